From an optimization exercise on the open Yosys and OpenROAD flow, aimed at small area and a short achievable clock period; shortcuts taken in it are not production practice.
Function was checked by simulation only, so behaviour that the tests miss may differ from the original.
The runs stand in the order in which they began. Some may have run side by side, so a run need not build on the results above it, and the first need not be the original design.
The series may have gaps, and a smaller design here may also do less where the tests do not look.
Power is estimated from default activity; no workload was simulated.

==> design/flow/design.v <==
package sine_mix_pkg;
    typedef enum logic [1:0] {
        IDLE  = 2'd0,
        RUN   = 2'd1,
        DRAIN = 2'd2,
        WAIT  = 2'd3
    } state_t;
    localparam int unsigned FRAME_LEN_MIN = 2;
    localparam int unsigned FRAME_LEN_MAX = 1023;
    localparam int unsigned CNT_WIDTH     = 10;
endpackage
module signed_mult_pipe #(
    parameter int A_WIDTH = 16,
    parameter int B_WIDTH = 32,
    parameter int P_WIDTH = 48
) (
    input  logic                      clk,
    input  logic                      rst_n,
    input  logic signed [A_WIDTH-1:0] a,
    input  logic signed [B_WIDTH-1:0] b,
    input  logic                      in_valid,
    input  logic                      in_sof,
    input  logic                      in_eof,
    output logic signed [P_WIDTH-1:0] p,
    output logic                      out_valid,
    output logic                      out_sof,
    output logic                      out_eof
);
    logic signed [A_WIDTH-1:0] a_q;
    logic signed [B_WIDTH-1:0] b_q;
    logic                      v_q;
    logic                      sof_q;
    logic                      eof_q;
    logic signed [P_WIDTH-1:0] a_ext;
    logic signed [P_WIDTH-1:0] b_ext;
    assign a_ext = {{(P_WIDTH-A_WIDTH){a_q[A_WIDTH-1]}}, a_q};
    assign b_ext = {{(P_WIDTH-B_WIDTH){b_q[B_WIDTH-1]}}, b_q};
    always_ff @(posedge clk or negedge rst_n) begin
        if (!rst_n) begin
            a_q       <= '0;
            b_q       <= '0;
            v_q       <= 1'b0;
            sof_q     <= 1'b0;
            eof_q     <= 1'b0;
            p         <= '0;
            out_valid <= 1'b0;
            out_sof   <= 1'b0;
            out_eof   <= 1'b0;
        end else begin
            v_q     <= in_valid;
            sof_q   <= in_valid & in_sof;
            eof_q   <= in_valid & in_eof;
            if (in_valid) begin
                a_q <= a;
                b_q <= b;
            end
            out_valid <= v_q;
            out_sof   <= v_q & sof_q;
            out_eof   <= v_q & eof_q;
            if (v_q) begin
                p <= a_ext * b_ext;
            end
        end
    end
endmodule
module sine_mix_framer #(
    parameter int                   ADC_WIDTH    = 16,
    parameter int                   REF_WIDTH    = 32,
    parameter int                   C_DATA_WIDTH = 48,
    parameter logic [sine_mix_pkg::CNT_WIDTH-1:0] FRAME_LEN    = 10'd1000
) (
    input  logic                           clk,
    input  logic                           rst_n,
    input  logic signed [ADC_WIDTH-1:0]    adc_data,
    input  logic signed [REF_WIDTH-1:0]    ref_data,
    input  logic                           adc_valid,
    input  logic                           frame_start,
    input  logic                           cont_mode,
    output logic signed [C_DATA_WIDTH-1:0] DATA_out,
    output logic                           DATA_out_valid,
    output logic                           DATA_sof,
    output logic                           DATA_eof,
    input  logic                           DATA_out_ready,
    output logic                           busy,
    output logic [15:0]                    drop_count
);
    if (C_DATA_WIDTH != ADC_WIDTH + REF_WIDTH) begin : g_bad_width
        $error("C_DATA_WIDTH must equal ADC_WIDTH + REF_WIDTH");
    end
    if (FRAME_LEN < sine_mix_pkg::FRAME_LEN_MIN || FRAME_LEN > sine_mix_pkg::FRAME_LEN_MAX) begin : g_bad_len
        $error("FRAME_LEN outside legal range");
    end
    sine_mix_pkg::state_t               state;
    logic [sine_mix_pkg::CNT_WIDTH-1:0] cnt;
    logic                 eof_done;
    logic                 accept;
    logic                 first;
    logic                 last;
    assign accept = (state == sine_mix_pkg::RUN) && adc_valid;
    assign first  = (cnt == '0);
    assign last   = (cnt == FRAME_LEN - 10'd1);
    assign busy   = (state != sine_mix_pkg::IDLE);
    always_ff @(posedge clk or negedge rst_n) begin
        if (!rst_n) begin
            state      <= sine_mix_pkg::IDLE;
            cnt        <= '0;
            eof_done   <= 1'b0;
            drop_count <= '0;
        end else begin
            if (adc_valid && state != sine_mix_pkg::RUN && drop_count != 16'hFFFF) begin
                drop_count <= drop_count + 16'd1;
            end
            case (state)
                sine_mix_pkg::IDLE: begin
                    if ((frame_start || cont_mode) && DATA_out_ready) begin
                        state <= sine_mix_pkg::RUN;
                        cnt   <= '0;
                    end
                end
                sine_mix_pkg::RUN: begin
                    if (adc_valid) begin
                        cnt <= cnt + 10'd1;
                        if (last) begin
                            state    <= sine_mix_pkg::DRAIN;
                            eof_done <= 1'b0;
                        end
                    end
                end
                sine_mix_pkg::DRAIN: begin
                    if (DATA_eof) begin
                        eof_done <= 1'b1;
                    end
                    if (eof_done && !DATA_out_ready) begin
                        state    <= sine_mix_pkg::WAIT;
                        eof_done <= 1'b0;
                    end
                end
                sine_mix_pkg::WAIT: begin
                    if (DATA_out_ready) begin
                        state <= cont_mode ? sine_mix_pkg::RUN : sine_mix_pkg::IDLE;
                        cnt   <= '0;
                    end
                end
                default: state <= sine_mix_pkg::IDLE;
            endcase
        end
    end
    signed_mult_pipe #(
        .A_WIDTH (ADC_WIDTH),
        .B_WIDTH (REF_WIDTH),
        .P_WIDTH (C_DATA_WIDTH)
    ) u_mult (
        .clk       (clk),
        .rst_n     (rst_n),
        .a         (adc_data),
        .b         (ref_data),
        .in_valid  (accept),
        .in_sof    (first),
        .in_eof    (last),
        .p         (DATA_out),
        .out_valid (DATA_out_valid),
        .out_sof   (DATA_sof),
        .out_eof   (DATA_eof)
    );
endmodule
==> design/flow/run.sh <==
#!/bin/bash
# synth_recipe.tcl (not shown) runs the flow's synth.tcl, then flattens the netlist and writes it again
# the make line also repeats each setting of config.mk as NAME=value (left out here)
make -C /OpenROAD-flow-scripts/flow DESIGN_CONFIG=/design/flow/config.mk WORK_HOME=/design/flow/orfs CLKGATE_MAP_FILE= SYNTH_SCRIPT=/design/flow/synth_recipe.tcl finish
==> design/flow/config.mk <==
export PLATFORM = sky130hd
export DESIGN_NAME = sine_mix_framer
export DESIGN_NICKNAME = sine_mix_framer
export VERILOG_FILES = /design/flow/design.v
export SDC_FILE = /design/flow/constraint.sdc
export NUM_CORES = 4
export LEC_CHECK = 0
export CAP_MARGIN = 20
export CORE_MARGIN = 2
export CORE_UTILIZATION = 40
export SLEW_MARGIN = 20
==> design/flow/constraint.sdc <==
create_clock -name core_clock -period 7.0 [get_ports {clk}]
set_input_delay 1.4000 -clock core_clock [delete_from_list [all_inputs] [get_ports {clk}]]
set_output_delay 1.4000 -clock core_clock [all_outputs]
set_load 0.01 [all_outputs]
==> summary.txt, run 1 <==
Synth
  – Post-synthesis adder-cell area fraction: 48.5%
  – Post-Synthesis Cells: 2,453
  – Sequential area share after synthesis: 14.1%
  – Post-synthesis xor/xnor area fraction: 2.38%
  – Synthesized area: 23,200 sq um
  – Largest family of logic cells by synthesized area: adder cells
  – Synth async-reset ratio: 100%
  – Number of enable flip-flop cells after synthesis: 0
  – Synth Net Count: 3,114
  – Simple-Gate Fraction of Synth Area: 14.7%
  – Yosys reg bits: 131
  – Post-synthesis mux area share: 4.00%
  – Post-synthesis compound-gate area fraction: 5.31%
  – Most used DFF post-synth: dfrtp_1
  – Yosys cell types: 66
  – YS warnings: 2
  – Mapped Avg Cell Area: 9.46 sq um

STA
  – Worst-Margin Slew: 0.926 ns
  – Max-slew violation count: 0
  – RSZ-0062 raised after global routing: false
  – FMAX: 0.148 GHz
  – Fin crit period: 6.76 ns
  – Clock skew: 0.0199 ns
  – Final Cycle Share: 96.6%
  – Setup Viol. Count Final: 0
  – Final hold violation count: 0
  – Max-Slew Margin vs Limit: 38.2%
  – Setup TNS: 0 ns

Die
  – Die width: 245 microns
  – Die area: 59,900 sq um
  – Die Height: 245 microns
  – Initial Util: 40.4%
  – Core area: 57,500 sq um
  – I/O pins: 122
  – Row Count: 88

Critical path
  – Top cell by count, worst path: fa_1
  – Cell family with most CP delay: adder cells
  – R2R depth: 21
  – Critical path cell sequence: and2_1, fa_1, inv_1, fa_1, fa_1, inv_1, fa_1, fa_1, inv_1, fa_1, inv_1, ha_1, a21oi_1, o21ai_0, a221o_1, a21oi_1, a21oi_1, o21ai_1, o21ai_0, o41ai_1, a31o_2
  – CP endpoint kind: register
  – Max incr delay on CP: 0.93 ns
  – Worst endpoint data arrival time: 7.19 ns
  – Worst R2R Start: u_mult.b_q[16]
  – Slowest cell on crit path: dfrtp_1
  – Critical path class: register to register
  – Critical Path RT: 7.42 ns
  – Crit Reg-Reg Endpoint: u_mult.p[47]
  – R2R setup slack: 0.24 ns
  – Critical Path Start Type: register
  – Worst Path Max Fanout: 17
  – CP Buf/Inv Count: 4

Outcome
  – Status: no timing/DRC/antenna violations

Global routing
  – Largest net degree at the start of global routing: 76
  – Remaining global-route overflow: 0
  – First-pass GRT wire length: 103,000 microns
  – Initial antenna violation count: 0
  – Gr usage total: 22.2%
  – Vias in the first global route: 18,789

Min path
  – Hold Path Stages: 1
  – Min-Delay Path Class: register to register
  – Worst hold endpoint: u_mult.out_sof
  – HP Start: u_mult.sof_q

Cells and area
  – Final Non-Filler Cells: 3,341
  – Antenna Cells: 0
  – Final nets: 3,224
  – P&R area growth vs syn: 12.6%
  – Share of cells above drive strength 1: 8.58%

Clocking
  – # hold bufs at CTS: 0
  – Deepest clock path buffer count: 2
  – CTS Sinks: 131
  – CTS H-Tree Depth: 4
  – Postcts setup bufs: 0
  – CTS tree: done
  – Clock Latency Late Sink: 0.49 ns
  – CTS clk-pin slew, worst paths: 0.07 ns
  – Root buffer cell: clkbuf_16
  – Post-cts sizing count: 0
  – Cts bufs inserted: 17

Placed design
  – GPL Wtd Cong: 0.878
  – Number of port buffers: 121
  – Inst Count DP: 3,309
  – DP HPWL: 49,400 microns

Routing
  – ANT nets after route: 0
  – Via-to-Cell Ratio: 5.02
  – Routed vias: 16,775
  – Routed WL: 61,200 microns
  – Avg WL per Cell: 18.3 microns
  – DRC errors left: 0
  – First-iteration detailed-routing DRC count: 856
  – DRT Pass-1 Iters: 5

Run
  – Max_cap viols: 0
worst reg2reg max path: cells and delay by family (launching register included):
| family | cells | cell delay (ns) |
|---|---|---|
| and+or+nand+nor | 1 | 0.29 |
| DFF | 1 | 0.93 |
| AOI/OAI and AO/OA | 9 | 1.98 |
| buffers and inverters | 4 | 0.25 |
| adders and majority gates | 7 | 3.23 |
worst max path at each step:
stage | slack (ns) | to | depth (start not counted) | startpoint
floorplan | 0.70 | u_mult.p[45] | 20 | u_mult.b_q[31]
CTS | 0.05 | u_mult.p[45] | 21 | u_mult.a_q[4]
global route | 0.01 | u_mult.p[41] | 20 | u_mult.a_q[13]
global placement | 0.07 | u_mult.p[47] | 21 | u_mult.a_q[4]
detailed placement | 0.12 | u_mult.p[38] | 22 | u_mult.a_q[4]
finish | 0.24 | u_mult.p[47] | 21 | u_mult.b_q[16]
area by class of cell:
| cell class | instances | area [sq um] |
|---|---|---|
| inverters | 572 | 2150 |
| multi-input cells | 1642 | 17400 |
| fillers | 5527 | 31300 |
| repair buffers | 199 | 1810 |
| clock buffers | 21 | 470 |
| flip-flops and latches | 131 | 3290 |
| well taps | 765 | 957 |
| clock inverters | 11 | 92.6 |
routing by layer:
metal | track usage, % | vias to the layer above | wire length, microns
met5 | 0 | - | 0
met4 | 7.28 | 0 | 1670
met3 | 4.57 | 93 | 4020
met2 | 34.8 | 510 | 28400
met1 | 30.8 | 8671 | 27100
li1 | - | 7501 | -
layout by cell type (no fill, tap or decap), types with 4 or more instances in the layout:
cell             instances
inv_1                  569
fa_1                   486
nand2_1                340
and2_1                 204
ha_1                   121
dfrtp_1                120
clkdlybuf4s50_1        120
mux2_2                  81
buf_4                   77
nor2_1                  65
a21oi_1                 50
xnor2_1                 44
a21o_1                  30
o21ai_0                 28
nand3_1                 26
xor2_1                  19
clkbuf_16               17
nand2b_1                14
nand4_1                 14
nor3_1                  12
dfrtp_2                 11
nor2b_1                  8
a211oi_1                 7
o21a_1                   7
or3_1                    6
o21ai_1                  5
a31oi_1                  5
o21bai_1                 4
a211o_1                  4
o211ai_1                 4
o31ai_1                  4
inv_6                    4
cell families after synthesis:
| kind of cell | count (synthesis) |
|---|---|
| buf+inv | 680 |
| xor+xnor | 63 |
| fa+ha+maj | 607 |
| mux | 82 |
| compound gates | 180 |
| flops | 131 |
| simple gates | 710 |
state kept, by name (all words and copies together), names as in the netlist:
register / flops
u_mult.out_valid: 1
u_mult.b_q: 32
u_mult.p: 48
u_mult.v_q: 1
u_mult.a_q: 16
state: 2
u_mult.sof_q: 1
eof_done: 1
cnt: 10
u_mult.out_sof: 1
drop_count: 16
u_mult.out_eof: 1
u_mult.eof_q: 1
cells in the mapped netlist (8+ instances only):
cell type | n | area share, %
mux2_2 | 81 | 3.9
nand3_1 | 26 | 0.56
nand2b_1 | 14 | 0.38
and2_1 | 204 | 5.5
o21ai_0 | 28 | 0.60
nand2_1 | 340 | 5.5
ha_1 | 121 | 6.5
a21oi_1 | 50 | 1.1
clkbuf_1 | 101 | 1.6
nor2_1 | 65 | 1.1
fa_1 | 486 | 42
xnor2_1 | 44 | 1.7
a21o_1 | 30 | 0.97
nor2b_1 | 8 | 0.22
inv_1 | 569 | 9.2
dfrtp_1 | 131 | 14
xor2_1 | 19 | 0.72
nand4_1 | 14 | 0.38
nor3_1 | 12 | 0.26
stage by stage:
step / hold slack, ns / setup slack [ns] / util, % / instance area (sq um)
2_1_floorplan: 0.379 / 0.703 / - / 23200
3_3_place_gp: 0.448 / 0.0681 / 44.5 / 25600
3_5_place_dp: 0.456 / 0.122 / 44.5 / 25600
4_1_cts: 0.466 / 0.0530 / 45.4 / 26100
5_1_grt: 0.481 / 0.0117 / 45.5 / 26100
6_report: 0.460 / 0.236 / 45.5 / 26100
Power of run 1 is not shown: default switching activity piles up to over one toggle a cycle in this logic, so the estimate is an artifact.
==> run 2, diff against run 1 <==
==> design/flow/design.v (replaced) <==
package sine_mix_pkg;
    typedef enum logic [1:0] {
        IDLE  = 2'd0,
        RUN   = 2'd1,
        DRAIN = 2'd2,
        WAIT  = 2'd3
    } state_t;
    localparam int unsigned FRAME_LEN_MIN = 2;
    localparam int unsigned FRAME_LEN_MAX = 1023;
    localparam int unsigned CNT_WIDTH     = 10;
endpackage
module signed_mult_pipe #(
    parameter int A_WIDTH = 16,
    parameter int B_WIDTH = 32,
    parameter int P_WIDTH = 48
) (
    input  logic                      clk,
    input  logic                      rst_n,
    input  logic signed [A_WIDTH-1:0] a,
    input  logic signed [B_WIDTH-1:0] b,
    output logic signed [P_WIDTH-1:0] p
);
    logic [7:0] bd_one, bd_two, bd_neg;
    logic [7:0] e_one, e_two, e_neg;
    logic [16:0] a_x;
    assign a_x = {a, 1'b0};
    logic [31:0] b_q;
    logic [47:0] s0, s1, sum_o;
    logic [10:0] bg_d, bp_d, bg_q, bp_q;
    logic [11:0] bc;
    logic [47:0] p_q;
    logic pp1;
    logic pp2;
    logic pp3;
    logic pp4;
    logic pp5;
    logic pp6;
    logic pp7;
    logic pp8;
    logic pp9;
    logic pp10;
    logic pp11;
    logic pp12;
    logic pp13;
    logic pp14;
    logic pp15;
    logic pp16;
    logic pp17;
    logic pp18;
    logic pp19;
    logic pp20;
    logic pp21;
    logic pp22;
    logic pp23;
    logic pp24;
    logic pp25;
    logic pp26;
    logic pp27;
    logic pp28;
    logic pp29;
    logic pp30;
    logic pp31;
    logic pp32;
    logic pp33;
    logic ns34;
    logic pp35;
    logic pp36;
    logic pp37;
    logic pp38;
    logic pp39;
    logic pp40;
    logic pp41;
    logic pp42;
    logic pp43;
    logic pp44;
    logic pp45;
    logic pp46;
    logic pp47;
    logic pp48;
    logic pp49;
    logic pp50;
    logic pp51;
    logic pp52;
    logic pp53;
    logic pp54;
    logic pp55;
    logic pp56;
    logic pp57;
    logic pp58;
    logic pp59;
    logic pp60;
    logic pp61;
    logic pp62;
    logic pp63;
    logic pp64;
    logic pp65;
    logic pp66;
    logic pp67;
    logic ns68;
    logic pp69;
    logic pp70;
    logic pp71;
    logic pp72;
    logic pp73;
    logic pp74;
    logic pp75;
    logic pp76;
    logic pp77;
    logic pp78;
    logic pp79;
    logic pp80;
    logic pp81;
    logic pp82;
    logic pp83;
    logic pp84;
    logic pp85;
    logic pp86;
    logic pp87;
    logic pp88;
    logic pp89;
    logic pp90;
    logic pp91;
    logic pp92;
    logic pp93;
    logic pp94;
    logic pp95;
    logic pp96;
    logic pp97;
    logic pp98;
    logic pp99;
    logic pp100;
    logic pp101;
    logic ns102;
    logic pp103;
    logic pp104;
    logic pp105;
    logic pp106;
    logic pp107;
    logic pp108;
    logic pp109;
    logic pp110;
    logic pp111;
    logic pp112;
    logic pp113;
    logic pp114;
    logic pp115;
    logic pp116;
    logic pp117;
    logic pp118;
    logic pp119;
    logic pp120;
    logic pp121;
    logic pp122;
    logic pp123;
    logic pp124;
    logic pp125;
    logic pp126;
    logic pp127;
    logic pp128;
    logic pp129;
    logic pp130;
    logic pp131;
    logic pp132;
    logic pp133;
    logic pp134;
    logic pp135;
    logic ns136;
    logic pp137;
    logic pp138;
    logic pp139;
    logic pp140;
    logic pp141;
    logic pp142;
    logic pp143;
    logic pp144;
    logic pp145;
    logic pp146;
    logic pp147;
    logic pp148;
    logic pp149;
    logic pp150;
    logic pp151;
    logic pp152;
    logic pp153;
    logic pp154;
    logic pp155;
    logic pp156;
    logic pp157;
    logic pp158;
    logic pp159;
    logic pp160;
    logic pp161;
    logic pp162;
    logic pp163;
    logic pp164;
    logic pp165;
    logic pp166;
    logic pp167;
    logic pp168;
    logic pp169;
    logic ns170;
    logic pp171;
    logic pp172;
    logic pp173;
    logic pp174;
    logic pp175;
    logic pp176;
    logic pp177;
    logic pp178;
    logic pp179;
    logic pp180;
    logic pp181;
    logic pp182;
    logic pp183;
    logic pp184;
    logic pp185;
    logic pp186;
    logic pp187;
    logic pp188;
    logic pp189;
    logic pp190;
    logic pp191;
    logic pp192;
    logic pp193;
    logic pp194;
    logic pp195;
    logic pp196;
    logic pp197;
    logic pp198;
    logic pp199;
    logic pp200;
    logic pp201;
    logic pp202;
    logic pp203;
    logic ns204;
    logic pp205;
    logic pp206;
    logic pp207;
    logic pp208;
    logic pp209;
    logic pp210;
    logic pp211;
    logic pp212;
    logic pp213;
    logic pp214;
    logic pp215;
    logic pp216;
    logic pp217;
    logic pp218;
    logic pp219;
    logic pp220;
    logic pp221;
    logic pp222;
    logic pp223;
    logic pp224;
    logic pp225;
    logic pp226;
    logic pp227;
    logic pp228;
    logic pp229;
    logic pp230;
    logic pp231;
    logic pp232;
    logic pp233;
    logic pp234;
    logic pp235;
    logic pp236;
    logic pp237;
    logic ns238;
    logic pp239;
    logic pp240;
    logic pp241;
    logic pp242;
    logic pp243;
    logic pp244;
    logic pp245;
    logic pp246;
    logic pp247;
    logic pp248;
    logic pp249;
    logic pp250;
    logic pp251;
    logic pp252;
    logic pp253;
    logic pp254;
    logic pp255;
    logic pp256;
    logic pp257;
    logic pp258;
    logic pp259;
    logic pp260;
    logic pp261;
    logic pp262;
    logic pp263;
    logic pp264;
    logic pp265;
    logic pp266;
    logic pp267;
    logic pp268;
    logic pp269;
    logic pp270;
    logic pp271;
    logic ns272;
    logic hs273;
    logic hc274;
    logic hs275;
    logic hc276;
    logic fs277;
    logic fc278;
    logic hs279;
    logic hc280;
    logic fs281;
    logic fc282;
    logic hs283;
    logic hc284;
    logic fs285;
    logic fc286;
    logic fs287;
    logic fc288;
    logic hs289;
    logic hc290;
    logic fs291;
    logic fc292;
    logic fs293;
    logic fc294;
    logic hs295;
    logic hc296;
    logic fs297;
    logic fc298;
    logic fs299;
    logic fc300;
    logic hs301;
    logic hc302;
    logic fs303;
    logic fc304;
    logic fs305;
    logic fc306;
    logic hs307;
    logic hc308;
    logic fs309;
    logic fc310;
    logic fs311;
    logic fc312;
    logic hs313;
    logic hc314;
    logic fs315;
    logic fc316;
    logic fs317;
    logic fc318;
    logic hs319;
    logic hc320;
    logic fs321;
    logic fc322;
    logic fs323;
    logic fc324;
    logic hs325;
    logic hc326;
    logic fs327;
    logic fc328;
    logic fs329;
    logic fc330;
    logic hs331;
    logic hc332;
    logic fs333;
    logic fc334;
    logic fs335;
    logic fc336;
    logic hs337;
    logic hc338;
    logic fs339;
    logic fc340;
    logic fs341;
    logic fc342;
    logic hs343;
    logic hc344;
    logic fs345;
    logic fc346;
    logic fs347;
    logic fc348;
    logic hs349;
    logic hc350;
    logic fs351;
    logic fc352;
    logic fs353;
    logic fc354;
    logic hs355;
    logic hc356;
    logic fs357;
    logic fc358;
    logic fs359;
    logic fc360;
    logic hs361;
    logic hc362;
    logic fs363;
    logic fc364;
    logic fs365;
    logic fc366;
    logic hs367;
    logic hc368;
    logic fs369;
    logic fc370;
    logic fs371;
    logic fc372;
    logic hs373;
    logic hc374;
    logic fs375;
    logic fc376;
    logic fs377;
    logic fc378;
    logic hs379;
    logic hc380;
    logic fs381;
    logic fc382;
    logic fs383;
    logic fc384;
    logic hs385;
    logic hc386;
    logic fs387;
    logic fc388;
    logic fs389;
    logic fc390;
    logic hs391;
    logic hc392;
    logic fs393;
    logic fc394;
    logic fs395;
    logic fc396;
    logic hs397;
    logic hc398;
    logic fs399;
    logic fc400;
    logic fs401;
    logic fc402;
    logic hs403;
    logic hc404;
    logic fs405;
    logic fc406;
    logic fs407;
    logic fc408;
    logic hs409;
    logic hc410;
    logic fs411;
    logic fc412;
    logic fs413;
    logic fc414;
    logic fs415;
    logic fc416;
    logic hs417;
    logic hc418;
    logic hs419;
    logic hc420;
    logic hs421;
    logic hc422;
    logic fs423;
    logic fc424;
    logic hs425;
    logic hc426;
    logic fs427;
    logic fc428;
    logic hs429;
    logic hc430;
    logic fs431;
    logic fc432;
    logic fs433;
    logic fc434;
    logic fs435;
    logic fc436;
    logic fs437;
    logic fc438;
    logic fs439;
    logic fc440;
    logic fs441;
    logic fc442;
    logic fs443;
    logic fc444;
    logic fs445;
    logic fc446;
    logic fs447;
    logic fc448;
    logic fs449;
    logic fc450;
    logic fs451;
    logic fc452;
    logic fs453;
    logic fc454;
    logic fs455;
    logic fc456;
    logic fs457;
    logic fc458;
    logic fs459;
    logic fc460;
    logic fs461;
    logic fc462;
    logic fs463;
    logic fc464;
    logic fs465;
    logic fc466;
    logic fs467;
    logic fc468;
    logic fs469;
    logic fc470;
    logic fs471;
    logic fc472;
    logic fs473;
    logic fc474;
    logic fs475;
    logic fc476;
    logic fs477;
    logic fc478;
    logic fs479;
    logic fc480;
    logic fs481;
    logic fc482;
    logic fs483;
    logic fc484;
    logic fs485;
    logic fc486;
    logic fs487;
    logic fc488;
    logic fs489;
    logic fc490;
    logic fs491;
    logic fc492;
    logic fs493;
    logic fc494;
    logic fs495;
    logic fc496;
    logic fs497;
    logic fc498;
    logic fs499;
    logic fc500;
    logic fs501;
    logic fc502;
    logic fs503;
    logic fc504;
    logic fs505;
    logic fc506;
    logic fs507;
    logic fc508;
    logic fs509;
    logic fc510;
    logic fs511;
    logic fc512;
    logic fs513;
    logic fc514;
    logic fs515;
    logic fc516;
    logic fs517;
    logic fc518;
    logic fs519;
    logic fc520;
    logic fs521;
    logic fc522;
    logic fs523;
    logic fc524;
    logic fs525;
    logic fc526;
    logic fs527;
    logic fc528;
    logic fs529;
    logic fc530;
    logic fs531;
    logic fc532;
    logic fs533;
    logic fc534;
    logic fs535;
    logic fc536;
    logic fs537;
    logic fc538;
    logic fs539;
    logic fc540;
    logic fs541;
    logic fc542;
    logic fs543;
    logic fc544;
    logic fs545;
    logic fc546;
    logic fs547;
    logic fc548;
    logic hs549;
    logic hc550;
    logic fs551;
    logic fc552;
    logic hs553;
    logic hc554;
    logic hs555;
    logic hc556;
    logic hs557;
    logic hc558;
    logic fs559;
    logic fc560;
    logic fs561;
    logic fc562;
    logic fs563;
    logic fc564;
    logic fs565;
    logic fc566;
    logic fs567;
    logic fc568;
    logic fs569;
    logic fc570;
    logic fs571;
    logic fc572;
    logic fs573;
    logic fc574;
    logic fs575;
    logic fc576;
    logic fs577;
    logic fc578;
    logic fs579;
    logic fc580;
    logic fs581;
    logic fc582;
    logic fs583;
    logic fc584;
    logic fs585;
    logic fc586;
    logic fs587;
    logic fc588;
    logic fs589;
    logic fc590;
    logic fs591;
    logic fc592;
    logic fs593;
    logic fc594;
    logic fs595;
    logic fc596;
    logic fs597;
    logic fc598;
    logic fs599;
    logic fc600;
    logic fs601;
    logic fc602;
    logic fs603;
    logic fc604;
    logic fs605;
    logic fc606;
    logic fs607;
    logic fc608;
    logic fs609;
    logic fc610;
    logic fs611;
    logic fc612;
    logic fs613;
    logic fc614;
    logic fs615;
    logic fc616;
    logic fs617;
    logic fc618;
    logic fs619;
    logic fc620;
    logic fs621;
    logic fc622;
    logic fs623;
    logic fc624;
    logic fs625;
    logic fc626;
    logic fs627;
    logic fc628;
    logic fs629;
    logic fc630;
    logic fs631;
    logic fc632;
    logic hs633;
    logic hc634;
    logic hs635;
    logic hc636;
    logic hs637;
    logic hc638;
    logic fs639;
    logic fc640;
    logic fs641;
    logic fc642;
    logic fs643;
    logic fc644;
    logic fs645;
    logic fc646;
    logic fs647;
    logic fc648;
    logic fs649;
    logic fc650;
    logic fs651;
    logic fc652;
    logic fs653;
    logic fc654;
    logic fs655;
    logic fc656;
    logic fs657;
    logic fc658;
    logic fs659;
    logic fc660;
    logic fs661;
    logic fc662;
    logic fs663;
    logic fc664;
    logic fs665;
    logic fc666;
    logic fs667;
    logic fc668;
    logic fs669;
    logic fc670;
    logic fs671;
    logic fc672;
    logic fs673;
    logic fc674;
    logic fs675;
    logic fc676;
    logic fs677;
    logic fc678;
    logic fs679;
    logic fc680;
    logic fs681;
    logic fc682;
    logic fs683;
    logic fc684;
    logic fs685;
    logic fc686;
    logic fs687;
    logic fc688;
    logic fs689;
    logic fc690;
    logic fs691;
    logic fc692;
    logic fs693;
    logic fc694;
    logic fs695;
    logic fc696;
    logic fs697;
    logic fc698;
    logic fs699;
    logic fc700;
    logic fs701;
    logic fc702;
    logic fs703;
    logic fc704;
    logic fs705;
    logic fc706;
    logic fs707;
    logic fc708;
    logic fs709;
    logic fc710;
    logic fs711;
    logic fc712;
    logic fs713;
    logic fc714;
    logic fs715;
    logic fc716;
    logic fs717;
    logic fc718;
    logic fs719;
    logic fc720;
    logic hs721;
    logic hc722;
    logic cg723;
    logic cg724;
    logic cg725;
    logic cg726;
    logic cg727;
    logic cg728;
    logic cg729;
    logic cg730;
    logic cg731;
    logic cg732;
    logic cg733;
    logic cg734;
    logic cg735;
    logic cg736;
    logic cg737;
    logic cg738;
    logic cg739;
    logic cg740;
    logic cg741;
    logic cg742;
    logic cg743;
    logic cg744;
    logic cg745;
    logic cg746;
    logic cg747;
    logic cg748;
    logic cg749;
    logic cg750;
    logic cg751;
    logic cg752;
    logic cg753;
    logic cg754;
    logic cg755;
    logic cg756;
    logic cg757;
    logic cg758;
    logic cg759;
    logic cg760;
    logic cg761;
    logic cg762;
    logic cg763;
    logic cg764;
    logic cg765;
    logic cg766;
    logic cg767;
    logic cg768;
    logic cg769;
    logic cg770;
    logic cp771;
    logic cp772;
    logic cp773;
    logic cp774;
    logic cp775;
    logic cp776;
    logic cp777;
    logic cp778;
    logic cp779;
    logic cp780;
    logic cp781;
    logic cp782;
    logic cp783;
    logic cp784;
    logic cp785;
    logic cp786;
    logic cp787;
    logic cp788;
    logic cp789;
    logic cp790;
    logic cp791;
    logic cp792;
    logic cp793;
    logic cp794;
    logic cp795;
    logic cp796;
    logic cp797;
    logic cp798;
    logic cp799;
    logic cp800;
    logic cp801;
    logic cp802;
    logic cp803;
    logic cp804;
    logic cp805;
    logic cp806;
    logic cp807;
    logic cp808;
    logic cp809;
    logic cp810;
    logic cp811;
    logic cp812;
    logic cp813;
    logic cp814;
    logic cp815;
    logic cp816;
    logic cp817;
    logic cp818;
    logic pg819;
    logic pp_820;
    logic pg821;
    logic pp_822;
    logic pg823;
    logic pp_824;
    logic pg825;
    logic pp_826;
    logic pg827;
    logic pp_828;
    logic pg829;
    logic pp_830;
    logic pg831;
    logic pp_832;
    logic pg833;
    logic pp_834;
    logic pg835;
    logic pp_836;
    logic pg837;
    logic pp_838;
    logic pg839;
    logic pp_840;
    logic pg841;
    logic pp_842;
    logic pg843;
    logic pp_844;
    logic pg845;
    logic pp_846;
    logic pg847;
    logic pp_848;
    logic pg849;
    logic pp_850;
    logic pg851;
    logic pp_852;
    logic pg853;
    logic pp_854;
    logic pg855;
    logic pp_856;
    logic pg857;
    logic pp_858;
    logic pg859;
    logic pp_860;
    logic pg861;
    logic pp_862;
    logic pg863;
    logic pp_864;
    logic pg865;
    logic pp_866;
    logic pg867;
    logic pp_868;
    logic pg869;
    logic pp_870;
    logic pg871;
    logic pp_872;
    logic pg873;
    logic pp_874;
    logic pg875;
    logic pp_876;
    logic pg877;
    logic pp_878;
    logic pg879;
    logic pp_880;
    logic pg881;
    logic pp_882;
    logic pg883;
    logic pp_884;
    logic pg885;
    logic pp_886;
    logic pg887;
    logic pp_888;
    logic pg889;
    logic pp_890;
    logic pg891;
    logic pp_892;
    logic pg893;
    logic pp_894;
    logic pg895;
    logic pp_896;
    logic pg897;
    logic pp_898;
    logic pg899;
    logic pp_900;
    logic pg901;
    logic pp_902;
    logic pg903;
    logic pp_904;
    logic pg905;
    logic pp_906;
    logic pg907;
    logic pp_908;
    logic pg909;
    logic pp_910;
    logic pg911;
    logic pp_912;
    logic pg913;
    logic pp_914;
    logic pg915;
    logic pp_916;
    logic pg917;
    logic pp_918;
    logic pg919;
    logic pp_920;
    logic pg921;
    logic pp_922;
    logic pg923;
    logic pp_924;
    logic pg925;
    logic pp_926;
    logic pg927;
    logic pp_928;
    logic pg929;
    logic pp_930;
    logic pg931;
    logic pp_932;
    logic pg933;
    logic pp_934;
    logic pg935;
    logic pp_936;
    logic pg937;
    logic pp_938;
    for (genvar i = 0; i < 8; i++) begin : g_enc
        assign e_one[i] = a_x[2*i+1] ^ a_x[2*i];
        assign e_two[i] = (a_x[2*i+2] & ~a_x[2*i+1] & ~a_x[2*i]) | (~a_x[2*i+2] & a_x[2*i+1] & a_x[2*i]);
        assign e_neg[i] = a_x[2*i+2];
    end
    assign pp1 = (bd_one[0] & b_q[0]) ^ bd_neg[0];
    assign pp2 = ((bd_one[0] & b_q[1]) | (bd_two[0] & b_q[0])) ^ bd_neg[0];
    assign pp3 = ((bd_one[0] & b_q[2]) | (bd_two[0] & b_q[1])) ^ bd_neg[0];
    assign pp4 = ((bd_one[0] & b_q[3]) | (bd_two[0] & b_q[2])) ^ bd_neg[0];
    assign pp5 = ((bd_one[0] & b_q[4]) | (bd_two[0] & b_q[3])) ^ bd_neg[0];
    assign pp6 = ((bd_one[0] & b_q[5]) | (bd_two[0] & b_q[4])) ^ bd_neg[0];
    assign pp7 = ((bd_one[0] & b_q[6]) | (bd_two[0] & b_q[5])) ^ bd_neg[0];
    assign pp8 = ((bd_one[0] & b_q[7]) | (bd_two[0] & b_q[6])) ^ bd_neg[0];
    assign pp9 = ((bd_one[0] & b_q[8]) | (bd_two[0] & b_q[7])) ^ bd_neg[0];
    assign pp10 = ((bd_one[0] & b_q[9]) | (bd_two[0] & b_q[8])) ^ bd_neg[0];
    assign pp11 = ((bd_one[0] & b_q[10]) | (bd_two[0] & b_q[9])) ^ bd_neg[0];
    assign pp12 = ((bd_one[0] & b_q[11]) | (bd_two[0] & b_q[10])) ^ bd_neg[0];
    assign pp13 = ((bd_one[0] & b_q[12]) | (bd_two[0] & b_q[11])) ^ bd_neg[0];
    assign pp14 = ((bd_one[0] & b_q[13]) | (bd_two[0] & b_q[12])) ^ bd_neg[0];
    assign pp15 = ((bd_one[0] & b_q[14]) | (bd_two[0] & b_q[13])) ^ bd_neg[0];
    assign pp16 = ((bd_one[0] & b_q[15]) | (bd_two[0] & b_q[14])) ^ bd_neg[0];
    assign pp17 = ((bd_one[0] & b_q[16]) | (bd_two[0] & b_q[15])) ^ bd_neg[0];
    assign pp18 = ((bd_one[0] & b_q[17]) | (bd_two[0] & b_q[16])) ^ bd_neg[0];
    assign pp19 = ((bd_one[0] & b_q[18]) | (bd_two[0] & b_q[17])) ^ bd_neg[0];
    assign pp20 = ((bd_one[0] & b_q[19]) | (bd_two[0] & b_q[18])) ^ bd_neg[0];
    assign pp21 = ((bd_one[0] & b_q[20]) | (bd_two[0] & b_q[19])) ^ bd_neg[0];
    assign pp22 = ((bd_one[0] & b_q[21]) | (bd_two[0] & b_q[20])) ^ bd_neg[0];
    assign pp23 = ((bd_one[0] & b_q[22]) | (bd_two[0] & b_q[21])) ^ bd_neg[0];
    assign pp24 = ((bd_one[0] & b_q[23]) | (bd_two[0] & b_q[22])) ^ bd_neg[0];
    assign pp25 = ((bd_one[0] & b_q[24]) | (bd_two[0] & b_q[23])) ^ bd_neg[0];
    assign pp26 = ((bd_one[0] & b_q[25]) | (bd_two[0] & b_q[24])) ^ bd_neg[0];
    assign pp27 = ((bd_one[0] & b_q[26]) | (bd_two[0] & b_q[25])) ^ bd_neg[0];
    assign pp28 = ((bd_one[0] & b_q[27]) | (bd_two[0] & b_q[26])) ^ bd_neg[0];
    assign pp29 = ((bd_one[0] & b_q[28]) | (bd_two[0] & b_q[27])) ^ bd_neg[0];
    assign pp30 = ((bd_one[0] & b_q[29]) | (bd_two[0] & b_q[28])) ^ bd_neg[0];
    assign pp31 = ((bd_one[0] & b_q[30]) | (bd_two[0] & b_q[29])) ^ bd_neg[0];
    assign pp32 = ((bd_one[0] & b_q[31]) | (bd_two[0] & b_q[30])) ^ bd_neg[0];
    assign pp33 = ((bd_one[0] & b_q[31]) | (bd_two[0] & b_q[31])) ^ bd_neg[0];
    assign ns34 = ~pp33;
    assign pp35 = (bd_one[1] & b_q[0]) ^ bd_neg[1];
    assign pp36 = ((bd_one[1] & b_q[1]) | (bd_two[1] & b_q[0])) ^ bd_neg[1];
    assign pp37 = ((bd_one[1] & b_q[2]) | (bd_two[1] & b_q[1])) ^ bd_neg[1];
    assign pp38 = ((bd_one[1] & b_q[3]) | (bd_two[1] & b_q[2])) ^ bd_neg[1];
    assign pp39 = ((bd_one[1] & b_q[4]) | (bd_two[1] & b_q[3])) ^ bd_neg[1];
    assign pp40 = ((bd_one[1] & b_q[5]) | (bd_two[1] & b_q[4])) ^ bd_neg[1];
    assign pp41 = ((bd_one[1] & b_q[6]) | (bd_two[1] & b_q[5])) ^ bd_neg[1];
    assign pp42 = ((bd_one[1] & b_q[7]) | (bd_two[1] & b_q[6])) ^ bd_neg[1];
    assign pp43 = ((bd_one[1] & b_q[8]) | (bd_two[1] & b_q[7])) ^ bd_neg[1];
    assign pp44 = ((bd_one[1] & b_q[9]) | (bd_two[1] & b_q[8])) ^ bd_neg[1];
    assign pp45 = ((bd_one[1] & b_q[10]) | (bd_two[1] & b_q[9])) ^ bd_neg[1];
    assign pp46 = ((bd_one[1] & b_q[11]) | (bd_two[1] & b_q[10])) ^ bd_neg[1];
    assign pp47 = ((bd_one[1] & b_q[12]) | (bd_two[1] & b_q[11])) ^ bd_neg[1];
    assign pp48 = ((bd_one[1] & b_q[13]) | (bd_two[1] & b_q[12])) ^ bd_neg[1];
    assign pp49 = ((bd_one[1] & b_q[14]) | (bd_two[1] & b_q[13])) ^ bd_neg[1];
    assign pp50 = ((bd_one[1] & b_q[15]) | (bd_two[1] & b_q[14])) ^ bd_neg[1];
    assign pp51 = ((bd_one[1] & b_q[16]) | (bd_two[1] & b_q[15])) ^ bd_neg[1];
    assign pp52 = ((bd_one[1] & b_q[17]) | (bd_two[1] & b_q[16])) ^ bd_neg[1];
    assign pp53 = ((bd_one[1] & b_q[18]) | (bd_two[1] & b_q[17])) ^ bd_neg[1];
    assign pp54 = ((bd_one[1] & b_q[19]) | (bd_two[1] & b_q[18])) ^ bd_neg[1];
    assign pp55 = ((bd_one[1] & b_q[20]) | (bd_two[1] & b_q[19])) ^ bd_neg[1];
    assign pp56 = ((bd_one[1] & b_q[21]) | (bd_two[1] & b_q[20])) ^ bd_neg[1];
    assign pp57 = ((bd_one[1] & b_q[22]) | (bd_two[1] & b_q[21])) ^ bd_neg[1];
    assign pp58 = ((bd_one[1] & b_q[23]) | (bd_two[1] & b_q[22])) ^ bd_neg[1];
    assign pp59 = ((bd_one[1] & b_q[24]) | (bd_two[1] & b_q[23])) ^ bd_neg[1];
    assign pp60 = ((bd_one[1] & b_q[25]) | (bd_two[1] & b_q[24])) ^ bd_neg[1];
    assign pp61 = ((bd_one[1] & b_q[26]) | (bd_two[1] & b_q[25])) ^ bd_neg[1];
    assign pp62 = ((bd_one[1] & b_q[27]) | (bd_two[1] & b_q[26])) ^ bd_neg[1];
    assign pp63 = ((bd_one[1] & b_q[28]) | (bd_two[1] & b_q[27])) ^ bd_neg[1];
    assign pp64 = ((bd_one[1] & b_q[29]) | (bd_two[1] & b_q[28])) ^ bd_neg[1];
    assign pp65 = ((bd_one[1] & b_q[30]) | (bd_two[1] & b_q[29])) ^ bd_neg[1];
    assign pp66 = ((bd_one[1] & b_q[31]) | (bd_two[1] & b_q[30])) ^ bd_neg[1];
    assign pp67 = ((bd_one[1] & b_q[31]) | (bd_two[1] & b_q[31])) ^ bd_neg[1];
    assign ns68 = ~pp67;
    assign pp69 = (bd_one[2] & b_q[0]) ^ bd_neg[2];
    assign pp70 = ((bd_one[2] & b_q[1]) | (bd_two[2] & b_q[0])) ^ bd_neg[2];
    assign pp71 = ((bd_one[2] & b_q[2]) | (bd_two[2] & b_q[1])) ^ bd_neg[2];
    assign pp72 = ((bd_one[2] & b_q[3]) | (bd_two[2] & b_q[2])) ^ bd_neg[2];
    assign pp73 = ((bd_one[2] & b_q[4]) | (bd_two[2] & b_q[3])) ^ bd_neg[2];
    assign pp74 = ((bd_one[2] & b_q[5]) | (bd_two[2] & b_q[4])) ^ bd_neg[2];
    assign pp75 = ((bd_one[2] & b_q[6]) | (bd_two[2] & b_q[5])) ^ bd_neg[2];
    assign pp76 = ((bd_one[2] & b_q[7]) | (bd_two[2] & b_q[6])) ^ bd_neg[2];
    assign pp77 = ((bd_one[2] & b_q[8]) | (bd_two[2] & b_q[7])) ^ bd_neg[2];
    assign pp78 = ((bd_one[2] & b_q[9]) | (bd_two[2] & b_q[8])) ^ bd_neg[2];
    assign pp79 = ((bd_one[2] & b_q[10]) | (bd_two[2] & b_q[9])) ^ bd_neg[2];
    assign pp80 = ((bd_one[2] & b_q[11]) | (bd_two[2] & b_q[10])) ^ bd_neg[2];
    assign pp81 = ((bd_one[2] & b_q[12]) | (bd_two[2] & b_q[11])) ^ bd_neg[2];
    assign pp82 = ((bd_one[2] & b_q[13]) | (bd_two[2] & b_q[12])) ^ bd_neg[2];
    assign pp83 = ((bd_one[2] & b_q[14]) | (bd_two[2] & b_q[13])) ^ bd_neg[2];
    assign pp84 = ((bd_one[2] & b_q[15]) | (bd_two[2] & b_q[14])) ^ bd_neg[2];
    assign pp85 = ((bd_one[2] & b_q[16]) | (bd_two[2] & b_q[15])) ^ bd_neg[2];
    assign pp86 = ((bd_one[2] & b_q[17]) | (bd_two[2] & b_q[16])) ^ bd_neg[2];
    assign pp87 = ((bd_one[2] & b_q[18]) | (bd_two[2] & b_q[17])) ^ bd_neg[2];
    assign pp88 = ((bd_one[2] & b_q[19]) | (bd_two[2] & b_q[18])) ^ bd_neg[2];
    assign pp89 = ((bd_one[2] & b_q[20]) | (bd_two[2] & b_q[19])) ^ bd_neg[2];
    assign pp90 = ((bd_one[2] & b_q[21]) | (bd_two[2] & b_q[20])) ^ bd_neg[2];
    assign pp91 = ((bd_one[2] & b_q[22]) | (bd_two[2] & b_q[21])) ^ bd_neg[2];
    assign pp92 = ((bd_one[2] & b_q[23]) | (bd_two[2] & b_q[22])) ^ bd_neg[2];
    assign pp93 = ((bd_one[2] & b_q[24]) | (bd_two[2] & b_q[23])) ^ bd_neg[2];
    assign pp94 = ((bd_one[2] & b_q[25]) | (bd_two[2] & b_q[24])) ^ bd_neg[2];
    assign pp95 = ((bd_one[2] & b_q[26]) | (bd_two[2] & b_q[25])) ^ bd_neg[2];
    assign pp96 = ((bd_one[2] & b_q[27]) | (bd_two[2] & b_q[26])) ^ bd_neg[2];
    assign pp97 = ((bd_one[2] & b_q[28]) | (bd_two[2] & b_q[27])) ^ bd_neg[2];
    assign pp98 = ((bd_one[2] & b_q[29]) | (bd_two[2] & b_q[28])) ^ bd_neg[2];
    assign pp99 = ((bd_one[2] & b_q[30]) | (bd_two[2] & b_q[29])) ^ bd_neg[2];
    assign pp100 = ((bd_one[2] & b_q[31]) | (bd_two[2] & b_q[30])) ^ bd_neg[2];
    assign pp101 = ((bd_one[2] & b_q[31]) | (bd_two[2] & b_q[31])) ^ bd_neg[2];
    assign ns102 = ~pp101;
    assign pp103 = (bd_one[3] & b_q[0]) ^ bd_neg[3];
    assign pp104 = ((bd_one[3] & b_q[1]) | (bd_two[3] & b_q[0])) ^ bd_neg[3];
    assign pp105 = ((bd_one[3] & b_q[2]) | (bd_two[3] & b_q[1])) ^ bd_neg[3];
    assign pp106 = ((bd_one[3] & b_q[3]) | (bd_two[3] & b_q[2])) ^ bd_neg[3];
    assign pp107 = ((bd_one[3] & b_q[4]) | (bd_two[3] & b_q[3])) ^ bd_neg[3];
    assign pp108 = ((bd_one[3] & b_q[5]) | (bd_two[3] & b_q[4])) ^ bd_neg[3];
    assign pp109 = ((bd_one[3] & b_q[6]) | (bd_two[3] & b_q[5])) ^ bd_neg[3];
    assign pp110 = ((bd_one[3] & b_q[7]) | (bd_two[3] & b_q[6])) ^ bd_neg[3];
    assign pp111 = ((bd_one[3] & b_q[8]) | (bd_two[3] & b_q[7])) ^ bd_neg[3];
    assign pp112 = ((bd_one[3] & b_q[9]) | (bd_two[3] & b_q[8])) ^ bd_neg[3];
    assign pp113 = ((bd_one[3] & b_q[10]) | (bd_two[3] & b_q[9])) ^ bd_neg[3];
    assign pp114 = ((bd_one[3] & b_q[11]) | (bd_two[3] & b_q[10])) ^ bd_neg[3];
    assign pp115 = ((bd_one[3] & b_q[12]) | (bd_two[3] & b_q[11])) ^ bd_neg[3];
    assign pp116 = ((bd_one[3] & b_q[13]) | (bd_two[3] & b_q[12])) ^ bd_neg[3];
    assign pp117 = ((bd_one[3] & b_q[14]) | (bd_two[3] & b_q[13])) ^ bd_neg[3];
    assign pp118 = ((bd_one[3] & b_q[15]) | (bd_two[3] & b_q[14])) ^ bd_neg[3];
    assign pp119 = ((bd_one[3] & b_q[16]) | (bd_two[3] & b_q[15])) ^ bd_neg[3];
    assign pp120 = ((bd_one[3] & b_q[17]) | (bd_two[3] & b_q[16])) ^ bd_neg[3];
    assign pp121 = ((bd_one[3] & b_q[18]) | (bd_two[3] & b_q[17])) ^ bd_neg[3];
    assign pp122 = ((bd_one[3] & b_q[19]) | (bd_two[3] & b_q[18])) ^ bd_neg[3];
    assign pp123 = ((bd_one[3] & b_q[20]) | (bd_two[3] & b_q[19])) ^ bd_neg[3];
    assign pp124 = ((bd_one[3] & b_q[21]) | (bd_two[3] & b_q[20])) ^ bd_neg[3];
    assign pp125 = ((bd_one[3] & b_q[22]) | (bd_two[3] & b_q[21])) ^ bd_neg[3];
    assign pp126 = ((bd_one[3] & b_q[23]) | (bd_two[3] & b_q[22])) ^ bd_neg[3];
    assign pp127 = ((bd_one[3] & b_q[24]) | (bd_two[3] & b_q[23])) ^ bd_neg[3];
    assign pp128 = ((bd_one[3] & b_q[25]) | (bd_two[3] & b_q[24])) ^ bd_neg[3];
    assign pp129 = ((bd_one[3] & b_q[26]) | (bd_two[3] & b_q[25])) ^ bd_neg[3];
    assign pp130 = ((bd_one[3] & b_q[27]) | (bd_two[3] & b_q[26])) ^ bd_neg[3];
    assign pp131 = ((bd_one[3] & b_q[28]) | (bd_two[3] & b_q[27])) ^ bd_neg[3];
    assign pp132 = ((bd_one[3] & b_q[29]) | (bd_two[3] & b_q[28])) ^ bd_neg[3];
    assign pp133 = ((bd_one[3] & b_q[30]) | (bd_two[3] & b_q[29])) ^ bd_neg[3];
    assign pp134 = ((bd_one[3] & b_q[31]) | (bd_two[3] & b_q[30])) ^ bd_neg[3];
    assign pp135 = ((bd_one[3] & b_q[31]) | (bd_two[3] & b_q[31])) ^ bd_neg[3];
    assign ns136 = ~pp135;
    assign pp137 = (bd_one[4] & b_q[0]) ^ bd_neg[4];
    assign pp138 = ((bd_one[4] & b_q[1]) | (bd_two[4] & b_q[0])) ^ bd_neg[4];
    assign pp139 = ((bd_one[4] & b_q[2]) | (bd_two[4] & b_q[1])) ^ bd_neg[4];
    assign pp140 = ((bd_one[4] & b_q[3]) | (bd_two[4] & b_q[2])) ^ bd_neg[4];
    assign pp141 = ((bd_one[4] & b_q[4]) | (bd_two[4] & b_q[3])) ^ bd_neg[4];
    assign pp142 = ((bd_one[4] & b_q[5]) | (bd_two[4] & b_q[4])) ^ bd_neg[4];
    assign pp143 = ((bd_one[4] & b_q[6]) | (bd_two[4] & b_q[5])) ^ bd_neg[4];
    assign pp144 = ((bd_one[4] & b_q[7]) | (bd_two[4] & b_q[6])) ^ bd_neg[4];
    assign pp145 = ((bd_one[4] & b_q[8]) | (bd_two[4] & b_q[7])) ^ bd_neg[4];
    assign pp146 = ((bd_one[4] & b_q[9]) | (bd_two[4] & b_q[8])) ^ bd_neg[4];
    assign pp147 = ((bd_one[4] & b_q[10]) | (bd_two[4] & b_q[9])) ^ bd_neg[4];
    assign pp148 = ((bd_one[4] & b_q[11]) | (bd_two[4] & b_q[10])) ^ bd_neg[4];
    assign pp149 = ((bd_one[4] & b_q[12]) | (bd_two[4] & b_q[11])) ^ bd_neg[4];
    assign pp150 = ((bd_one[4] & b_q[13]) | (bd_two[4] & b_q[12])) ^ bd_neg[4];
    assign pp151 = ((bd_one[4] & b_q[14]) | (bd_two[4] & b_q[13])) ^ bd_neg[4];
    assign pp152 = ((bd_one[4] & b_q[15]) | (bd_two[4] & b_q[14])) ^ bd_neg[4];
    assign pp153 = ((bd_one[4] & b_q[16]) | (bd_two[4] & b_q[15])) ^ bd_neg[4];
    assign pp154 = ((bd_one[4] & b_q[17]) | (bd_two[4] & b_q[16])) ^ bd_neg[4];
    assign pp155 = ((bd_one[4] & b_q[18]) | (bd_two[4] & b_q[17])) ^ bd_neg[4];
    assign pp156 = ((bd_one[4] & b_q[19]) | (bd_two[4] & b_q[18])) ^ bd_neg[4];
    assign pp157 = ((bd_one[4] & b_q[20]) | (bd_two[4] & b_q[19])) ^ bd_neg[4];
    assign pp158 = ((bd_one[4] & b_q[21]) | (bd_two[4] & b_q[20])) ^ bd_neg[4];
    assign pp159 = ((bd_one[4] & b_q[22]) | (bd_two[4] & b_q[21])) ^ bd_neg[4];
    assign pp160 = ((bd_one[4] & b_q[23]) | (bd_two[4] & b_q[22])) ^ bd_neg[4];
    assign pp161 = ((bd_one[4] & b_q[24]) | (bd_two[4] & b_q[23])) ^ bd_neg[4];
    assign pp162 = ((bd_one[4] & b_q[25]) | (bd_two[4] & b_q[24])) ^ bd_neg[4];
    assign pp163 = ((bd_one[4] & b_q[26]) | (bd_two[4] & b_q[25])) ^ bd_neg[4];
    assign pp164 = ((bd_one[4] & b_q[27]) | (bd_two[4] & b_q[26])) ^ bd_neg[4];
    assign pp165 = ((bd_one[4] & b_q[28]) | (bd_two[4] & b_q[27])) ^ bd_neg[4];
    assign pp166 = ((bd_one[4] & b_q[29]) | (bd_two[4] & b_q[28])) ^ bd_neg[4];
    assign pp167 = ((bd_one[4] & b_q[30]) | (bd_two[4] & b_q[29])) ^ bd_neg[4];
    assign pp168 = ((bd_one[4] & b_q[31]) | (bd_two[4] & b_q[30])) ^ bd_neg[4];
    assign pp169 = ((bd_one[4] & b_q[31]) | (bd_two[4] & b_q[31])) ^ bd_neg[4];
    assign ns170 = ~pp169;
    assign pp171 = (bd_one[5] & b_q[0]) ^ bd_neg[5];
    assign pp172 = ((bd_one[5] & b_q[1]) | (bd_two[5] & b_q[0])) ^ bd_neg[5];
    assign pp173 = ((bd_one[5] & b_q[2]) | (bd_two[5] & b_q[1])) ^ bd_neg[5];
    assign pp174 = ((bd_one[5] & b_q[3]) | (bd_two[5] & b_q[2])) ^ bd_neg[5];
    assign pp175 = ((bd_one[5] & b_q[4]) | (bd_two[5] & b_q[3])) ^ bd_neg[5];
    assign pp176 = ((bd_one[5] & b_q[5]) | (bd_two[5] & b_q[4])) ^ bd_neg[5];
    assign pp177 = ((bd_one[5] & b_q[6]) | (bd_two[5] & b_q[5])) ^ bd_neg[5];
    assign pp178 = ((bd_one[5] & b_q[7]) | (bd_two[5] & b_q[6])) ^ bd_neg[5];
    assign pp179 = ((bd_one[5] & b_q[8]) | (bd_two[5] & b_q[7])) ^ bd_neg[5];
    assign pp180 = ((bd_one[5] & b_q[9]) | (bd_two[5] & b_q[8])) ^ bd_neg[5];
    assign pp181 = ((bd_one[5] & b_q[10]) | (bd_two[5] & b_q[9])) ^ bd_neg[5];
    assign pp182 = ((bd_one[5] & b_q[11]) | (bd_two[5] & b_q[10])) ^ bd_neg[5];
    assign pp183 = ((bd_one[5] & b_q[12]) | (bd_two[5] & b_q[11])) ^ bd_neg[5];
    assign pp184 = ((bd_one[5] & b_q[13]) | (bd_two[5] & b_q[12])) ^ bd_neg[5];
    assign pp185 = ((bd_one[5] & b_q[14]) | (bd_two[5] & b_q[13])) ^ bd_neg[5];
    assign pp186 = ((bd_one[5] & b_q[15]) | (bd_two[5] & b_q[14])) ^ bd_neg[5];
    assign pp187 = ((bd_one[5] & b_q[16]) | (bd_two[5] & b_q[15])) ^ bd_neg[5];
    assign pp188 = ((bd_one[5] & b_q[17]) | (bd_two[5] & b_q[16])) ^ bd_neg[5];
    assign pp189 = ((bd_one[5] & b_q[18]) | (bd_two[5] & b_q[17])) ^ bd_neg[5];
    assign pp190 = ((bd_one[5] & b_q[19]) | (bd_two[5] & b_q[18])) ^ bd_neg[5];
    assign pp191 = ((bd_one[5] & b_q[20]) | (bd_two[5] & b_q[19])) ^ bd_neg[5];
    assign pp192 = ((bd_one[5] & b_q[21]) | (bd_two[5] & b_q[20])) ^ bd_neg[5];
    assign pp193 = ((bd_one[5] & b_q[22]) | (bd_two[5] & b_q[21])) ^ bd_neg[5];
    assign pp194 = ((bd_one[5] & b_q[23]) | (bd_two[5] & b_q[22])) ^ bd_neg[5];
    assign pp195 = ((bd_one[5] & b_q[24]) | (bd_two[5] & b_q[23])) ^ bd_neg[5];
    assign pp196 = ((bd_one[5] & b_q[25]) | (bd_two[5] & b_q[24])) ^ bd_neg[5];
    assign pp197 = ((bd_one[5] & b_q[26]) | (bd_two[5] & b_q[25])) ^ bd_neg[5];
    assign pp198 = ((bd_one[5] & b_q[27]) | (bd_two[5] & b_q[26])) ^ bd_neg[5];
    assign pp199 = ((bd_one[5] & b_q[28]) | (bd_two[5] & b_q[27])) ^ bd_neg[5];
    assign pp200 = ((bd_one[5] & b_q[29]) | (bd_two[5] & b_q[28])) ^ bd_neg[5];
    assign pp201 = ((bd_one[5] & b_q[30]) | (bd_two[5] & b_q[29])) ^ bd_neg[5];
    assign pp202 = ((bd_one[5] & b_q[31]) | (bd_two[5] & b_q[30])) ^ bd_neg[5];
    assign pp203 = ((bd_one[5] & b_q[31]) | (bd_two[5] & b_q[31])) ^ bd_neg[5];
    assign ns204 = ~pp203;
    assign pp205 = (bd_one[6] & b_q[0]) ^ bd_neg[6];
    assign pp206 = ((bd_one[6] & b_q[1]) | (bd_two[6] & b_q[0])) ^ bd_neg[6];
    assign pp207 = ((bd_one[6] & b_q[2]) | (bd_two[6] & b_q[1])) ^ bd_neg[6];
    assign pp208 = ((bd_one[6] & b_q[3]) | (bd_two[6] & b_q[2])) ^ bd_neg[6];
    assign pp209 = ((bd_one[6] & b_q[4]) | (bd_two[6] & b_q[3])) ^ bd_neg[6];
    assign pp210 = ((bd_one[6] & b_q[5]) | (bd_two[6] & b_q[4])) ^ bd_neg[6];
    assign pp211 = ((bd_one[6] & b_q[6]) | (bd_two[6] & b_q[5])) ^ bd_neg[6];
    assign pp212 = ((bd_one[6] & b_q[7]) | (bd_two[6] & b_q[6])) ^ bd_neg[6];
    assign pp213 = ((bd_one[6] & b_q[8]) | (bd_two[6] & b_q[7])) ^ bd_neg[6];
    assign pp214 = ((bd_one[6] & b_q[9]) | (bd_two[6] & b_q[8])) ^ bd_neg[6];
    assign pp215 = ((bd_one[6] & b_q[10]) | (bd_two[6] & b_q[9])) ^ bd_neg[6];
    assign pp216 = ((bd_one[6] & b_q[11]) | (bd_two[6] & b_q[10])) ^ bd_neg[6];
    assign pp217 = ((bd_one[6] & b_q[12]) | (bd_two[6] & b_q[11])) ^ bd_neg[6];
    assign pp218 = ((bd_one[6] & b_q[13]) | (bd_two[6] & b_q[12])) ^ bd_neg[6];
    assign pp219 = ((bd_one[6] & b_q[14]) | (bd_two[6] & b_q[13])) ^ bd_neg[6];
    assign pp220 = ((bd_one[6] & b_q[15]) | (bd_two[6] & b_q[14])) ^ bd_neg[6];
    assign pp221 = ((bd_one[6] & b_q[16]) | (bd_two[6] & b_q[15])) ^ bd_neg[6];
    assign pp222 = ((bd_one[6] & b_q[17]) | (bd_two[6] & b_q[16])) ^ bd_neg[6];
    assign pp223 = ((bd_one[6] & b_q[18]) | (bd_two[6] & b_q[17])) ^ bd_neg[6];
    assign pp224 = ((bd_one[6] & b_q[19]) | (bd_two[6] & b_q[18])) ^ bd_neg[6];
    assign pp225 = ((bd_one[6] & b_q[20]) | (bd_two[6] & b_q[19])) ^ bd_neg[6];
    assign pp226 = ((bd_one[6] & b_q[21]) | (bd_two[6] & b_q[20])) ^ bd_neg[6];
    assign pp227 = ((bd_one[6] & b_q[22]) | (bd_two[6] & b_q[21])) ^ bd_neg[6];
    assign pp228 = ((bd_one[6] & b_q[23]) | (bd_two[6] & b_q[22])) ^ bd_neg[6];
    assign pp229 = ((bd_one[6] & b_q[24]) | (bd_two[6] & b_q[23])) ^ bd_neg[6];
    assign pp230 = ((bd_one[6] & b_q[25]) | (bd_two[6] & b_q[24])) ^ bd_neg[6];
    assign pp231 = ((bd_one[6] & b_q[26]) | (bd_two[6] & b_q[25])) ^ bd_neg[6];
    assign pp232 = ((bd_one[6] & b_q[27]) | (bd_two[6] & b_q[26])) ^ bd_neg[6];
    assign pp233 = ((bd_one[6] & b_q[28]) | (bd_two[6] & b_q[27])) ^ bd_neg[6];
    assign pp234 = ((bd_one[6] & b_q[29]) | (bd_two[6] & b_q[28])) ^ bd_neg[6];
    assign pp235 = ((bd_one[6] & b_q[30]) | (bd_two[6] & b_q[29])) ^ bd_neg[6];
    assign pp236 = ((bd_one[6] & b_q[31]) | (bd_two[6] & b_q[30])) ^ bd_neg[6];
    assign pp237 = ((bd_one[6] & b_q[31]) | (bd_two[6] & b_q[31])) ^ bd_neg[6];
    assign ns238 = ~pp237;
    assign pp239 = (bd_one[7] & b_q[0]) ^ bd_neg[7];
    assign pp240 = ((bd_one[7] & b_q[1]) | (bd_two[7] & b_q[0])) ^ bd_neg[7];
    assign pp241 = ((bd_one[7] & b_q[2]) | (bd_two[7] & b_q[1])) ^ bd_neg[7];
    assign pp242 = ((bd_one[7] & b_q[3]) | (bd_two[7] & b_q[2])) ^ bd_neg[7];
    assign pp243 = ((bd_one[7] & b_q[4]) | (bd_two[7] & b_q[3])) ^ bd_neg[7];
    assign pp244 = ((bd_one[7] & b_q[5]) | (bd_two[7] & b_q[4])) ^ bd_neg[7];
    assign pp245 = ((bd_one[7] & b_q[6]) | (bd_two[7] & b_q[5])) ^ bd_neg[7];
    assign pp246 = ((bd_one[7] & b_q[7]) | (bd_two[7] & b_q[6])) ^ bd_neg[7];
    assign pp247 = ((bd_one[7] & b_q[8]) | (bd_two[7] & b_q[7])) ^ bd_neg[7];
    assign pp248 = ((bd_one[7] & b_q[9]) | (bd_two[7] & b_q[8])) ^ bd_neg[7];
    assign pp249 = ((bd_one[7] & b_q[10]) | (bd_two[7] & b_q[9])) ^ bd_neg[7];
    assign pp250 = ((bd_one[7] & b_q[11]) | (bd_two[7] & b_q[10])) ^ bd_neg[7];
    assign pp251 = ((bd_one[7] & b_q[12]) | (bd_two[7] & b_q[11])) ^ bd_neg[7];
    assign pp252 = ((bd_one[7] & b_q[13]) | (bd_two[7] & b_q[12])) ^ bd_neg[7];
    assign pp253 = ((bd_one[7] & b_q[14]) | (bd_two[7] & b_q[13])) ^ bd_neg[7];
    assign pp254 = ((bd_one[7] & b_q[15]) | (bd_two[7] & b_q[14])) ^ bd_neg[7];
    assign pp255 = ((bd_one[7] & b_q[16]) | (bd_two[7] & b_q[15])) ^ bd_neg[7];
    assign pp256 = ((bd_one[7] & b_q[17]) | (bd_two[7] & b_q[16])) ^ bd_neg[7];
    assign pp257 = ((bd_one[7] & b_q[18]) | (bd_two[7] & b_q[17])) ^ bd_neg[7];
    assign pp258 = ((bd_one[7] & b_q[19]) | (bd_two[7] & b_q[18])) ^ bd_neg[7];
    assign pp259 = ((bd_one[7] & b_q[20]) | (bd_two[7] & b_q[19])) ^ bd_neg[7];
    assign pp260 = ((bd_one[7] & b_q[21]) | (bd_two[7] & b_q[20])) ^ bd_neg[7];
    assign pp261 = ((bd_one[7] & b_q[22]) | (bd_two[7] & b_q[21])) ^ bd_neg[7];
    assign pp262 = ((bd_one[7] & b_q[23]) | (bd_two[7] & b_q[22])) ^ bd_neg[7];
    assign pp263 = ((bd_one[7] & b_q[24]) | (bd_two[7] & b_q[23])) ^ bd_neg[7];
    assign pp264 = ((bd_one[7] & b_q[25]) | (bd_two[7] & b_q[24])) ^ bd_neg[7];
    assign pp265 = ((bd_one[7] & b_q[26]) | (bd_two[7] & b_q[25])) ^ bd_neg[7];
    assign pp266 = ((bd_one[7] & b_q[27]) | (bd_two[7] & b_q[26])) ^ bd_neg[7];
    assign pp267 = ((bd_one[7] & b_q[28]) | (bd_two[7] & b_q[27])) ^ bd_neg[7];
    assign pp268 = ((bd_one[7] & b_q[29]) | (bd_two[7] & b_q[28])) ^ bd_neg[7];
    assign pp269 = ((bd_one[7] & b_q[30]) | (bd_two[7] & b_q[29])) ^ bd_neg[7];
    assign pp270 = ((bd_one[7] & b_q[31]) | (bd_two[7] & b_q[30])) ^ bd_neg[7];
    assign pp271 = ((bd_one[7] & b_q[31]) | (bd_two[7] & b_q[31])) ^ bd_neg[7];
    assign ns272 = ~pp271;
    assign hs273 = bd_neg[5] ^ pp11;
    assign hc274 = bd_neg[5] & pp11;
    assign hs275 = pp12 ^ pp44;
    assign hc276 = pp12 & pp44;
    assign fs277 = bd_neg[6] ^ pp13 ^ pp45;
    assign fc278 = (bd_neg[6] & pp13) | (pp45 & (bd_neg[6] ^ pp13));
    assign hs279 = pp77 ^ pp109;
    assign hc280 = pp77 & pp109;
    assign fs281 = pp14 ^ pp46 ^ pp78;
    assign fc282 = (pp14 & pp46) | (pp78 & (pp14 ^ pp46));
    assign hs283 = pp110 ^ pp142;
    assign hc284 = pp110 & pp142;
    assign fs285 = bd_neg[7] ^ pp15 ^ pp47;
    assign fc286 = (bd_neg[7] & pp15) | (pp47 & (bd_neg[7] ^ pp15));
    assign fs287 = pp79 ^ pp111 ^ pp143;
    assign fc288 = (pp79 & pp111) | (pp143 & (pp79 ^ pp111));
    assign hs289 = pp175 ^ pp207;
    assign hc290 = pp175 & pp207;
    assign fs291 = pp16 ^ pp48 ^ pp80;
    assign fc292 = (pp16 & pp48) | (pp80 & (pp16 ^ pp48));
    assign fs293 = pp112 ^ pp144 ^ pp176;
    assign fc294 = (pp112 & pp144) | (pp176 & (pp112 ^ pp144));
    assign hs295 = pp208 ^ pp240;
    assign hc296 = pp208 & pp240;
    assign fs297 = pp17 ^ pp49 ^ pp81;
    assign fc298 = (pp17 & pp49) | (pp81 & (pp17 ^ pp49));
    assign fs299 = pp113 ^ pp145 ^ pp177;
    assign fc300 = (pp113 & pp145) | (pp177 & (pp113 ^ pp145));
    assign hs301 = pp209 ^ pp241;
    assign hc302 = pp209 & pp241;
    assign fs303 = pp18 ^ pp50 ^ pp82;
    assign fc304 = (pp18 & pp50) | (pp82 & (pp18 ^ pp50));
    assign fs305 = pp114 ^ pp146 ^ pp178;
    assign fc306 = (pp114 & pp146) | (pp178 & (pp114 ^ pp146));
    assign hs307 = pp210 ^ pp242;
    assign hc308 = pp210 & pp242;
    assign fs309 = pp19 ^ pp51 ^ pp83;
    assign fc310 = (pp19 & pp51) | (pp83 & (pp19 ^ pp51));
    assign fs311 = pp115 ^ pp147 ^ pp179;
    assign fc312 = (pp115 & pp147) | (pp179 & (pp115 ^ pp147));
    assign hs313 = pp211 ^ pp243;
    assign hc314 = pp211 & pp243;
    assign fs315 = pp20 ^ pp52 ^ pp84;
    assign fc316 = (pp20 & pp52) | (pp84 & (pp20 ^ pp52));
    assign fs317 = pp116 ^ pp148 ^ pp180;
    assign fc318 = (pp116 & pp148) | (pp180 & (pp116 ^ pp148));
    assign hs319 = pp212 ^ pp244;
    assign hc320 = pp212 & pp244;
    assign fs321 = pp21 ^ pp53 ^ pp85;
    assign fc322 = (pp21 & pp53) | (pp85 & (pp21 ^ pp53));
    assign fs323 = pp117 ^ pp149 ^ pp181;
    assign fc324 = (pp117 & pp149) | (pp181 & (pp117 ^ pp149));
    assign hs325 = pp213 ^ pp245;
    assign hc326 = pp213 & pp245;
    assign fs327 = pp22 ^ pp54 ^ pp86;
    assign fc328 = (pp22 & pp54) | (pp86 & (pp22 ^ pp54));
    assign fs329 = pp118 ^ pp150 ^ pp182;
    assign fc330 = (pp118 & pp150) | (pp182 & (pp118 ^ pp150));
    assign hs331 = pp214 ^ pp246;
    assign hc332 = pp214 & pp246;
    assign fs333 = pp23 ^ pp55 ^ pp87;
    assign fc334 = (pp23 & pp55) | (pp87 & (pp23 ^ pp55));
    assign fs335 = pp119 ^ pp151 ^ pp183;
    assign fc336 = (pp119 & pp151) | (pp183 & (pp119 ^ pp151));
    assign hs337 = pp215 ^ pp247;
    assign hc338 = pp215 & pp247;
    assign fs339 = pp24 ^ pp56 ^ pp88;
    assign fc340 = (pp24 & pp56) | (pp88 & (pp24 ^ pp56));
    assign fs341 = pp120 ^ pp152 ^ pp184;
    assign fc342 = (pp120 & pp152) | (pp184 & (pp120 ^ pp152));
    assign hs343 = pp216 ^ pp248;
    assign hc344 = pp216 & pp248;
    assign fs345 = pp25 ^ pp57 ^ pp89;
    assign fc346 = (pp25 & pp57) | (pp89 & (pp25 ^ pp57));
    assign fs347 = pp121 ^ pp153 ^ pp185;
    assign fc348 = (pp121 & pp153) | (pp185 & (pp121 ^ pp153));
    assign hs349 = pp217 ^ pp249;
    assign hc350 = pp217 & pp249;
    assign fs351 = pp26 ^ pp58 ^ pp90;
    assign fc352 = (pp26 & pp58) | (pp90 & (pp26 ^ pp58));
    assign fs353 = pp122 ^ pp154 ^ pp186;
    assign fc354 = (pp122 & pp154) | (pp186 & (pp122 ^ pp154));
    assign hs355 = pp218 ^ pp250;
    assign hc356 = pp218 & pp250;
    assign fs357 = pp27 ^ pp59 ^ pp91;
    assign fc358 = (pp27 & pp59) | (pp91 & (pp27 ^ pp59));
    assign fs359 = pp123 ^ pp155 ^ pp187;
    assign fc360 = (pp123 & pp155) | (pp187 & (pp123 ^ pp155));
    assign hs361 = pp219 ^ pp251;
    assign hc362 = pp219 & pp251;
    assign fs363 = pp28 ^ pp60 ^ pp92;
    assign fc364 = (pp28 & pp60) | (pp92 & (pp28 ^ pp60));
    assign fs365 = pp124 ^ pp156 ^ pp188;
    assign fc366 = (pp124 & pp156) | (pp188 & (pp124 ^ pp156));
    assign hs367 = pp220 ^ pp252;
    assign hc368 = pp220 & pp252;
    assign fs369 = pp29 ^ pp61 ^ pp93;
    assign fc370 = (pp29 & pp61) | (pp93 & (pp29 ^ pp61));
    assign fs371 = pp125 ^ pp157 ^ pp189;
    assign fc372 = (pp125 & pp157) | (pp189 & (pp125 ^ pp157));
    assign hs373 = pp221 ^ pp253;
    assign hc374 = pp221 & pp253;
    assign fs375 = pp30 ^ pp62 ^ pp94;
    assign fc376 = (pp30 & pp62) | (pp94 & (pp30 ^ pp62));
    assign fs377 = pp126 ^ pp158 ^ pp190;
    assign fc378 = (pp126 & pp158) | (pp190 & (pp126 ^ pp158));
    assign hs379 = pp222 ^ pp254;
    assign hc380 = pp222 & pp254;
    assign fs381 = pp31 ^ pp63 ^ pp95;
    assign fc382 = (pp31 & pp63) | (pp95 & (pp31 ^ pp63));
    assign fs383 = pp127 ^ pp159 ^ pp191;
    assign fc384 = (pp127 & pp159) | (pp191 & (pp127 ^ pp159));
    assign hs385 = pp223 ^ pp255;
    assign hc386 = pp223 & pp255;
    assign fs387 = pp32 ^ pp64 ^ pp96;
    assign fc388 = (pp32 & pp64) | (pp96 & (pp32 ^ pp64));
    assign fs389 = pp128 ^ pp160 ^ pp192;
    assign fc390 = (pp128 & pp160) | (pp192 & (pp128 ^ pp160));
    assign hs391 = pp224 ^ pp256;
    assign hc392 = pp224 & pp256;
    assign fs393 = pp33 ^ pp65 ^ pp97;
    assign fc394 = (pp33 & pp65) | (pp97 & (pp33 ^ pp65));
    assign fs395 = pp129 ^ pp161 ^ pp193;
    assign fc396 = (pp129 & pp161) | (pp193 & (pp129 ^ pp161));
    assign hs397 = pp225 ^ pp257;
    assign hc398 = pp225 & pp257;
    assign fs399 = pp33 ^ pp66 ^ pp98;
    assign fc400 = (pp33 & pp66) | (pp98 & (pp33 ^ pp66));
    assign fs401 = pp130 ^ pp162 ^ pp194;
    assign fc402 = (pp130 & pp162) | (pp194 & (pp130 ^ pp162));
    assign hs403 = pp226 ^ pp258;
    assign hc404 = pp226 & pp258;
    assign fs405 = ns34 ^ ns68 ^ pp99;
    assign fc406 = (ns34 & ns68) | (pp99 & (ns34 ^ ns68));
    assign fs407 = pp131 ^ pp163 ^ pp195;
    assign fc408 = (pp131 & pp163) | (pp195 & (pp131 ^ pp163));
    assign hs409 = pp227 ^ pp259;
    assign hc410 = pp227 & pp259;
    assign fs411 = 1'b1 ^ pp100 ^ pp132;
    assign fc412 = (1'b1 & pp100) | (pp132 & (1'b1 ^ pp100));
    assign fs413 = pp164 ^ pp196 ^ pp228;
    assign fc414 = (pp164 & pp196) | (pp228 & (pp164 ^ pp196));
    assign fs415 = ns102 ^ pp133 ^ pp165;
    assign fc416 = (ns102 & pp133) | (pp165 & (ns102 ^ pp133));
    assign hs417 = 1'b1 ^ pp134;
    assign hc418 = 1'b1 & pp134;
    assign hs419 = bd_neg[3] ^ pp7;
    assign hc420 = bd_neg[3] & pp7;
    assign hs421 = pp8 ^ pp40;
    assign hc422 = pp8 & pp40;
    assign fs423 = bd_neg[4] ^ pp9 ^ pp41;
    assign fc424 = (bd_neg[4] & pp9) | (pp41 & (bd_neg[4] ^ pp9));
    assign hs425 = pp73 ^ pp105;
    assign hc426 = pp73 & pp105;
    assign fs427 = pp10 ^ pp42 ^ pp74;
    assign fc428 = (pp10 & pp42) | (pp74 & (pp10 ^ pp42));
    assign hs429 = pp106 ^ pp138;
    assign hc430 = pp106 & pp138;
    assign fs431 = pp43 ^ pp75 ^ pp107;
    assign fc432 = (pp43 & pp75) | (pp107 & (pp43 ^ pp75));
    assign fs433 = pp139 ^ pp171 ^ hs273;
    assign fc434 = (pp139 & pp171) | (hs273 & (pp139 ^ pp171));
    assign fs435 = pp76 ^ pp108 ^ pp140;
    assign fc436 = (pp76 & pp108) | (pp140 & (pp76 ^ pp108));
    assign fs437 = pp172 ^ hc274 ^ hs275;
    assign fc438 = (pp172 & hc274) | (hs275 & (pp172 ^ hc274));
    assign fs439 = pp141 ^ pp173 ^ pp205;
    assign fc440 = (pp141 & pp173) | (pp205 & (pp141 ^ pp173));
    assign fs441 = hc276 ^ hs279 ^ fs277;
    assign fc442 = (hc276 & hs279) | (fs277 & (hc276 ^ hs279));
    assign fs443 = pp174 ^ pp206 ^ hc280;
    assign fc444 = (pp174 & pp206) | (hc280 & (pp174 ^ pp206));
    assign fs445 = hs283 ^ fc278 ^ fs281;
    assign fc446 = (hs283 & fc278) | (fs281 & (hs283 ^ fc278));
    assign fs447 = pp239 ^ hc284 ^ hs289;
    assign fc448 = (pp239 & hc284) | (hs289 & (pp239 ^ hc284));
    assign fs449 = fc282 ^ fs285 ^ fs287;
    assign fc450 = (fc282 & fs285) | (fs287 & (fc282 ^ fs285));
    assign fs451 = hc290 ^ hs295 ^ fc286;
    assign fc452 = (hc290 & hs295) | (fc286 & (hc290 ^ hs295));
    assign fs453 = fc288 ^ fs291 ^ fs293;
    assign fc454 = (fc288 & fs291) | (fs293 & (fc288 ^ fs291));
    assign fs455 = hc296 ^ hs301 ^ fc292;
    assign fc456 = (hc296 & hs301) | (fc292 & (hc296 ^ hs301));
    assign fs457 = fc294 ^ fs297 ^ fs299;
    assign fc458 = (fc294 & fs297) | (fs299 & (fc294 ^ fs297));
    assign fs459 = hc302 ^ hs307 ^ fc298;
    assign fc460 = (hc302 & hs307) | (fc298 & (hc302 ^ hs307));
    assign fs461 = fc300 ^ fs303 ^ fs305;
    assign fc462 = (fc300 & fs303) | (fs305 & (fc300 ^ fs303));
    assign fs463 = hc308 ^ hs313 ^ fc304;
    assign fc464 = (hc308 & hs313) | (fc304 & (hc308 ^ hs313));
    assign fs465 = fc306 ^ fs309 ^ fs311;
    assign fc466 = (fc306 & fs309) | (fs311 & (fc306 ^ fs309));
    assign fs467 = hc314 ^ hs319 ^ fc310;
    assign fc468 = (hc314 & hs319) | (fc310 & (hc314 ^ hs319));
    assign fs469 = fc312 ^ fs315 ^ fs317;
    assign fc470 = (fc312 & fs315) | (fs317 & (fc312 ^ fs315));
    assign fs471 = hc320 ^ hs325 ^ fc316;
    assign fc472 = (hc320 & hs325) | (fc316 & (hc320 ^ hs325));
    assign fs473 = fc318 ^ fs321 ^ fs323;
    assign fc474 = (fc318 & fs321) | (fs323 & (fc318 ^ fs321));
    assign fs475 = hc326 ^ hs331 ^ fc322;
    assign fc476 = (hc326 & hs331) | (fc322 & (hc326 ^ hs331));
    assign fs477 = fc324 ^ fs327 ^ fs329;
    assign fc478 = (fc324 & fs327) | (fs329 & (fc324 ^ fs327));
    assign fs479 = hc332 ^ hs337 ^ fc328;
    assign fc480 = (hc332 & hs337) | (fc328 & (hc332 ^ hs337));
    assign fs481 = fc330 ^ fs333 ^ fs335;
    assign fc482 = (fc330 & fs333) | (fs335 & (fc330 ^ fs333));
    assign fs483 = hc338 ^ hs343 ^ fc334;
    assign fc484 = (hc338 & hs343) | (fc334 & (hc338 ^ hs343));
    assign fs485 = fc336 ^ fs339 ^ fs341;
    assign fc486 = (fc336 & fs339) | (fs341 & (fc336 ^ fs339));
    assign fs487 = hc344 ^ hs349 ^ fc340;
    assign fc488 = (hc344 & hs349) | (fc340 & (hc344 ^ hs349));
    assign fs489 = fc342 ^ fs345 ^ fs347;
    assign fc490 = (fc342 & fs345) | (fs347 & (fc342 ^ fs345));
    assign fs491 = hc350 ^ hs355 ^ fc346;
    assign fc492 = (hc350 & hs355) | (fc346 & (hc350 ^ hs355));
    assign fs493 = fc348 ^ fs351 ^ fs353;
    assign fc494 = (fc348 & fs351) | (fs353 & (fc348 ^ fs351));
    assign fs495 = hc356 ^ hs361 ^ fc352;
    assign fc496 = (hc356 & hs361) | (fc352 & (hc356 ^ hs361));
    assign fs497 = fc354 ^ fs357 ^ fs359;
    assign fc498 = (fc354 & fs357) | (fs359 & (fc354 ^ fs357));
    assign fs499 = hc362 ^ hs367 ^ fc358;
    assign fc500 = (hc362 & hs367) | (fc358 & (hc362 ^ hs367));
    assign fs501 = fc360 ^ fs363 ^ fs365;
    assign fc502 = (fc360 & fs363) | (fs365 & (fc360 ^ fs363));
    assign fs503 = hc368 ^ hs373 ^ fc364;
    assign fc504 = (hc368 & hs373) | (fc364 & (hc368 ^ hs373));
    assign fs505 = fc366 ^ fs369 ^ fs371;
    assign fc506 = (fc366 & fs369) | (fs371 & (fc366 ^ fs369));
    assign fs507 = hc374 ^ hs379 ^ fc370;
    assign fc508 = (hc374 & hs379) | (fc370 & (hc374 ^ hs379));
    assign fs509 = fc372 ^ fs375 ^ fs377;
    assign fc510 = (fc372 & fs375) | (fs377 & (fc372 ^ fs375));
    assign fs511 = hc380 ^ hs385 ^ fc376;
    assign fc512 = (hc380 & hs385) | (fc376 & (hc380 ^ hs385));
    assign fs513 = fc378 ^ fs381 ^ fs383;
    assign fc514 = (fc378 & fs381) | (fs383 & (fc378 ^ fs381));
    assign fs515 = hc386 ^ hs391 ^ fc382;
    assign fc516 = (hc386 & hs391) | (fc382 & (hc386 ^ hs391));
    assign fs517 = fc384 ^ fs387 ^ fs389;
    assign fc518 = (fc384 & fs387) | (fs389 & (fc384 ^ fs387));
    assign fs519 = hc392 ^ hs397 ^ fc388;
    assign fc520 = (hc392 & hs397) | (fc388 & (hc392 ^ hs397));
    assign fs521 = fc390 ^ fs393 ^ fs395;
    assign fc522 = (fc390 & fs393) | (fs395 & (fc390 ^ fs393));
    assign fs523 = hc398 ^ hs403 ^ fc394;
    assign fc524 = (hc398 & hs403) | (fc394 & (hc398 ^ hs403));
    assign fs525 = fc396 ^ fs399 ^ fs401;
    assign fc526 = (fc396 & fs399) | (fs401 & (fc396 ^ fs399));
    assign fs527 = hc404 ^ hs409 ^ fc400;
    assign fc528 = (hc404 & hs409) | (fc400 & (hc404 ^ hs409));
    assign fs529 = fc402 ^ fs405 ^ fs407;
    assign fc530 = (fc402 & fs405) | (fs407 & (fc402 ^ fs405));
    assign fs531 = pp260 ^ hc410 ^ fc406;
    assign fc532 = (pp260 & hc410) | (fc406 & (pp260 ^ hc410));
    assign fs533 = fc408 ^ fs411 ^ fs413;
    assign fc534 = (fc408 & fs411) | (fs413 & (fc408 ^ fs411));
    assign fs535 = pp197 ^ pp229 ^ pp261;
    assign fc536 = (pp197 & pp229) | (pp261 & (pp197 ^ pp229));
    assign fs537 = fc412 ^ fc414 ^ fs415;
    assign fc538 = (fc412 & fc414) | (fs415 & (fc412 ^ fc414));
    assign fs539 = pp166 ^ pp198 ^ pp230;
    assign fc540 = (pp166 & pp198) | (pp230 & (pp166 ^ pp198));
    assign fs541 = pp262 ^ hs417 ^ fc416;
    assign fc542 = (pp262 & hs417) | (fc416 & (pp262 ^ hs417));
    assign fs543 = ns136 ^ pp167 ^ pp199;
    assign fc544 = (ns136 & pp167) | (pp199 & (ns136 ^ pp167));
    assign fs545 = pp231 ^ pp263 ^ hc418;
    assign fc546 = (pp231 & pp263) | (hc418 & (pp231 ^ pp263));
    assign fs547 = 1'b1 ^ pp168 ^ pp200;
    assign fc548 = (1'b1 & pp168) | (pp200 & (1'b1 ^ pp168));
    assign hs549 = pp232 ^ pp264;
    assign hc550 = pp232 & pp264;
    assign fs551 = ns170 ^ pp201 ^ pp233;
    assign fc552 = (ns170 & pp201) | (pp233 & (ns170 ^ pp201));
    assign hs553 = 1'b1 ^ pp202;
    assign hc554 = 1'b1 & pp202;
    assign hs555 = bd_neg[2] ^ pp5;
    assign hc556 = bd_neg[2] & pp5;
    assign hs557 = pp6 ^ pp38;
    assign hc558 = pp6 & pp38;
    assign fs559 = pp39 ^ pp71 ^ pp103;
    assign fc560 = (pp39 & pp71) | (pp103 & (pp39 ^ pp71));
    assign fs561 = pp72 ^ pp104 ^ hc420;
    assign fc562 = (pp72 & pp104) | (hc420 & (pp72 ^ pp104));
    assign fs563 = pp137 ^ hc422 ^ hs425;
    assign fc564 = (pp137 & hc422) | (hs425 & (pp137 ^ hc422));
    assign fs565 = hc426 ^ hs429 ^ fc424;
    assign fc566 = (hc426 & hs429) | (fc424 & (hc426 ^ hs429));
    assign fs567 = hc430 ^ fc428 ^ fs431;
    assign fc568 = (hc430 & fc428) | (fs431 & (hc430 ^ fc428));
    assign fs569 = fc432 ^ fs435 ^ fc434;
    assign fc570 = (fc432 & fs435) | (fc434 & (fc432 ^ fs435));
    assign fs571 = fc436 ^ fs439 ^ fc438;
    assign fc572 = (fc436 & fs439) | (fc438 & (fc436 ^ fs439));
    assign fs573 = fc440 ^ fs443 ^ fc442;
    assign fc574 = (fc440 & fs443) | (fc442 & (fc440 ^ fs443));
    assign fs575 = fc444 ^ fs447 ^ fc446;
    assign fc576 = (fc444 & fs447) | (fc446 & (fc444 ^ fs447));
    assign fs577 = fc448 ^ fc450 ^ fs451;
    assign fc578 = (fc448 & fc450) | (fs451 & (fc448 ^ fc450));
    assign fs579 = fc452 ^ fc454 ^ fs455;
    assign fc580 = (fc452 & fc454) | (fs455 & (fc452 ^ fc454));
    assign fs581 = fc456 ^ fc458 ^ fs459;
    assign fc582 = (fc456 & fc458) | (fs459 & (fc456 ^ fc458));
    assign fs583 = fc460 ^ fc462 ^ fs463;
    assign fc584 = (fc460 & fc462) | (fs463 & (fc460 ^ fc462));
    assign fs585 = fc464 ^ fc466 ^ fs467;
    assign fc586 = (fc464 & fc466) | (fs467 & (fc464 ^ fc466));
    assign fs587 = fc468 ^ fc470 ^ fs471;
    assign fc588 = (fc468 & fc470) | (fs471 & (fc468 ^ fc470));
    assign fs589 = fc472 ^ fc474 ^ fs475;
    assign fc590 = (fc472 & fc474) | (fs475 & (fc472 ^ fc474));
    assign fs591 = fc476 ^ fc478 ^ fs479;
    assign fc592 = (fc476 & fc478) | (fs479 & (fc476 ^ fc478));
    assign fs593 = fc480 ^ fc482 ^ fs483;
    assign fc594 = (fc480 & fc482) | (fs483 & (fc480 ^ fc482));
    assign fs595 = fc484 ^ fc486 ^ fs487;
    assign fc596 = (fc484 & fc486) | (fs487 & (fc484 ^ fc486));
    assign fs597 = fc488 ^ fc490 ^ fs491;
    assign fc598 = (fc488 & fc490) | (fs491 & (fc488 ^ fc490));
    assign fs599 = fc492 ^ fc494 ^ fs495;
    assign fc600 = (fc492 & fc494) | (fs495 & (fc492 ^ fc494));
    assign fs601 = fc496 ^ fc498 ^ fs499;
    assign fc602 = (fc496 & fc498) | (fs499 & (fc496 ^ fc498));
    assign fs603 = fc500 ^ fc502 ^ fs503;
    assign fc604 = (fc500 & fc502) | (fs503 & (fc500 ^ fc502));
    assign fs605 = fc504 ^ fc506 ^ fs507;
    assign fc606 = (fc504 & fc506) | (fs507 & (fc504 ^ fc506));
    assign fs607 = fc508 ^ fc510 ^ fs511;
    assign fc608 = (fc508 & fc510) | (fs511 & (fc508 ^ fc510));
    assign fs609 = fc512 ^ fc514 ^ fs515;
    assign fc610 = (fc512 & fc514) | (fs515 & (fc512 ^ fc514));
    assign fs611 = fc516 ^ fc518 ^ fs519;
    assign fc612 = (fc516 & fc518) | (fs519 & (fc516 ^ fc518));
    assign fs613 = fc520 ^ fc522 ^ fs523;
    assign fc614 = (fc520 & fc522) | (fs523 & (fc520 ^ fc522));
    assign fs615 = fc524 ^ fc526 ^ fs527;
    assign fc616 = (fc524 & fc526) | (fs527 & (fc524 ^ fc526));
    assign fs617 = fc528 ^ fc530 ^ fs531;
    assign fc618 = (fc528 & fc530) | (fs531 & (fc528 ^ fc530));
    assign fs619 = fs535 ^ fc532 ^ fc534;
    assign fc620 = (fs535 & fc532) | (fc534 & (fs535 ^ fc532));
    assign fs621 = fc536 ^ fs539 ^ fc538;
    assign fc622 = (fc536 & fs539) | (fc538 & (fc536 ^ fs539));
    assign fs623 = fc540 ^ fs543 ^ fs545;
    assign fc624 = (fc540 & fs543) | (fs545 & (fc540 ^ fs543));
    assign fs625 = hs549 ^ fc544 ^ fs547;
    assign fc626 = (hs549 & fc544) | (fs547 & (hs549 ^ fc544));
    assign fs627 = pp265 ^ hc550 ^ fc548;
    assign fc628 = (pp265 & hc550) | (fc548 & (pp265 ^ hc550));
    assign fs629 = pp234 ^ pp266 ^ hs553;
    assign fc630 = (pp234 & pp266) | (hs553 & (pp234 ^ pp266));
    assign fs631 = ns204 ^ pp235 ^ pp267;
    assign fc632 = (ns204 & pp235) | (pp267 & (ns204 ^ pp235));
    assign hs633 = 1'b1 ^ pp236;
    assign hc634 = 1'b1 & pp236;
    assign hs635 = bd_neg[1] ^ pp3;
    assign hc636 = bd_neg[1] & pp3;
    assign hs637 = pp4 ^ pp36;
    assign hc638 = pp4 & pp36;
    assign fs639 = pp37 ^ pp69 ^ hs555;
    assign fc640 = (pp37 & pp69) | (hs555 & (pp37 ^ pp69));
    assign fs641 = pp70 ^ hc556 ^ hs557;
    assign fc642 = (pp70 & hc556) | (hs557 & (pp70 ^ hc556));
    assign fs643 = hc558 ^ hs419 ^ fs559;
    assign fc644 = (hc558 & hs419) | (fs559 & (hc558 ^ hs419));
    assign fs645 = hs421 ^ fc560 ^ fs561;
    assign fc646 = (hs421 & fc560) | (fs561 & (hs421 ^ fc560));
    assign fs647 = fs423 ^ fc562 ^ fs563;
    assign fc648 = (fs423 & fc562) | (fs563 & (fs423 ^ fc562));
    assign fs649 = fs427 ^ fc564 ^ fs565;
    assign fc650 = (fs427 & fc564) | (fs565 & (fs427 ^ fc564));
    assign fs651 = fs433 ^ fc566 ^ fs567;
    assign fc652 = (fs433 & fc566) | (fs567 & (fs433 ^ fc566));
    assign fs653 = fs437 ^ fc568 ^ fs569;
    assign fc654 = (fs437 & fc568) | (fs569 & (fs437 ^ fc568));
    assign fs655 = fs441 ^ fc570 ^ fs571;
    assign fc656 = (fs441 & fc570) | (fs571 & (fs441 ^ fc570));
    assign fs657 = fs445 ^ fc572 ^ fs573;
    assign fc658 = (fs445 & fc572) | (fs573 & (fs445 ^ fc572));
    assign fs659 = fs449 ^ fc574 ^ fs575;
    assign fc660 = (fs449 & fc574) | (fs575 & (fs449 ^ fc574));
    assign fs661 = fs453 ^ fc576 ^ fs577;
    assign fc662 = (fs453 & fc576) | (fs577 & (fs453 ^ fc576));
    assign fs663 = fs457 ^ fc578 ^ fs579;
    assign fc664 = (fs457 & fc578) | (fs579 & (fs457 ^ fc578));
    assign fs665 = fs461 ^ fc580 ^ fs581;
    assign fc666 = (fs461 & fc580) | (fs581 & (fs461 ^ fc580));
    assign fs667 = fs465 ^ fc582 ^ fs583;
    assign fc668 = (fs465 & fc582) | (fs583 & (fs465 ^ fc582));
    assign fs669 = fs469 ^ fc584 ^ fs585;
    assign fc670 = (fs469 & fc584) | (fs585 & (fs469 ^ fc584));
    assign fs671 = fs473 ^ fc586 ^ fs587;
    assign fc672 = (fs473 & fc586) | (fs587 & (fs473 ^ fc586));
    assign fs673 = fs477 ^ fc588 ^ fs589;
    assign fc674 = (fs477 & fc588) | (fs589 & (fs477 ^ fc588));
    assign fs675 = fs481 ^ fc590 ^ fs591;
    assign fc676 = (fs481 & fc590) | (fs591 & (fs481 ^ fc590));
    assign fs677 = fs485 ^ fc592 ^ fs593;
    assign fc678 = (fs485 & fc592) | (fs593 & (fs485 ^ fc592));
    assign fs679 = fs489 ^ fc594 ^ fs595;
    assign fc680 = (fs489 & fc594) | (fs595 & (fs489 ^ fc594));
    assign fs681 = fs493 ^ fc596 ^ fs597;
    assign fc682 = (fs493 & fc596) | (fs597 & (fs493 ^ fc596));
    assign fs683 = fs497 ^ fc598 ^ fs599;
    assign fc684 = (fs497 & fc598) | (fs599 & (fs497 ^ fc598));
    assign fs685 = fs501 ^ fc600 ^ fs601;
    assign fc686 = (fs501 & fc600) | (fs601 & (fs501 ^ fc600));
    assign fs687 = fs505 ^ fc602 ^ fs603;
    assign fc688 = (fs505 & fc602) | (fs603 & (fs505 ^ fc602));
    assign fs689 = fs509 ^ fc604 ^ fs605;
    assign fc690 = (fs509 & fc604) | (fs605 & (fs509 ^ fc604));
    assign fs691 = fs513 ^ fc606 ^ fs607;
    assign fc692 = (fs513 & fc606) | (fs607 & (fs513 ^ fc606));
    assign fs693 = fs517 ^ fc608 ^ fs609;
    assign fc694 = (fs517 & fc608) | (fs609 & (fs517 ^ fc608));
    assign fs695 = fs521 ^ fc610 ^ fs611;
    assign fc696 = (fs521 & fc610) | (fs611 & (fs521 ^ fc610));
    assign fs697 = fs525 ^ fc612 ^ fs613;
    assign fc698 = (fs525 & fc612) | (fs613 & (fs525 ^ fc612));
    assign fs699 = fs529 ^ fc614 ^ fs615;
    assign fc700 = (fs529 & fc614) | (fs615 & (fs529 ^ fc614));
    assign fs701 = fs533 ^ fc616 ^ fs617;
    assign fc702 = (fs533 & fc616) | (fs617 & (fs533 ^ fc616));
    assign fs703 = fs537 ^ fc618 ^ fs619;
    assign fc704 = (fs537 & fc618) | (fs619 & (fs537 ^ fc618));
    assign fs705 = fs541 ^ fc620 ^ fs621;
    assign fc706 = (fs541 & fc620) | (fs621 & (fs541 ^ fc620));
    assign fs707 = fc542 ^ fs623 ^ fc622;
    assign fc708 = (fc542 & fs623) | (fc622 & (fc542 ^ fs623));
    assign fs709 = fc546 ^ fs625 ^ fc624;
    assign fc710 = (fc546 & fs625) | (fc624 & (fc546 ^ fs625));
    assign fs711 = fs551 ^ fc626 ^ fs627;
    assign fc712 = (fs551 & fc626) | (fs627 & (fs551 ^ fc626));
    assign fs713 = fc552 ^ fs629 ^ fc628;
    assign fc714 = (fc552 & fs629) | (fc628 & (fc552 ^ fs629));
    assign fs715 = hc554 ^ fs631 ^ fc630;
    assign fc716 = (hc554 & fs631) | (fc630 & (hc554 ^ fs631));
    assign fs717 = pp268 ^ hs633 ^ fc632;
    assign fc718 = (pp268 & hs633) | (fc632 & (pp268 ^ hs633));
    assign fs719 = ns238 ^ pp269 ^ hc634;
    assign fc720 = (ns238 & pp269) | (hc634 & (ns238 ^ pp269));
    assign hs721 = 1'b1 ^ pp270;
    assign hc722 = 1'b1 & pp270;
    assign s0 = {1'b1, hc722, fc720, fc718, fc716, fc714, fc712, fc710, fc708, fc706, fc704, fc702, fc700, fc698, fc696, fc694, fc692, fc690, fc688, fc686, fc684, fc682, fc680, fc678, fc676, fc674, fc672, fc670, fc668, fc666, fc664, fc662, fc660, fc658, fc656, fc654, fc652, fc650, fc648, fc646, fc644, fc642, fc640, hc638, hc636, hs635, pp2, bd_neg[0]};
    assign s1 = {1'b0, ns272, hs721, fs719, fs717, fs715, fs713, fs711, fs709, fs707, fs705, fs703, fs701, fs699, fs697, fs695, fs693, fs691, fs689, fs687, fs685, fs683, fs681, fs679, fs677, fs675, fs673, fs671, fs669, fs667, fs665, fs663, fs661, fs659, fs657, fs655, fs653, fs651, fs649, fs647, fs645, fs643, fs641, fs639, hs637, pp35, 1'b0, pp1};
    assign cg723 = s0[0] & s1[0];
    assign cp771 = s0[0] ^ s1[0];
    assign cg724 = s0[1] & s1[1];
    assign cp772 = s0[1] ^ s1[1];
    assign cg725 = s0[2] & s1[2];
    assign cp773 = s0[2] ^ s1[2];
    assign cg726 = s0[3] & s1[3];
    assign cp774 = s0[3] ^ s1[3];
    assign cg727 = s0[4] & s1[4];
    assign cp775 = s0[4] ^ s1[4];
    assign cg728 = s0[5] & s1[5];
    assign cp776 = s0[5] ^ s1[5];
    assign cg729 = s0[6] & s1[6];
    assign cp777 = s0[6] ^ s1[6];
    assign cg730 = s0[7] & s1[7];
    assign cp778 = s0[7] ^ s1[7];
    assign cg731 = s0[8] & s1[8];
    assign cp779 = s0[8] ^ s1[8];
    assign cg732 = s0[9] & s1[9];
    assign cp780 = s0[9] ^ s1[9];
    assign cg733 = s0[10] & s1[10];
    assign cp781 = s0[10] ^ s1[10];
    assign cg734 = s0[11] & s1[11];
    assign cp782 = s0[11] ^ s1[11];
    assign cg735 = s0[12] & s1[12];
    assign cp783 = s0[12] ^ s1[12];
    assign cg736 = s0[13] & s1[13];
    assign cp784 = s0[13] ^ s1[13];
    assign cg737 = s0[14] & s1[14];
    assign cp785 = s0[14] ^ s1[14];
    assign cg738 = s0[15] & s1[15];
    assign cp786 = s0[15] ^ s1[15];
    assign cg739 = s0[16] & s1[16];
    assign cp787 = s0[16] ^ s1[16];
    assign cg740 = s0[17] & s1[17];
    assign cp788 = s0[17] ^ s1[17];
    assign cg741 = s0[18] & s1[18];
    assign cp789 = s0[18] ^ s1[18];
    assign cg742 = s0[19] & s1[19];
    assign cp790 = s0[19] ^ s1[19];
    assign cg743 = s0[20] & s1[20];
    assign cp791 = s0[20] ^ s1[20];
    assign cg744 = s0[21] & s1[21];
    assign cp792 = s0[21] ^ s1[21];
    assign cg745 = s0[22] & s1[22];
    assign cp793 = s0[22] ^ s1[22];
    assign cg746 = s0[23] & s1[23];
    assign cp794 = s0[23] ^ s1[23];
    assign cg747 = s0[24] & s1[24];
    assign cp795 = s0[24] ^ s1[24];
    assign cg748 = s0[25] & s1[25];
    assign cp796 = s0[25] ^ s1[25];
    assign cg749 = s0[26] & s1[26];
    assign cp797 = s0[26] ^ s1[26];
    assign cg750 = s0[27] & s1[27];
    assign cp798 = s0[27] ^ s1[27];
    assign cg751 = s0[28] & s1[28];
    assign cp799 = s0[28] ^ s1[28];
    assign cg752 = s0[29] & s1[29];
    assign cp800 = s0[29] ^ s1[29];
    assign cg753 = s0[30] & s1[30];
    assign cp801 = s0[30] ^ s1[30];
    assign cg754 = s0[31] & s1[31];
    assign cp802 = s0[31] ^ s1[31];
    assign cg755 = s0[32] & s1[32];
    assign cp803 = s0[32] ^ s1[32];
    assign cg756 = s0[33] & s1[33];
    assign cp804 = s0[33] ^ s1[33];
    assign cg757 = s0[34] & s1[34];
    assign cp805 = s0[34] ^ s1[34];
    assign cg758 = s0[35] & s1[35];
    assign cp806 = s0[35] ^ s1[35];
    assign cg759 = s0[36] & s1[36];
    assign cp807 = s0[36] ^ s1[36];
    assign cg760 = s0[37] & s1[37];
    assign cp808 = s0[37] ^ s1[37];
    assign cg761 = s0[38] & s1[38];
    assign cp809 = s0[38] ^ s1[38];
    assign cg762 = s0[39] & s1[39];
    assign cp810 = s0[39] ^ s1[39];
    assign cg763 = s0[40] & s1[40];
    assign cp811 = s0[40] ^ s1[40];
    assign cg764 = s0[41] & s1[41];
    assign cp812 = s0[41] ^ s1[41];
    assign cg765 = s0[42] & s1[42];
    assign cp813 = s0[42] ^ s1[42];
    assign cg766 = s0[43] & s1[43];
    assign cp814 = s0[43] ^ s1[43];
    assign cg767 = s0[44] & s1[44];
    assign cp815 = s0[44] ^ s1[44];
    assign cg768 = s0[45] & s1[45];
    assign cp816 = s0[45] ^ s1[45];
    assign cg769 = s0[46] & s1[46];
    assign cp817 = s0[46] ^ s1[46];
    assign cg770 = s0[47] & s1[47];
    assign cp818 = s0[47] ^ s1[47];
    assign pg819 = cg724 | (cp772 & cg723);
    assign pp_820 = cp772 & cp771;
    assign pg821 = cg725 | (cp773 & cg724);
    assign pp_822 = cp773 & cp772;
    assign pg823 = cg726 | (cp774 & cg725);
    assign pp_824 = cp774 & cp773;
    assign pg825 = pg821 | (pp_822 & cg723);
    assign pp_826 = pp_822 & cp771;
    assign pg827 = pg823 | (pp_824 & pg819);
    assign pp_828 = pp_824 & pp_820;
    assign sum_o[0] = cp771;
    assign sum_o[1] = cp772 ^ cg723;
    assign sum_o[2] = cp773 ^ pg819;
    assign sum_o[3] = cp774 ^ pg825;
    assign bg_d[0] = pg827;
    assign bp_d[0] = pp_828;
    assign pg829 = cg728 | (cp776 & cg727);
    assign pp_830 = cp776 & cp775;
    assign pg831 = cg729 | (cp777 & cg728);
    assign pp_832 = cp777 & cp776;
    assign pg833 = cg730 | (cp778 & cg729);
    assign pp_834 = cp778 & cp777;
    assign pg835 = pg831 | (pp_832 & cg727);
    assign pp_836 = pp_832 & cp775;
    assign pg837 = pg833 | (pp_834 & pg829);
    assign pp_838 = pp_834 & pp_830;
    assign sum_o[4] = cp775;
    assign sum_o[5] = cp776 ^ cg727;
    assign sum_o[6] = cp777 ^ pg829;
    assign sum_o[7] = cp778 ^ pg835;
    assign bg_d[1] = pg837;
    assign bp_d[1] = pp_838;
    assign pg839 = cg732 | (cp780 & cg731);
    assign pp_840 = cp780 & cp779;
    assign pg841 = cg733 | (cp781 & cg732);
    assign pp_842 = cp781 & cp780;
    assign pg843 = cg734 | (cp782 & cg733);
    assign pp_844 = cp782 & cp781;
    assign pg845 = pg841 | (pp_842 & cg731);
    assign pp_846 = pp_842 & cp779;
    assign pg847 = pg843 | (pp_844 & pg839);
    assign pp_848 = pp_844 & pp_840;
    assign sum_o[8] = cp779;
    assign sum_o[9] = cp780 ^ cg731;
    assign sum_o[10] = cp781 ^ pg839;
    assign sum_o[11] = cp782 ^ pg845;
    assign bg_d[2] = pg847;
    assign bp_d[2] = pp_848;
    assign pg849 = cg736 | (cp784 & cg735);
    assign pp_850 = cp784 & cp783;
    assign pg851 = cg737 | (cp785 & cg736);
    assign pp_852 = cp785 & cp784;
    assign pg853 = cg738 | (cp786 & cg737);
    assign pp_854 = cp786 & cp785;
    assign pg855 = pg851 | (pp_852 & cg735);
    assign pp_856 = pp_852 & cp783;
    assign pg857 = pg853 | (pp_854 & pg849);
    assign pp_858 = pp_854 & pp_850;
    assign sum_o[12] = cp783;
    assign sum_o[13] = cp784 ^ cg735;
    assign sum_o[14] = cp785 ^ pg849;
    assign sum_o[15] = cp786 ^ pg855;
    assign bg_d[3] = pg857;
    assign bp_d[3] = pp_858;
    assign pg859 = cg740 | (cp788 & cg739);
    assign pp_860 = cp788 & cp787;
    assign pg861 = cg741 | (cp789 & cg740);
    assign pp_862 = cp789 & cp788;
    assign pg863 = cg742 | (cp790 & cg741);
    assign pp_864 = cp790 & cp789;
    assign pg865 = pg861 | (pp_862 & cg739);
    assign pp_866 = pp_862 & cp787;
    assign pg867 = pg863 | (pp_864 & pg859);
    assign pp_868 = pp_864 & pp_860;
    assign sum_o[16] = cp787;
    assign sum_o[17] = cp788 ^ cg739;
    assign sum_o[18] = cp789 ^ pg859;
    assign sum_o[19] = cp790 ^ pg865;
    assign bg_d[4] = pg867;
    assign bp_d[4] = pp_868;
    assign pg869 = cg744 | (cp792 & cg743);
    assign pp_870 = cp792 & cp791;
    assign pg871 = cg745 | (cp793 & cg744);
    assign pp_872 = cp793 & cp792;
    assign pg873 = cg746 | (cp794 & cg745);
    assign pp_874 = cp794 & cp793;
    assign pg875 = pg871 | (pp_872 & cg743);
    assign pp_876 = pp_872 & cp791;
    assign pg877 = pg873 | (pp_874 & pg869);
    assign pp_878 = pp_874 & pp_870;
    assign sum_o[20] = cp791;
    assign sum_o[21] = cp792 ^ cg743;
    assign sum_o[22] = cp793 ^ pg869;
    assign sum_o[23] = cp794 ^ pg875;
    assign bg_d[5] = pg877;
    assign bp_d[5] = pp_878;
    assign pg879 = cg748 | (cp796 & cg747);
    assign pp_880 = cp796 & cp795;
    assign pg881 = cg749 | (cp797 & cg748);
    assign pp_882 = cp797 & cp796;
    assign pg883 = cg750 | (cp798 & cg749);
    assign pp_884 = cp798 & cp797;
    assign pg885 = pg881 | (pp_882 & cg747);
    assign pp_886 = pp_882 & cp795;
    assign pg887 = pg883 | (pp_884 & pg879);
    assign pp_888 = pp_884 & pp_880;
    assign sum_o[24] = cp795;
    assign sum_o[25] = cp796 ^ cg747;
    assign sum_o[26] = cp797 ^ pg879;
    assign sum_o[27] = cp798 ^ pg885;
    assign bg_d[6] = pg887;
    assign bp_d[6] = pp_888;
    assign pg889 = cg752 | (cp800 & cg751);
    assign pp_890 = cp800 & cp799;
    assign pg891 = cg753 | (cp801 & cg752);
    assign pp_892 = cp801 & cp800;
    assign pg893 = cg754 | (cp802 & cg753);
    assign pp_894 = cp802 & cp801;
    assign pg895 = pg891 | (pp_892 & cg751);
    assign pp_896 = pp_892 & cp799;
    assign pg897 = pg893 | (pp_894 & pg889);
    assign pp_898 = pp_894 & pp_890;
    assign sum_o[28] = cp799;
    assign sum_o[29] = cp800 ^ cg751;
    assign sum_o[30] = cp801 ^ pg889;
    assign sum_o[31] = cp802 ^ pg895;
    assign bg_d[7] = pg897;
    assign bp_d[7] = pp_898;
    assign pg899 = cg756 | (cp804 & cg755);
    assign pp_900 = cp804 & cp803;
    assign pg901 = cg757 | (cp805 & cg756);
    assign pp_902 = cp805 & cp804;
    assign pg903 = cg758 | (cp806 & cg757);
    assign pp_904 = cp806 & cp805;
    assign pg905 = pg901 | (pp_902 & cg755);
    assign pp_906 = pp_902 & cp803;
    assign pg907 = pg903 | (pp_904 & pg899);
    assign pp_908 = pp_904 & pp_900;
    assign sum_o[32] = cp803;
    assign sum_o[33] = cp804 ^ cg755;
    assign sum_o[34] = cp805 ^ pg899;
    assign sum_o[35] = cp806 ^ pg905;
    assign bg_d[8] = pg907;
    assign bp_d[8] = pp_908;
    assign pg909 = cg760 | (cp808 & cg759);
    assign pp_910 = cp808 & cp807;
    assign pg911 = cg761 | (cp809 & cg760);
    assign pp_912 = cp809 & cp808;
    assign pg913 = cg762 | (cp810 & cg761);
    assign pp_914 = cp810 & cp809;
    assign pg915 = pg911 | (pp_912 & cg759);
    assign pp_916 = pp_912 & cp807;
    assign pg917 = pg913 | (pp_914 & pg909);
    assign pp_918 = pp_914 & pp_910;
    assign sum_o[36] = cp807;
    assign sum_o[37] = cp808 ^ cg759;
    assign sum_o[38] = cp809 ^ pg909;
    assign sum_o[39] = cp810 ^ pg915;
    assign bg_d[9] = pg917;
    assign bp_d[9] = pp_918;
    assign pg919 = cg764 | (cp812 & cg763);
    assign pp_920 = cp812 & cp811;
    assign pg921 = cg765 | (cp813 & cg764);
    assign pp_922 = cp813 & cp812;
    assign pg923 = cg766 | (cp814 & cg765);
    assign pp_924 = cp814 & cp813;
    assign pg925 = pg921 | (pp_922 & cg763);
    assign pp_926 = pp_922 & cp811;
    assign pg927 = pg923 | (pp_924 & pg919);
    assign pp_928 = pp_924 & pp_920;
    assign sum_o[40] = cp811;
    assign sum_o[41] = cp812 ^ cg763;
    assign sum_o[42] = cp813 ^ pg919;
    assign sum_o[43] = cp814 ^ pg925;
    assign bg_d[10] = pg927;
    assign bp_d[10] = pp_928;
    assign pg929 = cg768 | (cp816 & cg767);
    assign pp_930 = cp816 & cp815;
    assign pg931 = cg769 | (cp817 & cg768);
    assign pp_932 = cp817 & cp816;
    assign pg933 = cg770 | (cp818 & cg769);
    assign pp_934 = cp818 & cp817;
    assign pg935 = pg931 | (pp_932 & cg767);
    assign pp_936 = pp_932 & cp815;
    assign pg937 = pg933 | (pp_934 & pg929);
    assign pp_938 = pp_934 & pp_930;
    assign sum_o[44] = cp815;
    assign sum_o[45] = cp816 ^ cg767;
    assign sum_o[46] = cp817 ^ pg929;
    assign sum_o[47] = cp818 ^ pg935;
    always_ff @(posedge clk) begin
        bd_one <= e_one;
        bd_two <= e_two;
        bd_neg <= e_neg;
        b_q <= b;
        p_q <= sum_o;
        bg_q <= bg_d;
        bp_q <= bp_d;
    end
    assign bc[0] = 1'b0;
    for (genvar k = 1; k < 12; k++) begin : g_bc
        assign bc[k] = bg_q[k-1] | (bp_q[k-1] & bc[k-1]);
    end
    for (genvar j = 0; j < 48; j++) begin : g_inc
        if (j % 4 == 0) begin : g_first
            assign p[j] = p_q[j] ^ bc[j / 4];
        end else begin : g_rest
            assign p[j] = p_q[j] ^ (bc[j / 4] & (&p_q[j-1:(j / 4) * 4]));
        end
    end
endmodule
module sine_mix_framer #(
    parameter int                   ADC_WIDTH    = 16,
    parameter int                   REF_WIDTH    = 32,
    parameter int                   C_DATA_WIDTH = 48,
    parameter logic [sine_mix_pkg::CNT_WIDTH-1:0] FRAME_LEN    = 10'd1000
) (
    input  logic                           clk,
    input  logic                           rst_n,
    input  logic signed [ADC_WIDTH-1:0]    adc_data,
    input  logic signed [REF_WIDTH-1:0]    ref_data,
    input  logic                           adc_valid,
    input  logic                           frame_start,
    input  logic                           cont_mode,
    output logic signed [C_DATA_WIDTH-1:0] DATA_out,
    output logic                           DATA_out_valid,
    output logic                           DATA_sof,
    output logic                           DATA_eof,
    input  logic                           DATA_out_ready,
    output logic                           busy,
    output logic [15:0]                    drop_count
);
    if (C_DATA_WIDTH != ADC_WIDTH + REF_WIDTH) begin : g_bad_width
        $error("C_DATA_WIDTH must equal ADC_WIDTH + REF_WIDTH");
    end
    if (FRAME_LEN < sine_mix_pkg::FRAME_LEN_MIN || FRAME_LEN > sine_mix_pkg::FRAME_LEN_MAX) begin : g_bad_len
        $error("FRAME_LEN outside legal range");
    end
    sine_mix_pkg::state_t               state;
    logic [sine_mix_pkg::CNT_WIDTH-1:0] cnt;
    logic                 eof_done;
    logic                 accept;
    logic                 first;
    logic                 last;
    logic                 v_q, sof_q, eof_q;
    assign accept = (state == sine_mix_pkg::RUN) && adc_valid;
    assign first  = (cnt == '0);
    assign last   = (cnt == FRAME_LEN - 10'd1);
    assign busy   = (state != sine_mix_pkg::IDLE);
    always_ff @(posedge clk or negedge rst_n) begin
        if (!rst_n) begin
            state      <= sine_mix_pkg::IDLE;
            cnt        <= '0;
            eof_done   <= 1'b0;
            drop_count <= '0;
        end else begin
            if (adc_valid && state != sine_mix_pkg::RUN && drop_count != 16'hFFFF) begin
                drop_count <= drop_count + 16'd1;
            end
            case (state)
                sine_mix_pkg::IDLE: begin
                    if ((frame_start || cont_mode) && DATA_out_ready) begin
                        state <= sine_mix_pkg::RUN;
                        cnt   <= '0;
                    end
                end
                sine_mix_pkg::RUN: begin
                    if (adc_valid) begin
                        cnt <= cnt + 10'd1;
                        if (last) begin
                            state    <= sine_mix_pkg::DRAIN;
                            eof_done <= 1'b0;
                        end
                    end
                end
                sine_mix_pkg::DRAIN: begin
                    if (DATA_eof) begin
                        eof_done <= 1'b1;
                    end
                    if (eof_done && !DATA_out_ready) begin
                        state    <= sine_mix_pkg::WAIT;
                        eof_done <= 1'b0;
                    end
                end
                sine_mix_pkg::WAIT: begin
                    if (DATA_out_ready) begin
                        state <= cont_mode ? sine_mix_pkg::RUN : sine_mix_pkg::IDLE;
                        cnt   <= '0;
                    end
                end
                default: state <= sine_mix_pkg::IDLE;
            endcase
        end
    end
    always_ff @(posedge clk or negedge rst_n) begin
        if (!rst_n) begin
            v_q            <= 1'b0;
            sof_q          <= 1'b0;
            eof_q          <= 1'b0;
            DATA_out_valid <= 1'b0;
            DATA_sof       <= 1'b0;
            DATA_eof       <= 1'b0;
        end else begin
            v_q            <= accept;
            sof_q          <= accept & first;
            eof_q          <= accept & last;
            DATA_out_valid <= v_q;
            DATA_sof       <= sof_q;
            DATA_eof       <= eof_q;
        end
    end
    signed_mult_pipe #(
        .A_WIDTH (ADC_WIDTH),
        .B_WIDTH (REF_WIDTH),
        .P_WIDTH (C_DATA_WIDTH)
    ) u_mult (
        .clk   (clk),
        .rst_n (rst_n),
        .a     (adc_data),
        .b     (ref_data),
        .p     (DATA_out)
    );
endmodule
--- a/design/flow/config.mk
+++ b/design/flow/config.mk
@@ -8,4 +8,5 @@
 export CAP_MARGIN = 20
 export CORE_MARGIN = 2
 export CORE_UTILIZATION = 40
+export SETUP_SLACK_MARGIN = 3.1
 export SLEW_MARGIN = 20
==> summary.txt, run 2 <==
Outcome
  – Status: no timing/DRC/antenna violations (unchanged)

Global routing
  – First-pass GRT wire length: 69,700 microns (was 103,000 microns)
  – Initial antenna violation count: 0 (unchanged)
  – GRT met2 Usage: 32.9% (was 34.8%)
  – Busiest grt layer: met2 (unchanged)
  – GRT met1 Usage: 26.7% (was 30.8%)
  – Largest net degree at the start of global routing: 36 (was 76)
  – Vias in the first global route: 12,840 (was 18,789)
  – Gr usage total: 20.4% (was 22.2%)
  – Met3 GRT Util: 3.95% (was 4.57%)
  – Remaining global-route overflow: 0 (unchanged)

Synth
  – Mapped Avg Cell Area: 9.69 sq um (was 9.46 sq um)
  – Top cell type's share of synthesized area: 23.6% (was 41.9%)
  – Synthesized area: 16,700 sq um (was 23,200 sq um)
  – Top-count cell post-synth: a22oi_1 (was inv_1)
  – Post-synth top area cell: fa_1 (unchanged)
  – Most used DFF post-synth: dfxtp_1 (was dfrtp_1)
  – Post-Synthesis Cells: 1,719 (was 2,453)
  – Yosys reg bits: 160 (was 131)
  – Yosys cell types: 61 (was 66)
  – Synth Net Count: 2,070 (was 3,114)
  – List of most frequent post-synthesis cells: a22oi_1, inv_1, fa_1 (was inv_1, fa_1, nand2_1)
  – YS warnings: 2 (unchanged)
  – Sequential area share after synthesis: 20.3% (was 14.1%)
  – Synth async-reset ratio: 21.9% (was 100%)
  – Number of enable flip-flop cells after synthesis: 0 (unchanged)
  – Dominant cells by area after synthesis: fa_1, dfxtp_1, a22oi_1 (was fa_1, dfrtp_1, inv_1)

Power
  – P_int: 5.58 mW
  – Comb pwr share: 74.2%
  – Pleak: 8.47 nW
  – Power Density: 505 nW/um^2
  – Clock Power Share: 10.2%
  – Final Total Pwr: 10.0 mW
  – Sequential share of power: 15.6%
  – Maximum vdd drop: 0.000348 V
  – P_sw: 4.45 mW
  – Sw Share: 44.4%

Clocking
  – CTS clk-pin slew, worst paths: 0.07 ns (about the same)
  – # hold bufs at CTS: 0 (unchanged)
  – CTS Sinks: 160 (was 131)
  – CTS tree: done (unchanged)
  – Clock Latency Late Sink: 0.46 ns (was 0.49 ns)
  – Cts bufs inserted: 17 (unchanged)
  – Deepest clock path buffer count: 2 (unchanged)
  – CTS H-Tree Depth: 4 (unchanged)
  – Root buffer cell: clkbuf_16 (unchanged)

Critical path
  – R2R setup slack: 3.17 ns (was 0.24 ns)
  – CP endpoint: u_mult.bg_q[5] (was u_mult.p[47])
  – Worst Path Max Fanout: 12 (was 17)
  – R2R depth: 14 (was 21)
  – Worst R2R Start: u_mult.bd_one[1] (was u_mult.b_q[16])
  – Critical path cell sequence: buf_12, a22oi_1, xor2_1, fa_1, fa_1, inv_1, fa_1, inv_1, fa_1, inv_1, ha_1, nor2b_1, o21ai_0, nand2b_1 (was and2_1, fa_1, inv_1, fa_1, fa_1, inv_1, fa_1, fa_1, inv_1, fa_1, inv_1, ha_1, a21oi_1, o21ai_0, a221o_1, a21oi_1, a21oi_1, o21ai_1, o21ai_0, o41ai_1, a31o_2)
  – Crit path from: u_mult.bd_one[1] (was u_mult.b_q[16])
  – CP Buf/Inv Count: 4 (unchanged)
  – CP endpoint kind: register (unchanged)
  – Worst endpoint data arrival time: 4.17 ns (was 7.19 ns)
  – Max incr delay on CP: 0.57 ns (was 0.93 ns)
  – Crit Reg-Reg Endpoint: u_mult.bg_q[5] (was u_mult.p[47])
  – Top cell by count, worst path: fa_1 (unchanged)
  – Critical Path RT: 7.34 ns (was 7.42 ns)
  – Stages on the worst setup path: 14 (was 21)
  – Cell family with most CP delay: adder cells (unchanged)
  – Slowest cell on crit path: fa_1 (was dfrtp_1)
  – Critical path class: register to register (unchanged)
  – Critical Path Start Type: register (unchanged)

Routing
  – Routed WL: 45,300 microns (was 61,200 microns)
  – Routed vias: 12,590 (was 16,775)
  – DRT Pass-1 Iters: 6 (was 5)
  – First-iteration detailed-routing DRC count: 1,045 (was 856)
  – Avg WL per Cell: 19.7 microns (was 18.3 microns)
  – ANT nets after route: 0 (unchanged)
  – DRC errors left: 0 (unchanged)
  – Via-to-Cell Ratio: 5.47 (was 5.02)

Die
  – Row Count: 74 (was 88)
  – Core area: 40,900 sq um (was 57,500 sq um)
  – Die area: 43,300 sq um (was 59,900 sq um)
  – I/O pins: 122 (unchanged)
  – Die Height: 208 microns (was 245 microns)
  – Die width: 208 microns (was 245 microns)
  – Initial Util: 40.7% (was 40.4%)

Cells and area
  – Share of cells above drive strength 1: 13.5% (was 8.58%)
  – Fill count: 3,807 (was 5,527)
  – Regs by FF count: u_mult.p_q x48, u_mult.b_q x32, drop_count x16 (was u_mult.p x48, u_mult.b_q x32)
  – Seq. cell area: 3540 sq um (was 3290 sq um)
  – Final Cell Area: 19,900 sq um (was 26,100 sq um)
  – Largest Register: u_mult.p_q (was u_mult.p)
  – Commonest non-fill, non-tap cells in the layout: inv_1, a22oi_1, xnor2_1, fa_1, xor2_1 (was inv_1, fa_1, nand2_1, and2_1, ha_1)
  – Final nets: 2,110 (was 3,224)
  – Area of the multi-input gates: 12,100 sq um (was 17,400 sq um)
  – Most common cell after layout, fill and taps aside: inv_1 (unchanged)
  – Antenna Cells: 0 (unchanged)
  – P&R area growth vs syn: 19.2% (was 12.6%)
  – Max reg flops: 48 (unchanged)

STA
  – Clock skew: 0.00945 ns (was 0.0199 ns)
  – Fin crit period: 3.83 ns (was 6.76 ns)
  – Max-Slew Margin vs Limit: 48.3% (was 38.2%)
  – RSZ-0062 raised after global routing: true (was false)
  – Worst-Margin Slew: 0.776 ns (was 0.926 ns)
  – Setup Viol. Count Final: 0 (unchanged)
  – Setup TNS: 0 ns (unchanged)
  – Final hold violation count: 0 (unchanged)
  – Final Cycle Share: 54.7% (was 96.6%)
  – Max-slew violation count: 0 (unchanged)
  – FMAX: 0.261 GHz (was 0.148 GHz)

Placed design
  – Number of port buffers: 121 (unchanged)
  – Placed Area: 18,100 sq um (was 25,600 sq um)
  – GPL Wtd Cong: 0.826 (was 0.878)
  – DP HPWL: 30,200 microns (was 49,400 microns)

Run
  – Max_cap viols: 0 (unchanged)

Min path
  – Min-Delay Path Class: register to register (unchanged)
run 2: cell count changes after synthesis, sizes merged, moves of 96 or more:
cell	change
xnor2	+139
dfxtp	+125
nand2	-303
a22oi	+247
xor2	+134
fa	-290
dfrtp	-96
and2	-200
inv	-327
run 2: kinds of logic (layout without fill, tap and decap cells):
kind of cell    Yosys count  in the layout  share of synthesized area [%]
buf+inv                 403            455                           9.44
compound gates          359            359                           15.6
xor+xnor                336            336                           17.7
fa+ha+maj               297            297                           31.1
simple gates            162            162                           5.68
flops                   160            160                           20.3
mux                       2              2                          0.135
run 2: layout make-up:
cell class                      count  area share, %
Tap cell                          532           3.35
Sequential cell                   160           17.9
Clock buffer                       23           2.41
Clock inverter                      8          0.775
Multi-Input combinational cell   1156           60.8
Inverter                          242           4.58
Timing Repair Buffer              182           10.3
run 2: power groups by stage:
stage | clock network, mW | registers [mW] | logic, mW
floorplan | 0 | 1.46 | 5.39
global placement | 0 | 1.58 | 7.11
detailed placement | 0 | 1.59 | 7.31
CTS | 1.06 | 1.57 | 7.37
global route | 1.09 | 1.59 | 8.62
finish | 1.02 | 1.56 | 7.45
run 2: worst min path at each step:
| stage | start | endpoint | cells after the start |
|---|---|---|---|
| 2_1_floorplan | eof_q | DATA_eof | 0 |
| 3_3_place_gp | v_q | DATA_out_valid | 0 |
| 3_5_place_dp | v_q | DATA_out_valid | 0 |
| 4_1_cts | v_q | DATA_out_valid | 0 |
| 5_1_grt | sof_q | DATA_sof | 0 |
| 6_report | v_q | DATA_out_valid | 0 |
run 2: per-stage QoR:
stage / std cells / util, % / setup slack (ns) / hold slack (ns)
2_1_floorplan: 1719 / - / 3.13 / 0.331
3_3_place_gp: 2234 / 44.1 / 2.62 / 0.335
3_5_place_dp: 2234 / 44.1 / 2.59 / 0.336
4_1_cts: 2278 / 46.6 / 2.96 / 0.352
5_1_grt: 2303 / 48.5 / 3.03 / 0.363
6_report: 2303 / 48.5 / 3.17 / 0.349
run 2: timing repair:
action                                  in CTS  in global routing
gates cloned                                 0                  6
gates resized for setup                    122                130
setup buffers                               13                 19
pin swaps                                    6                 29
endpoints found under the setup margin      65                 38
run 2: layer usage:
layer,up-vias,part of all wire (%)
li1,5714,-
met3,98,7.4
met4,0,3.6
met5,-,0
met2,548,47
met1,6230,42
==> run 3, diff against run 2 <==
--- a/design/flow/design.v
+++ b/design/flow/design.v
@@ -26,8 +26,9 @@
     assign a_x = {a, 1'b0};
     logic [31:0] b_q;
     logic [47:0] s0, s1, sum_o;
-    logic [10:0] bg_d, bp_d, bg_q, bp_q;
-    logic [11:0] bc;
+    logic [7:0] bg_d, bg_q;
+    logic [7:0] bp_d, bp_q;
+    logic [8:0] bc;
     logic [47:0] p_q;
     logic pp1;
     logic pp2;
@@ -967,6 +968,56 @@
     logic pp_936;
     logic pg937;
     logic pp_938;
+    logic pg939;
+    logic pp_940;
+    logic pg941;
+    logic pp_942;
+    logic pg943;
+    logic pp_944;
+    logic pg945;
+    logic pp_946;
+    logic pg947;
+    logic pp_948;
+    logic pg949;
+    logic pp_950;
+    logic pg951;
+    logic pp_952;
+    logic pg953;
+    logic pp_954;
+    logic pg955;
+    logic pp_956;
+    logic pg957;
+    logic pp_958;
+    logic pg959;
+    logic pp_960;
+    logic pg961;
+    logic pp_962;
+    logic pg963;
+    logic pp_964;
+    logic pg965;
+    logic pp_966;
+    logic pg967;
+    logic pp_968;
+    logic pg969;
+    logic pp_970;
+    logic pg971;
+    logic pp_972;
+    logic pg973;
+    logic pp_974;
+    logic pg975;
+    logic pp_976;
+    logic pg977;
+    logic pp_978;
+    logic pg979;
+    logic pp_980;
+    logic pg981;
+    logic pp_982;
+    logic pg983;
+    logic pp_984;
+    logic pg985;
+    logic pp_986;
+    logic pg987;
+    logic pp_988;
     for (genvar i = 0; i < 8; i++) begin : g_enc
         assign e_one[i] = a_x[2*i+1] ^ a_x[2*i];
         assign e_two[i] = (a_x[2*i+2] & ~a_x[2*i+1] & ~a_x[2*i]) | (~a_x[2*i+2] & a_x[2*i+1] & a_x[2*i]);
@@ -1792,196 +1843,240 @@
     assign cp817 = s0[46] ^ s1[46];
     assign cg770 = s0[47] & s1[47];
     assign cp818 = s0[47] ^ s1[47];
-    assign pg819 = cg724 | (cp772 & cg723);
+    assign pg819 = cg724 | ((cp772 & s0[0]) & s1[0]);
     assign pp_820 = cp772 & cp771;
     assign pg821 = cg725 | (cp773 & cg724);
     assign pp_822 = cp773 & cp772;
     assign pg823 = cg726 | (cp774 & cg725);
     assign pp_824 = cp774 & cp773;
-    assign pg825 = pg821 | (pp_822 & cg723);
-    assign pp_826 = pp_822 & cp771;
-    assign pg827 = pg823 | (pp_824 & pg819);
-    assign pp_828 = pp_824 & pp_820;
+    assign pg825 = cg727 | (cp775 & cg726);
+    assign pp_826 = cp775 & cp774;
+    assign pg827 = cg728 | (cp776 & cg727);
+    assign pp_828 = cp776 & cp775;
+    assign pg829 = cg729 | (cp777 & cg728);
+    assign pp_830 = cp777 & cp776;
+    assign pg831 = cg730 | (cp778 & cg729);
+    assign pp_832 = cp778 & cp777;
+    assign pg833 = cg731 | (cp779 & cg730);
+    assign pp_834 = cp779 & cp778;
+    assign pg835 = cg732 | (cp780 & cg731);
+    assign pp_836 = cp780 & cp779;
+    assign pg837 = cg733 | (cp781 & cg732);
+    assign pp_838 = cp781 & cp780;
+    assign pg839 = cg734 | (cp782 & cg733);
+    assign pp_840 = cp782 & cp781;
+    assign pg841 = pg821 | (pp_822 & cg723);
+    assign pp_842 = pp_822 & cp771;
+    assign pg843 = pg823 | (pp_824 & pg819);
+    assign pp_844 = pp_824 & pp_820;
+    assign pg845 = pg825 | (pp_826 & pg821);
+    assign pp_846 = pp_826 & pp_822;
+    assign pg847 = pg827 | (pp_828 & pg823);
+    assign pp_848 = pp_828 & pp_824;
+    assign pg849 = pg829 | (pp_830 & pg825);
+    assign pp_850 = pp_830 & pp_826;
+    assign pg851 = pg831 | (pp_832 & pg827);
+    assign pp_852 = pp_832 & pp_828;
+    assign pg853 = pg833 | (pp_834 & pg829);
+    assign pp_854 = pp_834 & pp_830;
+    assign pg855 = pg835 | (pp_836 & pg831);
+    assign pp_856 = pp_836 & pp_832;
+    assign pg857 = pg837 | (pp_838 & pg833);
+    assign pp_858 = pp_838 & pp_834;
+    assign pg859 = pg839 | (pp_840 & pg835);
+    assign pp_860 = pp_840 & pp_836;
+    assign pg861 = pg845 | (pp_846 & cg723);
+    assign pp_862 = pp_846 & cp771;
+    assign pg863 = pg847 | (pp_848 & pg819);
+    assign pp_864 = pp_848 & pp_820;
+    assign pg865 = pg849 | (pp_850 & pg841);
+    assign pp_866 = pp_850 & pp_842;
+    assign pg867 = pg851 | (pp_852 & pg843);
+    assign pp_868 = pp_852 & pp_844;
+    assign pg869 = pg853 | (pp_854 & pg845);
+    assign pp_870 = pp_854 & pp_846;
+    assign pg871 = pg855 | (pp_856 & pg847);
+    assign pp_872 = pp_856 & pp_848;
+    assign pg873 = pg857 | (pp_858 & pg849);
+    assign pp_874 = pp_858 & pp_850;
+    assign pg875 = pg859 | (pp_860 & pg851);
+    assign pp_876 = pp_860 & pp_852;
+    assign pg877 = pg869 | (pp_870 & cg723);
+    assign pp_878 = pp_870 & cp771;
+    assign pg879 = pg871 | (pp_872 & pg819);
+    assign pp_880 = pp_872 & pp_820;
+    assign pg881 = pg873 | (pp_874 & pg841);
+    assign pp_882 = pp_874 & pp_842;
+    assign pg883 = pg875 | (pp_876 & pg843);
+    assign pp_884 = pp_876 & pp_844;
     assign sum_o[0] = cp771;
     assign sum_o[1] = cp772 ^ cg723;
     assign sum_o[2] = cp773 ^ pg819;
-    assign sum_o[3] = cp774 ^ pg825;
-    assign bg_d[0] = pg827;
-    assign bp_d[0] = pp_828;
-    assign pg829 = cg728 | (cp776 & cg727);
-    assign pp_830 = cp776 & cp775;
-    assign pg831 = cg729 | (cp777 & cg728);
-    assign pp_832 = cp777 & cp776;
-    assign pg833 = cg730 | (cp778 & cg729);
-    assign pp_834 = cp778 & cp777;
-    assign pg835 = pg831 | (pp_832 & cg727);
-    assign pp_836 = pp_832 & cp775;
-    assign pg837 = pg833 | (pp_834 & pg829);
-    assign pp_838 = pp_834 & pp_830;
-    assign sum_o[4] = cp775;
-    assign sum_o[5] = cp776 ^ cg727;
-    assign sum_o[6] = cp777 ^ pg829;
-    assign sum_o[7] = cp778 ^ pg835;
-    assign bg_d[1] = pg837;
-    assign bp_d[1] = pp_838;
-    assign pg839 = cg732 | (cp780 & cg731);
-    assign pp_840 = cp780 & cp779;
-    assign pg841 = cg733 | (cp781 & cg732);
-    assign pp_842 = cp781 & cp780;
-    assign pg843 = cg734 | (cp782 & cg733);
-    assign pp_844 = cp782 & cp781;
-    assign pg845 = pg841 | (pp_842 & cg731);
-    assign pp_846 = pp_842 & cp779;
-    assign pg847 = pg843 | (pp_844 & pg839);
-    assign pp_848 = pp_844 & pp_840;
-    assign sum_o[8] = cp779;
-    assign sum_o[9] = cp780 ^ cg731;
-    assign sum_o[10] = cp781 ^ pg839;
-    assign sum_o[11] = cp782 ^ pg845;
-    assign bg_d[2] = pg847;
-    assign bp_d[2] = pp_848;
-    assign pg849 = cg736 | (cp784 & cg735);
-    assign pp_850 = cp784 & cp783;
-    assign pg851 = cg737 | (cp785 & cg736);
-    assign pp_852 = cp785 & cp784;
-    assign pg853 = cg738 | (cp786 & cg737);
-    assign pp_854 = cp786 & cp785;
-    assign pg855 = pg851 | (pp_852 & cg735);
-    assign pp_856 = pp_852 & cp783;
-    assign pg857 = pg853 | (pp_854 & pg849);
-    assign pp_858 = pp_854 & pp_850;
+    assign sum_o[3] = cp774 ^ pg841;
+    assign sum_o[4] = cp775 ^ pg843;
+    assign sum_o[5] = cp776 ^ pg861;
+    assign sum_o[6] = cp777 ^ pg863;
+    assign sum_o[7] = cp778 ^ pg865;
+    assign sum_o[8] = cp779 ^ pg867;
+    assign sum_o[9] = cp780 ^ pg877;
+    assign sum_o[10] = cp781 ^ pg879;
+    assign sum_o[11] = cp782 ^ pg881;
+    assign bg_d[0] = pg883;
+    assign bp_d[0] = pp_884;
+    assign pg885 = cg736 | ((cp784 & s0[12]) & s1[12]);
+    assign pp_886 = cp784 & cp783;
+    assign pg887 = cg737 | (cp785 & cg736);
+    assign pp_888 = cp785 & cp784;
+    assign pg889 = cg738 | (cp786 & cg737);
+    assign pp_890 = cp786 & cp785;
+    assign pg891 = pg887 | (pp_888 & cg735);
+    assign pp_892 = pp_888 & cp783;
+    assign pg893 = pg889 | (pp_890 & pg885);
+    assign pp_894 = pp_890 & pp_886;
     assign sum_o[12] = cp783;
     assign sum_o[13] = cp784 ^ cg735;
-    assign sum_o[14] = cp785 ^ pg849;
-    assign sum_o[15] = cp786 ^ pg855;
-    assign bg_d[3] = pg857;
-    assign bp_d[3] = pp_858;
-    assign pg859 = cg740 | (cp788 & cg739);
-    assign pp_860 = cp788 & cp787;
-    assign pg861 = cg741 | (cp789 & cg740);
-    assign pp_862 = cp789 & cp788;
-    assign pg863 = cg742 | (cp790 & cg741);
-    assign pp_864 = cp790 & cp789;
-    assign pg865 = pg861 | (pp_862 & cg739);
-    assign pp_866 = pp_862 & cp787;
-    assign pg867 = pg863 | (pp_864 & pg859);
-    assign pp_868 = pp_864 & pp_860;
+    assign sum_o[14] = cp785 ^ pg885;
+    assign sum_o[15] = cp786 ^ pg891;
+    assign bg_d[1] = pg893;
+    assign bp_d[1] = pp_894;
+    assign pg895 = cg740 | ((cp788 & s0[16]) & s1[16]);
+    assign pp_896 = cp788 & cp787;
+    assign pg897 = cg741 | (cp789 & cg740);
+    assign pp_898 = cp789 & cp788;
+    assign pg899 = cg742 | (cp790 & cg741);
+    assign pp_900 = cp790 & cp789;
+    assign pg901 = pg897 | (pp_898 & cg739);
+    assign pp_902 = pp_898 & cp787;
+    assign pg903 = pg899 | (pp_900 & pg895);
+    assign pp_904 = pp_900 & pp_896;
     assign sum_o[16] = cp787;
     assign sum_o[17] = cp788 ^ cg739;
-    assign sum_o[18] = cp789 ^ pg859;
-    assign sum_o[19] = cp790 ^ pg865;
-    assign bg_d[4] = pg867;
-    assign bp_d[4] = pp_868;
-    assign pg869 = cg744 | (cp792 & cg743);
-    assign pp_870 = cp792 & cp791;
-    assign pg871 = cg745 | (cp793 & cg744);
-    assign pp_872 = cp793 & cp792;
-    assign pg873 = cg746 | (cp794 & cg745);
-    assign pp_874 = cp794 & cp793;
-    assign pg875 = pg871 | (pp_872 & cg743);
-    assign pp_876 = pp_872 & cp791;
-    assign pg877 = pg873 | (pp_874 & pg869);
-    assign pp_878 = pp_874 & pp_870;
+    assign sum_o[18] = cp789 ^ pg895;
+    assign sum_o[19] = cp790 ^ pg901;
+    assign bg_d[2] = pg903;
+    assign bp_d[2] = pp_904;
+    assign pg905 = cg744 | ((cp792 & s0[20]) & s1[20]);
+    assign pp_906 = cp792 & cp791;
+    assign pg907 = cg745 | (cp793 & cg744);
+    assign pp_908 = cp793 & cp792;
+    assign pg909 = cg746 | (cp794 & cg745);
+    assign pp_910 = cp794 & cp793;
+    assign pg911 = pg907 | (pp_908 & cg743);
+    assign pp_912 = pp_908 & cp791;
+    assign pg913 = pg909 | (pp_910 & pg905);
+    assign pp_914 = pp_910 & pp_906;
     assign sum_o[20] = cp791;
     assign sum_o[21] = cp792 ^ cg743;
-    assign sum_o[22] = cp793 ^ pg869;
-    assign sum_o[23] = cp794 ^ pg875;
-    assign bg_d[5] = pg877;
-    assign bp_d[5] = pp_878;
-    assign pg879 = cg748 | (cp796 & cg747);
-    assign pp_880 = cp796 & cp795;
-    assign pg881 = cg749 | (cp797 & cg748);
-    assign pp_882 = cp797 & cp796;
-    assign pg883 = cg750 | (cp798 & cg749);
-    assign pp_884 = cp798 & cp797;
-    assign pg885 = pg881 | (pp_882 & cg747);
-    assign pp_886 = pp_882 & cp795;
-    assign pg887 = pg883 | (pp_884 & pg879);
-    assign pp_888 = pp_884 & pp_880;
+    assign sum_o[22] = cp793 ^ pg905;
+    assign sum_o[23] = cp794 ^ pg911;
+    assign bg_d[3] = pg913;
+    assign bp_d[3] = pp_914;
+    assign pg915 = cg748 | ((cp796 & s0[24]) & s1[24]);
+    assign pp_916 = cp796 & cp795;
+    assign pg917 = cg749 | (cp797 & cg748);
+    assign pp_918 = cp797 & cp796;
+    assign pg919 = cg750 | (cp798 & cg749);
+    assign pp_920 = cp798 & cp797;
+    assign pg921 = pg917 | (pp_918 & cg747);
+    assign pp_922 = pp_918 & cp795;
+    assign pg923 = pg919 | (pp_920 & pg915);
+    assign pp_924 = pp_920 & pp_916;
     assign sum_o[24] = cp795;
     assign sum_o[25] = cp796 ^ cg747;
-    assign sum_o[26] = cp797 ^ pg879;
-    assign sum_o[27] = cp798 ^ pg885;
-    assign bg_d[6] = pg887;
-    assign bp_d[6] = pp_888;
-    assign pg889 = cg752 | (cp800 & cg751);
-    assign pp_890 = cp800 & cp799;
-    assign pg891 = cg753 | (cp801 & cg752);
-    assign pp_892 = cp801 & cp800;
-    assign pg893 = cg754 | (cp802 & cg753);
-    assign pp_894 = cp802 & cp801;
-    assign pg895 = pg891 | (pp_892 & cg751);
-    assign pp_896 = pp_892 & cp799;
-    assign pg897 = pg893 | (pp_894 & pg889);
-    assign pp_898 = pp_894 & pp_890;
+    assign sum_o[26] = cp797 ^ pg915;
+    assign sum_o[27] = cp798 ^ pg921;
+    assign bg_d[4] = pg923;
+    assign bp_d[4] = pp_924;
+    assign pg925 = cg752 | ((cp800 & s0[28]) & s1[28]);
+    assign pp_926 = cp800 & cp799;
+    assign pg927 = cg753 | (cp801 & cg752);
+    assign pp_928 = cp801 & cp800;
+    assign pg929 = cg754 | (cp802 & cg753);
+    assign pp_930 = cp802 & cp801;
+    assign pg931 = pg927 | (pp_928 & cg751);
+    assign pp_932 = pp_928 & cp799;
+    assign pg933 = pg929 | (pp_930 & pg925);
+    assign pp_934 = pp_930 & pp_926;
     assign sum_o[28] = cp799;
     assign sum_o[29] = cp800 ^ cg751;
-    assign sum_o[30] = cp801 ^ pg889;
-    assign sum_o[31] = cp802 ^ pg895;
-    assign bg_d[7] = pg897;
-    assign bp_d[7] = pp_898;
-    assign pg899 = cg756 | (cp804 & cg755);
-    assign pp_900 = cp804 & cp803;
-    assign pg901 = cg757 | (cp805 & cg756);
-    assign pp_902 = cp805 & cp804;
-    assign pg903 = cg758 | (cp806 & cg757);
-    assign pp_904 = cp806 & cp805;
-    assign pg905 = pg901 | (pp_902 & cg755);
-    assign pp_906 = pp_902 & cp803;
-    assign pg907 = pg903 | (pp_904 & pg899);
-    assign pp_908 = pp_904 & pp_900;
+    assign sum_o[30] = cp801 ^ pg925;
+    assign sum_o[31] = cp802 ^ pg931;
+    assign bg_d[5] = pg933;
+    assign bp_d[5] = pp_934;
+    assign pg935 = cg756 | ((cp804 & s0[32]) & s1[32]);
+    assign pp_936 = cp804 & cp803;
+    assign pg937 = cg757 | (cp805 & cg756);
+    assign pp_938 = cp805 & cp804;
+    assign pg939 = cg758 | (cp806 & cg757);
+    assign pp_940 = cp806 & cp805;
+    assign pg941 = pg937 | (pp_938 & cg755);
+    assign pp_942 = pp_938 & cp803;
+    assign pg943 = pg939 | (pp_940 & pg935);
+    assign pp_944 = pp_940 & pp_936;
     assign sum_o[32] = cp803;
     assign sum_o[33] = cp804 ^ cg755;
-    assign sum_o[34] = cp805 ^ pg899;
-    assign sum_o[35] = cp806 ^ pg905;
-    assign bg_d[8] = pg907;
-    assign bp_d[8] = pp_908;
-    assign pg909 = cg760 | (cp808 & cg759);
-    assign pp_910 = cp808 & cp807;
-    assign pg911 = cg761 | (cp809 & cg760);
-    assign pp_912 = cp809 & cp808;
-    assign pg913 = cg762 | (cp810 & cg761);
-    assign pp_914 = cp810 & cp809;
-    assign pg915 = pg911 | (pp_912 & cg759);
-    assign pp_916 = pp_912 & cp807;
-    assign pg917 = pg913 | (pp_914 & pg909);
-    assign pp_918 = pp_914 & pp_910;
+    assign sum_o[34] = cp805 ^ pg935;
+    assign sum_o[35] = cp806 ^ pg941;
+    assign bg_d[6] = pg943;
+    assign bp_d[6] = pp_944;
+    assign pg945 = cg760 | ((cp808 & s0[36]) & s1[36]);
+    assign pp_946 = cp808 & cp807;
+    assign pg947 = cg761 | (cp809 & cg760);
+    assign pp_948 = cp809 & cp808;
+    assign pg949 = cg762 | (cp810 & cg761);
+    assign pp_950 = cp810 & cp809;
+    assign pg951 = pg947 | (pp_948 & cg759);
+    assign pp_952 = pp_948 & cp807;
+    assign pg953 = pg949 | (pp_950 & pg945);
+    assign pp_954 = pp_950 & pp_946;
     assign sum_o[36] = cp807;
     assign sum_o[37] = cp808 ^ cg759;
-    assign sum_o[38] = cp809 ^ pg909;
-    assign sum_o[39] = cp810 ^ pg915;
-    assign bg_d[9] = pg917;
-    assign bp_d[9] = pp_918;
-    assign pg919 = cg764 | (cp812 & cg763);
-    assign pp_920 = cp812 & cp811;
-    assign pg921 = cg765 | (cp813 & cg764);
-    assign pp_922 = cp813 & cp812;
-    assign pg923 = cg766 | (cp814 & cg765);
-    assign pp_924 = cp814 & cp813;
-    assign pg925 = pg921 | (pp_922 & cg763);
-    assign pp_926 = pp_922 & cp811;
-    assign pg927 = pg923 | (pp_924 & pg919);
-    assign pp_928 = pp_924 & pp_920;
+    assign sum_o[38] = cp809 ^ pg945;
+    assign sum_o[39] = cp810 ^ pg951;
+    assign bg_d[7] = pg953;
+    assign bp_d[7] = pp_954;
+    assign pg955 = cg764 | ((cp812 & s0[40]) & s1[40]);
+    assign pp_956 = cp812 & cp811;
+    assign pg957 = cg765 | (cp813 & cg764);
+    assign pp_958 = cp813 & cp812;
+    assign pg959 = cg766 | (cp814 & cg765);
+    assign pp_960 = cp814 & cp813;
+    assign pg961 = cg767 | (cp815 & cg766);
+    assign pp_962 = cp815 & cp814;
+    assign pg963 = cg768 | (cp816 & cg767);
+    assign pp_964 = cp816 & cp815;
+    assign pg965 = cg769 | (cp817 & cg768);
+    assign pp_966 = cp817 & cp816;
+    assign pg967 = cg770 | (cp818 & cg769);
+    assign pp_968 = cp818 & cp817;
+    assign pg969 = pg957 | (pp_958 & cg763);
+    assign pp_970 = pp_958 & cp811;
+    assign pg971 = pg959 | (pp_960 & pg955);
+    assign pp_972 = pp_960 & pp_956;
+    assign pg973 = pg961 | (pp_962 & pg957);
+    assign pp_974 = pp_962 & pp_958;
+    assign pg975 = pg963 | (pp_964 & pg959);
+    assign pp_976 = pp_964 & pp_960;
+    assign pg977 = pg965 | (pp_966 & pg961);
+    assign pp_978 = pp_966 & pp_962;
+    assign pg979 = pg967 | (pp_968 & pg963);
+    assign pp_980 = pp_968 & pp_964;
+    assign pg981 = pg973 | (pp_974 & cg763);
+    assign pp_982 = pp_974 & cp811;
+    assign pg983 = pg975 | (pp_976 & pg955);
+    assign pp_984 = pp_976 & pp_956;
+    assign pg985 = pg977 | (pp_978 & pg969);
+    assign pp_986 = pp_978 & pp_970;
+    assign pg987 = pg979 | (pp_980 & pg971);
+    assign pp_988 = pp_980 & pp_972;
     assign sum_o[40] = cp811;
     assign sum_o[41] = cp812 ^ cg763;
-    assign sum_o[42] = cp813 ^ pg919;
-    assign sum_o[43] = cp814 ^ pg925;
-    assign bg_d[10] = pg927;
-    assign bp_d[10] = pp_928;
-    assign pg929 = cg768 | (cp816 & cg767);
-    assign pp_930 = cp816 & cp815;
-    assign pg931 = cg769 | (cp817 & cg768);
-    assign pp_932 = cp817 & cp816;
-    assign pg933 = cg770 | (cp818 & cg769);
-    assign pp_934 = cp818 & cp817;
-    assign pg935 = pg931 | (pp_932 & cg767);
-    assign pp_936 = pp_932 & cp815;
-    assign pg937 = pg933 | (pp_934 & pg929);
-    assign pp_938 = pp_934 & pp_930;
-    assign sum_o[44] = cp815;
-    assign sum_o[45] = cp816 ^ cg767;
-    assign sum_o[46] = cp817 ^ pg929;
-    assign sum_o[47] = cp818 ^ pg935;
+    assign sum_o[42] = cp813 ^ pg955;
+    assign sum_o[43] = cp814 ^ pg969;
+    assign sum_o[44] = cp815 ^ pg971;
+    assign sum_o[45] = cp816 ^ pg981;
+    assign sum_o[46] = cp817 ^ pg983;
+    assign sum_o[47] = cp818 ^ pg985;
     always_ff @(posedge clk) begin
         bd_one <= e_one;
         bd_two <= e_two;
@@ -1992,16 +2087,62 @@
         bp_q <= bp_d;
     end
     assign bc[0] = 1'b0;
-    for (genvar k = 1; k < 12; k++) begin : g_bc
-        assign bc[k] = bg_q[k-1] | (bp_q[k-1] & bc[k-1]);
-    end
-    for (genvar j = 0; j < 48; j++) begin : g_inc
-        if (j % 4 == 0) begin : g_first
-            assign p[j] = p_q[j] ^ bc[j / 4];
-        end else begin : g_rest
-            assign p[j] = p_q[j] ^ (bc[j / 4] & (&p_q[j-1:(j / 4) * 4]));
-        end
-    end
+    assign bc[1] = bg_q[0] | (bp_q[0] & bc[0]);
+    assign bc[2] = bg_q[1] | (bp_q[1] & bc[1]);
+    assign bc[3] = bg_q[2] | (bp_q[2] & bc[2]);
+    assign bc[4] = bg_q[3] | (bp_q[3] & bc[3]);
+    assign bc[5] = bg_q[4] | (bp_q[4] & bc[4]);
+    assign bc[6] = bg_q[5] | (bp_q[5] & bc[5]);
+    assign bc[7] = bg_q[6] | (bp_q[6] & bc[6]);
+    assign bc[8] = bg_q[7] | (bp_q[7] & bc[7]);
+    assign p[0] = p_q[0];
+    assign p[1] = p_q[1];
+    assign p[2] = p_q[2];
+    assign p[3] = p_q[3];
+    assign p[4] = p_q[4];
+    assign p[5] = p_q[5];
+    assign p[6] = p_q[6];
+    assign p[7] = p_q[7];
+    assign p[8] = p_q[8];
+    assign p[9] = p_q[9];
+    assign p[10] = p_q[10];
+    assign p[11] = p_q[11];
+    assign p[12] = p_q[12] ^ bc[1];
+    assign p[13] = p_q[13] ^ (bc[1] & (&p_q[12:12]));
+    assign p[14] = p_q[14] ^ (bc[1] & (&p_q[13:12]));
+    assign p[15] = p_q[15] ^ (bc[1] & (&p_q[14:12]));
+    assign p[16] = p_q[16] ^ bc[2];
+    assign p[17] = p_q[17] ^ (bc[2] & (&p_q[16:16]));
+    assign p[18] = p_q[18] ^ (bc[2] & (&p_q[17:16]));
+    assign p[19] = p_q[19] ^ (bc[2] & (&p_q[18:16]));
+    assign p[20] = p_q[20] ^ bc[3];
+    assign p[21] = p_q[21] ^ (bc[3] & (&p_q[20:20]));
+    assign p[22] = p_q[22] ^ (bc[3] & (&p_q[21:20]));
+    assign p[23] = p_q[23] ^ (bc[3] & (&p_q[22:20]));
+    assign p[24] = p_q[24] ^ bc[4];
+    assign p[25] = p_q[25] ^ (bc[4] & (&p_q[24:24]));
+    assign p[26] = p_q[26] ^ (bc[4] & (&p_q[25:24]));
+    assign p[27] = p_q[27] ^ (bc[4] & (&p_q[26:24]));
+    assign p[28] = p_q[28] ^ bc[5];
+    assign p[29] = p_q[29] ^ (bc[5] & (&p_q[28:28]));
+    assign p[30] = p_q[30] ^ (bc[5] & (&p_q[29:28]));
+    assign p[31] = p_q[31] ^ (bc[5] & (&p_q[30:28]));
+    assign p[32] = p_q[32] ^ bc[6];
+    assign p[33] = p_q[33] ^ (bc[6] & (&p_q[32:32]));
+    assign p[34] = p_q[34] ^ (bc[6] & (&p_q[33:32]));
+    assign p[35] = p_q[35] ^ (bc[6] & (&p_q[34:32]));
+    assign p[36] = p_q[36] ^ bc[7];
+    assign p[37] = p_q[37] ^ (bc[7] & (&p_q[36:36]));
+    assign p[38] = p_q[38] ^ (bc[7] & (&p_q[37:36]));
+    assign p[39] = p_q[39] ^ (bc[7] & (&p_q[38:36]));
+    assign p[40] = p_q[40] ^ bc[8];
+    assign p[41] = p_q[41] ^ (bc[8] & (&p_q[40:40]));
+    assign p[42] = p_q[42] ^ (bc[8] & (&p_q[41:40]));
+    assign p[43] = p_q[43] ^ (bc[8] & (&p_q[42:40]));
+    assign p[44] = p_q[44] ^ (bc[8] & (&p_q[43:40]));
+    assign p[45] = p_q[45] ^ (bc[8] & (&p_q[44:40]));
+    assign p[46] = p_q[46] ^ (bc[8] & (&p_q[45:40]));
+    assign p[47] = p_q[47] ^ (bc[8] & (&p_q[46:40]));
 endmodule
 module sine_mix_framer #(
     parameter int                   ADC_WIDTH    = 16,
==> design/flow/flow/run.sh (new file) <==
#!/bin/bash
# Layout flow: the standard ORFS flow (standard.sh) with two changes.
#  - Yosys synth runs with -noabc, so the generic ABC pass does not restructure the
#    explicit adder tree before extract_fa maps it onto full/half adder cells. The
#    registers (names, count, cell types) are the same as the standard synthesis's.
#  - Port buffers use sky130_fd_sc_hd__buf_2 instead of the default choice.
# ORFS writes each step's full log under orfs/logs/; make's own output goes to flow_make.log.
set -euo pipefail
bash standard.sh SYNTH_ARGS=-noabc "BUFFER_PORTS_ARGS=-buffer_cell sky130_fd_sc_hd__buf_2" finish > flow_make.log 2>&1
==> design/flow/standard.sh (new file) <==
#!/bin/bash
# synth_recipe.tcl (not shown) runs the flow's synth.tcl, then flattens the netlist and writes it again
# the make line also repeats each setting of config.mk as NAME=value (left out here)
make -C /OpenROAD-flow-scripts/flow DESIGN_CONFIG=/design/flow/config.mk WORK_HOME=/design/flow/orfs CLKGATE_MAP_FILE= SYNTH_SCRIPT=/design/flow/synth_recipe.tcl "${@:-finish}"
--- a/design/flow/config.mk
+++ b/design/flow/config.mk
@@ -7,6 +7,7 @@
 export LEC_CHECK = 0
 export CAP_MARGIN = 20
 export CORE_MARGIN = 2
-export CORE_UTILIZATION = 40
-export SETUP_SLACK_MARGIN = 3.1
+export CORE_UTILIZATION = 60
+export CTS_BUF_LIST = sky130_fd_sc_hd__clkbuf_8
+export SETUP_SLACK_MARGIN = 3.2
 export SLEW_MARGIN = 20
removed: design/flow/run.sh
==> summary.txt, run 3 <==
Outcome
  – Status: no timing/DRC/antenna violations (unchanged)

Cells and area
  – Final Cell Area: 18,200 sq um (was 19,900 sq um)
  – P&R area growth vs syn: 16.0% (was 19.2%)
  – Share of cells above drive strength 1: 25.3% (was 13.5%)
  – Fill count: 1,946 (was 3,807)
  – Seq. cell area: 3450 sq um (was 3540 sq um)
  – Final nets: 1,915 (was 2,110)
  – Max reg flops: 48 (unchanged)
  – Regs by FF count: u_mult.p_q x48, u_mult.b_q x32, drop_count x16 (unchanged)
  – Largest Register: u_mult.p_q (unchanged)
  – Area of the multi-input gates: 12,200 sq um (was 12,100 sq um)
  – Most common cell after layout, fill and taps aside: xnor2_1 (was inv_1)
  – Commonest non-fill, non-tap cells in the layout: xnor2_1, a22oi_1, fa_1, buf_2, ha_1 (was inv_1, a22oi_1, xnor2_1, fa_1, xor2_1)

STA
  – RSZ-0062 raised after global routing: true (unchanged)
  – Hold WS: 0.353 ns (was 0.349 ns)
  – Fin crit period: 3.74 ns (was 3.83 ns)
  – Final hold violation count: 0 (unchanged)
  – FMAX: 0.267 GHz (was 0.261 GHz)
  – Setup TNS: 0 ns (unchanged)
  – Max-Slew Margin vs Limit: 45.4% (was 48.3%)
  – Max-slew violation count: 0 (unchanged)
  – Worst-Margin Slew: 0.818 ns (was 0.776 ns)
  – Clock skew: 0.0170 ns (was 0.00945 ns)
  – Final Cycle Share: 53.4% (was 54.7%)
  – Setup Viol. Count Final: 0 (unchanged)

Synth
  – Post-synth top area cell: fa_1 (unchanged)
  – Synth Net Count: 1,864 (was 2,070)
  – Yosys cell types: 62 (was 61)
  – Yosys reg bits: 154 (was 160)
  – Simple-Gate Fraction of Synth Area: 5.60% (was 5.68%)
  – Dominant cells by area after synthesis: fa_1, xnor2_1, dfxtp_1 (was fa_1, dfxtp_1, a22oi_1)
  – Post-synthesis mux area share: 0.168% (was 0.135%)
  – Number of enable flip-flop cells after synthesis: 0 (unchanged)
  – Post-synthesis compound-gate area fraction: 17.1% (was 15.6%)
  – Synthesized area: 15,700 sq um (was 16,700 sq um)
  – Top cell type's share of synthesized area: 23.6% (about the same)
  – List of most frequent post-synthesis cells: xnor2_1, a22oi_1, fa_1 (was a22oi_1, inv_1, fa_1)
  – Mapped Avg Cell Area: 10.3 sq um (was 9.69 sq um)
  – Post-synthesis xor/xnor area fraction: 19.2% (was 17.7%)
  – Sequential area share after synthesis: 20.8% (was 20.3%)
  – Top-count cell post-synth: xnor2_1 (was a22oi_1)
  – Largest family of logic cells by synthesized area: adder cells (unchanged)
  – Synth async-reset ratio: 22.7% (was 21.9%)
  – Post-synthesis adder-cell area fraction: 31.7% (was 31.1%)
  – Post-Synthesis Cells: 1,524 (was 1,719)
  – YS warnings: 2 (unchanged)
  – Most used DFF post-synth: dfxtp_1 (unchanged)

Critical path
  – Slowest cell on crit path: fa_1 (unchanged)
  – Worst endpoint data arrival time: 4.07 ns (was 4.17 ns)
  – Max incr delay on CP: 0.54 ns (was 0.57 ns)
  – Critical Path RT: 7.33 ns (was 7.34 ns)
  – Worst Path Max Fanout: 14 (was 12)
  – Critical path cell sequence: buf_12, a22oi_1, xnor2_1, ha_1, fa_1, fa_1, ha_1, and3_1, a221oi_1, a21boi_2, o21ai_0, a21o_1 (was buf_12, a22oi_1, xor2_1, fa_1, fa_1, inv_1, fa_1, inv_1, fa_1, inv_1, ha_1, nor2b_1, o21ai_0, nand2b_1)
  – CP endpoint kind: register (unchanged)
  – Critical Path Start Type: register (unchanged)
  – Critical path class: register to register (unchanged)

Routing
  – First-iteration detailed-routing DRC count: 1,041 (was 1,045)
  – ANT nets after route: 0 (unchanged)
  – Avg WL per Cell: 21.5 microns (was 19.7 microns)
  – Via-to-Cell Ratio: 6.16 (was 5.47)
  – Routed WL: 41,400 microns (was 45,300 microns)
  – DRC errors left: 0 (unchanged)
  – DRT Pass-1 Iters: 5 (was 6)
  – Routed vias: 11,855 (was 12,590)

Clocking
  – Root buffer cell: clkbuf_8 (was clkbuf_16)
  – CTS H-Tree Depth: 4 (unchanged)
  – CTS clk-pin slew, worst paths: 0.09 ns (was 0.07 ns)
  – # hold bufs at CTS: 0 (unchanged)
  – Deepest clock path buffer count: 2 (unchanged)
  – Cts bufs inserted: 17 (unchanged)
  – CTS Sinks: 154 (was 160)
  – CTS tree: done (unchanged)
  – Clock Latency Late Sink: 0.47 ns (was 0.46 ns)

Die
  – Core area: 25,800 sq um (was 40,900 sq um)
  – Die width: 166 microns (was 208 microns)
  – Die area: 27,400 sq um (was 43,300 sq um)
  – Die Height: 166 microns (was 208 microns)
  – Row Count: 59 (was 74)
  – Initial Util: 60.6% (was 40.7%)
  – I/O pins: 122 (unchanged)

Min path
  – Min-Delay Path Class: register to register (unchanged)

Global routing
  – Remaining global-route overflow: 0 (unchanged)
  – Vias in the first global route: 11,709 (was 12,840)
  – Largest net degree at the start of global routing: 36 (unchanged)
  – Initial antenna violation count: 1 (was 0)
  – Gr usage total: 30.2% (was 20.4%)
  – First-pass GRT wire length: 63,600 microns (was 69,700 microns)

Placed design
  – Placed Area: 16,100 sq um (was 18,100 sq um)
  – Number of port buffers: 121 (unchanged)
  – GPL Wtd Cong: 0.848 (was 0.826)
  – DP HPWL: 27,000 microns (was 30,200 microns)

Run
  – Max_cap viols: 0 (unchanged)
[run 3: logic make-up (layout without fill, tap and decap cells)]
| family | Yosys count | in the layout |
|---|---|---|
| compound gates | 379 | 379 |
| xor+xnor | 344 | 344 |
| fa+ha+maj | 286 | 286 |
| buf+inv | 203 | 267 |
| flops | 154 | 154 |
| mux | 2 | 2 |
| other cells | 0 | 1 |
| simple gates | 156 | 156 |
[run 3: worst max-delay path: cells and delay by family, from the launching register on]
| family | cells | cell delay [ns] |
|---|---|---|
| AOI/OAI and AO/OA | 5 | 1.07 |
| xor gates and xnor gates | 1 | 0.10 |
| adders and majority gates | 4 | 1.66 |
| buffers and inverters | 1 | 0.16 |
| DFF | 1 | 0.40 |
| and+or+nand+nor | 1 | 0.23 |
[run 3: worst paths after layout]
| kind | start | end | slack (ns) | cells past startpoint |
|---|---|---|---|---|
| worst max-delay path | u_mult.bd_one[0] | u_mult.bg_q[0] | 3.26 | 12 |
| max in group asynchronous | rst_n | drop_count[5] | 5.46 | 1 |
| worst min register to register | v_q | DATA_out_valid | 0.35 | 0 |
| min in group asynchronous | rst_n | eof_done | 1.01 | 1 |
| worst max register to register | u_mult.bd_one[0] | u_mult.bg_q[0] | 3.26 | 12 |
| worst min-delay path | v_q | DATA_out_valid | 0.35 | 0 |
[run 3: repair_timing]
| item | in CTS | in global routing |
|---|---|---|
| setup endpoints to repair | 71 | 22 |
| setup buffers | 32 | 23 |
| resized for setup | 135 | 117 |
| gates cloned | 0 | 3 |
| pin swaps | 8 | 57 |
[run 3: layout make-up]
type / instances / area share (%)
sequential: 154 / 19.0
tap: 335 / 2.31
inverter: 36 / 0.744
multi-input combinational: 1167 / 66.9
antenna: 1 / 0.0138
timing repair buffer: 199 / 8.87
clock inverter: 14 / 0.792
clock buffer: 18 / 1.36
[run 3: stage by stage]
step	std cells	utilization, %	setup slack [ns]
after floorplan	1524	-	3.18
after global placement	1833	62.5	2.46
after detailed placement	1833	62.5	2.43
after CTS	1897	67.0	3.16
after global routing	1923	70.3	3.16
final	1924	70.3	3.26
[run 3: per-layer routing]
| metal | global-route usage, % | wire, microns |
|---|---|---|
| met1 | 42.5 | 18100 |
| met2 | 47.5 | 19400 |
| met3 | 6.44 | 3140 |
| met4 | 7.33 | 804 |
| met5 | 1.70 | 54 |
Power of run 3 is not shown: the default activity estimate is doubtful for this run.
==> run 4, diff against run 3 <==
--- a/design/flow/design.v
+++ b/design/flow/design.v
@@ -26,9 +26,9 @@
     assign a_x = {a, 1'b0};
     logic [31:0] b_q;
     logic [47:0] s0, s1, sum_o;
-    logic [7:0] bg_d, bg_q;
-    logic [7:0] bp_d, bp_q;
-    logic [8:0] bc;
+    logic [11:0] bg_d, bg_q;
+    logic [11:0] bp_d, bp_q;
+    logic [12:0] bc;
     logic [47:0] p_q;
     logic pp1;
     logic pp2;
@@ -980,44 +980,6 @@
     logic pp_948;
     logic pg949;
     logic pp_950;
-    logic pg951;
-    logic pp_952;
-    logic pg953;
-    logic pp_954;
-    logic pg955;
-    logic pp_956;
-    logic pg957;
-    logic pp_958;
-    logic pg959;
-    logic pp_960;
-    logic pg961;
-    logic pp_962;
-    logic pg963;
-    logic pp_964;
-    logic pg965;
-    logic pp_966;
-    logic pg967;
-    logic pp_968;
-    logic pg969;
-    logic pp_970;
-    logic pg971;
-    logic pp_972;
-    logic pg973;
-    logic pp_974;
-    logic pg975;
-    logic pp_976;
-    logic pg977;
-    logic pp_978;
-    logic pg979;
-    logic pp_980;
-    logic pg981;
-    logic pp_982;
-    logic pg983;
-    logic pp_984;
-    logic pg985;
-    logic pp_986;
-    logic pg987;
-    logic pp_988;
     for (genvar i = 0; i < 8; i++) begin : g_enc
         assign e_one[i] = a_x[2*i+1] ^ a_x[2*i];
         assign e_two[i] = (a_x[2*i+2] & ~a_x[2*i+1] & ~a_x[2*i]) | (~a_x[2*i+2] & a_x[2*i+1] & a_x[2*i]);
@@ -1861,222 +1823,192 @@
     assign pp_834 = cp779 & cp778;
     assign pg835 = cg732 | (cp780 & cg731);
     assign pp_836 = cp780 & cp779;
-    assign pg837 = cg733 | (cp781 & cg732);
-    assign pp_838 = cp781 & cp780;
-    assign pg839 = cg734 | (cp782 & cg733);
-    assign pp_840 = cp782 & cp781;
-    assign pg841 = pg821 | (pp_822 & cg723);
-    assign pp_842 = pp_822 & cp771;
-    assign pg843 = pg823 | (pp_824 & pg819);
-    assign pp_844 = pp_824 & pp_820;
-    assign pg845 = pg825 | (pp_826 & pg821);
-    assign pp_846 = pp_826 & pp_822;
-    assign pg847 = pg827 | (pp_828 & pg823);
-    assign pp_848 = pp_828 & pp_824;
-    assign pg849 = pg829 | (pp_830 & pg825);
-    assign pp_850 = pp_830 & pp_826;
-    assign pg851 = pg831 | (pp_832 & pg827);
-    assign pp_852 = pp_832 & pp_828;
-    assign pg853 = pg833 | (pp_834 & pg829);
-    assign pp_854 = pp_834 & pp_830;
-    assign pg855 = pg835 | (pp_836 & pg831);
-    assign pp_856 = pp_836 & pp_832;
-    assign pg857 = pg837 | (pp_838 & pg833);
-    assign pp_858 = pp_838 & pp_834;
-    assign pg859 = pg839 | (pp_840 & pg835);
-    assign pp_860 = pp_840 & pp_836;
-    assign pg861 = pg845 | (pp_846 & cg723);
-    assign pp_862 = pp_846 & cp771;
-    assign pg863 = pg847 | (pp_848 & pg819);
-    assign pp_864 = pp_848 & pp_820;
-    assign pg865 = pg849 | (pp_850 & pg841);
-    assign pp_866 = pp_850 & pp_842;
-    assign pg867 = pg851 | (pp_852 & pg843);
-    assign pp_868 = pp_852 & pp_844;
-    assign pg869 = pg853 | (pp_854 & pg845);
-    assign pp_870 = pp_854 & pp_846;
-    assign pg871 = pg855 | (pp_856 & pg847);
-    assign pp_872 = pp_856 & pp_848;
-    assign pg873 = pg857 | (pp_858 & pg849);
-    assign pp_874 = pp_858 & pp_850;
-    assign pg875 = pg859 | (pp_860 & pg851);
-    assign pp_876 = pp_860 & pp_852;
-    assign pg877 = pg869 | (pp_870 & cg723);
-    assign pp_878 = pp_870 & cp771;
-    assign pg879 = pg871 | (pp_872 & pg819);
-    assign pp_880 = pp_872 & pp_820;
-    assign pg881 = pg873 | (pp_874 & pg841);
-    assign pp_882 = pp_874 & pp_842;
-    assign pg883 = pg875 | (pp_876 & pg843);
-    assign pp_884 = pp_876 & pp_844;
+    assign pg837 = pg821 | (pp_822 & cg723);
+    assign pp_838 = pp_822 & cp771;
+    assign pg839 = pg823 | (pp_824 & pg819);
+    assign pp_840 = pp_824 & pp_820;
+    assign pg841 = pg825 | (pp_826 & pg821);
+    assign pp_842 = pp_826 & pp_822;
+    assign pg843 = pg827 | (pp_828 & pg823);
+    assign pp_844 = pp_828 & pp_824;
+    assign pg845 = pg829 | (pp_830 & pg825);
+    assign pp_846 = pp_830 & pp_826;
+    assign pg847 = pg831 | (pp_832 & pg827);
+    assign pp_848 = pp_832 & pp_828;
+    assign pg849 = pg833 | (pp_834 & pg829);
+    assign pp_850 = pp_834 & pp_830;
+    assign pg851 = pg835 | (pp_836 & pg831);
+    assign pp_852 = pp_836 & pp_832;
+    assign pg853 = pg841 | (pp_842 & cg723);
+    assign pp_854 = pp_842 & cp771;
+    assign pg855 = pg843 | (pp_844 & pg819);
+    assign pp_856 = pp_844 & pp_820;
+    assign pg857 = pg845 | (pp_846 & pg837);
+    assign pp_858 = pp_846 & pp_838;
+    assign pg859 = pg847 | (pp_848 & pg839);
+    assign pp_860 = pp_848 & pp_840;
+    assign pg861 = pg849 | (pp_850 & pg841);
+    assign pp_862 = pp_850 & pp_842;
+    assign pg863 = pg851 | (pp_852 & pg843);
+    assign pp_864 = pp_852 & pp_844;
+    assign pg865 = pg861 | (pp_862 & cg723);
+    assign pp_866 = pp_862 & cp771;
+    assign pg867 = pg863 | (pp_864 & pg819);
+    assign pp_868 = pp_864 & pp_820;
     assign sum_o[0] = cp771;
     assign sum_o[1] = cp772 ^ cg723;
     assign sum_o[2] = cp773 ^ pg819;
-    assign sum_o[3] = cp774 ^ pg841;
-    assign sum_o[4] = cp775 ^ pg843;
-    assign sum_o[5] = cp776 ^ pg861;
-    assign sum_o[6] = cp777 ^ pg863;
-    assign sum_o[7] = cp778 ^ pg865;
-    assign sum_o[8] = cp779 ^ pg867;
-    assign sum_o[9] = cp780 ^ pg877;
-    assign sum_o[10] = cp781 ^ pg879;
-    assign sum_o[11] = cp782 ^ pg881;
-    assign bg_d[0] = pg883;
-    assign bp_d[0] = pp_884;
-    assign pg885 = cg736 | ((cp784 & s0[12]) & s1[12]);
-    assign pp_886 = cp784 & cp783;
-    assign pg887 = cg737 | (cp785 & cg736);
-    assign pp_888 = cp785 & cp784;
-    assign pg889 = cg738 | (cp786 & cg737);
-    assign pp_890 = cp786 & cp785;
-    assign pg891 = pg887 | (pp_888 & cg735);
-    assign pp_892 = pp_888 & cp783;
-    assign pg893 = pg889 | (pp_890 & pg885);
-    assign pp_894 = pp_890 & pp_886;
-    assign sum_o[12] = cp783;
-    assign sum_o[13] = cp784 ^ cg735;
-    assign sum_o[14] = cp785 ^ pg885;
-    assign sum_o[15] = cp786 ^ pg891;
-    assign bg_d[1] = pg893;
-    assign bp_d[1] = pp_894;
-    assign pg895 = cg740 | ((cp788 & s0[16]) & s1[16]);
-    assign pp_896 = cp788 & cp787;
-    assign pg897 = cg741 | (cp789 & cg740);
-    assign pp_898 = cp789 & cp788;
-    assign pg899 = cg742 | (cp790 & cg741);
-    assign pp_900 = cp790 & cp789;
-    assign pg901 = pg897 | (pp_898 & cg739);
-    assign pp_902 = pp_898 & cp787;
-    assign pg903 = pg899 | (pp_900 & pg895);
-    assign pp_904 = pp_900 & pp_896;
+    assign sum_o[3] = cp774 ^ pg837;
+    assign sum_o[4] = cp775 ^ pg839;
+    assign sum_o[5] = cp776 ^ pg853;
+    assign sum_o[6] = cp777 ^ pg855;
+    assign sum_o[7] = cp778 ^ pg857;
+    assign sum_o[8] = cp779 ^ pg859;
+    assign sum_o[9] = cp780 ^ pg865;
+    assign bg_d[0] = pg867;
+    assign bp_d[0] = pp_868;
+    assign pg869 = cg734 | ((cp782 & s0[10]) & s1[10]);
+    assign pp_870 = cp782 & cp781;
+    assign pg871 = cg735 | (cp783 & cg734);
+    assign pp_872 = cp783 & cp782;
+    assign pg873 = pg871 | (pp_872 & cg733);
+    assign pp_874 = pp_872 & cp781;
+    assign sum_o[10] = cp781;
+    assign sum_o[11] = cp782 ^ cg733;
+    assign sum_o[12] = cp783 ^ pg869;
+    assign bg_d[1] = pg873;
+    assign bp_d[1] = pp_874;
+    assign pg875 = cg737 | ((cp785 & s0[13]) & s1[13]);
+    assign pp_876 = cp785 & cp784;
+    assign pg877 = cg738 | (cp786 & cg737);
+    assign pp_878 = cp786 & cp785;
+    assign pg879 = pg877 | (pp_878 & cg736);
+    assign pp_880 = pp_878 & cp784;
+    assign sum_o[13] = cp784;
+    assign sum_o[14] = cp785 ^ cg736;
+    assign sum_o[15] = cp786 ^ pg875;
+    assign bg_d[2] = pg879;
+    assign bp_d[2] = pp_880;
+    assign pg881 = cg740 | ((cp788 & s0[16]) & s1[16]);
+    assign pp_882 = cp788 & cp787;
+    assign pg883 = cg741 | (cp789 & cg740);
+    assign pp_884 = cp789 & cp788;
+    assign pg885 = pg883 | (pp_884 & cg739);
+    assign pp_886 = pp_884 & cp787;
     assign sum_o[16] = cp787;
     assign sum_o[17] = cp788 ^ cg739;
-    assign sum_o[18] = cp789 ^ pg895;
-    assign sum_o[19] = cp790 ^ pg901;
-    assign bg_d[2] = pg903;
-    assign bp_d[2] = pp_904;
-    assign pg905 = cg744 | ((cp792 & s0[20]) & s1[20]);
-    assign pp_906 = cp792 & cp791;
-    assign pg907 = cg745 | (cp793 & cg744);
-    assign pp_908 = cp793 & cp792;
-    assign pg909 = cg746 | (cp794 & cg745);
-    assign pp_910 = cp794 & cp793;
-    assign pg911 = pg907 | (pp_908 & cg743);
-    assign pp_912 = pp_908 & cp791;
-    assign pg913 = pg909 | (pp_910 & pg905);
-    assign pp_914 = pp_910 & pp_906;
-    assign sum_o[20] = cp791;
-    assign sum_o[21] = cp792 ^ cg743;
-    assign sum_o[22] = cp793 ^ pg905;
-    assign sum_o[23] = cp794 ^ pg911;
-    assign bg_d[3] = pg913;
-    assign bp_d[3] = pp_914;
-    assign pg915 = cg748 | ((cp796 & s0[24]) & s1[24]);
-    assign pp_916 = cp796 & cp795;
-    assign pg917 = cg749 | (cp797 & cg748);
-    assign pp_918 = cp797 & cp796;
-    assign pg919 = cg750 | (cp798 & cg749);
-    assign pp_920 = cp798 & cp797;
-    assign pg921 = pg917 | (pp_918 & cg747);
-    assign pp_922 = pp_918 & cp795;
-    assign pg923 = pg919 | (pp_920 & pg915);
-    assign pp_924 = pp_920 & pp_916;
-    assign sum_o[24] = cp795;
-    assign sum_o[25] = cp796 ^ cg747;
-    assign sum_o[26] = cp797 ^ pg915;
-    assign sum_o[27] = cp798 ^ pg921;
-    assign bg_d[4] = pg923;
-    assign bp_d[4] = pp_924;
-    assign pg925 = cg752 | ((cp800 & s0[28]) & s1[28]);
-    assign pp_926 = cp800 & cp799;
-    assign pg927 = cg753 | (cp801 & cg752);
-    assign pp_928 = cp801 & cp800;
-    assign pg929 = cg754 | (cp802 & cg753);
-    assign pp_930 = cp802 & cp801;
-    assign pg931 = pg927 | (pp_928 & cg751);
-    assign pp_932 = pp_928 & cp799;
-    assign pg933 = pg929 | (pp_930 & pg925);
-    assign pp_934 = pp_930 & pp_926;
+    assign sum_o[18] = cp789 ^ pg881;
+    assign bg_d[3] = pg885;
+    assign bp_d[3] = pp_886;
+    assign pg887 = cg743 | ((cp791 & s0[19]) & s1[19]);
+    assign pp_888 = cp791 & cp790;
+    assign pg889 = cg744 | (cp792 & cg743);
+    assign pp_890 = cp792 & cp791;
+    assign pg891 = pg889 | (pp_890 & cg742);
+    assign pp_892 = pp_890 & cp790;
+    assign sum_o[19] = cp790;
+    assign sum_o[20] = cp791 ^ cg742;
+    assign sum_o[21] = cp792 ^ pg887;
+    assign bg_d[4] = pg891;
+    assign bp_d[4] = pp_892;
+    assign pg893 = cg746 | ((cp794 & s0[22]) & s1[22]);
+    assign pp_894 = cp794 & cp793;
+    assign pg895 = cg747 | (cp795 & cg746);
+    assign pp_896 = cp795 & cp794;
+    assign pg897 = pg895 | (pp_896 & cg745);
+    assign pp_898 = pp_896 & cp793;
+    assign sum_o[22] = cp793;
+    assign sum_o[23] = cp794 ^ cg745;
+    assign sum_o[24] = cp795 ^ pg893;
+    assign bg_d[5] = pg897;
+    assign bp_d[5] = pp_898;
+    assign pg899 = cg749 | ((cp797 & s0[25]) & s1[25]);
+    assign pp_900 = cp797 & cp796;
+    assign pg901 = cg750 | (cp798 & cg749);
+    assign pp_902 = cp798 & cp797;
+    assign pg903 = pg901 | (pp_902 & cg748);
+    assign pp_904 = pp_902 & cp796;
+    assign sum_o[25] = cp796;
+    assign sum_o[26] = cp797 ^ cg748;
+    assign sum_o[27] = cp798 ^ pg899;
+    assign bg_d[6] = pg903;
+    assign bp_d[6] = pp_904;
+    assign pg905 = cg752 | ((cp800 & s0[28]) & s1[28]);
+    assign pp_906 = cp800 & cp799;
+    assign pg907 = cg753 | (cp801 & cg752);
+    assign pp_908 = cp801 & cp800;
+    assign pg909 = pg907 | (pp_908 & cg751);
+    assign pp_910 = pp_908 & cp799;
     assign sum_o[28] = cp799;
     assign sum_o[29] = cp800 ^ cg751;
-    assign sum_o[30] = cp801 ^ pg925;
-    assign sum_o[31] = cp802 ^ pg931;
-    assign bg_d[5] = pg933;
-    assign bp_d[5] = pp_934;
-    assign pg935 = cg756 | ((cp804 & s0[32]) & s1[32]);
-    assign pp_936 = cp804 & cp803;
-    assign pg937 = cg757 | (cp805 & cg756);
-    assign pp_938 = cp805 & cp804;
-    assign pg939 = cg758 | (cp806 & cg757);
-    assign pp_940 = cp806 & cp805;
-    assign pg941 = pg937 | (pp_938 & cg755);
-    assign pp_942 = pp_938 & cp803;
-    assign pg943 = pg939 | (pp_940 & pg935);
-    assign pp_944 = pp_940 & pp_936;
-    assign sum_o[32] = cp803;
-    assign sum_o[33] = cp804 ^ cg755;
-    assign sum_o[34] = cp805 ^ pg935;
-    assign sum_o[35] = cp806 ^ pg941;
-    assign bg_d[6] = pg943;
-    assign bp_d[6] = pp_944;
-    assign pg945 = cg760 | ((cp808 & s0[36]) & s1[36]);
-    assign pp_946 = cp808 & cp807;
-    assign pg947 = cg761 | (cp809 & cg760);
-    assign pp_948 = cp809 & cp808;
-    assign pg949 = cg762 | (cp810 & cg761);
-    assign pp_950 = cp810 & cp809;
-    assign pg951 = pg947 | (pp_948 & cg759);
-    assign pp_952 = pp_948 & cp807;
-    assign pg953 = pg949 | (pp_950 & pg945);
-    assign pp_954 = pp_950 & pp_946;
-    assign sum_o[36] = cp807;
-    assign sum_o[37] = cp808 ^ cg759;
-    assign sum_o[38] = cp809 ^ pg945;
-    assign sum_o[39] = cp810 ^ pg951;
-    assign bg_d[7] = pg953;
-    assign bp_d[7] = pp_954;
-    assign pg955 = cg764 | ((cp812 & s0[40]) & s1[40]);
-    assign pp_956 = cp812 & cp811;
-    assign pg957 = cg765 | (cp813 & cg764);
-    assign pp_958 = cp813 & cp812;
-    assign pg959 = cg766 | (cp814 & cg765);
-    assign pp_960 = cp814 & cp813;
-    assign pg961 = cg767 | (cp815 & cg766);
-    assign pp_962 = cp815 & cp814;
-    assign pg963 = cg768 | (cp816 & cg767);
-    assign pp_964 = cp816 & cp815;
-    assign pg965 = cg769 | (cp817 & cg768);
-    assign pp_966 = cp817 & cp816;
-    assign pg967 = cg770 | (cp818 & cg769);
-    assign pp_968 = cp818 & cp817;
-    assign pg969 = pg957 | (pp_958 & cg763);
-    assign pp_970 = pp_958 & cp811;
-    assign pg971 = pg959 | (pp_960 & pg955);
-    assign pp_972 = pp_960 & pp_956;
-    assign pg973 = pg961 | (pp_962 & pg957);
-    assign pp_974 = pp_962 & pp_958;
-    assign pg975 = pg963 | (pp_964 & pg959);
-    assign pp_976 = pp_964 & pp_960;
-    assign pg977 = pg965 | (pp_966 & pg961);
-    assign pp_978 = pp_966 & pp_962;
-    assign pg979 = pg967 | (pp_968 & pg963);
-    assign pp_980 = pp_968 & pp_964;
-    assign pg981 = pg973 | (pp_974 & cg763);
-    assign pp_982 = pp_974 & cp811;
-    assign pg983 = pg975 | (pp_976 & pg955);
-    assign pp_984 = pp_976 & pp_956;
-    assign pg985 = pg977 | (pp_978 & pg969);
-    assign pp_986 = pp_978 & pp_970;
-    assign pg987 = pg979 | (pp_980 & pg971);
-    assign pp_988 = pp_980 & pp_972;
+    assign sum_o[30] = cp801 ^ pg905;
+    assign bg_d[7] = pg909;
+    assign bp_d[7] = pp_910;
+    assign pg911 = cg755 | ((cp803 & s0[31]) & s1[31]);
+    assign pp_912 = cp803 & cp802;
+    assign pg913 = cg756 | (cp804 & cg755);
+    assign pp_914 = cp804 & cp803;
+    assign pg915 = pg913 | (pp_914 & cg754);
+    assign pp_916 = pp_914 & cp802;
+    assign sum_o[31] = cp802;
+    assign sum_o[32] = cp803 ^ cg754;
+    assign sum_o[33] = cp804 ^ pg911;
+    assign bg_d[8] = pg915;
+    assign bp_d[8] = pp_916;
+    assign pg917 = cg758 | ((cp806 & s0[34]) & s1[34]);
+    assign pp_918 = cp806 & cp805;
+    assign pg919 = cg759 | (cp807 & cg758);
+    assign pp_920 = cp807 & cp806;
+    assign pg921 = pg919 | (pp_920 & cg757);
+    assign pp_922 = pp_920 & cp805;
+    assign sum_o[34] = cp805;
+    assign sum_o[35] = cp806 ^ cg757;
+    assign sum_o[36] = cp807 ^ pg917;
+    assign bg_d[9] = pg921;
+    assign bp_d[9] = pp_922;
+    assign pg923 = cg761 | ((cp809 & s0[37]) & s1[37]);
+    assign pp_924 = cp809 & cp808;
+    assign pg925 = cg762 | (cp810 & cg761);
+    assign pp_926 = cp810 & cp809;
+    assign pg927 = pg925 | (pp_926 & cg760);
+    assign pp_928 = pp_926 & cp808;
+    assign sum_o[37] = cp808;
+    assign sum_o[38] = cp809 ^ cg760;
+    assign sum_o[39] = cp810 ^ pg923;
+    assign bg_d[10] = pg927;
+    assign bp_d[10] = pp_928;
+    assign pg929 = cg764 | ((cp812 & s0[40]) & s1[40]);
+    assign pp_930 = cp812 & cp811;
+    assign pg931 = cg765 | (cp813 & cg764);
+    assign pp_932 = cp813 & cp812;
+    assign pg933 = pg931 | (pp_932 & cg763);
+    assign pp_934 = pp_932 & cp811;
     assign sum_o[40] = cp811;
     assign sum_o[41] = cp812 ^ cg763;
-    assign sum_o[42] = cp813 ^ pg955;
-    assign sum_o[43] = cp814 ^ pg969;
-    assign sum_o[44] = cp815 ^ pg971;
-    assign sum_o[45] = cp816 ^ pg981;
-    assign sum_o[46] = cp817 ^ pg983;
-    assign sum_o[47] = cp818 ^ pg985;
+    assign sum_o[42] = cp813 ^ pg929;
+    assign bg_d[11] = pg933;
+    assign bp_d[11] = pp_934;
+    assign pg935 = cg767 | ((cp815 & s0[43]) & s1[43]);
+    assign pp_936 = cp815 & cp814;
+    assign pg937 = cg768 | (cp816 & cg767);
+    assign pp_938 = cp816 & cp815;
+    assign pg939 = cg769 | (cp817 & cg768);
+    assign pp_940 = cp817 & cp816;
+    assign pg941 = cg770 | (cp818 & cg769);
+    assign pp_942 = cp818 & cp817;
+    assign pg943 = pg937 | (pp_938 & cg766);
+    assign pp_944 = pp_938 & cp814;
+    assign pg945 = pg939 | (pp_940 & pg935);
+    assign pp_946 = pp_940 & pp_936;
+    assign pg947 = pg941 | (pp_942 & pg937);
+    assign pp_948 = pp_942 & pp_938;
+    assign pg949 = pg947 | (pp_948 & cg766);
+    assign pp_950 = pp_948 & cp814;
+    assign sum_o[43] = cp814;
+    assign sum_o[44] = cp815 ^ cg766;
+    assign sum_o[45] = cp816 ^ pg935;
+    assign sum_o[46] = cp817 ^ pg943;
+    assign sum_o[47] = cp818 ^ pg945;
     always_ff @(posedge clk) begin
         bd_one <= e_one;
         bd_two <= e_two;
@@ -2095,6 +2027,10 @@
     assign bc[6] = bg_q[5] | (bp_q[5] & bc[5]);
     assign bc[7] = bg_q[6] | (bp_q[6] & bc[6]);
     assign bc[8] = bg_q[7] | (bp_q[7] & bc[7]);
+    assign bc[9] = bg_q[8] | (bp_q[8] & bc[8]);
+    assign bc[10] = bg_q[9] | (bp_q[9] & bc[9]);
+    assign bc[11] = bg_q[10] | (bp_q[10] & bc[10]);
+    assign bc[12] = bg_q[11] | (bp_q[11] & bc[11]);
     assign p[0] = p_q[0];
     assign p[1] = p_q[1];
     assign p[2] = p_q[2];
@@ -2105,44 +2041,44 @@
     assign p[7] = p_q[7];
     assign p[8] = p_q[8];
     assign p[9] = p_q[9];
-    assign p[10] = p_q[10];
-    assign p[11] = p_q[11];
-    assign p[12] = p_q[12] ^ bc[1];
-    assign p[13] = p_q[13] ^ (bc[1] & (&p_q[12:12]));
-    assign p[14] = p_q[14] ^ (bc[1] & (&p_q[13:12]));
-    assign p[15] = p_q[15] ^ (bc[1] & (&p_q[14:12]));
-    assign p[16] = p_q[16] ^ bc[2];
-    assign p[17] = p_q[17] ^ (bc[2] & (&p_q[16:16]));
-    assign p[18] = p_q[18] ^ (bc[2] & (&p_q[17:16]));
-    assign p[19] = p_q[19] ^ (bc[2] & (&p_q[18:16]));
-    assign p[20] = p_q[20] ^ bc[3];
-    assign p[21] = p_q[21] ^ (bc[3] & (&p_q[20:20]));
-    assign p[22] = p_q[22] ^ (bc[3] & (&p_q[21:20]));
-    assign p[23] = p_q[23] ^ (bc[3] & (&p_q[22:20]));
-    assign p[24] = p_q[24] ^ bc[4];
-    assign p[25] = p_q[25] ^ (bc[4] & (&p_q[24:24]));
-    assign p[26] = p_q[26] ^ (bc[4] & (&p_q[25:24]));
-    assign p[27] = p_q[27] ^ (bc[4] & (&p_q[26:24]));
-    assign p[28] = p_q[28] ^ bc[5];
-    assign p[29] = p_q[29] ^ (bc[5] & (&p_q[28:28]));
-    assign p[30] = p_q[30] ^ (bc[5] & (&p_q[29:28]));
-    assign p[31] = p_q[31] ^ (bc[5] & (&p_q[30:28]));
-    assign p[32] = p_q[32] ^ bc[6];
-    assign p[33] = p_q[33] ^ (bc[6] & (&p_q[32:32]));
-    assign p[34] = p_q[34] ^ (bc[6] & (&p_q[33:32]));
-    assign p[35] = p_q[35] ^ (bc[6] & (&p_q[34:32]));
-    assign p[36] = p_q[36] ^ bc[7];
-    assign p[37] = p_q[37] ^ (bc[7] & (&p_q[36:36]));
-    assign p[38] = p_q[38] ^ (bc[7] & (&p_q[37:36]));
-    assign p[39] = p_q[39] ^ (bc[7] & (&p_q[38:36]));
-    assign p[40] = p_q[40] ^ bc[8];
-    assign p[41] = p_q[41] ^ (bc[8] & (&p_q[40:40]));
-    assign p[42] = p_q[42] ^ (bc[8] & (&p_q[41:40]));
-    assign p[43] = p_q[43] ^ (bc[8] & (&p_q[42:40]));
-    assign p[44] = p_q[44] ^ (bc[8] & (&p_q[43:40]));
-    assign p[45] = p_q[45] ^ (bc[8] & (&p_q[44:40]));
-    assign p[46] = p_q[46] ^ (bc[8] & (&p_q[45:40]));
-    assign p[47] = p_q[47] ^ (bc[8] & (&p_q[46:40]));
+    assign p[10] = p_q[10] ^ bc[1];
+    assign p[11] = p_q[11] ^ (bc[1] & (&p_q[10:10]));
+    assign p[12] = p_q[12] ^ (bc[1] & (&p_q[11:10]));
+    assign p[13] = p_q[13] ^ bc[2];
+    assign p[14] = p_q[14] ^ (bc[2] & (&p_q[13:13]));
+    assign p[15] = p_q[15] ^ (bc[2] & (&p_q[14:13]));
+    assign p[16] = p_q[16] ^ bc[3];
+    assign p[17] = p_q[17] ^ (bc[3] & (&p_q[16:16]));
+    assign p[18] = p_q[18] ^ (bc[3] & (&p_q[17:16]));
+    assign p[19] = p_q[19] ^ bc[4];
+    assign p[20] = p_q[20] ^ (bc[4] & (&p_q[19:19]));
+    assign p[21] = p_q[21] ^ (bc[4] & (&p_q[20:19]));
+    assign p[22] = p_q[22] ^ bc[5];
+    assign p[23] = p_q[23] ^ (bc[5] & (&p_q[22:22]));
+    assign p[24] = p_q[24] ^ (bc[5] & (&p_q[23:22]));
+    assign p[25] = p_q[25] ^ bc[6];
+    assign p[26] = p_q[26] ^ (bc[6] & (&p_q[25:25]));
+    assign p[27] = p_q[27] ^ (bc[6] & (&p_q[26:25]));
+    assign p[28] = p_q[28] ^ bc[7];
+    assign p[29] = p_q[29] ^ (bc[7] & (&p_q[28:28]));
+    assign p[30] = p_q[30] ^ (bc[7] & (&p_q[29:28]));
+    assign p[31] = p_q[31] ^ bc[8];
+    assign p[32] = p_q[32] ^ (bc[8] & (&p_q[31:31]));
+    assign p[33] = p_q[33] ^ (bc[8] & (&p_q[32:31]));
+    assign p[34] = p_q[34] ^ bc[9];
+    assign p[35] = p_q[35] ^ (bc[9] & (&p_q[34:34]));
+    assign p[36] = p_q[36] ^ (bc[9] & (&p_q[35:34]));
+    assign p[37] = p_q[37] ^ bc[10];
+    assign p[38] = p_q[38] ^ (bc[10] & (&p_q[37:37]));
+    assign p[39] = p_q[39] ^ (bc[10] & (&p_q[38:37]));
+    assign p[40] = p_q[40] ^ bc[11];
+    assign p[41] = p_q[41] ^ (bc[11] & (&p_q[40:40]));
+    assign p[42] = p_q[42] ^ (bc[11] & (&p_q[41:40]));
+    assign p[43] = p_q[43] ^ bc[12];
+    assign p[44] = p_q[44] ^ (bc[12] & (&p_q[43:43]));
+    assign p[45] = p_q[45] ^ (bc[12] & (&p_q[44:43]));
+    assign p[46] = p_q[46] ^ (bc[12] & (&p_q[45:43]));
+    assign p[47] = p_q[47] ^ (bc[12] & (&p_q[46:43]));
 endmodule
 module sine_mix_framer #(
     parameter int                   ADC_WIDTH    = 16,
--- a/design/flow/config.mk
+++ b/design/flow/config.mk
@@ -9,5 +9,5 @@
 export CORE_MARGIN = 2
 export CORE_UTILIZATION = 60
 export CTS_BUF_LIST = sky130_fd_sc_hd__clkbuf_8
-export SETUP_SLACK_MARGIN = 3.2
+export SETUP_SLACK_MARGIN = 3.3
 export SLEW_MARGIN = 20
==> summary.txt, run 4 <==
Outcome
  – Status: no timing/DRC/antenna violations (unchanged)

Routing
  – First-iteration detailed-routing DRC count: 1,302 (was 1,041)
  – Avg WL per Cell: 22.6 microns (was 21.5 microns)
  – DRT Pass-1 Iters: 6 (was 5)
  – ANT nets after route: 0 (unchanged)
  – DRC errors left: 0 (unchanged)
  – Via-to-Cell Ratio: 6.31 (was 6.16)
  – Routed WL: 42,500 microns (was 41,400 microns)
  – Routed vias: 11,877 (was 11,855)

Cells and area
  – Share of cells above drive strength 1: 22.7% (was 25.3%)
  – Layout Utilization: 70.8% (was 70.3%)
  – Largest Register: u_mult.p_q (unchanged)
  – Final nets: 1,882 (was 1,915)
  – Commonest non-fill, non-tap cells in the layout: xnor2_1, a22oi_1, fa_1, buf_2, ha_1 (unchanged)
  – Regs by FF count: u_mult.p_q x48, u_mult.b_q x32, drop_count x16 (unchanged)
  – Most common cell after layout, fill and taps aside: xnor2_1 (unchanged)
  – Fill count: 1,949 (was 1,946)
  – P&R area growth vs syn: 15.0% (was 16.0%)
  – Final Cell Area: 17,900 sq um (was 18,200 sq um)
  – Max reg flops: 48 (unchanged)

Synth
  – Yosys cell types: 53 (was 62)
  – Number of enable flip-flop cells after synthesis: 0 (unchanged)
  – Synth Net Count: 1,830 (was 1,864)
  – Dominant cells by area after synthesis: fa_1, dfxtp_1, xnor2_1 (was fa_1, xnor2_1, dfxtp_1)
  – Post-Synthesis Cells: 1,486 (was 1,524)
  – Most used DFF post-synth: dfxtp_1 (unchanged)
  – Top-count cell post-synth: xnor2_1 (unchanged)
  – Mapped Avg Cell Area: 10.5 sq um (was 10.3 sq um)
  – Synthesized area: 15,600 sq um (was 15,700 sq um)
  – Synth async-reset ratio: 21.6% (was 22.7%)
  – Sequential area share after synthesis: 21.9% (was 20.8%)
  – YS warnings: 2 (unchanged)
  – Post-synth top area cell: fa_1 (unchanged)
  – List of most frequent post-synthesis cells: xnor2_1, a22oi_1, fa_1 (unchanged)
  – Yosys reg bits: 162 (was 154)
  – Top cell type's share of synthesized area: 23.8% (was 23.6%)

Global routing
  – First-pass GRT wire length: 63,400 microns (was 63,600 microns)
  – Vias in the first global route: 11,560 (was 11,709)
  – Largest net degree at the start of global routing: 36 (unchanged)
  – Gr usage total: 30.4% (was 30.2%)
  – Initial antenna violation count: 1 (unchanged)
  – Remaining global-route overflow: 0 (unchanged)

Critical path
  – Top cell by count, worst path: a21o_1
  – Worst endpoint data arrival time: 2.33 ns (was 4.07 ns)
  – Slowest cell on crit path: a211oi_4 (was fa_1)
  – Worst Path Max Fanout: 3 (was 14)
  – Max incr delay on CP: 0.36 ns (was 0.54 ns)
  – Critical Path Start Type: register (unchanged)
  – Critical path cell sequence: a211oi_4, o21a_4, o21ai_4, a21o_1, a21o_1, ha_2, xor2_1, buf_2 (was buf_12, a22oi_1, xnor2_1, ha_1, fa_1, fa_1, ha_1, and3_1, a221oi_1, a21boi_2, o21ai_0, a21o_1)
  – Critical path class: register to output pin (was register to register)
  – CP endpoint kind: output pin (was register)
  – Critical Path RT: 5.60 ns (was 7.33 ns)

Clocking
  – CTS tree: done (unchanged)
  – CTS Sinks: 162 (was 154)
  – CTS H-Tree Depth: 4 (unchanged)
  – Root buffer cell: clkbuf_8 (unchanged)
  – # hold bufs at CTS: 0 (unchanged)
  – Cts bufs inserted: 17 (unchanged)
  – Deepest clock path buffer count: 2 (unchanged)
  – CTS clk-pin slew, worst paths: 0.11 ns (was 0.09 ns)
  – Clock Latency Late Sink: 0.47 ns (about the same)

STA
  – Setup Viol. Count Final: 0 (unchanged)
  – Setup TNS: 0 ns (unchanged)
  – Final Cycle Share: 53.3% (was 53.4%)
  – Max-slew violation count: 0 (unchanged)
  – Clock skew: 0.0210 ns (was 0.0170 ns)
  – Max-Slew Margin vs Limit: 49.2% (was 45.4%)
  – Final hold violation count: 0 (unchanged)
  – Fin crit period: 3.73 ns (was 3.74 ns)
  – Worst-Margin Slew: 0.762 ns (was 0.818 ns)
  – RSZ-0062 raised after global routing: true (unchanged)
  – FMAX: 0.268 GHz (was 0.267 GHz)

Die
  – Die Height: 165 microns (was 166 microns)
  – I/O pins: 122 (unchanged)
  – Core area: 25,300 sq um (was 25,800 sq um)
  – Die area: 27,300 sq um (was 27,400 sq um)
  – Initial Util: 61.5% (was 60.6%)
  – Die width: 165 microns (was 166 microns)
  – Row Count: 58 (was 59)

Placed design
  – DP HPWL: 27,100 microns (was 27,000 microns)
  – Number of port buffers: 121 (unchanged)
  – Placed Area: 16,100 sq um (about the same)
  – GPL Wtd Cong: 0.827 (was 0.848)

Run
  – Max_cap viols: 0 (unchanged)

Min path
  – Min-Delay Path Class: register to register (unchanged)
run 4: cell count changes after synthesis, sizes merged, moves of 8 or more:
cell / before / now
o21ai: 46 / 31
dfxtp: 119 / 127
a21o: 17 / 34
nor2: 19 / 9
and4: 12 / 4
a21oi: 27 / 7
nor2b: 12 / 3
run 4: final cells by class:
class | instances | area [sq um] | share of cell area (%)
Clock inverter | 15 | 159 | 0.886
Clock buffer | 17 | 234 | 1.31
Tap cell | 330 | 413 | 2.30
Sequential cell | 162 | 3610 | 20.1
Multi-Input combinational cell | 1127 | 11800 | 65.7
Inverter | 33 | 124 | 0.691
Antenna cell | 1 | 2.50 | 0.0140
Timing Repair Buffer | 197 | 1620 | 9.03
run 4: critical path: cells and delay by family (launching register included):
kind | cells | cell delay (ns)
compound gates | 5 | 1.08
flops | 1 | 0.35
fa+ha+maj | 1 | 0.16
buf+inv | 1 | 0.14
xor+xnor | 1 | 0.13
run 4: logic make-up (layout without fill, tap and decap cells):
family / Yosys count / after routing / share of synthesized area (%)
flops: 162 / 162 / 21.9
simple gates: 128 / 128 / 4.46
compound gates: 363 / 363 / 16.9
fa+ha+maj: 290 / 290 / 32.2
buf+inv: 197 / 262 / 5.03
other cells: 0 / 1 / 0
mux: 3 / 3 / 0.209
xor+xnor: 343 / 343 / 19.3
run 4: worst paths after layout:
path | start | end | slack [ns] | cells after the start
max | u_mult.bp_q[1] | DATA_out[44] | 3.27 | 8
min | eof_q | DATA_eof | 0.36 | 0
max reg2reg | u_mult.b_q[12] | u_mult.bg_q[2] | 3.33 | 9
min reg2reg | eof_q | DATA_eof | 0.36 | 0
max in group asynchronous | rst_n | drop_count[9] | 5.51 | 1
min in group asynchronous | rst_n | DATA_out_valid | 0.97 | 1
run 4: stage by stage:
step	setup slack (ns)	hold slack (ns)	cells
floorplan	3.31	0.331	1486
global placement	2.53	0.331	1792
detailed placement	2.57	0.338	1792
CTS	3.23	0.363	1842
global route	3.16	0.378	1881
finish	3.27	0.358	1882
run 4: per-layer routing:
metal	wire, microns	vias up	GRT usage, %
li1	-	5254	-
met4	990	0	8.46
met5	0	-	0
met3	4340	76	6.89
met2	18800	698	45.6
met1	18300	5849	44.3
run 4: repair_timing:
item | in CTS | in global routing
pin swaps | 12 | 47
setup buffers | 18 | 34
gates resized for setup | 134 | 75
cloned | 0 | 5
setup endpoints to repair | 79 | 47
Power of run 4 is not shown: the default activity estimate is doubtful for this run.

[port drivers added, routing unchanged]
The flow's constraints put no driver on any port. The routed layouts listed below were extracted and timed again, unchanged, in two steps.
Step 1 assumes that a clkbuf_16 drives the clock port and a buf_2 every other input.
Step 2, shift: input delay + t, output delay - t, t = (earliest + latest rising clock arrival at the registers) / 2. This alone moves slack from input paths to output paths.
Three values: ideal, step 1, step 2; two values: the first two.
run | t, ns | setup WS [ns] | slew at the worst register clock pin (ns) | worst data-port slew with drivers (ns)
run 1 | 0.538 | 0.236 / 0.236 / 0.236 | 0.08 / 0.08 | 0.05
run 2 | 0.510 | 3.174 / 3.121 / 3.174 | 0.07 / 0.07 | 0.05
run 3 | 0.506 | 3.260 / 3.260 / 3.260 | 0.10 / 0.10 | 0.06
run 4 | 0.514 | 3.268 / 3.218 / 3.326 | 0.11 / 0.11 | 0.07
After both steps every run listed still meets setup and hold.
